What follows belongs to an exercise in optimizing a design on an open flow for small area; a production flow would make more cautious choices. Where RTL was checked, it was by simulation tests only, not by an equivalence proof against the original. The runs stand in the order in which they began. Some may have run side by side, so a run need not build on the results above it, and the first need not be the original design. Some runs may be left out. An edit can pass the tests and still lose a function that they never use. No functional check of the RTL was part of runs 3 and 4. No activity file was given, so power comes from the tool's default toggle rates.

==> flow/config.mk <==
export PLATFORM = sky130hd
export DESIGN_NAME = gp_baseband_regs
export DESIGN_NICKNAME = gp_baseband_regs
export VERILOG_FILES = /design/flow/design.v
export SDC_FILE = /design/flow/constraint.sdc
export NUM_CORES = 4
export LEC_CHECK = 0
export CAP_MARGIN = 20
export CORE_MARGIN = 2
export CORE_UTILIZATION = 40
export SLEW_MARGIN = 20
==> flow/constraint.sdc <==
create_clock -name core_clock -period 6.0 [get_ports {axi_clk}]
set_input_delay 1.2000 -clock core_clock [delete_from_list [all_inputs] [get_ports {axi_clk}]]
set_output_delay 1.2000 -clock core_clock [all_outputs]
set_load 0.01 [all_outputs]
==> flow/design.v <==
package gp_regs_pkg;
  typedef logic [15:0] addr_t;
  localparam addr_t ADDR_ID         = 16'h0000;
  localparam addr_t ADDR_VERSION    = 16'h0004;
  localparam addr_t ADDR_TIC_CYCLES = 16'h0008;
  localparam addr_t ADDR_CONTROL    = 16'h000C;
  localparam addr_t ADDR_TIC_COUNT  = 16'h0010;
  localparam addr_t ADDR_STATUS     = 16'h0014;
  localparam addr_t WIN_BASE = 16'h0100;
  localparam logic [7:0] DUMP_SEQ   = 8'h00;
  localparam logic [7:0] I_E        = 8'h04;
  localparam logic [7:0] Q_E        = 8'h08;
  localparam logic [7:0] I_P        = 8'h0C;
  localparam logic [7:0] Q_P        = 8'h10;
  localparam logic [7:0] I_L        = 8'h14;
  localparam logic [7:0] Q_L        = 8'h18;
  localparam logic [7:0] DUMP_EPOCH = 8'h1C;
  localparam logic [7:0] MEAS_SEQ       = 8'h20;
  localparam logic [7:0] TIC_EPOCH      = 8'h24;
  localparam logic [7:0] TIC_CODE_PHASE = 8'h28;
  localparam logic [7:0] TIC_CODE_NCO   = 8'h2C;
  localparam logic [7:0] TIC_CARR_CYCLE = 8'h30;
  localparam logic [7:0] TIC_CARR_NCO   = 8'h34;
  localparam logic [31:0] ID_VALUE      = 32'h4750_3231;
  localparam logic [31:0] VERSION_VALUE = 32'h0001_0000;
  localparam logic [31:0] TIC_CYCLES_RESET = 32'd1_636_800;
  localparam logic        TIC_ENABLE_RESET = 1'b1;
  localparam int STAT_TIC  = 0;
  localparam int STAT_DUMP = 1;
  localparam logic [1:0] RESP_OKAY = 2'b00;
endpackage
package gp_meas_pkg;
  localparam int SEQ_W        = 32;
  localparam int EPOCH_W      = 16;
  localparam int CODE_PHASE_W = 11;
  localparam int CODE_NCO_W   = 10;
  localparam int CARR_CYCLE_W = 20;
  localparam int CARR_NCO_W   = 10;
  typedef logic [SEQ_W-1:0]   seq_t;
  typedef logic [EPOCH_W-1:0] epoch_t;
  typedef struct packed {
    epoch_t                  epoch;
    logic [CODE_PHASE_W-1:0] code_phase;    
    logic [CODE_NCO_W-1:0]   code_nco;
    logic [CARR_CYCLE_W-1:0] carr_cycle;
    logic [CARR_NCO_W-1:0]   carr_nco;
  } tic_meas_t;
  localparam int MIN_EVENT_GAP = 8;
endpackage
module gp_baseband_regs #(
  parameter int ACC_W = 18
) (
  input  logic                                 axi_clk,
  input  logic                                 axi_rstn,
  input  logic [31:0]                          s_axi_awaddr,
  input  logic                                 s_axi_awvalid,
  output logic                                 s_axi_awready,
  input  logic [31:0]                          s_axi_wdata,
  input  logic [3:0]                           s_axi_wstrb,
  input  logic                                 s_axi_wvalid,
  output logic                                 s_axi_wready,
  output logic [1:0]                           s_axi_bresp,
  output logic                                 s_axi_bvalid,
  input  logic                                 s_axi_bready,
  input  logic [31:0]                          s_axi_araddr,
  input  logic                                 s_axi_arvalid,
  output logic                                 s_axi_arready,
  output logic [31:0]                          s_axi_rdata,
  output logic [1:0]                           s_axi_rresp,
  output logic                                 s_axi_rvalid,
  input  logic                                 s_axi_rready,
  input  logic                                 dump_pulse,
  input  logic signed [ACC_W-1:0]              i_early,
  input  logic signed [ACC_W-1:0]              q_early,
  input  logic signed [ACC_W-1:0]              i_prompt,
  input  logic signed [ACC_W-1:0]              q_prompt,
  input  logic signed [ACC_W-1:0]              i_late,
  input  logic signed [ACC_W-1:0]              q_late,
  input  gp_meas_pkg::epoch_t                  epoch_dump,
  input  gp_meas_pkg::epoch_t                  tic_epoch,
  input  logic [gp_meas_pkg::CODE_PHASE_W-1:0] tic_code_phase,
  input  logic [gp_meas_pkg::CODE_NCO_W-1:0]   tic_code_nco,
  input  logic [gp_meas_pkg::CARR_CYCLE_W-1:0] tic_carr_cycle,
  input  logic [gp_meas_pkg::CARR_NCO_W-1:0]   tic_carr_nco,
  output logic                                 tic_pulse
);
  logic        have_aw;
  logic        have_w;
  logic [1:0]  wsel;       
  logic [31:0] wdata_q;
  logic [3:0]  wstrb_q;
  logic        pend1;      
  logic        pend2;      
  logic        aw_hs;
  logic        w_hs;
  logic        commit;
  assign s_axi_awready = !have_aw && !s_axi_bvalid;
  assign s_axi_wready  = !have_w && !s_axi_bvalid;
  assign s_axi_bresp   = gp_regs_pkg::RESP_OKAY;
  assign aw_hs  = s_axi_awvalid && s_axi_awready;
  assign w_hs   = s_axi_wvalid && s_axi_wready;
  assign commit = have_aw && (have_w || s_axi_wvalid) && !s_axi_bvalid;
  always_ff @(posedge axi_clk) begin
    if (aw_hs) begin
      case (s_axi_awaddr[15:0])
        gp_regs_pkg::ADDR_TIC_CYCLES: wsel <= 2'd1;
        gp_regs_pkg::ADDR_CONTROL:    wsel <= 2'd2;
        gp_regs_pkg::ADDR_STATUS:     wsel <= 2'd3;
        default:                      wsel <= 2'd0;
      endcase
    end
    if (w_hs) begin
      wdata_q <= s_axi_wdata;
      wstrb_q <= s_axi_wstrb;
    end
  end
  always_ff @(posedge axi_clk) begin
    if (!axi_rstn) begin
      have_aw      <= 1'b0;
      have_w       <= 1'b0;
      s_axi_bvalid <= 1'b0;
      pend1        <= 1'b0;
      pend2        <= 1'b0;
    end else begin
      have_aw      <= !commit && (have_aw || aw_hs);
      have_w       <= !commit && (have_w || w_hs);
      s_axi_bvalid <= commit || (s_axi_bvalid && !s_axi_bready);
      pend1        <= commit;
      pend2        <= pend1;
    end
  end
  logic [31:0] tic_cycles;
  logic        tic_enable;
  logic        pend_cyc;
  logic        pend_ctl;
  logic [31:0] cyc_host;
  logic        en_host;
  assign pend_cyc = (pend1 || pend2) && wsel == 2'd1;
  assign pend_ctl = (pend1 || pend2) && wsel == 2'd2 && wstrb_q[0];
  always_ff @(posedge axi_clk) begin
    if (!axi_rstn) begin
      tic_cycles <= gp_regs_pkg::TIC_CYCLES_RESET;
      tic_enable <= gp_regs_pkg::TIC_ENABLE_RESET;
    end else if (pend2) begin
      for (int b = 0; b < 4; b++) begin
        if (wsel == 2'd1 && wstrb_q[b]) tic_cycles[8*b +: 8] <= wdata_q[8*b +: 8];
      end
      if (wsel == 2'd2 && wstrb_q[0]) tic_enable <= wdata_q[0];
    end
  end
  always_comb begin
    for (int b = 0; b < 4; b++) begin
      cyc_host[8*b +: 8] = (pend_cyc && wstrb_q[b]) ? wdata_q[8*b +: 8] : tic_cycles[8*b +: 8];
    end
  end
  assign en_host = pend_ctl ? wdata_q[0] : tic_enable;
  logic [31:0] cnt;
  logic [31:0] cnt_inc;
  logic        hit;
  assign cnt_inc = cnt + 32'd1;
  assign hit     = cnt_inc == tic_cycles || tic_cycles[31:1] == 31'd0;
  always_ff @(posedge axi_clk) begin
    if (!axi_rstn || !tic_enable || hit) begin
      cnt <= '0;
    end else begin
      cnt <= cnt_inc;
    end
  end
  always_ff @(posedge axi_clk) begin
    tic_pulse <= axi_rstn && tic_enable && hit;
  end
  logic [ACC_W-1:0]  d_ie, d_qe, d_ip, d_qp, d_il, d_ql;
  logic [15:0]       d_epoch;
  logic [15:0]       m_epoch;
  logic [10:0]       m_code_phase;
  logic [9:0]        m_code_nco;
  logic [19:0]       m_carr_cycle;
  logic [9:0]        m_carr_nco;
  logic              dump_vld;
  logic              meas_vld;
  logic [31:0]       dump_seq;
  logic [31:0]       meas_seq;
  logic              stat_tic;
  logic              stat_dump;
  logic              clr_tic;
  logic              clr_dump;
  always_ff @(posedge axi_clk) begin
    if (dump_pulse) begin
      d_ie    <= i_early;
      d_qe    <= q_early;
      d_ip    <= i_prompt;
      d_qp    <= q_prompt;
      d_il    <= i_late;
      d_ql    <= q_late;
      d_epoch <= epoch_dump;
    end
    if (tic_pulse) begin
      m_epoch      <= tic_epoch;
      m_code_phase <= tic_code_phase;
      m_code_nco   <= tic_code_nco;
      m_carr_cycle <= tic_carr_cycle;
      m_carr_nco   <= tic_carr_nco;
    end
  end
  assign clr_tic  = pend1 && wsel == 2'd3 && wstrb_q[0] && wdata_q[gp_regs_pkg::STAT_TIC];
  assign clr_dump = pend1 && wsel == 2'd3 && wstrb_q[0] && wdata_q[gp_regs_pkg::STAT_DUMP];
  always_ff @(posedge axi_clk) begin
    if (!axi_rstn) begin
      dump_vld  <= 1'b0;
      meas_vld  <= 1'b0;
      dump_seq  <= '0;
      meas_seq  <= '0;
      stat_tic  <= 1'b0;
      stat_dump <= 1'b0;
    end else begin
      if (dump_pulse) begin
        dump_vld <= 1'b1;
        dump_seq <= dump_seq + 32'd1;
      end
      if (tic_pulse) begin
        meas_vld <= 1'b1;
        meas_seq <= meas_seq + 32'd1;
      end
      stat_tic  <= tic_pulse || (stat_tic && !clr_tic);
      stat_dump <= dump_pulse || (stat_dump && !clr_dump);
    end
  end
  logic [15:0] ra;
  logic        ra_ok;
  logic        rg;
  logic        rw;
  logic [31:0] rd_data;
  assign s_axi_arready = !s_axi_rvalid;
  assign s_axi_rresp   = gp_regs_pkg::RESP_OKAY;
  assign ra    = s_axi_araddr[15:0];
  assign ra_ok = ra[15:9] == 7'd0 && ra[7:6] == 2'd0 && ra[1:0] == 2'd0;
  assign rg    = ra_ok && !ra[8] && !ra[5];
  assign rw    = ra_ok && ra[8];
  function automatic logic [31:0] sext(input logic [ACC_W-1:0] v);
    sext = {{(32-ACC_W){v[ACC_W-1]}}, v};
  endfunction
  always_comb begin
    rd_data = '0;
    if (rg) begin
      case (ra[4:2])
        3'd0: rd_data = gp_regs_pkg::ID_VALUE;
        3'd1: rd_data = gp_regs_pkg::VERSION_VALUE;
        3'd2: rd_data = cyc_host;
        3'd3: rd_data = {31'd0, en_host};
        3'd4: rd_data = meas_seq;
        3'd5: rd_data = {30'd0, stat_dump, stat_tic};
        default: rd_data = '0;
      endcase
    end else if (rw) begin
      case (ra[5:2])
        4'd0:  rd_data = dump_seq;
        4'd1:  rd_data = dump_vld ? sext(d_ie) : '0;
        4'd2:  rd_data = dump_vld ? sext(d_qe) : '0;
        4'd3:  rd_data = dump_vld ? sext(d_ip) : '0;
        4'd4:  rd_data = dump_vld ? sext(d_qp) : '0;
        4'd5:  rd_data = dump_vld ? sext(d_il) : '0;
        4'd6:  rd_data = dump_vld ? sext(d_ql) : '0;
        4'd7:  rd_data = dump_vld ? {16'd0, d_epoch} : '0;
        4'd8:  rd_data = meas_seq;
        4'd9:  rd_data = meas_vld ? {16'd0, m_epoch} : '0;
        4'd10: rd_data = meas_vld ? {21'd0, m_code_phase} : '0;
        4'd11: rd_data = meas_vld ? {22'd0, m_code_nco} : '0;
        4'd12: rd_data = meas_vld ? {12'd0, m_carr_cycle} : '0;
        4'd13: rd_data = meas_vld ? {22'd0, m_carr_nco} : '0;
        default: rd_data = '0;
      endcase
    end
  end
  always_ff @(posedge axi_clk) begin
    if (!s_axi_rvalid) begin
      s_axi_rdata <= rd_data;
    end
  end
  always_ff @(posedge axi_clk) begin
    if (!axi_rstn) begin
      s_axi_rvalid <= 1'b0;
    end else begin
      s_axi_rvalid <= (s_axi_arvalid && !s_axi_rvalid) || (s_axi_rvalid && !s_axi_rready);
    end
  end
endmodule
==> flow/run.sh <==
#!/bin/bash
# synth_recipe.tcl (not shown) runs the flow's synth.tcl, then flattens the netlist and writes it again
# the make line also repeats each setting of config.mk as NAME=value (left out here)
make -C /OpenROAD-flow-scripts/flow DESIGN_CONFIG=/design/flow/config.mk WORK_HOME=/design/flow/orfs CLKGATE_MAP_FILE= SYNTH_SCRIPT=/design/flow/synth_recipe.tcl finish
==> run summary, run 1 <==
YOSYS
------------------------------------------------------------------------------------
Top post-synthesis cells by count                                       edfxtp_1 (261), nand2_1 (180), dfxtp_1 (140)
Fraction of the yosys area taken by sequential cells                           60.3%
Mean post-synth cell area                                                   11.5 um2
Cell area after technology mapping                                         17600 um2
Share of flip-flops with an asynchronous set or reset after synthesis             0%
FF+latch count, synth                                                            401
Dominant register cell in the synthesized netlist                           edfxtp_1
Number of synthesized flops with an enable pin                                   261
Yosys Warn Count                                                                   1
Fraction of synthesized cell area taken by the top area cell type              44.4%
Instance count of the mapped netlist                                            1527
Largest area contributor in the netlist                                     edfxtp_1
Leading cell type by number of instances after synthesis                    edfxtp_1
Number of library cell types mapped by synthesis                                  77
Leading post-synthesis cells by cell area                               edfxtp_1 (44%), dfxtp_1 (16%), xnor2_1 (3.9%), nand2_1 (3.8%), nand3_1 (3.0%)

WORST SETUP PATH
------------------------------------------------------------------------------------
Crit path largest cell delay                                                 1.08 ns
Cells along the critical path                                           nand3_1 -> nor4_1 -> nand4_1 -> xor2_1 -> xnor2_1 -> nor4b_2 -> a311o_2 -> nor2_1
Data required time of the critical path                                      6.42 ns
Reg-to-reg startpoint                                                         cnt[2]
Worst-path fanout max                                                             32
Critical path class                                                       reg -> reg
CP Capture Type                                                            flip-flop
Worst reg-to-reg setup slack                                                 1.88 ns
Slowest CP cell                                                               nor4_1
Worst Path Arrival                                                           4.55 ns
Setup crit start kind                                                      flip-flop
Worst reg-to-reg path cell count                                                   8
Worst R2R End                                                                 cnt[4]

CELLS AND AREA
------------------------------------------------------------------------------------
Synth-to-Final Area Change                                                     28.8%
Final standard cell utilization of the core                                    52.5%
Post-layout net count                                                           2110
Proportion of layout cells with a drive suffix above 1                         8.90%
Number of cells in the finished layout apart from fillers                       2432

CLOCK NETWORK
------------------------------------------------------------------------------------
Clock buffer count from CTS                                                       43
CTS clock-pin slew for the worst setup and hold paths                        0.06 ns
Insertion delay to the later sink of the worst-skew pair                     0.58 ns
Bufs on Longest Clock Path                                                         3
Hold_buf cts                                                                       0
Post-CTS Resized                                                                   0
Post-CTS Setup Inserts                                                             0
H-tree Lvls                                                                        2
Clock tree from TritonCTS                                                      built
CTS Root Cell                                                              clkbuf_16
CTS sink count                                                                   401

STA
------------------------------------------------------------------------------------
Pins Over Slew Limit                                                               0
Setup-failing EPs final                                                            0
Worst slew margin                                                              23.0%
FMAX                                                                         242 MHz
Post-route minimum period                                                    4.12 ns
Slew @ Worst Pin                                                             1.14 ns
Setup repair after global routing missed its margin                               no
Final worst path period share                                                  68.7%
Setup total negative slack                                                      0 ns
Maximum clock skew at final layout                                         0.0157 ns
Final-report hold violation count                                                  0

FLOORPLANNING
------------------------------------------------------------------------------------
Effective utilization at floorplan                                             40.8%
Die outline width                                                             214 um
Area of the core                                                           43300 um2
Vertical extent of the die                                                    214 um
Top-level I/O count                                                              341
Site row count                                                                    76
Area of the die                                                            45800 um2

POWER AND IR DROP
------------------------------------------------------------------------------------
Total leakage power                                                          7.81 nW
Design internal power                                                        5.00 mW
Power share of the combinational group                                          6.6%
Clock network power share                                                      44.4%
Register share of total power                                                  49.0%
Switching power as a share of total power                                      21.4%
Maximum vdd ir drop                                                         0.251 mV
Pwr Total                                                                    6.36 mW
Power per unit of standard cell area                                      280 nW/um2
Net switching component of the power                                         1.36 mW

GLOBAL ROUTING
------------------------------------------------------------------------------------
GRT Overall Usage                                                              23.0%
Maximum number of pins on one net before global-route repair                      84
Wire length of the first global-routing pass                                80200 um
Global route total overflow                                                        0
Vias in the first global route                                                 13.1k
Number of antenna violations at the first check in global routing                 14

PLACED DESIGN
------------------------------------------------------------------------------------
Placed instance count                                                           2348
PortBufs                                                                         304
Placer's final routability congestion estimate                                 0.884
Detailed Place HPWL                                                         38900 um

DRT
------------------------------------------------------------------------------------
Routed wire length                                                          53300 um
Pre-Repair DR Iteration Count                                                      8
Total vias in the final route                                                  13.4k
Detailed router's first-iteration violation count                               1349
Post-DR vias/cell                                                               5.51
Post-detailed-route DRC marker count                                               0
Routed WL per cell                                                           21.9 um
Detail Route Antenna Nets                                                          0

HOLD PATH
------------------------------------------------------------------------------------
Tightest Hold Check Type                                                  reg -> reg
Number of cells on the worst hold path                                             2
Endpoint of the worst hold-timing path                                  dump_seq[30]
Start point of the worst min-delay path                                 dump_seq[30]

JOB
------------------------------------------------------------------------------------
MaxCap Viol Count                                                                  0

STATUS
------------------------------------------------------------------------------------
Status                                                                  finished clean

==> worst max path at each step <==
stage	start	endpoint	slack, ns	cells after the start
after floorplan	tic_pulse	meas_seq[27]	2.26	9
after global placement	s_axi_araddr[4]	s_axi_rdata[0]	1.39	9
after detailed placement	s_axi_araddr[4]	s_axi_rdata[0]	1.38	9
after CTS	cnt[0]	cnt[4]	1.92	8
after global routing	cnt[2]	cnt[5]	1.62	8
final	cnt[2]	cnt[4]	1.88	8
==> cell families after synthesis <==
family                   share of synthesized area, %
adder cells (fa/ha/maj)                         0.213
AO/OA/AOI/OAI                                    10.9
other                                          0.0213
AND/OR/NAND/NOR                                  16.9
multiplexers                                     3.17
buffers and inverters                            2.74
flip-flops                                       60.3
XOR/XNOR                                         5.76
==> metal layers <==
metal | share of wire (%) | up-vias | GRT usage (%)
li1 | - | 6265 | -
met1 | 43 | 6410 | 30.9
met2 | 45 | 615 | 35.7
met3 | 9.2 | 100 | 6.73
met4 | 3.0 | 20 | 7.46
met5 | 0.23 | - | 0
==> layout make-up <==
cell class	instances	area [um2]
Inverter	15	56.3
Clock buffer	58	1150
Antenna cell	4	10.0
Tap cell	585	732
Timing Repair Buffer	326	3200
Clock inverter	22	353
Multi-Input combinational cell	1021	6570
Fill cell	3787	20600
Sequential cell	401	10600
==> stage by stage <==
step	instance area, um2	worst slack, ns	hold slack [ns]
after global placement	21200	1.39	0.476
after global routing	22700	1.62	0.533
final	22700	1.88	0.503
after CTS	22700	1.92	0.503
after detailed placement	21200	1.38	0.494
after floorplan	17600	2.26	0.452
==> state kept, by name, indices dropped and copies added (netlist names), 11 cells and up <==
signal	flops
d_il	18
meas_seq	32
wdata_q	32
s_axi_rdata	32
tic_cycles	32
d_epoch	16
cnt	32
m_carr_cycle	20
d_qe	18
dump_seq	32
d_ip	18
d_ie	18
m_code_phase	11
m_epoch	16
d_ql	18
d_qp	18
==> layout by cell type, fill, tap and decap left out, types with 50 or more instances in the layout <==
cell               n
a21oi_1           63
a222oi_1          50
and2_1            67
clkdlybuf4s50_1  301
dfxtp_1          139
edfxtp_1         261
nand2_1          180
nand3_1          107
o21ai_0           52
xnor2_1           78
==> worst max-delay path, delay by kind of cell, from the launching register on <==
| kind | cells | cell delay [ns] |
|---|---|---|
| compound gates | 1 | 0.86 |
| simple gates | 5 | 2.20 |
| xor+xnor | 2 | 0.45 |
| flops | 1 | 0.44 |
==> power by group through the flow <==
stage	sequential (mW)	combinational, mW	clock [mW]
2_1_floorplan	3.15	0.130	0
3_3_place_gp	3.17	0.417	0
3_5_place_dp	3.18	0.420	0
4_1_cts	3.12	0.422	2.88
5_1_grt	3.13	0.449	2.99
6_report	3.12	0.418	2.82
==> inputs of run 2 (changes only) <==
--- a/flow/design.v
+++ b/flow/design.v
@@ -135,3 +135,2 @@
   logic        pend_ctl;
-  logic [31:0] cyc_host;
   logic        en_host;
@@ -150,21 +149,23 @@
   end
-  always_comb begin
-    for (int b = 0; b < 4; b++) begin
-      cyc_host[8*b +: 8] = (pend_cyc && wstrb_q[b]) ? wdata_q[8*b +: 8] : tic_cycles[8*b +: 8];
-    end
-  end
   assign en_host = pend_ctl ? wdata_q[0] : tic_enable;
-  logic [31:0] cnt;
-  logic [31:0] cnt_inc;
+  function automatic logic [31:0] carries(input logic [31:0] q, input logic c0);
+    logic [3:0] seg;
+    seg[0] = c0;
+    seg[1] = c0 && (&q[7:0]);
+    seg[2] = c0 && (&q[7:0]) && (&q[15:8]);
+    seg[3] = c0 && (&q[7:0]) && (&q[15:8]) && (&q[23:16]);
+    for (int k = 0; k < 4; k++) begin
+      carries[8*k] = seg[k];
+      for (int i = 1; i < 8; i++) carries[8*k+i] = carries[8*k+i-1] && q[8*k+i-1];
+    end
+  endfunction
+  logic [31:0] cnt1;
+  logic [31:0] cnt1_cy;
   logic        hit;
-  assign cnt_inc = cnt + 32'd1;
-  assign hit     = cnt_inc == tic_cycles || tic_cycles[31:1] == 31'd0;
-  always_ff @(posedge axi_clk) begin
-    if (!axi_rstn || !tic_enable || hit) begin
-      cnt <= '0;
-    end else begin
-      cnt <= cnt_inc;
-    end
-  end
-  always_ff @(posedge axi_clk) begin
+  logic        run;
+  assign cnt1_cy = carries(cnt1, 1'b1);
+  assign hit     = cnt1 == tic_cycles;
+  assign run     = axi_rstn && tic_enable && !hit;
+  always_ff @(posedge axi_clk) begin
+    cnt1      <= {{31{run}} & (cnt1[31:1] ^ cnt1_cy[31:1]), !run || !cnt1[0]};
     tic_pulse <= axi_rstn && tic_enable && hit;
@@ -204,2 +205,6 @@
   end
+  logic [31:0]       dump_cy;
+  logic [31:0]       meas_cy;
+  assign dump_cy = carries(dump_seq, dump_pulse);
+  assign meas_cy = carries(meas_seq, tic_pulse);
   assign clr_tic  = pend1 && wsel == 2'd3 && wstrb_q[0] && wdata_q[gp_regs_pkg::STAT_TIC];
@@ -215,10 +220,6 @@
     end else begin
-      if (dump_pulse) begin
-        dump_vld <= 1'b1;
-        dump_seq <= dump_seq + 32'd1;
-      end
-      if (tic_pulse) begin
-        meas_vld <= 1'b1;
-        meas_seq <= meas_seq + 32'd1;
-      end
+      dump_vld  <= dump_vld || dump_pulse;
+      meas_vld  <= meas_vld || tic_pulse;
+      dump_seq  <= dump_seq ^ dump_cy;
+      meas_seq  <= meas_seq ^ meas_cy;
       stat_tic  <= tic_pulse || (stat_tic && !clr_tic);
@@ -238,35 +239,52 @@
   assign rw    = ra_ok && ra[8];
-  function automatic logic [31:0] sext(input logic [ACC_W-1:0] v);
-    sext = {{(32-ACC_W){v[ACC_W-1]}}, v};
-  endfunction
+  logic        s_id, s_ver, s_tc, s_ctl, s_st, s_mseq, s_dseq;
+  logic        s_ie, s_qe, s_ip, s_qp, s_il, s_ql, s_dep;
+  logic        s_mep, s_mcp, s_mcn, s_mcc, s_mca;
+  logic        sgn;
+  logic [3:0]  tc_byp;
+  assign s_id   = rg && ra[4:2] == 3'd0;
+  assign s_ver  = rg && ra[4:2] == 3'd1;
+  assign s_tc   = rg && ra[4:2] == 3'd2;
+  assign s_ctl  = rg && ra[4:2] == 3'd3;
+  assign s_st   = rg && ra[4:2] == 3'd5;
+  assign s_mseq = (rg && ra[4:2] == 3'd4) || (rw && ra[5:2] == 4'd8);
+  assign s_dseq = rw && ra[5:2] == 4'd0;
+  assign s_ie   = rw && dump_vld && ra[5:2] == 4'd1;
+  assign s_qe   = rw && dump_vld && ra[5:2] == 4'd2;
+  assign s_ip   = rw && dump_vld && ra[5:2] == 4'd3;
+  assign s_qp   = rw && dump_vld && ra[5:2] == 4'd4;
+  assign s_il   = rw && dump_vld && ra[5:2] == 4'd5;
+  assign s_ql   = rw && dump_vld && ra[5:2] == 4'd6;
+  assign s_dep  = rw && dump_vld && ra[5:2] == 4'd7;
+  assign s_mep  = rw && meas_vld && ra[5:2] == 4'd9;
+  assign s_mcp  = rw && meas_vld && ra[5:2] == 4'd10;
+  assign s_mcn  = rw && meas_vld && ra[5:2] == 4'd11;
+  assign s_mcc  = rw && meas_vld && ra[5:2] == 4'd12;
+  assign s_mca  = rw && meas_vld && ra[5:2] == 4'd13;
+  assign sgn = (s_ie && d_ie[ACC_W-1]) || (s_qe && d_qe[ACC_W-1]) || (s_ip && d_ip[ACC_W-1])
+            || (s_qp && d_qp[ACC_W-1]) || (s_il && d_il[ACC_W-1]) || (s_ql && d_ql[ACC_W-1]);
   always_comb begin
-    rd_data = '0;
-    if (rg) begin
-      case (ra[4:2])
-        3'd0: rd_data = gp_regs_pkg::ID_VALUE;
-        3'd1: rd_data = gp_regs_pkg::VERSION_VALUE;
-        3'd2: rd_data = cyc_host;
-        3'd3: rd_data = {31'd0, en_host};
-        3'd4: rd_data = meas_seq;
-        3'd5: rd_data = {30'd0, stat_dump, stat_tic};
-        default: rd_data = '0;
-      endcase
-    end else if (rw) begin
-      case (ra[5:2])
-        4'd0:  rd_data = dump_seq;
-        4'd1:  rd_data = dump_vld ? sext(d_ie) : '0;
-        4'd2:  rd_data = dump_vld ? sext(d_qe) : '0;
-        4'd3:  rd_data = dump_vld ? sext(d_ip) : '0;
-        4'd4:  rd_data = dump_vld ? sext(d_qp) : '0;
-        4'd5:  rd_data = dump_vld ? sext(d_il) : '0;
-        4'd6:  rd_data = dump_vld ? sext(d_ql) : '0;
-        4'd7:  rd_data = dump_vld ? {16'd0, d_epoch} : '0;
-        4'd8:  rd_data = meas_seq;
-        4'd9:  rd_data = meas_vld ? {16'd0, m_epoch} : '0;
-        4'd10: rd_data = meas_vld ? {21'd0, m_code_phase} : '0;
-        4'd11: rd_data = meas_vld ? {22'd0, m_code_nco} : '0;
-        4'd12: rd_data = meas_vld ? {12'd0, m_carr_cycle} : '0;
-        4'd13: rd_data = meas_vld ? {22'd0, m_carr_nco} : '0;
-        default: rd_data = '0;
-      endcase
+    for (int b = 0; b < 4; b++) tc_byp[b] = pend_cyc && wstrb_q[b];
+  end
+  always_comb begin
+    rd_data = ({32{s_id}} & gp_regs_pkg::ID_VALUE)
+            | ({32{s_ver}} & gp_regs_pkg::VERSION_VALUE)
+            | {31'd0, s_ctl && en_host}
+            | {30'd0, s_st && stat_dump, s_st && stat_tic}
+            | ({32{s_mseq}} & meas_seq)
+            | ({32{s_dseq}} & dump_seq)
+            | {{(32-ACC_W+1){sgn}},
+               ({(ACC_W-1){s_ie}} & d_ie[ACC_W-2:0]) | ({(ACC_W-1){s_qe}} & d_qe[ACC_W-2:0])
+             | ({(ACC_W-1){s_ip}} & d_ip[ACC_W-2:0]) | ({(ACC_W-1){s_qp}} & d_qp[ACC_W-2:0])
+             | ({(ACC_W-1){s_il}} & d_il[ACC_W-2:0]) | ({(ACC_W-1){s_ql}} & d_ql[ACC_W-2:0])}
+            | {16'd0, {16{s_dep}} & d_epoch}
+            | {16'd0, {16{s_mep}} & m_epoch}
+            | {21'd0, {11{s_mcp}} & m_code_phase}
+            | {22'd0, {10{s_mcn}} & m_code_nco}
+            | {12'd0, {20{s_mcc}} & m_carr_cycle}
+            | {22'd0, {10{s_mca}} & m_carr_nco};
+    for (int b = 0; b < 4; b++) begin
+      rd_data[8*b +: 8] = rd_data[8*b +: 8]
+                        | ({8{s_tc && tc_byp[b]}} & wdata_q[8*b +: 8])
+                        | ({8{s_tc && !tc_byp[b]}} & tic_cycles[8*b +: 8]);
     end
==> flow/flow/run.sh (new file) <==
#!/bin/bash
# Standard ORFS layout; the only change is the cell used to buffer the ports
# (the smallest buffer instead of the resizer's default pick).
set -euo pipefail
bash standard.sh synth > synth.log 2>&1
bash standard.sh "BUFFER_PORTS_ARGS=-buffer_cell sky130_fd_sc_hd__buf_1" finish > layout.log 2>&1
==> flow/standard.sh (new file) <==
#!/bin/bash
# synth_recipe.tcl (not shown) runs the flow's synth.tcl, then flattens the netlist and writes it again
# the make line also repeats each setting of config.mk as NAME=value (left out here)
make -C /OpenROAD-flow-scripts/flow DESIGN_CONFIG=/design/flow/config.mk WORK_HOME=/design/flow/orfs CLKGATE_MAP_FILE= SYNTH_SCRIPT=/design/flow/synth_recipe.tcl "${@:-finish}"
--- a/flow/config.mk
+++ b/flow/config.mk
@@ -10,2 +10,3 @@
 export CORE_UTILIZATION = 40
+export CTS_BUF_LIST = sky130_fd_sc_hd__clkbuf_2
 export SLEW_MARGIN = 20
removed: flow/run.sh
==> run summary, run 2 <==
YOSYS
------------------------------------------------------------------------------------
Share of flip-flops with an asynchronous set or reset after synthesis             0%   unchanged
Leading post-synthesis cells by cell area                               edfxtp_1 (48%), dfxtp_1 (17%), ha_1 (6.3%), and2_1 (4.0%), nand2_1 (3.0%)
Fraction of synthesized cell area taken by the top area cell type              47.6%   +3.2 points
Cell area after technology mapping                                         16500 um2   -6.7%
Number of synthesized flops with an enable pin                                   261   unchanged
FF+latch count, synth                                                            401   unchanged
Number of library cell types mapped by synthesis                                  64   -17%
Dominant register cell in the synthesized netlist                           edfxtp_1
Yosys Warn Count                                                                   1   unchanged
Fraction of the yosys area taken by sequential cells                           64.7%   +4.3 points
Largest area contributor in the netlist                                     edfxtp_1
Leading cell type by number of instances after synthesis                    edfxtp_1
Mean post-synth cell area                                                   13.2 um2   +14%
Top post-synthesis cells by count                                       edfxtp_1 (261), dfxtp_1 (140), nand2_1 (133)
Instance count of the mapped netlist                                            1249   -18%

DRT
------------------------------------------------------------------------------------
Detailed router's first-iteration violation count                                837   -38%
Detail Route Antenna Nets                                                          0   unchanged
Total vias in the final route                                                  11.8k   -12%
Routed WL per cell                                                           21.1 um   -3.6%
Routed wire length                                                          47700 um   -10%
Post-DR vias/cell                                                               5.23   -5.2%
Pre-Repair DR Iteration Count                                                      7   -1
Post-detailed-route DRC marker count                                               0   unchanged

CLOCK NETWORK
------------------------------------------------------------------------------------
H-tree Lvls                                                                        3   +1
Bufs on Longest Clock Path                                                         3   unchanged
CTS sink count                                                                   401   unchanged
Post-CTS Setup Inserts                                                             0   unchanged
Clock buffer count from CTS                                                      104   +140%
Post-CTS Resized                                                                   0   unchanged
CTS clock-pin slew for the worst setup and hold paths                        0.11 ns   +0.05 ns
CTS Root Cell                                                               clkbuf_2
Hold_buf cts                                                                       0   unchanged
Clock tree from TritonCTS                                                      built
Insertion delay to the later sink of the worst-skew pair                     1.08 ns   +0.50 ns

WORST SETUP PATH
------------------------------------------------------------------------------------
Crit path largest cell delay                                                 0.71 ns   -0.37 ns
Worst Path Arrival                                                           2.60 ns   -1.95 ns
Setup crit start kind                                                      flip-flop
Critical path class                                                       reg -> out
CP Capture Type                                                         primary output
Cells along the critical path                                           buf_4 -> buf_1
Worst-path fanout max                                                             41   +28%
Number of buffer and inverter instances along the worst setup path                 2   +2
Slowest CP cell                                                              dfxtp_4
Top cell family by delay on the critical path                           buffers and inverters
Data required time of the critical path                                      4.80 ns   -1.62 ns

CELLS AND AREA
------------------------------------------------------------------------------------
Proportion of layout cells with a drive suffix above 1                         13.0%   +4.1 points
Post-layout net count                                                           2020   -4.3%
Leading cell types in the layout, fill and taps excluded                buf_1 (302), edfxtp_1 (261), clkbuf_2 (168)
Fill cells                                                                      3830   +1.1%
Most common library cell in the layout ignoring fill and taps                  buf_1
Synth-to-Final Area Change                                                     16.7%
Final standard cell utilization of the core                                    47.1%   -5.4 points

STA
------------------------------------------------------------------------------------
Slew @ Worst Pin                                                             1.08 ns   -0.0650 ns
Post-route minimum period                                                    3.80 ns   -0.320 ns
Minimum setup slack in the final design                                      2.20 ns   +0.320 ns
Setup total negative slack                                                      0 ns   unchanged
Worst slew margin                                                              27.5%   +4.5 points
Worst hold margin                                                           0.281 ns   -0.222 ns
Setup-failing EPs final                                                            0   unchanged
Pins Over Slew Limit                                                               0   unchanged
Final worst path period share                                                  63.4%   -5.3 points
Maximum clock skew at final layout                                         0.0894 ns   +0.0736 ns
Final-report hold violation count                                                  0   unchanged
FMAX                                                                         263 MHz   +8.4%
Setup repair after global routing missed its margin                               no

PLACED DESIGN
------------------------------------------------------------------------------------
Placer's final routability congestion estimate                                 0.867   -2.0%
PortBufs                                                                         304   unchanged
Worst setup slack before clock tree synthesis                                1.80 ns   +0.421 ns
Detailed Place HPWL                                                         35400 um   -8.9%

POWER AND IR DROP
------------------------------------------------------------------------------------
Total leakage power                                                          7.23 nW   -7.5%
Power per unit of standard cell area                                      273 nW/um2   -2.4%
Maximum vdd ir drop                                                         0.157 mV   -37%

FLOORPLANNING
------------------------------------------------------------------------------------
Top-level I/O count                                                              341   unchanged
Area of the core                                                           40700 um2   -5.8%
Effective utilization at floorplan                                             40.4%   -0.37 points
Die outline width                                                             207 um   -3.3%
Area of the die                                                            42800 um2   -6.6%
Vertical extent of the die                                                    207 um   -3.3%
Site row count                                                                    74   -2.6%

HOLD PATH
------------------------------------------------------------------------------------
Tightest Hold Check Type                                                   in -> reg

GLOBAL ROUTING
------------------------------------------------------------------------------------
Global route total overflow                                                        0   unchanged
Number of antenna violations at the first check in global routing                  6   -8
Wire length of the first global-routing pass                                70000 um   -13%
Maximum number of pins on one net before global-route repair                      79   -6.0%
GRT Overall Usage                                                              22.5%   -0.45 points
Vias in the first global route                                                 12.0k   -8.7%

JOB
------------------------------------------------------------------------------------
MaxCap Viol Count                                                                  0   unchanged

STATUS
------------------------------------------------------------------------------------
Status                                                                  finished clean

[run 2: cells by family (layout without fill, tap and decap cells)]
group           count (synthesis)  after routing  synth area share, %
other cells                     1             10               0.0228
flops                         401            401                 64.7
mux                            35             35                 2.18
compound gates                202            202                 9.06
buf+inv                        54            524                 1.67
simple gates                  428            428                 13.7
fa+ha+maj                      83             83                 6.31
xor+xnor                       45             45                 2.40
[run 2: layout make-up]
| type | instances | area (um2) | area share [%] |
|---|---|---|---|
| flip-flops and latches | 401 | 10600 | 55.4 |
| multi-input cells | 797 | 5560 | 29.0 |
| inverters | 6 | 22.5 | 0.117 |
| clock inverters | 23 | 134 | 0.697 |
| diodes | 6 | 15.0 | 0.0782 |
| repair buffers | 328 | 1330 | 6.91 |
| clock buffers | 167 | 836 | 4.35 |
| well taps | 532 | 666 | 3.47 |
[run 2: final timing paths]
check,from,endpoint,slack [ns],cells past startpoint
setup reg to reg,tic_pulse,meas_seq[30],2.66,13
hold reg to reg,cnt1[0],cnt1[0],0.43,1
hold / removal,i_early[10],d_ie[10],0.28,1
setup / recovery,tic_pulse,tic_pulse,2.20,2
[run 2: metrics by stage]
stage | area [um2] | instances | power (mW)
after detailed placement | 18200 | 2064 | 3.40
after global routing | 19200 | 2258 | 5.50
final | 19200 | 2260 | 5.25
after global placement | 18200 | 2064 | 3.40
after floorplan | 16500 | 1252 | 3.24
after CTS | 19200 | 2254 | 5.32
[run 2: report_power, final]
group	switching [mW]	total [mW]	internal [mW]
Sequential	0.0525	3.11	3.06
Clock	1.13	1.91	0.779
Combinational	0.148	0.231	0.0825
Total	1.33	5.25	3.92
[run 2: per-layer routing]
metal  vias to the layer above  track usage [%]  wire (um)
met1                      5606             27.7      19100
li1                       5544                -          -
met3                       102             5.79       3680
met2                       558             37.7      23200
met5                         -                0         13
met4                         2             9.52       1710
==> inputs of run 3 (changes only) <==
--- a/flow/design.v
+++ b/flow/design.v
@@ -49,2 +49,71 @@
 endpackage
+module gp_rd_mux #(
+  parameter int ACC_W = 18
+) (
+  input  logic [ACC_W-1:0] d_ie,
+  input  logic [ACC_W-1:0] d_qe,
+  input  logic [ACC_W-1:0] d_ip,
+  input  logic [ACC_W-1:0] d_qp,
+  input  logic [ACC_W-1:0] d_il,
+  input  logic [ACC_W-1:0] d_ql,
+  input  logic [15:0]      d_epoch,
+  input  logic [15:0]      m_epoch,
+  input  logic [10:0]      m_code_phase,
+  input  logic [9:0]       m_code_nco,
+  input  logic [19:0]      m_carr_cycle,
+  input  logic [9:0]       m_carr_nco,
+  input  logic             stat_tic,
+  input  logic             stat_dump,
+  input  logic             en_host,
+  input  logic [31:0]      dump_seq,
+  input  logic [31:0]      meas_seq,
+  input  logic [31:0]      tic_cycles,
+  input  logic [31:0]      wdata_q,
+  input  logic [3:0]       tc_byp,
+  input  logic             s_id,
+  input  logic             s_ver,
+  input  logic             s_tc,
+  input  logic             s_ctl,
+  input  logic             s_st,
+  input  logic             s_mseq,
+  input  logic             s_dseq,
+  input  logic             s_ie,
+  input  logic             s_qe,
+  input  logic             s_ip,
+  input  logic             s_qp,
+  input  logic             s_il,
+  input  logic             s_ql,
+  input  logic             s_dep,
+  input  logic             s_mep,
+  input  logic             s_mcp,
+  input  logic             s_mcn,
+  input  logic             s_mcc,
+  input  logic             s_mca,
+  input  logic             sgn,
+  output logic [31:0]      rd_data
+);
+  always_comb begin
+    rd_data = ({32{s_id}} & gp_regs_pkg::ID_VALUE)
+            | ({32{s_ver}} & gp_regs_pkg::VERSION_VALUE)
+            | {31'd0, s_ctl && en_host}
+            | {30'd0, s_st && stat_dump, s_st && stat_tic}
+            | ({32{s_mseq}} & meas_seq)
+            | ({32{s_dseq}} & dump_seq)
+            | {{(32-ACC_W+1){sgn}},
+               ({(ACC_W-1){s_ie}} & d_ie[ACC_W-2:0]) | ({(ACC_W-1){s_qe}} & d_qe[ACC_W-2:0])
+             | ({(ACC_W-1){s_ip}} & d_ip[ACC_W-2:0]) | ({(ACC_W-1){s_qp}} & d_qp[ACC_W-2:0])
+             | ({(ACC_W-1){s_il}} & d_il[ACC_W-2:0]) | ({(ACC_W-1){s_ql}} & d_ql[ACC_W-2:0])}
+            | {16'd0, {16{s_dep}} & d_epoch}
+            | {16'd0, {16{s_mep}} & m_epoch}
+            | {21'd0, {11{s_mcp}} & m_code_phase}
+            | {22'd0, {10{s_mcn}} & m_code_nco}
+            | {12'd0, {20{s_mcc}} & m_carr_cycle}
+            | {22'd0, {10{s_mca}} & m_carr_nco};
+    for (int b = 0; b < 4; b++) begin
+      rd_data[8*b +: 8] = rd_data[8*b +: 8]
+                        | ({8{s_tc && tc_byp[b]}} & wdata_q[8*b +: 8])
+                        | ({8{s_tc && !tc_byp[b]}} & tic_cycles[8*b +: 8]);
+    end
+  end
+endmodule
 module gp_baseband_regs #(
@@ -268,25 +337,45 @@
   end
-  always_comb begin
-    rd_data = ({32{s_id}} & gp_regs_pkg::ID_VALUE)
-            | ({32{s_ver}} & gp_regs_pkg::VERSION_VALUE)
-            | {31'd0, s_ctl && en_host}
-            | {30'd0, s_st && stat_dump, s_st && stat_tic}
-            | ({32{s_mseq}} & meas_seq)
-            | ({32{s_dseq}} & dump_seq)
-            | {{(32-ACC_W+1){sgn}},
-               ({(ACC_W-1){s_ie}} & d_ie[ACC_W-2:0]) | ({(ACC_W-1){s_qe}} & d_qe[ACC_W-2:0])
-             | ({(ACC_W-1){s_ip}} & d_ip[ACC_W-2:0]) | ({(ACC_W-1){s_qp}} & d_qp[ACC_W-2:0])
-             | ({(ACC_W-1){s_il}} & d_il[ACC_W-2:0]) | ({(ACC_W-1){s_ql}} & d_ql[ACC_W-2:0])}
-            | {16'd0, {16{s_dep}} & d_epoch}
-            | {16'd0, {16{s_mep}} & m_epoch}
-            | {21'd0, {11{s_mcp}} & m_code_phase}
-            | {22'd0, {10{s_mcn}} & m_code_nco}
-            | {12'd0, {20{s_mcc}} & m_carr_cycle}
-            | {22'd0, {10{s_mca}} & m_carr_nco};
-    for (int b = 0; b < 4; b++) begin
-      rd_data[8*b +: 8] = rd_data[8*b +: 8]
-                        | ({8{s_tc && tc_byp[b]}} & wdata_q[8*b +: 8])
-                        | ({8{s_tc && !tc_byp[b]}} & tic_cycles[8*b +: 8]);
-    end
-  end
+  gp_rd_mux #(.ACC_W(ACC_W)) i_rd_mux (
+    .d_ie         (d_ie),
+    .d_qe         (d_qe),
+    .d_ip         (d_ip),
+    .d_qp         (d_qp),
+    .d_il         (d_il),
+    .d_ql         (d_ql),
+    .d_epoch      (d_epoch),
+    .m_epoch      (m_epoch),
+    .m_code_phase (m_code_phase),
+    .m_code_nco   (m_code_nco),
+    .m_carr_cycle (m_carr_cycle),
+    .m_carr_nco   (m_carr_nco),
+    .stat_tic     (stat_tic),
+    .stat_dump    (stat_dump),
+    .en_host      (en_host),
+    .dump_seq     (dump_seq),
+    .meas_seq     (meas_seq),
+    .tic_cycles   (tic_cycles),
+    .wdata_q      (wdata_q),
+    .tc_byp       (tc_byp),
+    .s_id         (s_id),
+    .s_ver        (s_ver),
+    .s_tc         (s_tc),
+    .s_ctl        (s_ctl),
+    .s_st         (s_st),
+    .s_mseq       (s_mseq),
+    .s_dseq       (s_dseq),
+    .s_ie         (s_ie),
+    .s_qe         (s_qe),
+    .s_ip         (s_ip),
+    .s_qp         (s_qp),
+    .s_il         (s_il),
+    .s_ql         (s_ql),
+    .s_dep        (s_dep),
+    .s_mep        (s_mep),
+    .s_mcp        (s_mcp),
+    .s_mcn        (s_mcn),
+    .s_mcc        (s_mcc),
+    .s_mca        (s_mca),
+    .sgn          (sgn),
+    .rd_data      (rd_data)
+  );
   always_ff @(posedge axi_clk) begin
==> flow/flow/run.sh (replaced) <==
#!/bin/bash
# Standard ORFS layout with two changes: the ports are buffered with the smallest buffer, and
# the clock tree uses a strong root, mid-size tree buffers and small leaf buffers.
set -euo pipefail
bash standard.sh synth > synth.log 2>&1
bash standard.sh "BUFFER_PORTS_ARGS=-buffer_cell sky130_fd_sc_hd__buf_1" \
  "CTS_ARGS=-sink_clustering_enable -repair_clock_nets -buf_list sky130_fd_sc_hd__clkbuf_4 -root_buf sky130_fd_sc_hd__clkbuf_8 -sink_clustering_buffer sky130_fd_sc_hd__clkbuf_2" \
  finish > layout.log 2>&1
--- a/flow/config.mk
+++ b/flow/config.mk
@@ -10,3 +10,3 @@
 export CORE_UTILIZATION = 40
-export CTS_BUF_LIST = sky130_fd_sc_hd__clkbuf_2
 export SLEW_MARGIN = 20
+export SYNTH_HIERARCHICAL = 1
==> run summary, run 3 <==
POWER AND IR DROP
------------------------------------------------------------------------------------
Total leakage power                                                          7.29 nW   +0.86%
Pwr Total                                                                    5.41 mW   +3.1%
Power per unit of standard cell area                                      283 nW/um2   +3.7%
Maximum vdd ir drop                                                         0.179 mV   +14%

GLOBAL ROUTING
------------------------------------------------------------------------------------
GRT Overall Usage                                                              21.2%   -1.3 points
Global route total overflow                                                        0   unchanged
Wire length of the first global-routing pass                                65900 um   -5.8%
Maximum number of pins on one net before global-route repair                     109   +38%
Vias in the first global route                                                 11.4k   -4.9%
Number of antenna violations at the first check in global routing                  1   -5

YOSYS
------------------------------------------------------------------------------------
Synthesized-area fraction occupied by and/or/nand/nor cells                    10.8%   -2.8 points
Yosys Warn Count                                                                   8   +7
Top post-synthesis cells by count                                       edfxtp_1 (261), dfxtp_1 (140), nand2_1 (125)
Instance count of the mapped netlist                                            1203   -3.7%
Dominant register cell in the synthesized netlist                           edfxtp_1
Number of library cell types mapped by synthesis                                  58   -9.4%
Area share of xor/xnor cells in the synthesized design                         2.41%   +0.018 points
Fraction of synthesized cell area taken by the top area cell type              48.0%   +0.37 points
FF+latch count, synth                                                            401   unchanged
Cell area after technology mapping                                         16300 um2   -0.76%
Multiplexer share of the synthesized area                                      2.21%   +0.032 points
Fraction of the yosys area taken by sequential cells                           65.2%   +0.50 points
Synthesized-area fraction occupied by adder cells                              6.36%   +0.048 points
Largest area contributor in the netlist                                     edfxtp_1
Number of synthesized flops with an enable pin                                   261   unchanged
Share of the synthesized area in compound gates (AO/OA/AOI/OAI)                10.2%   +1.2 points
Leading cell type by number of instances after synthesis                    edfxtp_1
Mean post-synth cell area                                                   13.6 um2   +3.0%
Share of flip-flops with an asynchronous set or reset after synthesis             0%   unchanged
Dominant combinational cell family by area after synthesis              simple AND/OR/NAND/NOR gates
Leading post-synthesis cells by cell area                               edfxtp_1 (48%), dfxtp_1 (17%), ha_1 (6.4%), and2_1 (3.0%), nand2_1 (2.9%)

FLOORPLANNING
------------------------------------------------------------------------------------
Vertical extent of the die                                                    206 um   -0.37%
Effective utilization at floorplan                                             40.3%   -0.12 points
Site row count                                                                    74   unchanged
Area of the core                                                           40600 um2   -0.45%
Area of the die                                                            42400 um2   -0.75%
Die outline width                                                             206 um   -0.37%
Top-level I/O count                                                              341   unchanged

CLOCK NETWORK
------------------------------------------------------------------------------------
Clock tree from TritonCTS                                                      built
CTS sink count                                                                   401   unchanged
Post-CTS Setup Inserts                                                             0   unchanged
Hold_buf cts                                                                       0   unchanged
Clock buffer count from CTS                                                      103   -0.96%
CTS clock-pin slew for the worst setup and hold paths                        0.09 ns   -0.02 ns
H-tree Lvls                                                                        3   unchanged
Bufs on Longest Clock Path                                                         3   unchanged
Post-CTS Resized                                                                   0   unchanged
CTS Root Cell                                                               clkbuf_8
Insertion delay to the later sink of the worst-skew pair                     0.63 ns   -0.45 ns

STA
------------------------------------------------------------------------------------
Final-report hold violation count                                                  0   unchanged
Post-route minimum period                                                    3.89 ns   +0.0848 ns
Maximum clock skew at final layout                                         0.0463 ns   -0.0431 ns
Slew @ Worst Pin                                                             1.06 ns   -0.0147 ns
Worst hold margin                                                           0.463 ns   +0.182 ns
Setup-failing EPs final                                                            0   unchanged
Final worst path period share                                                  64.8%   +1.4 points
Setup repair after global routing missed its margin                               no
FMAX                                                                         257 MHz   -2.2%
Worst slew margin                                                              29.1%   +1.5 points
Pins Over Slew Limit                                                               0   unchanged
Setup total negative slack                                                      0 ns   unchanged

PLACED DESIGN
------------------------------------------------------------------------------------
Detailed Place HPWL                                                         32300 um   -8.6%
PortBufs                                                                         304   unchanged
Area after detailed placement                                              17900 um2   -1.5%
Placer's final routability congestion estimate                                 0.801   -7.6%
Placed instance count                                                           1993   -3.4%

DRT
------------------------------------------------------------------------------------
Post-detailed-route DRC marker count                                               0   unchanged
Routed WL per cell                                                           20.6 um   -2.3%
Detailed router's first-iteration violation count                                623   -26%
Total vias in the final route                                                  11.3k   -4.2%
Pre-Repair DR Iteration Count                                                      5   -2
Routed wire length                                                          44900 um   -5.9%
Post-DR vias/cell                                                               5.20   -0.57%
Detail Route Antenna Nets                                                          0   unchanged

WORST SETUP PATH
------------------------------------------------------------------------------------
Worst reg-to-reg setup slack                                                 2.86 ns   +0.20 ns
Setup crit start                                                        s_axi_araddr[14]
Worst Path Arrival                                                           4.36 ns   +1.76 ns
Reg-to-reg startpoint                                                      tic_pulse
Critical path class                                                        in -> reg
Worst R2R End                                                           meas_seq[31]
Worst reg-to-reg path cell count                                                  13   unchanged
CP Capture Type                                                            flip-flop
Critical Path Sink                                                      s_axi_rdata[1]
Setup crit start kind                                                   primary input
Worst-path fanout max                                                             12   -71%
Data required time of the critical path                                      6.47 ns   +1.67 ns

CELLS AND AREA
------------------------------------------------------------------------------------
Synth-to-Final Area Change                                                     16.9%
Post-layout net count                                                           1948   -3.6%
Number of cells in the finished layout apart from fillers                       2177   -3.7%
Leading cell types in the layout, fill and taps excluded                buf_1 (302), edfxtp_1 (261), dfxtp_1 (139)
Design Area, Final                                                         19100 um2   -0.63%
Fill cells                                                                      3767   -1.6%
Most common library cell in the layout ignoring fill and taps                  buf_1
Proportion of layout cells with a drive suffix above 1                         13.4%   +0.37 points
Number of inserted diodes                                                          0   -6

STATUS
------------------------------------------------------------------------------------
Status                                                                  finished clean

HOLD PATH
------------------------------------------------------------------------------------
Tightest Hold Check Type                                                  reg -> reg

JOB
------------------------------------------------------------------------------------
MaxCap Viol Count                                                                  0   unchanged

## run 3: cell families (layout without fill, tap and decap cells)
| kind of cell | count (synthesis) | count (layout) |
|---|---|---|
| other | 1 | 4 |
| muxes | 35 | 35 |
| xor gates and xnor gates | 45 | 45 |
| AOI/OAI and AO/OA | 220 | 220 |
| adders and majority gates | 83 | 83 |
| buffers and inverters | 77 | 516 |
| DFF | 401 | 401 |
| and+or+nand+nor | 341 | 341 |
## run 3: worst min path at each step
stage,end,startpoint,slack [ns],cells past startpoint
2_1_floorplan,cnt1[0],cnt1[0],0.41,1
3_3_place_gp,cnt1[0],cnt1[0],0.43,1
3_5_place_dp,cnt1[0],cnt1[0],0.43,1
4_1_cts,cnt1[0],cnt1[0],0.46,1
5_1_grt,cnt1[0],cnt1[0],0.48,1
6_report,cnt1[0],cnt1[0],0.46,1
## run 3: cell type report
type | instances | area, um2 | share of cell area, %
sequential | 401 | 10600 | 55.8
multi-input combinational | 728 | 5300 | 27.8
timing repair buffer | 326 | 1310 | 6.87
clock buffer | 159 | 1010 | 5.32
tap | 532 | 666 | 3.49
clock inverter | 25 | 124 | 0.649
inverter | 6 | 22.5 | 0.118
## run 3: per-layer routing
metal | GRT usage [%] | part of all wire (%)
met5 | 0 | 0.024
met4 | 8.29 | 2.6
met3 | 6.34 | 9.1
met2 | 33.7 | 47
met1 | 27.2 | 41
## run 3: through the flow
stage	utilization (%)	worst slack (ns)
2_1_floorplan	-	2.16
3_3_place_gp	44.2	1.56
3_5_place_dp	44.2	1.51
4_1_cts	47.0	2.20
5_1_grt	47.1	2.00
6_report	47.1	2.11
## run 3: worst max-delay path, cell delays in order
cell	delay, ns
buf_1	0.10
nor4_1	0.36
nand3_1	0.53
or3_1	0.60
nor2_1	0.66
buf_4	0.37
a22oi_1	0.10
nand4_1	0.23
nor2_1	0.11
o21ai_1	0.08
## run 3: where the power goes
group          leakage [nW]  switching [mW]  internal [mW]
clock                 0.775            1.12          0.982
combinational          2.84           0.126         0.0685
sequential             3.67          0.0515           3.06
==> inputs of run 4 (changes only) <==
==> flow/flow/run.sh (replaced) <==
#!/bin/bash
# Standard ORFS layout; the only change is the cell used to buffer the ports
# (the smallest buffer instead of the resizer's default pick).
set -euo pipefail
bash standard.sh synth > synth.log 2>&1
bash standard.sh "BUFFER_PORTS_ARGS=-buffer_cell sky130_fd_sc_hd__buf_1" finish > layout.log 2>&1
--- a/flow/config.mk
+++ b/flow/config.mk
@@ -10,2 +10,3 @@
 export CORE_UTILIZATION = 40
+export CTS_BUF_LIST = sky130_fd_sc_hd__clkbuf_4
 export SLEW_MARGIN = 20
==> run summary, run 4 <==
CLOCK NETWORK
------------------------------------------------------------------------------------
Insertion delay to the later sink of the worst-skew pair                     0.81 ns   +0.18 ns
Hold_buf cts                                                                       0   unchanged
CTS sink count                                                                   401   unchanged
Clock buffer count from CTS                                                      105   +1.9%
H-tree Lvls                                                                        3   unchanged
Post-CTS Resized                                                                   0   unchanged
Clock tree from TritonCTS                                                      built
CTS clock-pin slew for the worst setup and hold paths                        0.06 ns   -0.03 ns
CTS Root Cell                                                               clkbuf_4
Bufs on Longest Clock Path                                                         3   unchanged
Post-CTS Setup Inserts                                                             0   unchanged

YOSYS
------------------------------------------------------------------------------------
Number of synthesized flops with an enable pin                                   261   unchanged
Leading cell type by number of instances after synthesis                    edfxtp_1
Synthesized-area fraction occupied by and/or/nand/nor cells                    10.8%   unchanged
Dominant register cell in the synthesized netlist                           edfxtp_1
Mean post-synth cell area                                                   13.6 um2   unchanged
Instance count of the mapped netlist                                            1203   unchanged
Yosys Warn Count                                                                   8   unchanged
Cell area after technology mapping                                         16300 um2   unchanged
Synthesized-area fraction occupied by adder cells                              6.36%   unchanged
Area share of xor/xnor cells in the synthesized design                         2.41%   unchanged
Fraction of the yosys area taken by sequential cells                           65.2%   unchanged
Number of library cell types mapped by synthesis                                  58   unchanged
Largest area contributor in the netlist                                     edfxtp_1
Share of the synthesized area in compound gates (AO/OA/AOI/OAI)                10.2%   unchanged
Share of flip-flops with an asynchronous set or reset after synthesis             0%   unchanged
Leading post-synthesis cells by cell area                               edfxtp_1 (48%), dfxtp_1 (17%), ha_1 (6.4%), and2_1 (3.0%), nand2_1 (2.9%)
FF+latch count, synth                                                            401   unchanged
Top post-synthesis cells by count                                       edfxtp_1 (261), dfxtp_1 (140), nand2_1 (125)
Fraction of synthesized cell area taken by the top area cell type              48.0%   unchanged
Multiplexer share of the synthesized area                                      2.21%   unchanged
Dominant combinational cell family by area after synthesis              simple AND/OR/NAND/NOR gates

CELLS AND AREA
------------------------------------------------------------------------------------
Proportion of layout cells with a drive suffix above 1                         13.4%   about the same
Final standard cell utilization of the core                                    47.6%   +0.49 points
Synth-to-Final Area Change                                                     18.1%
Fill cells                                                                      3746   -0.56%
Leading cell types in the layout, fill and taps excluded                buf_1 (302), edfxtp_1 (261), clkbuf_4 (157)
Most common library cell in the layout ignoring fill and taps                  buf_1
Post-layout net count                                                           1950   +0.10%

POWER AND IR DROP
------------------------------------------------------------------------------------
Register share of total power                                                  55.3%   -2.2 points
Maximum vdd ir drop                                                         0.193 mV   +7.4%
Total leakage power                                                          7.30 nW   +0.20%
Power share of the combinational group                                          3.4%   -0.2 points
Switching power as a share of total power                                      23.2%   -0.91 points
Net switching component of the power                                         1.30 mW   about the same
Design internal power                                                        4.32 mW   +5.3%
Power per unit of standard cell area                                      292 nW/um2   +2.9%
Clock network power share                                                      41.2%   +2.3 points

WORST SETUP PATH
------------------------------------------------------------------------------------
Worst-path fanout max                                                             12   unchanged
Crit path largest cell delay                                                 0.67 ns   about the same
Slowest CP cell                                                               nor3_2
Worst Path Arrival                                                           4.34 ns   -0.02 ns
Data required time of the critical path                                      6.63 ns   +0.16 ns
CP Capture Type                                                            flip-flop
Number of buffer and inverter instances along the worst setup path                 2   unchanged
Cells along the critical path                                           buf_1 -> nor4_1 -> nand3_1 -> or3_1 -> nor3_2 -> buf_4 -> a22oi_1 -> nand4_1 -> nor2_1 -> o21ai_1
Setup crit start kind                                                   primary input
Critical path class                                                        in -> reg
Top cell family by delay on the critical path                           simple AND/OR/NAND/NOR gates

STA
------------------------------------------------------------------------------------
Post-route minimum period                                                    3.71 ns   -0.178 ns
Final-report hold violation count                                                  0   unchanged
Setup-failing EPs final                                                            0   unchanged
Setup total negative slack                                                      0 ns   unchanged
Final worst path period share                                                  61.9%   -3.0 points
FMAX                                                                         269 MHz   +4.8%
Worst slew margin                                                              29.1%   +0.063 points
Setup repair after global routing missed its margin                               no
Pins Over Slew Limit                                                               0   unchanged
Maximum clock skew at final layout                                         0.0475 ns   +0.00122 ns
Slew @ Worst Pin                                                             1.06 ns   -0.000938 ns

PLACED DESIGN
------------------------------------------------------------------------------------
Detailed Place HPWL                                                         32300 um   unchanged
PortBufs                                                                         304   unchanged
Placer's final routability congestion estimate                                 0.801   unchanged

FLOORPLANNING
------------------------------------------------------------------------------------
Die outline width                                                             206 um   unchanged
Site row count                                                                    74   unchanged
Area of the die                                                            42400 um2   unchanged
Top-level I/O count                                                              341   unchanged
Vertical extent of the die                                                    206 um   unchanged
Effective utilization at floorplan                                             40.3%   unchanged
Area of the core                                                           40600 um2   unchanged

DRT
------------------------------------------------------------------------------------
Detail Route Antenna Nets                                                          0   unchanged
Pre-Repair DR Iteration Count                                                      5   unchanged
Post-DR vias/cell                                                               5.18   -0.41%
Detailed router's first-iteration violation count                                647   +3.9%
Post-detailed-route DRC marker count                                               0   unchanged
Total vias in the final route                                                  11.3k   +0.044%
Routed wire length                                                          44800 um   -0.31%
Routed WL per cell                                                           20.5 um   -0.77%

GLOBAL ROUTING
------------------------------------------------------------------------------------
Met3 routing resource usage after global routing                               6.81%   +0.47 points
GRT Overall Usage                                                              21.2%   about the same
Layer with the highest usage                                                    met2
Wire length of the first global-routing pass                                65900 um   about the same
Vias in the first global route                                                 11.4k   +0.12%
GR met2 Demand/Resource                                                        33.5%   -0.25 points
Global-route track usage on met1                                               27.3%   +0.10 points
Global route total overflow                                                        0   unchanged
Maximum number of pins on one net before global-route repair                     109   unchanged
Number of antenna violations at the first check in global routing                  3   +2

STATUS
------------------------------------------------------------------------------------
Status                                                                  finished clean

JOB
------------------------------------------------------------------------------------
MaxCap Viol Count                                                                  0   unchanged

HOLD PATH
------------------------------------------------------------------------------------
Tightest Hold Check Type                                                  reg -> reg

-- run 4: cell types whose count changed in the layout (fill, tap and decap cells not counted) --
cell	change
inv_8	-1
clkinv_1	+6
diode_2	+3
clkinv_4	+1
inv_6	-3
clkbuf_2	-94
clkinv_2	+4
clkbuf_4	+100
clkbuf_8	-9
clkinvlp_4	+3
-- run 4: final timing paths --
| check | cells after the start | end | from | slack [ns] |
|---|---|---|---|---|
| min | 1 | cnt1[0] | cnt1[0] | 0.45 |
| min reg2reg | 1 | cnt1[0] | cnt1[0] | 0.45 |
| max | 10 | s_axi_rdata[1] | s_axi_araddr[14] | 2.29 |
| max reg2reg | 12 | meas_seq[30] | tic_pulse | 2.94 |
-- run 4: logic make-up (layout without fill, tap and decap cells) --
| group | Yosys count | in the layout |
|---|---|---|
| AO/OA/AOI/OAI | 220 | 220 |
| XOR/XNOR | 45 | 45 |
| multiplexers | 35 | 35 |
| buffers and inverters | 77 | 523 |
| flip-flops | 401 | 401 |
| adder cells (fa/ha/maj) | 83 | 83 |
| other | 1 | 7 |
| AND/OR/NAND/NOR | 341 | 341 |
-- run 4: cell type report --
class / instances / area (um2) / share of cell area [%]
Clock inverter: 35 / 160 / 0.830
Inverter: 6 / 22.5 / 0.117
Timing Repair Buffer: 326 / 1310 / 6.80
Tap cell: 532 / 666 / 3.45
Multi-Input combinational cell: 728 / 5300 / 27.5
Antenna cell: 3 / 7.51 / 0.0389
Clock buffer: 156 / 1170 / 6.07
Sequential cell: 401 / 10600 / 55.2
-- run 4: per-stage QoR --
stage	hold WS (ns)	setup slack (ns)	total power, mW	instance area, um2	std cells
after global placement	0.431	1.56	3.36	17900	1993
after global routing	0.473	2.15	5.88	19300	2187
after detailed placement	0.432	1.51	3.37	17900	1993
final	0.455	2.29	5.62	19300	2187
after floorplan	0.413	2.16	3.22	16300	1206
after CTS	0.454	2.36	5.70	19300	2184
-- run 4: power by group through the flow --
stage	Combinational [mW]	Clock [mW]	Sequential (mW)
CTS	0.198	2.40	3.11
global route	0.215	2.54	3.12
global placement	0.192	0	3.17
floorplan	0.0608	0	3.16
finish	0.194	2.32	3.11
detailed placement	0.196	0	3.17
-- run 4: worst reg2reg max path, delay by kind of cell (launching register included) --
family	cells	cell delay, ns
adders and majority gates	7	1.12
and+or+nand+nor	5	1.24
DFF	1	0.61
-- run 4: metal layers --
metal | part of all wire [%] | wire length (um) | up-vias
met5 | 0.025 | 11 | -
met4 | 2.4 | 1080 | 2
met3 | 9.0 | 4020 | 72
met2 | 47 | 20900 | 508
met1 | 42 | 18700 | 5369
li1 | - | - | 5367
==> inputs of run 5 (changes only) <==
--- a/flow/design.v
+++ b/flow/design.v
@@ -49,70 +49,246 @@
 endpackage
-module gp_rd_mux #(
-  parameter int ACC_W = 18
-) (
-  input  logic [ACC_W-1:0] d_ie,
-  input  logic [ACC_W-1:0] d_qe,
-  input  logic [ACC_W-1:0] d_ip,
-  input  logic [ACC_W-1:0] d_qp,
-  input  logic [ACC_W-1:0] d_il,
-  input  logic [ACC_W-1:0] d_ql,
-  input  logic [15:0]      d_epoch,
-  input  logic [15:0]      m_epoch,
-  input  logic [10:0]      m_code_phase,
-  input  logic [9:0]       m_code_nco,
-  input  logic [19:0]      m_carr_cycle,
-  input  logic [9:0]       m_carr_nco,
-  input  logic             stat_tic,
-  input  logic             stat_dump,
-  input  logic             en_host,
-  input  logic [31:0]      dump_seq,
-  input  logic [31:0]      meas_seq,
-  input  logic [31:0]      tic_cycles,
-  input  logic [31:0]      wdata_q,
-  input  logic [3:0]       tc_byp,
-  input  logic             s_id,
-  input  logic             s_ver,
-  input  logic             s_tc,
-  input  logic             s_ctl,
-  input  logic             s_st,
-  input  logic             s_mseq,
-  input  logic             s_dseq,
-  input  logic             s_ie,
-  input  logic             s_qe,
-  input  logic             s_ip,
-  input  logic             s_qp,
-  input  logic             s_il,
-  input  logic             s_ql,
-  input  logic             s_dep,
-  input  logic             s_mep,
-  input  logic             s_mcp,
-  input  logic             s_mcn,
-  input  logic             s_mcc,
-  input  logic             s_mca,
-  input  logic             sgn,
-  output logic [31:0]      rd_data
+module gp_aoi222 (
+  input  logic a0, b0, a1, b1, a2, b2,
+  output logic y
 );
-  always_comb begin
-    rd_data = ({32{s_id}} & gp_regs_pkg::ID_VALUE)
-            | ({32{s_ver}} & gp_regs_pkg::VERSION_VALUE)
-            | {31'd0, s_ctl && en_host}
-            | {30'd0, s_st && stat_dump, s_st && stat_tic}
-            | ({32{s_mseq}} & meas_seq)
-            | ({32{s_dseq}} & dump_seq)
-            | {{(32-ACC_W+1){sgn}},
-               ({(ACC_W-1){s_ie}} & d_ie[ACC_W-2:0]) | ({(ACC_W-1){s_qe}} & d_qe[ACC_W-2:0])
-             | ({(ACC_W-1){s_ip}} & d_ip[ACC_W-2:0]) | ({(ACC_W-1){s_qp}} & d_qp[ACC_W-2:0])
-             | ({(ACC_W-1){s_il}} & d_il[ACC_W-2:0]) | ({(ACC_W-1){s_ql}} & d_ql[ACC_W-2:0])}
-            | {16'd0, {16{s_dep}} & d_epoch}
-            | {16'd0, {16{s_mep}} & m_epoch}
-            | {21'd0, {11{s_mcp}} & m_code_phase}
-            | {22'd0, {10{s_mcn}} & m_code_nco}
-            | {12'd0, {20{s_mcc}} & m_carr_cycle}
-            | {22'd0, {10{s_mca}} & m_carr_nco};
-    for (int b = 0; b < 4; b++) begin
-      rd_data[8*b +: 8] = rd_data[8*b +: 8]
-                        | ({8{s_tc && tc_byp[b]}} & wdata_q[8*b +: 8])
-                        | ({8{s_tc && !tc_byp[b]}} & tic_cycles[8*b +: 8]);
-    end
-  end
+  assign y = !((a0 && b0) || (a1 && b1) || (a2 && b2));
+endmodule
+module gp_rd_mux (
+  input  logic [31:0] rdata_q,
+  input  logic        hold,
+  input  logic [17:0] d_ie,
+  input  logic [17:0] d_qe,
+  input  logic [17:0] d_ip,
+  input  logic [17:0] d_qp,
+  input  logic [17:0] d_il,
+  input  logic [17:0] d_ql,
+  input  logic [15:0] d_epoch,
+  input  logic [15:0] m_epoch,
+  input  logic [10:0] m_code_phase,
+  input  logic [9:0]  m_code_nco,
+  input  logic [19:0] m_carr_cycle,
+  input  logic [9:0]  m_carr_nco,
+  input  logic        stat_tic,
+  input  logic        stat_dump,
+  input  logic        en_host,
+  input  logic [31:0] dump_seq,
+  input  logic [31:0] meas_seq,
+  input  logic [31:0] tic_cycles,
+  input  logic [31:0] wdata_q,
+  input  logic [3:0]  s_tcw,
+  input  logic [3:0]  s_tcv,
+  input  logic        s_id,
+  input  logic        s_ver,
+  input  logic        s_ctl,
+  input  logic        s_st,
+  input  logic        s_mseq,
+  input  logic        s_dseq,
+  input  logic        s_ie,
+  input  logic        s_qe,
+  input  logic        s_ip,
+  input  logic        s_qp,
+  input  logic        s_il,
+  input  logic        s_ql,
+  input  logic        s_dep,
+  input  logic        s_mep,
+  input  logic        s_mcp,
+  input  logic        s_mcn,
+  input  logic        s_mcc,
+  input  logic        s_mca,
+  output logic [31:0] rd_data
+);
+  logic sgn;
+  logic [1:0] sgn_n;
+  gp_aoi222 i_sgn0 (.a0(s_ie), .b0(d_ie[17]), .a1(s_qe), .b1(d_qe[17]), .a2(s_ip), .b2(d_ip[17]), .y(sgn_n[0]));
+  gp_aoi222 i_sgn1 (.a0(s_qp), .b0(d_qp[17]), .a1(s_il), .b1(d_il[17]), .a2(s_ql), .b2(d_ql[17]), .y(sgn_n[1]));
+  assign sgn = !(sgn_n[0] && sgn_n[1]);
+  logic [6:0] t0;
+  gp_aoi222 i_b0_0 (.a0(hold), .b0(rdata_q[0]), .a1(s_tcw[0]), .b1(wdata_q[0]), .a2(s_tcv[0]), .b2(tic_cycles[0]), .y(t0[0]));
+  gp_aoi222 i_b0_1 (.a0(s_mseq), .b0(meas_seq[0]), .a1(s_dseq), .b1(dump_seq[0]), .a2(s_ctl), .b2(en_host), .y(t0[1]));
+  gp_aoi222 i_b0_2 (.a0(s_st), .b0(stat_tic), .a1(s_ie), .b1(d_ie[0]), .a2(s_qe), .b2(d_qe[0]), .y(t0[2]));
+  gp_aoi222 i_b0_3 (.a0(s_ip), .b0(d_ip[0]), .a1(s_qp), .b1(d_qp[0]), .a2(s_il), .b2(d_il[0]), .y(t0[3]));
+  gp_aoi222 i_b0_4 (.a0(s_ql), .b0(d_ql[0]), .a1(s_dep), .b1(d_epoch[0]), .a2(s_mep), .b2(m_epoch[0]), .y(t0[4]));
+  gp_aoi222 i_b0_5 (.a0(s_mcp), .b0(m_code_phase[0]), .a1(s_mcn), .b1(m_code_nco[0]), .a2(s_mcc), .b2(m_carr_cycle[0]), .y(t0[5]));
+  assign t0[6] = !(s_mca && m_carr_nco[0]);
+  assign rd_data[0] = !(&t0) || s_id;
+  logic [5:0] t1;
+  gp_aoi222 i_b1_0 (.a0(hold), .b0(rdata_q[1]), .a1(s_tcw[0]), .b1(wdata_q[1]), .a2(s_tcv[0]), .b2(tic_cycles[1]), .y(t1[0]));
+  gp_aoi222 i_b1_1 (.a0(s_mseq), .b0(meas_seq[1]), .a1(s_dseq), .b1(dump_seq[1]), .a2(s_st), .b2(stat_dump), .y(t1[1]));
+  gp_aoi222 i_b1_2 (.a0(s_ie), .b0(d_ie[1]), .a1(s_qe), .b1(d_qe[1]), .a2(s_ip), .b2(d_ip[1]), .y(t1[2]));
+  gp_aoi222 i_b1_3 (.a0(s_qp), .b0(d_qp[1]), .a1(s_il), .b1(d_il[1]), .a2(s_ql), .b2(d_ql[1]), .y(t1[3]));
+  gp_aoi222 i_b1_4 (.a0(s_dep), .b0(d_epoch[1]), .a1(s_mep), .b1(m_epoch[1]), .a2(s_mcp), .b2(m_code_phase[1]), .y(t1[4]));
+  gp_aoi222 i_b1_5 (.a0(s_mcn), .b0(m_code_nco[1]), .a1(s_mcc), .b1(m_carr_cycle[1]), .a2(s_mca), .b2(m_carr_nco[1]), .y(t1[5]));
+  assign rd_data[1] = !(&t1);
+  logic [5:0] t2;
+  gp_aoi222 i_b2_0 (.a0(hold), .b0(rdata_q[2]), .a1(s_tcw[0]), .b1(wdata_q[2]), .a2(s_tcv[0]), .b2(tic_cycles[2]), .y(t2[0]));
+  gp_aoi222 i_b2_1 (.a0(s_mseq), .b0(meas_seq[2]), .a1(s_dseq), .b1(dump_seq[2]), .a2(s_ie), .b2(d_ie[2]), .y(t2[1]));
+  gp_aoi222 i_b2_2 (.a0(s_qe), .b0(d_qe[2]), .a1(s_ip), .b1(d_ip[2]), .a2(s_qp), .b2(d_qp[2]), .y(t2[2]));
+  gp_aoi222 i_b2_3 (.a0(s_il), .b0(d_il[2]), .a1(s_ql), .b1(d_ql[2]), .a2(s_dep), .b2(d_epoch[2]), .y(t2[3]));
+  gp_aoi222 i_b2_4 (.a0(s_mep), .b0(m_epoch[2]), .a1(s_mcp), .b1(m_code_phase[2]), .a2(s_mcn), .b2(m_code_nco[2]), .y(t2[4]));
+  assign t2[5] = !(s_mcc && m_carr_cycle[2]) && !(s_mca && m_carr_nco[2]);
+  assign rd_data[2] = !(&t2);
+  logic [5:0] t3;
+  gp_aoi222 i_b3_0 (.a0(hold), .b0(rdata_q[3]), .a1(s_tcw[0]), .b1(wdata_q[3]), .a2(s_tcv[0]), .b2(tic_cycles[3]), .y(t3[0]));
+  gp_aoi222 i_b3_1 (.a0(s_mseq), .b0(meas_seq[3]), .a1(s_dseq), .b1(dump_seq[3]), .a2(s_ie), .b2(d_ie[3]), .y(t3[1]));
+  gp_aoi222 i_b3_2 (.a0(s_qe), .b0(d_qe[3]), .a1(s_ip), .b1(d_ip[3]), .a2(s_qp), .b2(d_qp[3]), .y(t3[2]));
+  gp_aoi222 i_b3_3 (.a0(s_il), .b0(d_il[3]), .a1(s_ql), .b1(d_ql[3]), .a2(s_dep), .b2(d_epoch[3]), .y(t3[3]));
+  gp_aoi222 i_b3_4 (.a0(s_mep), .b0(m_epoch[3]), .a1(s_mcp), .b1(m_code_phase[3]), .a2(s_mcn), .b2(m_code_nco[3]), .y(t3[4]));
+  assign t3[5] = !(s_mcc && m_carr_cycle[3]) && !(s_mca && m_carr_nco[3]);
+  assign rd_data[3] = !(&t3);
+  logic [5:0] t4;
+  gp_aoi222 i_b4_0 (.a0(hold), .b0(rdata_q[4]), .a1(s_tcw[0]), .b1(wdata_q[4]), .a2(s_tcv[0]), .b2(tic_cycles[4]), .y(t4[0]));
+  gp_aoi222 i_b4_1 (.a0(s_mseq), .b0(meas_seq[4]), .a1(s_dseq), .b1(dump_seq[4]), .a2(s_ie), .b2(d_ie[4]), .y(t4[1]));
+  gp_aoi222 i_b4_2 (.a0(s_qe), .b0(d_qe[4]), .a1(s_ip), .b1(d_ip[4]), .a2(s_qp), .b2(d_qp[4]), .y(t4[2]));
+  gp_aoi222 i_b4_3 (.a0(s_il), .b0(d_il[4]), .a1(s_ql), .b1(d_ql[4]), .a2(s_dep), .b2(d_epoch[4]), .y(t4[3]));
+  gp_aoi222 i_b4_4 (.a0(s_mep), .b0(m_epoch[4]), .a1(s_mcp), .b1(m_code_phase[4]), .a2(s_mcn), .b2(m_code_nco[4]), .y(t4[4]));
+  assign t4[5] = !(s_mcc && m_carr_cycle[4]) && !(s_mca && m_carr_nco[4]);
+  assign rd_data[4] = !(&t4) || s_id;
+  logic [5:0] t5;
+  gp_aoi222 i_b5_0 (.a0(hold), .b0(rdata_q[5]), .a1(s_tcw[0]), .b1(wdata_q[5]), .a2(s_tcv[0]), .b2(tic_cycles[5]), .y(t5[0]));
+  gp_aoi222 i_b5_1 (.a0(s_mseq), .b0(meas_seq[5]), .a1(s_dseq), .b1(dump_seq[5]), .a2(s_ie), .b2(d_ie[5]), .y(t5[1]));
+  gp_aoi222 i_b5_2 (.a0(s_qe), .b0(d_qe[5]), .a1(s_ip), .b1(d_ip[5]), .a2(s_qp), .b2(d_qp[5]), .y(t5[2]));
+  gp_aoi222 i_b5_3 (.a0(s_il), .b0(d_il[5]), .a1(s_ql), .b1(d_ql[5]), .a2(s_dep), .b2(d_epoch[5]), .y(t5[3]));
+  gp_aoi222 i_b5_4 (.a0(s_mep), .b0(m_epoch[5]), .a1(s_mcp), .b1(m_code_phase[5]), .a2(s_mcn), .b2(m_code_nco[5]), .y(t5[4]));
+  assign t5[5] = !(s_mcc && m_carr_cycle[5]) && !(s_mca && m_carr_nco[5]);
+  assign rd_data[5] = !(&t5) || s_id;
+  logic [5:0] t6;
+  gp_aoi222 i_b6_0 (.a0(hold), .b0(rdata_q[6]), .a1(s_tcw[0]), .b1(wdata_q[6]), .a2(s_tcv[0]), .b2(tic_cycles[6]), .y(t6[0]));
+  gp_aoi222 i_b6_1 (.a0(s_mseq), .b0(meas_seq[6]), .a1(s_dseq), .b1(dump_seq[6]), .a2(s_ie), .b2(d_ie[6]), .y(t6[1]));
+  gp_aoi222 i_b6_2 (.a0(s_qe), .b0(d_qe[6]), .a1(s_ip), .b1(d_ip[6]), .a2(s_qp), .b2(d_qp[6]), .y(t6[2]));
+  gp_aoi222 i_b6_3 (.a0(s_il), .b0(d_il[6]), .a1(s_ql), .b1(d_ql[6]), .a2(s_dep), .b2(d_epoch[6]), .y(t6[3]));
+  gp_aoi222 i_b6_4 (.a0(s_mep), .b0(m_epoch[6]), .a1(s_mcp), .b1(m_code_phase[6]), .a2(s_mcn), .b2(m_code_nco[6]), .y(t6[4]));
+  assign t6[5] = !(s_mcc && m_carr_cycle[6]) && !(s_mca && m_carr_nco[6]);
+  assign rd_data[6] = !(&t6);
+  logic [5:0] t7;
+  gp_aoi222 i_b7_0 (.a0(hold), .b0(rdata_q[7]), .a1(s_tcw[0]), .b1(wdata_q[7]), .a2(s_tcv[0]), .b2(tic_cycles[7]), .y(t7[0]));
+  gp_aoi222 i_b7_1 (.a0(s_mseq), .b0(meas_seq[7]), .a1(s_dseq), .b1(dump_seq[7]), .a2(s_ie), .b2(d_ie[7]), .y(t7[1]));
+  gp_aoi222 i_b7_2 (.a0(s_qe), .b0(d_qe[7]), .a1(s_ip), .b1(d_ip[7]), .a2(s_qp), .b2(d_qp[7]), .y(t7[2]));
+  gp_aoi222 i_b7_3 (.a0(s_il), .b0(d_il[7]), .a1(s_ql), .b1(d_ql[7]), .a2(s_dep), .b2(d_epoch[7]), .y(t7[3]));
+  gp_aoi222 i_b7_4 (.a0(s_mep), .b0(m_epoch[7]), .a1(s_mcp), .b1(m_code_phase[7]), .a2(s_mcn), .b2(m_code_nco[7]), .y(t7[4]));
+  assign t7[5] = !(s_mcc && m_carr_cycle[7]) && !(s_mca && m_carr_nco[7]);
+  assign rd_data[7] = !(&t7);
+  logic [5:0] t8;
+  gp_aoi222 i_b8_0 (.a0(hold), .b0(rdata_q[8]), .a1(s_tcw[1]), .b1(wdata_q[8]), .a2(s_tcv[1]), .b2(tic_cycles[8]), .y(t8[0]));
+  gp_aoi222 i_b8_1 (.a0(s_mseq), .b0(meas_seq[8]), .a1(s_dseq), .b1(dump_seq[8]), .a2(s_ie), .b2(d_ie[8]), .y(t8[1]));
+  gp_aoi222 i_b8_2 (.a0(s_qe), .b0(d_qe[8]), .a1(s_ip), .b1(d_ip[8]), .a2(s_qp), .b2(d_qp[8]), .y(t8[2]));
+  gp_aoi222 i_b8_3 (.a0(s_il), .b0(d_il[8]), .a1(s_ql), .b1(d_ql[8]), .a2(s_dep), .b2(d_epoch[8]), .y(t8[3]));
+  gp_aoi222 i_b8_4 (.a0(s_mep), .b0(m_epoch[8]), .a1(s_mcp), .b1(m_code_phase[8]), .a2(s_mcn), .b2(m_code_nco[8]), .y(t8[4]));
+  assign t8[5] = !(s_mcc && m_carr_cycle[8]) && !(s_mca && m_carr_nco[8]);
+  assign rd_data[8] = !(&t8);
+  logic [5:0] t9;
+  gp_aoi222 i_b9_0 (.a0(hold), .b0(rdata_q[9]), .a1(s_tcw[1]), .b1(wdata_q[9]), .a2(s_tcv[1]), .b2(tic_cycles[9]), .y(t9[0]));
+  gp_aoi222 i_b9_1 (.a0(s_mseq), .b0(meas_seq[9]), .a1(s_dseq), .b1(dump_seq[9]), .a2(s_ie), .b2(d_ie[9]), .y(t9[1]));
+  gp_aoi222 i_b9_2 (.a0(s_qe), .b0(d_qe[9]), .a1(s_ip), .b1(d_ip[9]), .a2(s_qp), .b2(d_qp[9]), .y(t9[2]));
+  gp_aoi222 i_b9_3 (.a0(s_il), .b0(d_il[9]), .a1(s_ql), .b1(d_ql[9]), .a2(s_dep), .b2(d_epoch[9]), .y(t9[3]));
+  gp_aoi222 i_b9_4 (.a0(s_mep), .b0(m_epoch[9]), .a1(s_mcp), .b1(m_code_phase[9]), .a2(s_mcn), .b2(m_code_nco[9]), .y(t9[4]));
+  assign t9[5] = !(s_mcc && m_carr_cycle[9]) && !(s_mca && m_carr_nco[9]);
+  assign rd_data[9] = !(&t9) || s_id;
+  logic [4:0] t10;
+  gp_aoi222 i_b10_0 (.a0(hold), .b0(rdata_q[10]), .a1(s_tcw[1]), .b1(wdata_q[10]), .a2(s_tcv[1]), .b2(tic_cycles[10]), .y(t10[0]));
+  gp_aoi222 i_b10_1 (.a0(s_mseq), .b0(meas_seq[10]), .a1(s_dseq), .b1(dump_seq[10]), .a2(s_ie), .b2(d_ie[10]), .y(t10[1]));
+  gp_aoi222 i_b10_2 (.a0(s_qe), .b0(d_qe[10]), .a1(s_ip), .b1(d_ip[10]), .a2(s_qp), .b2(d_qp[10]), .y(t10[2]));
+  gp_aoi222 i_b10_3 (.a0(s_il), .b0(d_il[10]), .a1(s_ql), .b1(d_ql[10]), .a2(s_dep), .b2(d_epoch[10]), .y(t10[3]));
+  gp_aoi222 i_b10_4 (.a0(s_mep), .b0(m_epoch[10]), .a1(s_mcp), .b1(m_code_phase[10]), .a2(s_mcc), .b2(m_carr_cycle[10]), .y(t10[4]));
+  assign rd_data[10] = !(&t10);
+  logic [4:0] t11;
+  gp_aoi222 i_b11_0 (.a0(hold), .b0(rdata_q[11]), .a1(s_tcw[1]), .b1(wdata_q[11]), .a2(s_tcv[1]), .b2(tic_cycles[11]), .y(t11[0]));
+  gp_aoi222 i_b11_1 (.a0(s_mseq), .b0(meas_seq[11]), .a1(s_dseq), .b1(dump_seq[11]), .a2(s_ie), .b2(d_ie[11]), .y(t11[1]));
+  gp_aoi222 i_b11_2 (.a0(s_qe), .b0(d_qe[11]), .a1(s_ip), .b1(d_ip[11]), .a2(s_qp), .b2(d_qp[11]), .y(t11[2]));
+  gp_aoi222 i_b11_3 (.a0(s_il), .b0(d_il[11]), .a1(s_ql), .b1(d_ql[11]), .a2(s_dep), .b2(d_epoch[11]), .y(t11[3]));
+  assign t11[4] = !(s_mep && m_epoch[11]) && !(s_mcc && m_carr_cycle[11]);
+  assign rd_data[11] = !(&t11);
+  logic [4:0] t12;
+  gp_aoi222 i_b12_0 (.a0(hold), .b0(rdata_q[12]), .a1(s_tcw[1]), .b1(wdata_q[12]), .a2(s_tcv[1]), .b2(tic_cycles[12]), .y(t12[0]));
+  gp_aoi222 i_b12_1 (.a0(s_mseq), .b0(meas_seq[12]), .a1(s_dseq), .b1(dump_seq[12]), .a2(s_ie), .b2(d_ie[12]), .y(t12[1]));
+  gp_aoi222 i_b12_2 (.a0(s_qe), .b0(d_qe[12]), .a1(s_ip), .b1(d_ip[12]), .a2(s_qp), .b2(d_qp[12]), .y(t12[2]));
+  gp_aoi222 i_b12_3 (.a0(s_il), .b0(d_il[12]), .a1(s_ql), .b1(d_ql[12]), .a2(s_dep), .b2(d_epoch[12]), .y(t12[3]));
+  assign t12[4] = !(s_mep && m_epoch[12]) && !(s_mcc && m_carr_cycle[12]);
+  assign rd_data[12] = !(&t12) || s_id;
+  logic [4:0] t13;
+  gp_aoi222 i_b13_0 (.a0(hold), .b0(rdata_q[13]), .a1(s_tcw[1]), .b1(wdata_q[13]), .a2(s_tcv[1]), .b2(tic_cycles[13]), .y(t13[0]));
+  gp_aoi222 i_b13_1 (.a0(s_mseq), .b0(meas_seq[13]), .a1(s_dseq), .b1(dump_seq[13]), .a2(s_ie), .b2(d_ie[13]), .y(t13[1]));
+  gp_aoi222 i_b13_2 (.a0(s_qe), .b0(d_qe[13]), .a1(s_ip), .b1(d_ip[13]), .a2(s_qp), .b2(d_qp[13]), .y(t13[2]));
+  gp_aoi222 i_b13_3 (.a0(s_il), .b0(d_il[13]), .a1(s_ql), .b1(d_ql[13]), .a2(s_dep), .b2(d_epoch[13]), .y(t13[3]));
+  assign t13[4] = !(s_mep && m_epoch[13]) && !(s_mcc && m_carr_cycle[13]);
+  assign rd_data[13] = !(&t13) || s_id;
+  logic [4:0] t14;
+  gp_aoi222 i_b14_0 (.a0(hold), .b0(rdata_q[14]), .a1(s_tcw[1]), .b1(wdata_q[14]), .a2(s_tcv[1]), .b2(tic_cycles[14]), .y(t14[0]));
+  gp_aoi222 i_b14_1 (.a0(s_mseq), .b0(meas_seq[14]), .a1(s_dseq), .b1(dump_seq[14]), .a2(s_ie), .b2(d_ie[14]), .y(t14[1]));
+  gp_aoi222 i_b14_2 (.a0(s_qe), .b0(d_qe[14]), .a1(s_ip), .b1(d_ip[14]), .a2(s_qp), .b2(d_qp[14]), .y(t14[2]));
+  gp_aoi222 i_b14_3 (.a0(s_il), .b0(d_il[14]), .a1(s_ql), .b1(d_ql[14]), .a2(s_dep), .b2(d_epoch[14]), .y(t14[3]));
+  assign t14[4] = !(s_mep && m_epoch[14]) && !(s_mcc && m_carr_cycle[14]);
+  assign rd_data[14] = !(&t14);
+  logic [4:0] t15;
+  gp_aoi222 i_b15_0 (.a0(hold), .b0(rdata_q[15]), .a1(s_tcw[1]), .b1(wdata_q[15]), .a2(s_tcv[1]), .b2(tic_cycles[15]), .y(t15[0]));
+  gp_aoi222 i_b15_1 (.a0(s_mseq), .b0(meas_seq[15]), .a1(s_dseq), .b1(dump_seq[15]), .a2(s_ie), .b2(d_ie[15]), .y(t15[1]));
+  gp_aoi222 i_b15_2 (.a0(s_qe), .b0(d_qe[15]), .a1(s_ip), .b1(d_ip[15]), .a2(s_qp), .b2(d_qp[15]), .y(t15[2]));
+  gp_aoi222 i_b15_3 (.a0(s_il), .b0(d_il[15]), .a1(s_ql), .b1(d_ql[15]), .a2(s_dep), .b2(d_epoch[15]), .y(t15[3]));
+  assign t15[4] = !(s_mep && m_epoch[15]) && !(s_mcc && m_carr_cycle[15]);
+  assign rd_data[15] = !(&t15);
+  logic [3:0] t16;
+  gp_aoi222 i_b16_0 (.a0(hold), .b0(rdata_q[16]), .a1(s_tcw[2]), .b1(wdata_q[16]), .a2(s_tcv[2]), .b2(tic_cycles[16]), .y(t16[0]));
+  gp_aoi222 i_b16_1 (.a0(s_mseq), .b0(meas_seq[16]), .a1(s_dseq), .b1(dump_seq[16]), .a2(s_ie), .b2(d_ie[16]), .y(t16[1]));
+  gp_aoi222 i_b16_2 (.a0(s_qe), .b0(d_qe[16]), .a1(s_ip), .b1(d_ip[16]), .a2(s_qp), .b2(d_qp[16]), .y(t16[2]));
+  gp_aoi222 i_b16_3 (.a0(s_il), .b0(d_il[16]), .a1(s_ql), .b1(d_ql[16]), .a2(s_mcc), .b2(m_carr_cycle[16]), .y(t16[3]));
+  assign rd_data[16] = !(&t16) || s_ver;
+  logic [1:0] t17;
+  gp_aoi222 i_b17_0 (.a0(hold), .b0(rdata_q[17]), .a1(s_tcw[2]), .b1(wdata_q[17]), .a2(s_tcv[2]), .b2(tic_cycles[17]), .y(t17[0]));
+  gp_aoi222 i_b17_1 (.a0(s_mseq), .b0(meas_seq[17]), .a1(s_dseq), .b1(dump_seq[17]), .a2(s_mcc), .b2(m_carr_cycle[17]), .y(t17[1]));
+  assign rd_data[17] = !(&t17) || sgn;
+  logic [1:0] t18;
+  gp_aoi222 i_b18_0 (.a0(hold), .b0(rdata_q[18]), .a1(s_tcw[2]), .b1(wdata_q[18]), .a2(s_tcv[2]), .b2(tic_cycles[18]), .y(t18[0]));
+  gp_aoi222 i_b18_1 (.a0(s_mseq), .b0(meas_seq[18]), .a1(s_dseq), .b1(dump_seq[18]), .a2(s_mcc), .b2(m_carr_cycle[18]), .y(t18[1]));
+  assign rd_data[18] = !(&t18) || sgn;
+  logic [1:0] t19;
+  gp_aoi222 i_b19_0 (.a0(hold), .b0(rdata_q[19]), .a1(s_tcw[2]), .b1(wdata_q[19]), .a2(s_tcv[2]), .b2(tic_cycles[19]), .y(t19[0]));
+  gp_aoi222 i_b19_1 (.a0(s_mseq), .b0(meas_seq[19]), .a1(s_dseq), .b1(dump_seq[19]), .a2(s_mcc), .b2(m_carr_cycle[19]), .y(t19[1]));
+  assign rd_data[19] = !(&t19) || sgn;
+  logic [1:0] t20;
+  gp_aoi222 i_b20_0 (.a0(hold), .b0(rdata_q[20]), .a1(s_tcw[2]), .b1(wdata_q[20]), .a2(s_tcv[2]), .b2(tic_cycles[20]), .y(t20[0]));
+  assign t20[1] = !(s_mseq && meas_seq[20]) && !(s_dseq && dump_seq[20]);
+  assign rd_data[20] = !(&t20) || s_id || sgn;
+  logic [1:0] t21;
+  gp_aoi222 i_b21_0 (.a0(hold), .b0(rdata_q[21]), .a1(s_tcw[2]), .b1(wdata_q[21]), .a2(s_tcv[2]), .b2(tic_cycles[21]), .y(t21[0]));
+  assign t21[1] = !(s_mseq && meas_seq[21]) && !(s_dseq && dump_seq[21]);
+  assign rd_data[21] = !(&t21) || sgn;
+  logic [1:0] t22;
+  gp_aoi222 i_b22_0 (.a0(hold), .b0(rdata_q[22]), .a1(s_tcw[2]), .b1(wdata_q[22]), .a2(s_tcv[2]), .b2(tic_cycles[22]), .y(t22[0]));
+  assign t22[1] = !(s_mseq && meas_seq[22]) && !(s_dseq && dump_seq[22]);
+  assign rd_data[22] = !(&t22) || s_id || sgn;
+  logic [1:0] t23;
+  gp_aoi222 i_b23_0 (.a0(hold), .b0(rdata_q[23]), .a1(s_tcw[2]), .b1(wdata_q[23]), .a2(s_tcv[2]), .b2(tic_cycles[23]), .y(t23[0]));
+  assign t23[1] = !(s_mseq && meas_seq[23]) && !(s_dseq && dump_seq[23]);
+  assign rd_data[23] = !(&t23) || sgn;
+  logic [1:0] t24;
+  gp_aoi222 i_b24_0 (.a0(hold), .b0(rdata_q[24]), .a1(s_tcw[3]), .b1(wdata_q[24]), .a2(s_tcv[3]), .b2(tic_cycles[24]), .y(t24[0]));
+  assign t24[1] = !(s_mseq && meas_seq[24]) && !(s_dseq && dump_seq[24]);
+  assign rd_data[24] = !(&t24) || s_id || sgn;
+  logic [1:0] t25;
+  gp_aoi222 i_b25_0 (.a0(hold), .b0(rdata_q[25]), .a1(s_tcw[3]), .b1(wdata_q[25]), .a2(s_tcv[3]), .b2(tic_cycles[25]), .y(t25[0]));
+  assign t25[1] = !(s_mseq && meas_seq[25]) && !(s_dseq && dump_seq[25]);
+  assign rd_data[25] = !(&t25) || s_id || sgn;
+  logic [1:0] t26;
+  gp_aoi222 i_b26_0 (.a0(hold), .b0(rdata_q[26]), .a1(s_tcw[3]), .b1(wdata_q[26]), .a2(s_tcv[3]), .b2(tic_cycles[26]), .y(t26[0]));
+  assign t26[1] = !(s_mseq && meas_seq[26]) && !(s_dseq && dump_seq[26]);
+  assign rd_data[26] = !(&t26) || s_id || sgn;
+  logic [1:0] t27;
+  gp_aoi222 i_b27_0 (.a0(hold), .b0(rdata_q[27]), .a1(s_tcw[3]), .b1(wdata_q[27]), .a2(s_tcv[3]), .b2(tic_cycles[27]), .y(t27[0]));
+  assign t27[1] = !(s_mseq && meas_seq[27]) && !(s_dseq && dump_seq[27]);
+  assign rd_data[27] = !(&t27) || sgn;
+  logic [1:0] t28;
+  gp_aoi222 i_b28_0 (.a0(hold), .b0(rdata_q[28]), .a1(s_tcw[3]), .b1(wdata_q[28]), .a2(s_tcv[3]), .b2(tic_cycles[28]), .y(t28[0]));
+  assign t28[1] = !(s_mseq && meas_seq[28]) && !(s_dseq && dump_seq[28]);
+  assign rd_data[28] = !(&t28) || sgn;
+  logic [1:0] t29;
+  gp_aoi222 i_b29_0 (.a0(hold), .b0(rdata_q[29]), .a1(s_tcw[3]), .b1(wdata_q[29]), .a2(s_tcv[3]), .b2(tic_cycles[29]), .y(t29[0]));
+  assign t29[1] = !(s_mseq && meas_seq[29]) && !(s_dseq && dump_seq[29]);
+  assign rd_data[29] = !(&t29) || sgn;
+  logic [1:0] t30;
+  gp_aoi222 i_b30_0 (.a0(hold), .b0(rdata_q[30]), .a1(s_tcw[3]), .b1(wdata_q[30]), .a2(s_tcv[3]), .b2(tic_cycles[30]), .y(t30[0]));
+  assign t30[1] = !(s_mseq && meas_seq[30]) && !(s_dseq && dump_seq[30]);
+  assign rd_data[30] = !(&t30) || s_id || sgn;
+  logic [1:0] t31;
+  gp_aoi222 i_b31_0 (.a0(hold), .b0(rdata_q[31]), .a1(s_tcw[3]), .b1(wdata_q[31]), .a2(s_tcv[3]), .b2(tic_cycles[31]), .y(t31[0]));
+  assign t31[1] = !(s_mseq && meas_seq[31]) && !(s_dseq && dump_seq[31]);
+  assign rd_data[31] = !(&t31) || sgn;
 endmodule
@@ -306,4 +482,4 @@
   assign ra_ok = ra[15:9] == 7'd0 && ra[7:6] == 2'd0 && ra[1:0] == 2'd0;
-  assign rg    = ra_ok && !ra[8] && !ra[5];
-  assign rw    = ra_ok && ra[8];
+  assign rg    = ra_ok && !ra[8] && !ra[5] && !s_axi_rvalid;
+  assign rw    = ra_ok && ra[8] && !s_axi_rvalid;
   logic        s_id, s_ver, s_tc, s_ctl, s_st, s_mseq, s_dseq;
@@ -311,4 +487,4 @@
   logic        s_mep, s_mcp, s_mcn, s_mcc, s_mca;
-  logic        sgn;
-  logic [3:0]  tc_byp;
+  logic [3:0]  s_tcw;
+  logic [3:0]  s_tcv;
   assign s_id   = rg && ra[4:2] == 3'd0;
@@ -332,8 +508,11 @@
   assign s_mca  = rw && meas_vld && ra[5:2] == 4'd13;
-  assign sgn = (s_ie && d_ie[ACC_W-1]) || (s_qe && d_qe[ACC_W-1]) || (s_ip && d_ip[ACC_W-1])
-            || (s_qp && d_qp[ACC_W-1]) || (s_il && d_il[ACC_W-1]) || (s_ql && d_ql[ACC_W-1]);
   always_comb begin
-    for (int b = 0; b < 4; b++) tc_byp[b] = pend_cyc && wstrb_q[b];
+    for (int b = 0; b < 4; b++) begin
+      s_tcw[b] = s_tc && pend_cyc && wstrb_q[b];
+      s_tcv[b] = s_tc && !(pend_cyc && wstrb_q[b]);
+    end
   end
-  gp_rd_mux #(.ACC_W(ACC_W)) i_rd_mux (
+  gp_rd_mux i_rd_mux (
+    .rdata_q      (s_axi_rdata),
+    .hold         (s_axi_rvalid),
     .d_ie         (d_ie),
@@ -357,6 +536,6 @@
     .wdata_q      (wdata_q),
-    .tc_byp       (tc_byp),
+    .s_tcw        (s_tcw),
+    .s_tcv        (s_tcv),
     .s_id         (s_id),
     .s_ver        (s_ver),
-    .s_tc         (s_tc),
     .s_ctl        (s_ctl),
@@ -377,3 +556,2 @@
     .s_mca        (s_mca),
-    .sgn          (sgn),
     .rd_data      (rd_data)
@@ -381,5 +559,3 @@
   always_ff @(posedge axi_clk) begin
-    if (!s_axi_rvalid) begin
-      s_axi_rdata <= rd_data;
-    end
+    s_axi_rdata <= rd_data;
   end
==> flow/flow/run.sh (replaced) <==
#!/bin/bash
# Standard ORFS layout with two changes: the ports are buffered with the smallest buffer, and
# the clock tree groups about 8 flip-flops on each leaf buffer.
set -euo pipefail
bash standard.sh synth > synth.log 2>&1
bash standard.sh "BUFFER_PORTS_ARGS=-buffer_cell sky130_fd_sc_hd__buf_1" \
  "CTS_ARGS=-sink_clustering_enable -repair_clock_nets -buf_list sky130_fd_sc_hd__clkbuf_4 -root_buf sky130_fd_sc_hd__clkbuf_8 -sink_clustering_size 8 -sink_clustering_max_diameter 50" \
  finish > layout.log 2>&1
--- a/flow/config.mk
+++ b/flow/config.mk
@@ -10,3 +10,2 @@
 export CORE_UTILIZATION = 40
-export CTS_BUF_LIST = sky130_fd_sc_hd__clkbuf_4
 export SLEW_MARGIN = 20
==> run summary, run 5 <==
YOSYS
------------------------------------------------------------------------------------
Number of synthesized flops with an enable pin                                   229   -12%
Dominant register cell in the synthesized netlist                           edfxtp_1
Cell area after technology mapping                                         15500 um2   -4.9%
Leading post-synthesis cells by cell area                               edfxtp_1 (44%), dfxtp_1 (22%), ha_1 (6.7%), a222oi_1 (6.5%), nand2_1 (3.1%)
Largest area contributor in the netlist                                     edfxtp_1
Top post-synthesis cells by count                                       edfxtp_1 (229), dfxtp_1 (172), nand2_1 (128)
Mean post-synth cell area                                                   13.8 um2   +1.7%
Yosys Warn Count                                                                   7   -1
Instance count of the mapped netlist                                            1125   -6.5%
FF+latch count, synth                                                            401   unchanged
Share of flip-flops with an asynchronous set or reset after synthesis             0%   unchanged
Number of library cell types mapped by synthesis                                  53   -8.6%
Fraction of the yosys area taken by sequential cells                           66.5%   +1.3 points
Fraction of synthesized cell area taken by the top area cell type              44.3%   -3.7 points
Leading cell type by number of instances after synthesis                    edfxtp_1

CLOCK NETWORK
------------------------------------------------------------------------------------
CTS Root Cell                                                               clkbuf_8
CTS sink count                                                                   401   unchanged
Post-CTS Resized                                                                   0   unchanged
H-tree Lvls                                                                        2   -1
Clock buffer count from CTS                                                       60   -43%
Post-CTS Setup Inserts                                                             0   unchanged
Bufs on Longest Clock Path                                                         3   unchanged
Insertion delay to the later sink of the worst-skew pair                     0.66 ns   -0.15 ns
Clock tree from TritonCTS                                                      built
Hold_buf cts                                                                       0   unchanged
CTS clock-pin slew for the worst setup and hold paths                        0.10 ns   +0.04 ns

WORST SETUP PATH
------------------------------------------------------------------------------------
Number of buffer and inverter instances along the worst setup path                 1   -1
Crit path largest cell delay                                                 0.73 ns   +0.06 ns
Critical path class                                                        in -> reg
Cells along the critical path                                           buf_1 -> nor4_4 -> nand4_1 -> or2_1 -> nor3_2 -> a222oi_1 -> and2_1 -> nand4_1
Slowest CP cell                                                               nor3_2
Worst-path fanout max                                                              9   -3
Setup crit start kind                                                   primary input
Worst Path Arrival                                                           3.91 ns   -0.43 ns
CP Capture Type                                                            flip-flop
Cell repeated most along the worst path                                      nand4_1
Top cell family by delay on the critical path                           simple AND/OR/NAND/NOR gates
Data required time of the critical path                                      6.56 ns   -0.07 ns

CELLS AND AREA
------------------------------------------------------------------------------------
Synth-to-Final Area Change                                                     17.3%
Most common library cell in the layout ignoring fill and taps                  buf_1
Post-layout net count                                                           1856   -4.8%
Leading cell types in the layout, fill and taps excluded                buf_1 (302), edfxtp_1 (229), dfxtp_1 (171)
Fill cells                                                                      3552   -5.2%
Area taken by multi-input logic gates                                       5090 um2   -4.0%
Sequential cell area in the final layout                                   10300 um2   -3.0%
Proportion of layout cells with a drive suffix above 1                         10.3%   -3.1 points

STA
------------------------------------------------------------------------------------
Setup total negative slack                                                      0 ns   unchanged
Minimum setup slack in the final design                                      2.65 ns   +0.360 ns
Pins Over Slew Limit                                                               0   unchanged
Setup-failing EPs final                                                            0   unchanged
Setup repair after global routing missed its margin                               no
Worst slew margin                                                              25.2%   -3.9 points
Maximum clock skew at final layout                                         0.0549 ns   +0.00742 ns
Final-report hold violation count                                                  0   unchanged
Final worst path period share                                                  55.8%   -6.0 points
FMAX                                                                         298 MHz   +11%
Post-route minimum period                                                    3.35 ns   -0.360 ns
Slew @ Worst Pin                                                             1.11 ns   +0.0488 ns

GLOBAL ROUTING
------------------------------------------------------------------------------------
Maximum number of pins on one net before global-route repair                      79   -28%
Global route total overflow                                                        0   unchanged
Vias in the first global route                                                 10.9k   -4.8%
GRT Overall Usage                                                              21.6%   +0.41 points
Wire length of the first global-routing pass                                65100 um   -1.1%
Number of antenna violations at the first check in global routing                  8   +5

POWER AND IR DROP
------------------------------------------------------------------------------------
Pwr Total                                                                    5.01 mW   -11%
Total leakage power                                                          6.76 nW   -7.4%
Power per unit of standard cell area                                      275 nW/um2   -5.7%
Maximum vdd ir drop                                                         0.215 mV   +11%

DRT
------------------------------------------------------------------------------------
Pre-Repair DR Iteration Count                                                      9   +4
Routed WL per cell                                                           21.7 um   +6.0%
Post-detailed-route DRC marker count                                               0   unchanged
Total vias in the final route                                                  11.1k   -1.8%
Post-DR vias/cell                                                               5.44   +5.2%
Routed wire length                                                          44300 um   -1.1%
Detail Route Antenna Nets                                                          0   unchanged
Detailed router's first-iteration violation count                               1120   +73%

FLOORPLANNING
------------------------------------------------------------------------------------
Area of the die                                                            40400 um2   -4.8%
Vertical extent of the die                                                    201 um   -2.4%
Site row count                                                                    72   -2.7%
Die outline width                                                             201 um   -2.4%
Top-level I/O count                                                              341   unchanged
Effective utilization at floorplan                                             40.4%   +0.10 points
Area of the core                                                           38500 um2   -5.1%

PLACED DESIGN
------------------------------------------------------------------------------------
PortBufs                                                                         304   unchanged
Worst setup slack before clock tree synthesis                                2.00 ns   +0.487 ns
Detailed Place HPWL                                                         32500 um   +0.49%
Placer's final routability congestion estimate                                 0.835   +4.2%

STATUS
------------------------------------------------------------------------------------
Status                                                                  finished clean

HOLD PATH
------------------------------------------------------------------------------------
Tightest Hold Check Type                                                  reg -> reg

JOB
------------------------------------------------------------------------------------
MaxCap Viol Count                                                                  0   unchanged

run 5: cell count changes after synthesis, moves of 13 or more:
cell and change:
a222oi_1 +93, mux2i_1 -26, dfxtp_1 +32, xnor2_1 +32, a221oi_1 -17, a21boi_0 +22, a22o_1 -16, a22oi_1 -50
nand3_1 +14, nor4_1 -13, xor2_1 -32, edfxtp_1 -32, a21boi_1 -22
run 5: path summary, 6_finish.rpt:
kind / end / depth (start not counted) / start / slack [ns]
hold / removal: dump_vld / 1 / dump_vld / 0.47
setup reg to reg: s_axi_rdata[28] / 8 / s_axi_rvalid / 2.65
setup / recovery: s_axi_rdata[28] / 8 / s_axi_araddr[15] / 2.65
hold reg to reg: dump_vld / 1 / dump_vld / 0.47
run 5: stage by stage:
step / area, um2 / utilization (%) / hold slack (ns) / instances
6_report: 18200 / 47.3 / 0.465 / 2042
5_1_grt: 18200 / 47.3 / 0.478 / 2040
4_1_cts: 18200 / 47.3 / 0.468 / 2039
3_5_place_dp: 17400 / 45.1 / 0.445 / 1930
3_3_place_gp: 17400 / 45.1 / 0.437 / 1930
2_1_floorplan: 15500 / - / 0.428 / 1128
run 5: metal layers:
| metal | wire length, um | track usage, % | vias up |
|---|---|---|---|
| met5 | 70 | 0 | - |
| met3 | 4170 | 5.91 | 96 |
| met1 | 17600 | 27.5 | 5343 |
| met4 | 1700 | 9.50 | 10 |
| met2 | 20700 | 34.5 | 525 |
| li1 | - | - | 5140 |
run 5: layout make-up:
type | count | area share, %
timing repair buffer | 322 | 7.04
antenna | 3 | 0.0412
multi-input combinational | 684 | 27.9
inverter | 5 | 0.103
tap | 518 | 3.56
clock buffer | 97 | 4.17
clock inverter | 12 | 0.453
sequential | 401 | 56.7
run 5: cell families (layout without fill, tap and decap cells):
family,after synthesis,count (layout),share of synthesized area (%)
fa+ha+maj,83,83,6.69
compound gates,191,191,10.4
other cells,1,7,0.0242
flops,401,401,66.5
xor+xnor,45,45,2.54
buf+inv,43,436,1.29
simple gates,359,359,12.4
mux,2,2,0.137
run 5: report_power, final:
part | leakage, nW | internal [mW] | switching [mW]
Sequential | 3.57 | 3.01 | 0.0495
Combinational | 2.70 | 0.0615 | 0.104
Clock | 0.496 | 0.786 | 0.998
Total | 6.76 | 3.86 | 1.15
run 5: per-module statistics from Yosys, one instance, submodules excluded:
module / copies in the design / cells / flip-flops and latches / area (um2)
gp_rd_mux: 1 / 93 / 0 / 579
gp_baseband_regs: 1 / 931 / 401 / 13900
gp_aoi222: 101 / 1 / 0 / 10.0
==> inputs of run 6 (changes only) <==
==> flow/flow/run.sh (replaced) <==
#!/bin/bash
# Standard ORFS layout with two changes: the ports are buffered with the smallest buffer, and
# the clock tree groups about 10 flip-flops on each leaf buffer.
set -euo pipefail
bash standard.sh synth > synth.log 2>&1
bash standard.sh "BUFFER_PORTS_ARGS=-buffer_cell sky130_fd_sc_hd__buf_1" \
  "CTS_ARGS=-sink_clustering_enable -repair_clock_nets -buf_list sky130_fd_sc_hd__clkbuf_4 -root_buf sky130_fd_sc_hd__clkbuf_8 -sink_clustering_size 10 -sink_clustering_max_diameter 50" \
  finish > layout.log 2>&1
==> run summary, run 6 <==
DRT
------------------------------------------------------------------------------------
Total vias in the final route                                                  11.0k   -1.1%
Routed WL per cell                                                           21.8 um   +0.55%
Routed wire length                                                          44100 um   -0.38%
Detail Route Antenna Nets                                                          0   unchanged
Detailed router's first-iteration violation count                               1195   +6.7%
Post-DR vias/cell                                                               5.43   -0.17%
Pre-Repair DR Iteration Count                                                      7   -2
Post-detailed-route DRC marker count                                               0   unchanged

YOSYS
------------------------------------------------------------------------------------
Fraction of synthesized cell area taken by the top area cell type              44.3%   unchanged
Top post-synthesis cells by count                                       edfxtp_1 (229), dfxtp_1 (172), nand2_1 (128)
Largest area contributor in the netlist                                     edfxtp_1
Mean post-synth cell area                                                   13.8 um2   unchanged
Share of flip-flops with an asynchronous set or reset after synthesis             0%   unchanged
Number of synthesized flops with an enable pin                                   229   unchanged
Leading post-synthesis cells by cell area                               edfxtp_1 (44%), dfxtp_1 (22%), ha_1 (6.7%), a222oi_1 (6.5%), nand2_1 (3.1%)
Number of library cell types mapped by synthesis                                  53   unchanged
Yosys Warn Count                                                                   7   unchanged
Dominant register cell in the synthesized netlist                           edfxtp_1
FF+latch count, synth                                                            401   unchanged
Leading cell type by number of instances after synthesis                    edfxtp_1
Fraction of the yosys area taken by sequential cells                           66.5%   unchanged
Cell area after technology mapping                                         15500 um2   unchanged
Instance count of the mapped netlist                                            1125   unchanged

STA
------------------------------------------------------------------------------------
Worst hold margin                                                           0.472 ns   +0.00665 ns
Setup-failing EPs final                                                            0   unchanged
FMAX                                                                         298 MHz   -0.18%
Setup total negative slack                                                      0 ns   unchanged
Pins Over Slew Limit                                                               0   unchanged
Maximum clock skew at final layout                                         0.0708 ns   +0.0159 ns
Worst slew margin                                                              21.7%   -3.5 points
Slew @ Worst Pin                                                             1.16 ns   +0.0522 ns
Final worst path period share                                                  55.9%   +0.10 points
Setup repair after global routing missed its margin                               no
Minimum setup slack in the final design                                      2.64 ns   -0.00617 ns
Post-route minimum period                                                    3.36 ns   +0.00617 ns
Final-report hold violation count                                                  0   unchanged

WORST SETUP PATH
------------------------------------------------------------------------------------
Path length in cells of the critical path                                          8   unchanged
Cell repeated most along the worst path                                      nand4_1
Critical Path Sink                                                      s_axi_rdata[31]
Setup crit start                                                        s_axi_rvalid
Worst-path fanout max                                                             35   +26
Setup crit start kind                                                      flip-flop
Slowest CP cell                                                               nor3_2
Worst reg-to-reg setup slack                                                 2.64 ns   about the same
Reg-to-reg startpoint                                                   s_axi_rvalid
Cells along the critical path                                           buf_4 -> nor4_4 -> nand4_1 -> or2_1 -> nor3_2 -> a222oi_1 -> and2_1 -> nand4_1
Number of buffer and inverter instances along the worst setup path                 1   unchanged
CP Capture Type                                                            flip-flop
Crit path largest cell delay                                                 0.72 ns   about the same
Worst Path Arrival                                                           3.92 ns   about the same
Worst R2R End                                                           s_axi_rdata[31]
Critical path class                                                       reg -> reg
Data required time of the critical path                                      6.57 ns   about the same
Top cell family by delay on the critical path                           simple AND/OR/NAND/NOR gates
Worst reg-to-reg path cell count                                                   8   unchanged

GLOBAL ROUTING
------------------------------------------------------------------------------------
Number of antenna violations at the first check in global routing                  9   +1
Wire length of the first global-routing pass                                65000 um   -0.23%
Global route total overflow                                                        0   unchanged
GRT Overall Usage                                                              21.6%   about the same
Vias in the first global route                                                 10.8k   -0.96%
Maximum number of pins on one net before global-route repair                      79   unchanged

CELLS AND AREA
------------------------------------------------------------------------------------
Post-layout net count                                                           1845   -0.59%
Fill cells                                                                      3557   +0.14%
Sequential cell area in the final layout                                   10300 um2   unchanged
Leading cell types in the layout, fill and taps excluded                buf_1 (302), edfxtp_1 (229), dfxtp_1 (171)
Synth-to-Final Area Change                                                     16.6%
Most common library cell in the layout ignoring fill and taps                  buf_1
Final standard cell utilization of the core                                    47.1%   -0.28 points
Proportion of layout cells with a drive suffix above 1                         9.07%   -1.3 points
Area taken by multi-input logic gates                                       5090 um2   unchanged
Number of cells in the finished layout apart from fillers                       2023   -0.93%

CLOCK NETWORK
------------------------------------------------------------------------------------
CTS sink count                                                                   401   unchanged
Clock buffer count from CTS                                                       49   -18%
CTS Root Cell                                                               clkbuf_8
H-tree Lvls                                                                        2   unchanged
Post-CTS Setup Inserts                                                             0   unchanged
Hold_buf cts                                                                       0   unchanged
CTS clock-pin slew for the worst setup and hold paths                        0.11 ns   about the same
Post-CTS Resized                                                                   0   unchanged
Insertion delay to the later sink of the worst-skew pair                     0.66 ns   about the same
Bufs on Longest Clock Path                                                         3   unchanged
Clock tree from TritonCTS                                                      built

PLACED DESIGN
------------------------------------------------------------------------------------
Placer's final routability congestion estimate                                 0.835   unchanged
Worst setup slack before clock tree synthesis                                2.00 ns   unchanged
PortBufs                                                                         304   unchanged
Detailed Place HPWL                                                         32500 um   unchanged
Placed instance count                                                           1930   unchanged

FLOORPLANNING
------------------------------------------------------------------------------------
Site row count                                                                    72   unchanged
Area of the die                                                            40400 um2   unchanged
Area of the core                                                           38500 um2   unchanged
Vertical extent of the die                                                    201 um   unchanged
Die outline width                                                             201 um   unchanged
Effective utilization at floorplan                                             40.4%   unchanged
Top-level I/O count                                                              341   unchanged

POWER AND IR DROP
------------------------------------------------------------------------------------
Total leakage power                                                          6.69 nW   -1.1%
Power per unit of standard cell area                                      271 nW/um2   -1.4%
Maximum vdd ir drop                                                         0.180 mV   -16%

HOLD PATH
------------------------------------------------------------------------------------
Tightest Hold Check Type                                                  reg -> reg

STATUS
------------------------------------------------------------------------------------
Status                                                                  finished clean

JOB
------------------------------------------------------------------------------------
MaxCap Viol Count                                                                  0   unchanged

run 6: cell count changes in the layout (fill, tap and decap cells not counted), sizes merged:
cell and change:
clkinvlp -1, inv +2, bufinv +2, clkinv -4
clkbuf -20, diode +2
run 6: metrics by stage:
| stage | cell area, um2 | total power, mW |
|---|---|---|
| 2_1_floorplan | 15500 | 3.15 |
| 3_3_place_gp | 17400 | 3.28 |
| 3_5_place_dp | 17400 | 3.29 |
| 4_1_cts | 18100 | 4.96 |
| 5_1_grt | 18100 | 5.10 |
| 6_report | 18100 | 4.91 |
run 6: area by class of cell:
class / instances / share of cell area (%)
Timing Repair Buffer: 322 / 7.08
Clock buffer: 77 / 3.37
Sequential cell: 401 / 57.0
Tap cell: 518 / 3.58
Inverter: 5 / 0.104
Clock inverter: 11 / 0.657
Multi-Input combinational cell: 684 / 28.1
Antenna cell: 5 / 0.0691
run 6: routing by layer:
layer | global-route usage, % | wire (um)
met2 | 34.1 | 20400
met1 | 27.4 | 17500
met5 | 0 | 68
met3 | 6.07 | 4290
met4 | 10.1 | 1880
run 6: worst min-delay path by stage:
stage               slack (ns)       end  cells past startpoint     start
floorplan                 0.43  dump_vld                      1  dump_vld
global placement          0.44  dump_vld                      1  dump_vld
detailed placement        0.45  dump_vld                      1  dump_vld
CTS                       0.47  dump_vld                      1  dump_vld
global route              0.48  dump_vld                      1  dump_vld
finish                    0.47  dump_vld                      1  dump_vld
run 6: Yosys stat by module, one instance, submodules excluded:
| module | flops+latches | cells | times used |
|---|---|---|---|
| gp_aoi222 | 0 | 1 | 101 |
| gp_baseband_regs | 401 | 931 | 1 |
| gp_rd_mux | 0 | 93 | 1 |
run 6: power breakdown:
part	total [mW]	internal [mW]	leakage, nW	switching (mW)
sequential	3.06	3.01	3.57	0.0493
clock	1.68	0.723	0.425	0.959
combinational	0.166	0.0615	2.70	0.105
total	4.91	3.79	6.69	1.11
run 6: logic make-up (layout without fill, tap and decap cells):
| logic type | count (synthesis) | count (layout) | synth area share (%) |
|---|---|---|---|
| DFF | 401 | 401 | 66.5 |
| and+or+nand+nor | 359 | 359 | 12.4 |
| AOI/OAI and AO/OA | 191 | 191 | 10.4 |
| adders and majority gates | 83 | 83 | 6.69 |
| xor gates and xnor gates | 45 | 45 | 2.54 |
| buffers and inverters | 43 | 415 | 1.29 |
| muxes | 2 | 2 | 0.137 |
| other | 1 | 9 | 0.0242 |
run 6: worst reg2reg max path, stage by stage (launching register included):
cell and delay, ns:
dfxtp_1 0.31, buf_4 0.26, nor4_4 0.41, nand4_1 0.29
or2_1 0.45, nor3_2 0.72, a222oi_1 0.30, and2_1 0.40
nand4_1 0.16
==> inputs of run 7 (changes only) <==
==> flow/flow/run.sh (replaced) <==
#!/bin/bash
# Standard ORFS layout with two changes: the ports are buffered with the smallest buffer, and
# the clock tree groups about 8 flip-flops on each leaf buffer and adds no dummy loads.
set -euo pipefail
bash standard.sh synth > synth.log 2>&1
bash standard.sh "BUFFER_PORTS_ARGS=-buffer_cell sky130_fd_sc_hd__buf_1" \
  "CTS_ARGS=-sink_clustering_enable -repair_clock_nets -dont_use_dummy_load -buf_list sky130_fd_sc_hd__clkbuf_4 -root_buf sky130_fd_sc_hd__clkbuf_8 -sink_clustering_size 8 -sink_clustering_max_diameter 50" \
  finish > layout.log 2>&1
==> run summary, run 7 <==
CLOCK NETWORK
------------------------------------------------------------------------------------
H-tree Lvls                                                                        2   unchanged
Clock tree from TritonCTS                                                      built
CTS clock-pin slew for the worst setup and hold paths                        0.09 ns   -0.02 ns
Bufs on Longest Clock Path                                                         3   unchanged
Clock buffer count from CTS                                                       60   +22%
Post-CTS Setup Inserts                                                             0   unchanged
CTS Root Cell                                                               clkbuf_8
CTS sink count                                                                   401   unchanged
Post-CTS Resized                                                                   0   unchanged
Insertion delay to the later sink of the worst-skew pair                     0.66 ns   about the same
Hold_buf cts                                                                       0   unchanged

DRT
------------------------------------------------------------------------------------
Post-detailed-route DRC marker count                                               0   unchanged
Total vias in the final route                                                  11.0k   +0.018%
Pre-Repair DR Iteration Count                                                      6   -1
Detail Route Antenna Nets                                                          0   unchanged
Post-DR vias/cell                                                               5.51   +1.4%
Detailed router's first-iteration violation count                               1158   -3.1%
Routed WL per cell                                                           22.1 um   +1.4%
Routed wire length                                                          44100 um   about the same

CELLS AND AREA
------------------------------------------------------------------------------------
Synth-to-Final Area Change                                                     15.0%
Post-layout net count                                                           1856   +0.60%
Number of cells in the finished layout apart from fillers                       1995   -1.4%
Leading cell types in the layout, fill and taps excluded                buf_1 (302), edfxtp_1 (229), dfxtp_1 (171)
Proportion of layout cells with a drive suffix above 1                         7.47%   -1.6 points
Most common library cell in the layout ignoring fill and taps                  buf_1

FLOORPLANNING
------------------------------------------------------------------------------------
Site row count                                                                    72   unchanged
Area of the die                                                            40400 um2   unchanged
Top-level I/O count                                                              341   unchanged
Die outline width                                                             201 um   unchanged
Effective utilization at floorplan                                             40.4%   unchanged
Area of the core                                                           38500 um2   unchanged
Vertical extent of the die                                                    201 um   unchanged

GLOBAL ROUTING
------------------------------------------------------------------------------------
Wire length of the first global-routing pass                                64900 um   -0.17%
Vias in the first global route                                                 10.8k   +0.37%
Maximum number of pins on one net before global-route repair                      79   unchanged
GRT Overall Usage                                                              21.5%   -0.048 points
Global route total overflow                                                        0   unchanged
Number of antenna violations at the first check in global routing                  9   unchanged

WORST SETUP PATH
------------------------------------------------------------------------------------
Worst Path Arrival                                                           3.89 ns   -0.03 ns
Worst reg-to-reg path cell count                                                   9   +1
Number of buffer and inverter instances along the worst setup path                 2   +1
Slowest CP cell                                                               nor3_2
Setup crit start kind                                                   primary input
Worst reg-to-reg setup slack                                                 2.65 ns   about the same
Worst R2R End                                                           s_axi_rdata[6]
Reg-to-reg startpoint                                                   s_axi_rvalid
Cells along the critical path                                           buf_1 -> nor4_4 -> nand4_1 -> or2_1 -> nor3_2 -> buf_4 -> a222oi_1 -> nand3_1 -> or3_1
Data required time of the critical path                                      6.50 ns   -0.07 ns
Crit path largest cell delay                                                 0.70 ns   -0.02 ns
Top cell family by delay on the critical path                           simple AND/OR/NAND/NOR gates
Worst-path fanout max                                                             11   -69%
Critical path class                                                        in -> reg
CP Capture Type                                                            flip-flop

STA
------------------------------------------------------------------------------------
Setup-failing EPs final                                                            0   unchanged
Final-report hold violation count                                                  0   unchanged
Worst slew margin                                                              24.3%   +2.7 points
Setup total negative slack                                                      0 ns   unchanged
Setup repair after global routing missed its margin                               no
Slew @ Worst Pin                                                             1.12 ns   -0.0395 ns
Pins Over Slew Limit                                                               0   unchanged
Post-route minimum period                                                    3.39 ns   +0.0316 ns
Final worst path period share                                                  56.5%   +0.53 points
FMAX                                                                         295 MHz   -0.93%
Maximum clock skew at final layout                                          0.109 ns   +0.0387 ns

YOSYS
------------------------------------------------------------------------------------
Top post-synthesis cells by count                                       edfxtp_1 (229), dfxtp_1 (172), nand2_1 (128)
Mean post-synth cell area                                                   13.8 um2   unchanged
Fraction of synthesized cell area taken by the top area cell type              44.3%   unchanged
Leading cell type by number of instances after synthesis                    edfxtp_1
Cell area after technology mapping                                         15500 um2   unchanged
Largest area contributor in the netlist                                     edfxtp_1
Number of library cell types mapped by synthesis                                  53   unchanged
Number of synthesized flops with an enable pin                                   229   unchanged
FF+latch count, synth                                                            401   unchanged
Share of flip-flops with an asynchronous set or reset after synthesis             0%   unchanged
Yosys Warn Count                                                                   7   unchanged
Instance count of the mapped netlist                                            1125   unchanged
Dominant register cell in the synthesized netlist                           edfxtp_1
Leading post-synthesis cells by cell area                               edfxtp_1 (44%), dfxtp_1 (22%), ha_1 (6.7%), a222oi_1 (6.5%), nand2_1 (3.1%)
Fraction of the yosys area taken by sequential cells                           66.5%   unchanged

HOLD PATH
------------------------------------------------------------------------------------
Tightest Hold Check Type                                                  reg -> reg
Endpoint of the worst hold-timing path                                  s_axi_rdata[0]
Number of cells on the worst hold path                                             1   unchanged
Start point of the worst min-delay path                                 m_carr_nco[0]

STATUS
------------------------------------------------------------------------------------
Status                                                                  finished clean

POWER AND IR DROP
------------------------------------------------------------------------------------
Power per unit of standard cell area                                      258 nW/um2   -4.8%
Maximum vdd ir drop                                                         0.179 mV   -0.46%
Total leakage power                                                          6.55 nW   -2.0%

PLACED DESIGN
------------------------------------------------------------------------------------
Placed instance count                                                           1930   unchanged
Placer's final routability congestion estimate                                 0.835   unchanged
PortBufs                                                                         304   unchanged
Detailed Place HPWL                                                         32500 um   unchanged

JOB
------------------------------------------------------------------------------------
MaxCap Viol Count                                                                  0   unchanged

run 7: changes by cell type in the layout (fill, tap and decap cells not counted), sizes merged:
cell	previous run	this run
bufinv	2	0
inv	10	5
clkbuf	79	62
clkinv	3	0
clkinvlp	1	0
run 7: how the worst max path moves through the flow:
stage	from	to	slack, ns	cells past startpoint
final	s_axi_araddr[15]	s_axi_rdata[6]	2.61	9
after global routing	s_axi_rvalid	s_axi_rdata[6]	2.52	9
after CTS	tic_pulse	tic_pulse	2.59	2
after detailed placement	s_axi_araddr[10]	s_axi_rdata[5]	2.00	9
after global placement	s_axi_araddr[15]	s_axi_rdata[5]	1.99	9
after floorplan	s_axi_araddr[15]	s_axi_rdata[17]	1.80	9
run 7: metal layers:
metal | share of wire, % | up-vias | global-route usage [%]
met5 | 0.16 | - | 0
met1 | 40 | 5288 | 27.3
li1 | - | 5093 | -
met3 | 9.3 | 97 | 5.94
met4 | 3.9 | 10 | 9.50
met2 | 47 | 506 | 34.5
run 7: final cells by class:
type / count / area (um2)
Clock buffer: 60 / 482
Multi-Input combinational cell: 684 / 5090
Inverter: 5 / 18.8
Timing Repair Buffer: 322 / 1280
Fill cell: 3573 / 20600
Antenna cell: 5 / 12.5
Sequential cell: 401 / 10300
Tap cell: 518 / 648
run 7: per-module statistics from Yosys, one instance, submodules excluded:
module | cell area, um2 | flops+latches | times used | cells
gp_rd_mux | 579 | 0 | 1 | 93
gp_baseband_regs | 13900 | 401 | 1 | 931
gp_aoi222 | 10.0 | 0 | 101 | 1
run 7: through the flow:
step | hold WS (ns) | setup WS, ns | power [mW] | utilization (%) | cell area [um2]
6_report | 0.462 | 2.61 | 4.61 | 46.4 | 17900
5_1_grt | 0.476 | 2.52 | 4.79 | 46.4 | 17800
4_1_cts | 0.455 | 2.59 | 4.66 | 46.4 | 17800
3_5_place_dp | 0.445 | 2.00 | 3.29 | 45.1 | 17400
3_3_place_gp | 0.437 | 1.99 | 3.28 | 45.1 | 17400
2_1_floorplan | 0.428 | 1.80 | 3.15 | - | 15500
run 7: power by group:
| group | switching (mW) | internal (mW) |
|---|---|---|
| clock | 0.884 | 0.498 |
| sequential | 0.0494 | 3.01 |
| combinational | 0.104 | 0.0615 |
run 7: kinds of logic (layout without fill, tap and decap cells):
kind of cell	after synthesis	in the layout	share of synthesized area (%)
other cells	1	9	0.0242
compound gates	191	191	10.4
flops	401	401	66.5
mux	2	2	0.137
xor+xnor	45	45	2.54
fa+ha+maj	83	83	6.69
buf+inv	43	387	1.29
simple gates	359	359	12.4
==> inputs of run 8 (changes only) <==
==> flow/flow/run.sh (replaced) <==
#!/bin/bash
# Standard ORFS layout with two changes: the ports are buffered with the smallest buffer, and
# the clock tree groups about 10 flip-flops on each leaf buffer and adds no dummy loads.
set -euo pipefail
bash standard.sh synth > synth.log 2>&1
bash standard.sh "BUFFER_PORTS_ARGS=-buffer_cell sky130_fd_sc_hd__buf_1" \
  "CTS_ARGS=-sink_clustering_enable -repair_clock_nets -dont_use_dummy_load -buf_list sky130_fd_sc_hd__clkbuf_4 -root_buf sky130_fd_sc_hd__clkbuf_8 -sink_clustering_size 10 -sink_clustering_max_diameter 50" \
  finish > layout.log 2>&1
--- a/flow/config.mk
+++ b/flow/config.mk
@@ -9,3 +9,3 @@
 export CORE_MARGIN = 2
-export CORE_UTILIZATION = 40
+export CORE_UTILIZATION = 60
 export SLEW_MARGIN = 20
==> run summary, run 8 <==
CLOCK NETWORK
------------------------------------------------------------------------------------
H-tree Lvls                                                                        2   unchanged
Post-CTS Resized                                                                   0   unchanged
Insertion delay to the later sink of the worst-skew pair                     0.57 ns   -0.09 ns
Clock tree from TritonCTS                                                      built
Hold_buf cts                                                                       0   unchanged
Post-CTS Setup Inserts                                                             0   unchanged
Bufs on Longest Clock Path                                                         3   unchanged
CTS clock-pin slew for the worst setup and hold paths                        0.10 ns   about the same
Clock buffer count from CTS                                                       46   -23%
CTS Root Cell                                                               clkbuf_8
CTS sink count                                                                   401   unchanged

YOSYS
------------------------------------------------------------------------------------
Dominant register cell in the synthesized netlist                           edfxtp_1
Leading post-synthesis cells by cell area                               edfxtp_1 (44%), dfxtp_1 (22%), ha_1 (6.7%), a222oi_1 (6.5%), nand2_1 (3.1%)
Mean post-synth cell area                                                   13.8 um2   unchanged
Leading cell type by number of instances after synthesis                    edfxtp_1
Fraction of synthesized cell area taken by the top area cell type              44.3%   unchanged
Cell area after technology mapping                                         15500 um2   unchanged
Top post-synthesis cells by count                                       edfxtp_1 (229), dfxtp_1 (172), nand2_1 (128)
Number of library cell types mapped by synthesis                                  53   unchanged
Instance count of the mapped netlist                                            1125   unchanged
Yosys Warn Count                                                                   7   unchanged
FF+latch count, synth                                                            401   unchanged
Fraction of the yosys area taken by sequential cells                           66.5%   unchanged
Largest area contributor in the netlist                                     edfxtp_1
Share of flip-flops with an asynchronous set or reset after synthesis             0%   unchanged
Number of synthesized flops with an enable pin                                   229   unchanged

DRT
------------------------------------------------------------------------------------
Detail Route Antenna Nets                                                          0   unchanged
Detailed router's first-iteration violation count                               1284   +11%
Pre-Repair DR Iteration Count                                                      7   +1
Post-DR vias/cell                                                               6.00   +8.9%
Routed wire length                                                          40700 um   -7.8%
Post-detailed-route DRC marker count                                               0   unchanged
Total vias in the final route                                                  10.8k   -1.7%
Routed WL per cell                                                           22.6 um   +2.2%

POWER AND IR DROP
------------------------------------------------------------------------------------
Maximum vdd ir drop                                                         0.267 mV   +49%
Total leakage power                                                          6.51 nW   -0.62%
Power per unit of standard cell area                                      251 nW/um2   -2.7%

FLOORPLANNING
------------------------------------------------------------------------------------
Top-level I/O count                                                              341   unchanged
Effective utilization at floorplan                                             61.3%   +21 points
Die outline width                                                             165 um   -18%
Site row count                                                                    58   -19%
Vertical extent of the die                                                    165 um   -18%
Area of the die                                                            27200 um2   -33%
Area of the core                                                           25300 um2   -34%

WORST SETUP PATH
------------------------------------------------------------------------------------
CP Capture Type                                                            flip-flop
Worst Path Arrival                                                           4.05 ns   +0.16 ns
Reg-to-reg startpoint                                                   s_axi_rvalid
Slowest CP cell                                                               nor4_2
Worst-path fanout max                                                             13   +2
Number of buffer and inverter instances along the worst setup path                 2   unchanged
Worst reg-to-reg path cell count                                                   9   unchanged
Setup crit start kind                                                   primary input
Crit path largest cell delay                                                 0.71 ns   about the same
Path length in cells of the critical path                                          9   unchanged
Setup crit start                                                        s_axi_araddr[15]
Data required time of the critical path                                      6.48 ns   -0.02 ns
Top cell family by delay on the critical path                           simple AND/OR/NAND/NOR gates
Critical path class                                                        in -> reg
Cells along the critical path                                           buf_1 -> nor4_4 -> nand4_1 -> or2_1 -> nor4_2 -> buf_4 -> a222oi_1 -> and3b_1 -> nand3_1

GLOBAL ROUTING
------------------------------------------------------------------------------------
Global route total overflow                                                        0   unchanged
Number of antenna violations at the first check in global routing                  9   unchanged
Vias in the first global route                                                 10.7k   -0.55%
Maximum number of pins on one net before global-route repair                     109   +38%
GRT Overall Usage                                                              30.2%   +8.6 points
Wire length of the first global-routing pass                                60100 um   -7.4%

HOLD PATH
------------------------------------------------------------------------------------
Start point of the worst min-delay path                                     dump_vld
Number of cells on the worst hold path                                             1   unchanged
Tightest Hold Check Type                                                  reg -> reg

STA
------------------------------------------------------------------------------------
Pins Over Slew Limit                                                               0   unchanged
Slew @ Worst Pin                                                             1.15 ns   +0.0216 ns
FMAX                                                                         281 MHz   -4.9%
Setup-failing EPs final                                                            0   unchanged
Worst slew margin                                                              23.3%   -1.0 points
Post-route minimum period                                                    3.56 ns   +0.174 ns
Setup total negative slack                                                      0 ns   unchanged
Final worst path period share                                                  59.4%   +2.9 points
Maximum clock skew at final layout                                         0.0424 ns   -0.0670 ns
Setup repair after global routing missed its margin                               no
Minimum setup slack in the final design                                      2.44 ns   -0.174 ns
Final-report hold violation count                                                  0   unchanged

JOB
------------------------------------------------------------------------------------
MaxCap Viol Count                                                                  0   unchanged

STATUS
------------------------------------------------------------------------------------
Status                                                                  finished clean

CELLS AND AREA
------------------------------------------------------------------------------------
Most common library cell in the layout ignoring fill and taps                  buf_1
Proportion of layout cells with a drive suffix above 1                         6.84%   -0.63 points
Leading cell types in the layout, fill and taps excluded                buf_1 (302), edfxtp_1 (229), dfxtp_1 (171)
Synth-to-Final Area Change                                                     13.1%
Post-layout net count                                                           1846   -0.54%

PLACED DESIGN
------------------------------------------------------------------------------------
Detailed Place HPWL                                                         30200 um   -7.0%
Placer's final routability congestion estimate                                 0.850   +1.7%
Worst setup slack before clock tree synthesis                                1.99 ns   -0.0127 ns
PortBufs                                                                         304   unchanged

==> run 8: cell families (layout without fill, tap and decap cells) <==
logic type,count (synthesis),count (layout),share of synthesized area [%]
adder cells (fa/ha/maj),83,83,6.69
other,1,13,0.0242
AND/OR/NAND/NOR,359,359,12.4
AO/OA/AOI/OAI,191,191,10.4
flip-flops,401,401,66.5
XOR/XNOR,45,45,2.54
buffers and inverters,43,377,1.29
multiplexers,2,2,0.137
==> run 8: per-module statistics from Yosys, one instance, submodules excluded <==
module | copies in the design | cells inside | cell area, um2 | flops+latches
gp_baseband_regs | 1 | 931 | 13900 | 401
gp_rd_mux | 1 | 93 | 579 | 0
gp_aoi222 | 101 | 1 | 10.0 | 0
==> run 8: path summary, 6_finish.rpt <==
check / to / slack (ns)
min reg2reg: dump_vld / 0.46
max: s_axi_rdata[24] / 2.44
max reg2reg: s_axi_rdata[24] / 2.52
min: dump_vld / 0.46
==> run 8: where the power goes <==
group | internal, mW | switching [mW] | total [mW]
Sequential | 3.01 | 0.0424 | 3.05
Clock | 0.395 | 0.799 | 1.19
Combinational | 0.0616 | 0.100 | 0.162
==> run 8: layer usage <==
metal	vias up	wire length, um	global-route usage [%]
met2	523	20400	53.1
li1	5086	-	-
met1	5110	15300	36.3
met3	91	3330	5.80
met5	-	13	0
met4	2	1580	12.8
==> run 8: area by class of cell <==
class / count / area [um2]
diodes: 9 / 22.5
clock buffers: 46 / 377
fillers: 1881 / 7770
inverters: 5 / 18.8
multi-input cells: 684 / 5080
flip-flops and latches: 401 / 10300
well taps: 330 / 413
repair buffers: 326 / 1320
==> run 8: through the flow <==
stage | instances | hold WS [ns] | utilization [%] | power (mW) | cell area [um2]
2_1_floorplan | 1128 | 0.428 | - | 3.15 | 15500
3_3_place_gp | 1744 | 0.436 | 67.7 | 3.27 | 17100
3_5_place_dp | 1745 | 0.441 | 67.7 | 3.28 | 17200
4_1_cts | 1791 | 0.464 | 69.2 | 4.45 | 17500
5_1_grt | 1799 | 0.499 | 69.3 | 4.58 | 17600
6_report | 1801 | 0.463 | 69.3 | 4.41 | 17600
==> inputs of run 9 (changes only) <==
--- a/flow/design.v
+++ b/flow/design.v
@@ -411,3 +411,3 @@
   assign cnt1_cy = carries(cnt1, 1'b1);
-  assign hit     = cnt1 == tic_cycles;
+  assign hit     = cnt1 == tic_cycles || tic_cycles[31:1] == 31'd0;
   assign run     = axi_rstn && tic_enable && !hit;
==> flow/flow/run.sh (replaced) <==
#!/bin/bash
# Standard ORFS layout with two changes: the ports are buffered with the smallest buffer, and
# the clock tree groups about 9 flip-flops on each leaf buffer and adds no dummy loads.
set -euo pipefail
bash standard.sh synth > synth.log 2>&1
bash standard.sh "BUFFER_PORTS_ARGS=-buffer_cell sky130_fd_sc_hd__buf_1" \
  "CTS_ARGS=-sink_clustering_enable -repair_clock_nets -dont_use_dummy_load -buf_list sky130_fd_sc_hd__clkbuf_4 -root_buf sky130_fd_sc_hd__clkbuf_8 -sink_clustering_size 9 -sink_clustering_max_diameter 50" \
  finish > layout.log 2>&1
==> run summary, run 9 <==
STATUS
------------------------------------------------------------------------------------
Status                                                                  finished clean

YOSYS
------------------------------------------------------------------------------------
Share of the synthesized area in compound gates (AO/OA/AOI/OAI)                9.48%   -0.94 points
Dominant combinational cell family by area after synthesis              simple AND/OR/NAND/NOR gates
Number of library cell types mapped by synthesis                                  48   -9.4%
Multiplexer share of the synthesized area                                    0.0728%   -0.064 points
Top post-synthesis cells by count                                       edfxtp_1 (229), dfxtp_1 (172), nand2_1 (103)
Leading cell type by number of instances after synthesis                    edfxtp_1
Instance count of the mapped netlist                                            1114   -0.98%
Dominant register cell in the synthesized netlist                           edfxtp_1
Yosys Warn Count                                                                   7   unchanged
Mean post-synth cell area                                                   13.9 um2   +0.65%
Synthesized-area fraction occupied by adder cells                              6.71%   +0.022 points
Synthesized-area fraction occupied by and/or/nand/nor cells                    13.3%   +0.83 points
Fraction of the yosys area taken by sequential cells                           66.7%   +0.22 points
Share of flip-flops with an asynchronous set or reset after synthesis             0%   unchanged
Largest area contributor in the netlist                                     edfxtp_1
FF+latch count, synth                                                            401   unchanged
Number of synthesized flops with an enable pin                                   229   unchanged
Fraction of synthesized cell area taken by the top area cell type              44.4%   +0.15 points
Cell area after technology mapping                                         15500 um2   -0.33%
Area share of xor/xnor cells in the synthesized design                         2.55%   +0.0084 points
Leading post-synthesis cells by cell area                               edfxtp_1 (44%), dfxtp_1 (22%), ha_1 (6.7%), a222oi_1 (6.5%), and2_1 (3.1%)

CLOCK NETWORK
------------------------------------------------------------------------------------
Post-CTS Resized                                                                   0   unchanged
Post-CTS Setup Inserts                                                             0   unchanged
CTS Root Cell                                                               clkbuf_8
H-tree Lvls                                                                        2   unchanged
CTS sink count                                                                   401   unchanged
Bufs on Longest Clock Path                                                         3   unchanged
Clock buffer count from CTS                                                       50   +8.7%
CTS clock-pin slew for the worst setup and hold paths                        0.09 ns   about the same
Clock tree from TritonCTS                                                      built
Hold_buf cts                                                                       0   unchanged
Insertion delay to the later sink of the worst-skew pair                     0.57 ns   about the same

WORST SETUP PATH
------------------------------------------------------------------------------------
Worst-path fanout max                                                             12   -1
CP Capture Type                                                            flip-flop
Number of buffer and inverter instances along the worst setup path                 2   unchanged
Cells along the critical path                                           buf_1 -> nor4_2 -> nand4_1 -> or3_1 -> or2_1 -> nor2_1 -> buf_4 -> a222oi_1 -> and3b_1 -> nand3_1
Critical path class                                                        in -> reg
Setup crit start kind                                                   primary input
Worst Path Arrival                                                           4.16 ns   +0.11 ns
Slowest CP cell                                                               nor4_2
Top cell family by delay on the critical path                           simple AND/OR/NAND/NOR gates
Data required time of the critical path                                      6.47 ns   about the same
Crit path largest cell delay                                                 0.54 ns   -0.17 ns

PLACED DESIGN
------------------------------------------------------------------------------------
Placer's final routability congestion estimate                                 0.837   -1.5%
Area after detailed placement                                              17000 um2   -0.76%
Detailed Place HPWL                                                         29200 um   -3.4%
PortBufs                                                                         304   unchanged
Placed instance count                                                           1730   -0.86%

STA
------------------------------------------------------------------------------------
Slew @ Worst Pin                                                             1.08 ns   -0.0634 ns
Worst slew margin                                                              27.5%   +4.2 points
Setup total negative slack                                                      0 ns   unchanged
Pins Over Slew Limit                                                               0   unchanged
Setup repair after global routing missed its margin                               no
Post-route minimum period                                                    3.69 ns   +0.126 ns
FMAX                                                                         271 MHz   -3.4%
Setup-failing EPs final                                                            0   unchanged
Final-report hold violation count                                                  0   unchanged
Maximum clock skew at final layout                                         0.0455 ns   +0.00306 ns
Final worst path period share                                                  61.5%   +2.1 points

CELLS AND AREA
------------------------------------------------------------------------------------
Most common library cell in the layout ignoring fill and taps                  buf_1
Design Area, Final                                                         17500 um2   -0.62%
Number of cells in the finished layout apart from fillers                       1785   -0.89%
Leading cell types in the layout, fill and taps excluded                buf_1 (302), edfxtp_1 (229), dfxtp_1 (171)
Proportion of layout cells with a drive suffix above 1                         6.69%   -0.15 points
Post-layout net count                                                           1834   -0.65%
Synth-to-Final Area Change                                                     12.8%

FLOORPLANNING
------------------------------------------------------------------------------------
Top-level I/O count                                                              341   unchanged
Area of the die                                                            27100 um2   -0.32%
Area of the core                                                           25300 um2   -0.29%
Die outline width                                                             165 um   -0.16%
Effective utilization at floorplan                                             61.3%   about the same
Site row count                                                                    58   unchanged
Vertical extent of the die                                                    165 um   -0.16%

DRT
------------------------------------------------------------------------------------
Total vias in the final route                                                  10.7k   -0.68%
Detailed router's first-iteration violation count                               1360   +5.9%
Pre-Repair DR Iteration Count                                                      7   unchanged
Routed WL per cell                                                           22.4 um   -1.0%
Routed wire length                                                          39900 um   -1.9%
Detail Route Antenna Nets                                                          0   unchanged
Post-detailed-route DRC marker count                                               0   unchanged
Post-DR vias/cell                                                               6.02   +0.21%

POWER AND IR DROP
------------------------------------------------------------------------------------
Pwr Total                                                                    4.45 mW   +1.1%
Total leakage power                                                          6.59 nW   +1.2%
Power per unit of standard cell area                                      255 nW/um2   +1.7%
Maximum vdd ir drop                                                         0.172 mV   -35%

GLOBAL ROUTING
------------------------------------------------------------------------------------
Maximum number of pins on one net before global-route repair                      89   -18%
Number of antenna violations at the first check in global routing                  7   -2
GRT Overall Usage                                                              29.4%   -0.79 points
Global route total overflow                                                        0   unchanged
Wire length of the first global-routing pass                                58900 um   -2.0%
Vias in the first global route                                                 10.6k   -1.3%

HOLD PATH
------------------------------------------------------------------------------------
Tightest Hold Check Type                                                  reg -> reg

JOB
------------------------------------------------------------------------------------
MaxCap Viol Count                                                                  0   unchanged

-- run 9: layout make-up --
cell class | count | area [um2]
Multi-Input combinational cell | 674 | 5020
Fill cell | 1894 | 7800
Antenna cell | 5 | 12.5
Clock buffer | 50 | 407
Inverter | 7 | 26.3
Timing Repair Buffer | 318 | 1250
Tap cell | 330 | 413
Sequential cell | 401 | 10300
-- run 9: path summary, 6_finish.rpt --
| check | slack, ns | startpoint | cells past startpoint | to |
|---|---|---|---|---|
| setup reg to reg | 2.54 | s_axi_rvalid | 9 | s_axi_rdata[30] |
| hold / removal | 0.44 | cnt1[0] | 1 | cnt1[0] |
| setup / recovery | 2.31 | s_axi_araddr[15] | 10 | s_axi_rdata[30] |
| hold reg to reg | 0.44 | cnt1[0] | 1 | cnt1[0] |
-- run 9: routing by layer --
metal | wire, um | vias to the layer above | global-route usage (%) | share of wire (%)
met5 | 39 | - | 0 | 0.098
met4 | 1150 | 6 | 9.88 | 2.9
met3 | 3390 | 81 | 7.26 | 8.5
met2 | 19700 | 511 | 49.6 | 49
met1 | 15600 | 5093 | 37.3 | 39
li1 | - | 5047 | - | -
-- run 9: logic make-up (layout without fill, tap and decap cells) --
logic type / after synthesis / after routing
multiplexers: 1 / 1
buffers and inverters: 42 / 375
AO/OA/AOI/OAI: 161 / 161
flip-flops: 401 / 401
other: 1 / 9
AND/OR/NAND/NOR: 380 / 380
adder cells (fa/ha/maj): 83 / 83
XOR/XNOR: 45 / 45
-- run 9: per-module statistics from Yosys, one instance, submodules excluded --
| module | cells inside | flip-flops and latches | area [um2] |
|---|---|---|---|
| gp_baseband_regs | 920 | 401 | 13900 |
| gp_rd_mux | 93 | 0 | 579 |
| gp_aoi222 | 1 | 0 | 10.0 |
-- run 9: where the power goes --
group | switching [mW] | internal [mW]
clock network | 0.819 | 0.425
logic | 0.0965 | 0.0609
registers | 0.0431 | 3.01
total | 0.959 | 3.49
-- run 9: per-stage QoR --
stage | worst slack (ns) | hold WS (ns) | util [%]
2_1_floorplan | 2.03 | 0.398 | -
3_3_place_gp | 1.82 | 0.422 | 67.4
3_5_place_dp | 1.80 | 0.420 | 67.4
4_1_cts | 2.37 | 0.445 | 69.0
5_1_grt | 2.16 | 0.469 | 69.1
6_report | 2.31 | 0.444 | 69.1
==> inputs of run 10 (changes only) <==
--- a/flow/design.v
+++ b/flow/design.v
@@ -396,10 +396,8 @@
   function automatic logic [31:0] carries(input logic [31:0] q, input logic c0);
-    logic [3:0] seg;
+    logic [1:0] seg;
     seg[0] = c0;
-    seg[1] = c0 && (&q[7:0]);
-    seg[2] = c0 && (&q[7:0]) && (&q[15:8]);
-    seg[3] = c0 && (&q[7:0]) && (&q[15:8]) && (&q[23:16]);
-    for (int k = 0; k < 4; k++) begin
-      carries[8*k] = seg[k];
-      for (int i = 1; i < 8; i++) carries[8*k+i] = carries[8*k+i-1] && q[8*k+i-1];
+    seg[1] = c0 && (&q[15:0]);
+    for (int k = 0; k < 2; k++) begin
+      carries[16*k] = seg[k];
+      for (int i = 1; i < 16; i++) carries[16*k+i] = carries[16*k+i-1] && q[16*k+i-1];
     end
==> run summary, run 10 <==
WORST SETUP PATH
------------------------------------------------------------------------------------
Top cell family by delay on the critical path                            adder cells
Number of buffer and inverter instances along the worst setup path                 2   unchanged
Setup crit start                                                          dump_pulse
Slowest CP cell                                                                buf_4
Worst Path Arrival                                                           4.71 ns   +0.55 ns
Critical path class                                                        in -> reg
Path length in cells of the critical path                                         19   +9
Worst reg-to-reg setup slack                                                 1.80 ns   -0.74 ns
Worst reg-to-reg path cell count                                                  19   +10
Crit path largest cell delay                                                 0.28 ns   -0.26 ns
CP Capture Type                                                            flip-flop
Reg-to-reg startpoint                                                      tic_pulse
Worst R2R End                                                           meas_seq[31]
Setup crit start kind                                                   primary input
Cell repeated most along the worst path                                         ha_1
Critical Path Sink                                                      dump_seq[15]
Data required time of the critical path                                      6.46 ns   about the same
Cells along the critical path                                           clkbuf_4 -> buf_4 -> ha_1 -> ha_1 -> ha_1 -> ha_1 -> ha_1 -> ha_1 -> ha_1 -> ha_1 -> ha_1 -> ha_1 -> ha_1 -> ha_1 -> ha_1 -> ha_1 -> ha_1 -> xor2_1 -> and2_1
Worst-path fanout max                                                             38   +26

STA
------------------------------------------------------------------------------------
Slew @ Worst Pin                                                             1.09 ns   +0.0105 ns
Minimum setup slack in the final design                                      1.75 ns   -0.563 ns
Setup total negative slack                                                      0 ns   unchanged
Post-route minimum period                                                    4.25 ns   +0.563 ns
Final worst path period share                                                  70.9%   +9.4 points
Setup-failing EPs final                                                            0   unchanged
Worst hold margin                                                           0.434 ns   -0.0104 ns
Final-report hold violation count                                                  0   unchanged
FMAX                                                                         235 MHz   -13%
Pins Over Slew Limit                                                               0   unchanged
Setup repair after global routing missed its margin                               no
Worst slew margin                                                              26.8%   -0.70 points
Maximum clock skew at final layout                                         0.0500 ns   +0.00448 ns

YOSYS
------------------------------------------------------------------------------------
FF+latch count, synth                                                            401   unchanged
Leading post-synthesis cells by cell area                               edfxtp_1 (45%), dfxtp_1 (22%), ha_1 (7.2%), a222oi_1 (6.6%), and2_1 (2.9%)
Leading cell type by number of instances after synthesis                    edfxtp_1
Synthesized-area fraction occupied by and/or/nand/nor cells                    12.8%   -0.43 points
Dominant register cell in the synthesized netlist                           edfxtp_1
Fraction of the yosys area taken by sequential cells                           66.9%   +0.23 points
Dominant combinational cell family by area after synthesis              simple AND/OR/NAND/NOR gates
Top post-synthesis cells by count                                       edfxtp_1 (229), dfxtp_1 (172), a222oi_1 (101)
Share of flip-flops with an asynchronous set or reset after synthesis             0%   unchanged
Fraction of synthesized cell area taken by the top area cell type              44.6%   +0.15 points
Synthesized-area fraction occupied by adder cells                              7.22%   +0.51 points
Multiplexer share of the synthesized area                                    0.0730%   +0.00025 points
Instance count of the mapped netlist                                            1097   -1.5%
Largest area contributor in the netlist                                     edfxtp_1
Share of the synthesized area in compound gates (AO/OA/AOI/OAI)                9.54%   +0.065 points
Yosys Warn Count                                                                   7   unchanged
Area share of xor/xnor cells in the synthesized design                         2.21%   -0.33 points
Number of synthesized flops with an enable pin                                   229   unchanged
Cell area after technology mapping                                         15400 um2   -0.34%
Mean post-synth cell area                                                   14.1 um2   +1.2%
Number of library cell types mapped by synthesis                                  48   unchanged

DRT
------------------------------------------------------------------------------------
Detail Route Antenna Nets                                                          0   unchanged
Total vias in the final route                                                  10.7k   -0.51%
Post-detailed-route DRC marker count                                               0   unchanged
Routed WL per cell                                                           22.7 um   +1.7%
Pre-Repair DR Iteration Count                                                      9   +2
Detailed router's first-iteration violation count                               1306   -4.0%
Post-DR vias/cell                                                               6.04   +0.39%
Routed wire length                                                          40200 um   +0.80%

FLOORPLANNING
------------------------------------------------------------------------------------
Area of the die                                                            27000 um2   -0.33%
Vertical extent of the die                                                    164 um   -0.16%
Site row count                                                                    58   unchanged
Effective utilization at floorplan                                             61.2%   about the same
Area of the core                                                           25200 um2   -0.29%
Die outline width                                                             164 um   -0.16%
Top-level I/O count                                                              341   unchanged

CLOCK NETWORK
------------------------------------------------------------------------------------
CTS sink count                                                                   401   unchanged
Insertion delay to the later sink of the worst-skew pair                     0.56 ns   about the same
Post-CTS Setup Inserts                                                             0   unchanged
Post-CTS Resized                                                                   0   unchanged
CTS Root Cell                                                               clkbuf_8
H-tree Lvls                                                                        2   unchanged
Bufs on Longest Clock Path                                                         3   unchanged
Clock tree from TritonCTS                                                      built
Hold_buf cts                                                                       0   unchanged
Clock buffer count from CTS                                                       51   +2.0%
CTS clock-pin slew for the worst setup and hold paths                        0.10 ns   about the same

GLOBAL ROUTING
------------------------------------------------------------------------------------
Global route total overflow                                                        0   unchanged
Maximum number of pins on one net before global-route repair                     109   +22%
Wire length of the first global-routing pass                                59100 um   +0.31%
GRT Overall Usage                                                              29.7%   +0.39 points
Number of antenna violations at the first check in global routing                  2   -5
Vias in the first global route                                                 10.3k   -3.2%

HOLD PATH
------------------------------------------------------------------------------------
Tightest Hold Check Type                                                  reg -> reg

POWER AND IR DROP
------------------------------------------------------------------------------------
Pwr Total                                                                    4.47 mW   +0.40%
Power per unit of standard cell area                                      257 nW/um2   +0.63%
Maximum vdd ir drop                                                         0.217 mV   +26%
Total leakage power                                                          6.61 nW   +0.32%

PLACED DESIGN
------------------------------------------------------------------------------------
PortBufs                                                                         304   unchanged
Placer's final routability congestion estimate                                 0.897   +7.2%
Worst setup slack before clock tree synthesis                                1.17 ns   -0.626 ns
Detailed Place HPWL                                                         29300 um   +0.35%
Area after detailed placement                                              17000 um2   -0.23%

JOB
------------------------------------------------------------------------------------
MaxCap Viol Count                                                                  0   unchanged

CELLS AND AREA
------------------------------------------------------------------------------------
Most common library cell in the layout ignoring fill and taps                  buf_1
Proportion of layout cells with a drive suffix above 1                         6.68%   -0.0091 points
Synth-to-Final Area Change                                                     12.9%
Design Area, Final                                                         17400 um2   -0.23%
Leading cell types in the layout, fill and taps excluded                buf_1 (302), edfxtp_1 (229), dfxtp_1 (171)
Post-layout net count                                                           1827   -0.38%

STATUS
------------------------------------------------------------------------------------
Status                                                                  finished clean

-- run 10: where the power goes --
group	internal, mW	leakage [nW]	switching, mW	total (mW)
logic	0.0619	2.80	0.0932	0.155
registers	3.01	3.57	0.0448	3.05
clock network	0.432	0.248	0.830	1.26
total	3.50	6.61	0.968	4.47
-- run 10: cell type report --
type | count | area, um2
antenna | 2 | 5.00
clock buffer | 51 | 414
fill | 1861 | 7770
inverter | 5 | 18.8
multi-input combinational | 659 | 4960
sequential | 401 | 10300
tap | 330 | 413
timing repair buffer | 321 | 1280
-- run 10: worst min-delay path by stage --
| stage | from | to | slack, ns | cells past startpoint |
|---|---|---|---|---|
| floorplan | cnt1[0] | cnt1[0] | 0.40 | 1 |
| global placement | cnt1[0] | cnt1[0] | 0.41 | 1 |
| detailed placement | cnt1[0] | cnt1[0] | 0.41 | 1 |
| CTS | cnt1[0] | cnt1[0] | 0.44 | 1 |
| global route | cnt1[0] | cnt1[0] | 0.45 | 1 |
| finish | cnt1[0] | cnt1[0] | 0.43 | 1 |
-- run 10: cells by family after synthesis --
group / after synthesis
simple gates: 364
other cells: 1
buf+inv: 40
fa+ha+maj: 89
flops: 401
mux: 1
compound gates: 162
xor+xnor: 39
-- run 10: metal layers --
metal	GRT usage (%)	vias up	wire [um]
met1	38.4	5078	15700
met4	9.93	2	1090
met3	5.51	72	3410
met2	50.8	532	20000
li1	-	4999	-
met5	0	-	13
-- run 10: metrics by stage --
step	instances	util, %
floorplan	1100	-
global placement	1716	67.4
detailed placement	1716	67.4
CTS	1767	69.1
global route	1767	69.1
finish	1769	69.1
-- run 10: per-module statistics from Yosys (local to each module, per instance) --
module            flip-flops and latches  cells inside
gp_rd_mux                              0            93
gp_baseband_regs                     401           903
gp_aoi222                              0             1

==> port drivers added, routing unchanged <==
How much do the figures lean on ideal ports? The routed layouts below were timed once more, with nothing changed but the port constraints.
Step 1, drivers: a clkbuf_16 drives axi_clk and a buf_2 each remaining input, both assumed.
Step 2 times the ports against the registers' clock, not the clock port: input delays grow and output delays shrink by t, the midpoint of the rising clock arrivals with the driver on.
a / b / c = no drivers / after step 1 / after step 2; a / b = the first two.
run | t (ns) | setup WS [ns] | worst slew at a driven data input, ns | cell pins on the clock port's net
run 1 | 0.623 | 1.876 / 1.864 / 1.241 | 0.10 | 1
run 2 | 1.077 | 2.196 / 2.151 / 1.702 | 0.08 | 1
run 3 | 0.659 | 2.111 / 2.145 / 1.486 | 0.07 | 1
run 4 | 0.833 | 2.289 / 2.319 / 1.486 | 0.07 | 1
run 5 | 0.683 | 2.649 / 2.627 / 1.985 | 0.10 | 1
run 6 | 0.676 | 2.643 / 2.643 / 2.004 | 0.09 | 1
run 7 | 0.656 | 2.612 / 2.631 / 1.981 | 0.09 | 1
run 8 | 0.595 | 2.437 / 2.464 / 1.869 | 0.12 | 1
run 9 | 0.596 | 2.311 / 2.341 / 1.745 | 0.09 | 1
run 10 | 0.586 | 1.748 / 1.720 / 1.134 | 0.11 | 1
After both steps setup and hold are still met in every run listed. For run 4, which loses most, drivers alone change the setup slack by +0.030 ns; drivers and shift together by -0.803 ns.
